This is an optimization exercise on Yosys and OpenROAD, whose aim is small area, a short achievable clock period and few clock cycles per item, not a production implementation.
Only simulation tests tie the RTL to the original design; equivalence was not proved.
Order is by start time. A run may have started before the one above it ended, and the first run may already hold edits.
Not every run is shown, and edits may drop behaviour that the tests do not exercise.
Power is estimated from default activity; no workload was simulated.

==> design/flow/design.v <==
package phtc_pkg;
  localparam logic OP_START = 1'b0;
  localparam logic OP_TICK  = 1'b1;
  localparam logic [1:0] STATUS_RUN      = 2'd0;
  localparam logic [1:0] STATUS_CONVERGE = 2'd1;
  localparam logic [1:0] STATUS_TIMEOUT  = 2'd2;
  localparam logic [1:0] STATUS_IDLE     = 2'd3;
  localparam logic [2:0] REG_KP       = 3'd0;
  localparam logic [2:0] REG_KI       = 3'd1;
  localparam logic [2:0] REG_KD       = 3'd2;
  localparam logic [2:0] REG_PERIOD   = 3'd3;
  localparam logic [2:0] REG_ERR_TOL  = 3'd4;
  localparam logic [2:0] REG_PWR_TOL  = 3'd5;
  localparam logic signed [31:0] START_POWER = 32'sd25600;
  typedef struct packed {
    logic [15:0] kp_gain;
    logic [15:0] ki_gain;
    logic [15:0] kd_gain;
    logic [9:0]  period_ms;
    logic [14:0] error_tolerance;
    logic [15:0] power_tolerance;
  } cfg_t;
endpackage
import phtc_pkg::*;
module phtc_cfg
(
  input  logic        clk,
  input  logic        rst,
  input  logic        psel,
  input  logic        penable,
  input  logic        pwrite,
  input  logic [4:0]  paddr,
  input  logic [31:0] pwdata,
  output logic [31:0] prdata,
  output logic        pready,
  output phtc_pkg::cfg_t        cfg
);
  logic [2:0] reg_sel;
  logic       wr_en;
  assign reg_sel = paddr[4:2];
  assign pready  = 1'b1;
  assign wr_en   = psel && penable && pwrite;
  always_ff @(posedge clk) begin
    if (rst) begin
      cfg.kp_gain         <= 16'd0;
      cfg.ki_gain         <= 16'd0;
      cfg.kd_gain         <= 16'd0;
      cfg.period_ms       <= 10'd10;
      cfg.error_tolerance <= 15'd205;
      cfg.power_tolerance <= 16'd1280;
    end else if (wr_en) begin
      unique case (reg_sel)
        REG_KP:      cfg.kp_gain         <= pwdata[15:0];
        REG_KI:      cfg.ki_gain         <= pwdata[15:0];
        REG_KD:      cfg.kd_gain         <= pwdata[15:0];
        REG_PERIOD:  cfg.period_ms       <= pwdata[9:0];
        REG_ERR_TOL: cfg.error_tolerance <= pwdata[14:0];
        REG_PWR_TOL: cfg.power_tolerance <= pwdata[15:0];
        default: ;
      endcase
    end
  end
  always_comb begin
    unique case (reg_sel)
      REG_KP:      prdata = {16'd0, cfg.kp_gain};
      REG_KI:      prdata = {16'd0, cfg.ki_gain};
      REG_KD:      prdata = {16'd0, cfg.kd_gain};
      REG_PERIOD:  prdata = {22'd0, cfg.period_ms};
      REG_ERR_TOL: prdata = {17'd0, cfg.error_tolerance};
      REG_PWR_TOL: prdata = {16'd0, cfg.power_tolerance};
      default:     prdata = 32'd0;
    endcase
  end
endmodule
import phtc_pkg::*;
module phtc_core
(
  input  logic      clk,
  input  logic      rst,
  input  phtc_pkg::cfg_t               cfg,
  input  logic               cmd_valid,
  output logic               cmd_ready,
  input  logic               cmd_op,
  input  logic signed [15:0] cmd_target_angle,
  input  logic [15:0]        cmd_timeout_ms,
  input  logic signed [15:0] cmd_measured_angle,
  output logic               res_valid,
  input  logic               res_ready,
  output logic signed [7:0]  res_power_pct,
  output logic [1:0]         res_status
);
  logic               hold_valid;
  logic               hold_op;
  logic signed [15:0] hold_target;
  logic [15:0]        hold_timeout;
  logic signed [15:0] hold_meas;
  logic signed [15:0] goal_angle;
  logic [15:0]        time_limit;
  logic signed [16:0] prior_error;
  logic signed [31:0] error_sum;
  logic signed [31:0] drive_power;
  logic [15:0]        elapsed_ms;
  logic               running;
  logic signed [15:0] goal_angle_next;
  logic [15:0]        time_limit_next;
  logic signed [16:0] prior_error_next;
  logic signed [31:0] error_sum_next;
  logic signed [31:0] drive_power_next;
  logic [15:0]        elapsed_ms_next;
  logic               running_next;
  logic signed [7:0]  pct_next;
  logic [1:0]         status_next;
  logic advance;
  logic proc;
  logic signed [16:0] err;
  logic signed [16:0] start_err;
  logic signed [17:0] deriv;
  logic signed [32:0] sum_wide;
  logic signed [31:0] sum_sat;
  logic signed [33:0] p_kp;
  logic signed [48:0] p_ki;
  logic signed [34:0] p_kd;
  logic signed [50:0] acc;
  logic signed [38:0] acc_floor;
  logic signed [31:0] power_new;
  logic signed [31:0] power_adj;
  logic signed [23:0] pct_quot;
  logic signed [7:0]  pct_clamp;
  logic [16:0]        err_abs;
  logic [31:0]        power_abs;
  logic               converged;
  logic               timed_out;
  logic [16:0]        elapsed_sum;
  assign advance   = !res_valid || res_ready;
  assign cmd_ready = !hold_valid || advance;
  assign proc      = hold_valid && advance;
  always_ff @(posedge clk) begin
    if (rst) begin
      hold_valid <= 1'b0;
    end else if (cmd_ready) begin
      hold_valid <= cmd_valid;
    end
  end
  always_ff @(posedge clk) begin
    if (cmd_valid && cmd_ready) begin
      hold_op      <= cmd_op;
      hold_target  <= cmd_target_angle;
      hold_timeout <= cmd_timeout_ms;
      hold_meas    <= cmd_measured_angle;
    end
  end
  assign err       = 17'(goal_angle) - 17'(hold_meas);
  assign start_err = 17'(hold_target) - 17'(hold_meas);
  assign deriv     = 18'(err) - 18'(prior_error);
  assign sum_wide  = 33'(error_sum) + 33'(err);
  always_comb begin
    if (sum_wide[32] != sum_wide[31]) begin
      sum_sat = sum_wide[32] ? 32'sh8000_0000 : 32'sh7fff_ffff;
    end else begin
      sum_sat = sum_wide[31:0];
    end
  end
  assign p_kp = 34'(err) * 34'($signed({1'b0, cfg.kp_gain}));
  assign p_ki = 49'(sum_sat) * 49'($signed({1'b0, cfg.ki_gain}));
  assign p_kd = 35'(deriv) * 35'($signed({1'b0, cfg.kd_gain}));
  assign acc  = 51'(p_kp) + 51'(p_ki) + 51'(p_kd);
  assign acc_floor = acc[50:12];
  always_comb begin
    if (acc_floor[38:31] != {8{acc_floor[31]}}) begin
      power_new = acc_floor[38] ? 32'sh8000_0000 : 32'sh7fff_ffff;
    end else begin
      power_new = acc_floor[31:0];
    end
  end
  assign power_adj = power_new[31] ? (power_new + 32'sd255) : power_new;
  assign pct_quot  = power_adj[31:8];
  always_comb begin
    if (pct_quot > 24'sd100) begin
      pct_clamp = 8'sd100;
    end else if (pct_quot < -24'sd100) begin
      pct_clamp = -8'sd100;
    end else begin
      pct_clamp = pct_quot[7:0];
    end
  end
  assign err_abs     = prior_error[16] ? 17'(-prior_error) : 17'(prior_error);
  assign power_abs   = drive_power[31] ? 32'(-drive_power) : 32'(drive_power);
  assign converged   = (err_abs <= {2'b00, cfg.error_tolerance}) &&
                       (power_abs <= {16'd0, cfg.power_tolerance});
  assign timed_out   = (time_limit != 16'd0) && (elapsed_ms > time_limit);
  assign elapsed_sum = {1'b0, elapsed_ms} + {7'd0, cfg.period_ms};
  always_comb begin
    goal_angle_next  = goal_angle;
    time_limit_next  = time_limit;
    prior_error_next = prior_error;
    error_sum_next   = error_sum;
    drive_power_next = drive_power;
    elapsed_ms_next  = elapsed_ms;
    running_next     = running;
    pct_next         = 8'sd0;
    status_next      = STATUS_IDLE;
    if (hold_op == OP_START) begin
      goal_angle_next  = hold_target;
      time_limit_next  = hold_timeout;
      prior_error_next = start_err;
      error_sum_next   = 32'sd0;
      drive_power_next = START_POWER;
      elapsed_ms_next  = 16'd0;
      running_next     = 1'b1;
      status_next      = STATUS_RUN;
    end else if (!running) begin
      status_next = STATUS_IDLE;
    end else if (converged) begin
      running_next = 1'b0;
      status_next  = STATUS_CONVERGE;
    end else if (timed_out) begin
      running_next = 1'b0;
      status_next  = STATUS_TIMEOUT;
    end else begin
      prior_error_next = err;
      error_sum_next   = sum_sat;
      drive_power_next = power_new;
      elapsed_ms_next  = elapsed_sum[16] ? 16'hffff : elapsed_sum[15:0];
      pct_next         = pct_clamp;
      status_next      = STATUS_RUN;
    end
  end
  always_ff @(posedge clk) begin
    if (rst) begin
      goal_angle  <= 16'sd0;
      time_limit  <= 16'd0;
      prior_error <= 17'sd0;
      error_sum   <= 32'sd0;
      drive_power <= 32'sd0;
      elapsed_ms  <= 16'd0;
      running     <= 1'b0;
    end else if (proc) begin
      goal_angle  <= goal_angle_next;
      time_limit  <= time_limit_next;
      prior_error <= prior_error_next;
      error_sum   <= error_sum_next;
      drive_power <= drive_power_next;
      elapsed_ms  <= elapsed_ms_next;
      running     <= running_next;
    end
  end
  always_ff @(posedge clk) begin
    if (rst) begin
      res_valid <= 1'b0;
    end else if (advance) begin
      res_valid <= hold_valid;
    end
  end
  always_ff @(posedge clk) begin
    if (proc) begin
      res_power_pct <= pct_next;
      res_status    <= status_next;
    end
  end
endmodule
import phtc_pkg::*;
module pid_heading_turn_controller_top
(
  input  logic        clk,
  input  logic        rst,
  input  logic        cmd_valid,
  output logic        cmd_ready,
  input  logic        cmd_op,
  input  logic [15:0] cmd_target_angle,
  input  logic [15:0] cmd_timeout_ms,
  input  logic [15:0] cmd_measured_angle,
  output logic        res_valid,
  input  logic        res_ready,
  output logic [7:0]  res_power_pct,
  output logic [1:0]  res_status,
  input  logic        psel,
  input  logic        penable,
  input  logic        pwrite,
  input  logic [4:0]  paddr,
  input  logic [31:0] pwdata,
  output logic [31:0] prdata,
  output logic        pready
);
  phtc_pkg::cfg_t cfg;
  phtc_cfg u_cfg (
    .clk     (clk),
    .rst     (rst),
    .psel    (psel),
    .penable (penable),
    .pwrite  (pwrite),
    .paddr   (paddr),
    .pwdata  (pwdata),
    .prdata  (prdata),
    .pready  (pready),
    .cfg     (cfg)
  );
  phtc_core u_core (
    .clk                (clk),
    .rst                (rst),
    .cfg                (cfg),
    .cmd_valid          (cmd_valid),
    .cmd_ready          (cmd_ready),
    .cmd_op             (cmd_op),
    .cmd_target_angle   (cmd_target_angle),
    .cmd_timeout_ms     (cmd_timeout_ms),
    .cmd_measured_angle (cmd_measured_angle),
    .res_valid          (res_valid),
    .res_ready          (res_ready),
    .res_power_pct      (res_power_pct),
    .res_status         (res_status)
  );
endmodule
==> design/flow/run.sh <==
#!/bin/bash
# synth_recipe.tcl (not shown) runs the flow's synth.tcl, then flattens the netlist and writes it again
# the make line also repeats each setting of config.mk as NAME=value (left out here)
make -C /OpenROAD-flow-scripts/flow DESIGN_CONFIG=/design/flow/config.mk WORK_HOME=/design/flow/orfs CLKGATE_MAP_FILE= SYNTH_SCRIPT=/design/flow/synth_recipe.tcl finish
==> design/flow/config.mk <==
export PLATFORM = sky130hd
export DESIGN_NAME = pid_heading_turn_controller_top
export DESIGN_NICKNAME = pid_heading_turn_controller_top
export VERILOG_FILES = /design/flow/design.v
export SDC_FILE = /design/flow/constraint.sdc
export NUM_CORES = 4
export LEC_CHECK = 0
export CAP_MARGIN = 20
export CORE_MARGIN = 2
export CORE_UTILIZATION = 40
export SLEW_MARGIN = 20
==> design/flow/constraint.sdc <==
create_clock -name core_clock -period 16.0 [get_ports {clk}]
set_input_delay 3.2000 -clock core_clock [delete_from_list [all_inputs] [get_ports {clk}]]
set_output_delay 3.2000 -clock core_clock [all_outputs]
set_load 0.01 [all_outputs]
==> impl_metrics.py, run 1 <==
metrics = {
    "status": {
        "status": "timing/DRC/antenna clean",
    },
    "synthesis": {
        "yosysWarningCount": 2,
        "synth_area_um2": 60600,
        "synth_edf_count": 59,
        "synthFlopType": "dfxtp_1",
        "yosys.area.top_type": "fa_1",
        "synth_cells": 6761,
        "avgSynthCellArea_um2": 8.97,
        "ys_seq_area_frac": 0.102,
        "synth.distinct_cells": 100,
        "ys_ff_latch": 280,
        "synthArstFlopShare": 0,
        "ys_top_cells_by_area": "fa_1, inv_1, ha_1",
        "yosys.area.top_type_share": 0.429,
    },
    "sta": {
        "maxSlewViolCount": 0,
        "min_period_ns": 15.47,
        "slew_headroom": 0.222,
        "worst_pin_slew_ns": 1.17,
        "finalSetupViolations": 0,
        "layout_setup_ws_ns": 0.533,
        "clock.fmax_ghz": 0.0647,
        "finalSetupTns_ns": 0,
        "final-hold-violation-count": 0,
        "finalCritPeriodShare": 0.967,
        "clock_skew_ns": 0.0294,
    },
    "worst_hold_path": {
        "min_path_type": "reg2reg",
        "hold_depth": 2,
    },
    "floorplan": {
        "die_area_um2": 155000,
        "core_um2": 150000,
        "die_h_um": 393,
        "num_rows": 142,
        "pin_count": 138,
        "initial_core_util": 0.404,
        "dieWidth_um": 393,
    },
    "flow_run": {
        "maxCapViolCount": 0,
    },
    "clock_network": {
        "clockBufferDepth": 3,
        "holdBufCountCts": 0,
        "clk_pin_slew_ns": 0.06,
        "cts_inserted_buffers": 37,
        "cts-root-buf": "clkbuf_16",
        "clock_latency_ns": 0.58,
        "cts_sinks": 280,
        "cts_tree": "built",
        "htreeDepth": 2,
    },
    "worst_setup_path": {
        "r2r_cells": 66,
        "cp_slowest_cell": "fa_2",
        "cp.arrival_ns": 15.78,
        "crit_fanout": 18,
        "endpoint_kind": "register",
        "required_ns": 16.31,
        "startpoint_type": "register",
        "cp.depth": 66,
        "critPathTopFamily": "adder cells",
        "critPathBufInv": 16,
        "max_stage_delay_ns": 0.63,
        "path_class": "reg2reg",
        "crit_top_cell": "buf_4",
    },
    "detailed_routing": {
        "ant_nets": 0,
        "drc_errors": 0,
        "drt_first_pass_iters": 6,
        "routed_wl_um": 173000,
        "avgViaCountPerCell": 5.11,
        "wire_per_inst_um": 19.0,
        "first_iter_violations": 3092,
        "vias": 46785,
    },
    "grt": {
        "grt_pass1_wl_um": 282000,
        "grt_use_total": 0.230,
        "overflow": 0,
        "grt_max_degree": 86,
        "first_global_vias": 49934,
        "antenna_found_initial": 6,
    },
    "final_layout": {
        "regArea_um2": 6200,
        "drive_above_1_share": 0.104,
        "area_growth_pct": 13.6,
        "fin_nets": 8890,
        "fill_cells": 14517,
        "multi_input_area_um2": 48300,
        "layout_commonest_cell": "inv_1",
        "mostFrequentLayoutCells": "inv_1, fa_1, nand2_1",
    },
    "placement": {
        "gp_congestion": 0.931,
        "hpwlAfterDp_um": 147000,
        "pre_cts_slack_ns": -0.718,
        "portBuffers": 102,
    },
    "pwr": {
        "vdd_drop_max_mv": 0.0705,
        "p_leak_nw": 34.4,
        "cellPowerDensity_nw_per_um2": 46.4,
    },
}
tightest hold or removal path, stage by stage, from the launching register on:
cell and delay (ns):
dfxtp_1 0.31, nand2_1 0.05, nand2_1 0.04
logic make-up (layout without fill, tap and decap cells):
logic type,Yosys count,count (layout),synth area share
xor gates and xnor gates,120,120,0.0173
adders and majority gates,1713,1713,0.513
muxes,40,40,0.00679
DFF,280,280,0.102
buffers and inverters,1790,2146,0.113
AOI/OAI and AO/OA,815,815,0.0877
other,2,19,0.000124
and+or+nand+nor,2001,2001,0.159
sequential cells by signal, summed over array words and instances (netlist names):
name                  flops
u_cfg.cfg                89
u_core.drive_power       32
u_core.elapsed_ms        16
u_core.error_sum         32
u_core.goal_angle        16
u_core.hold_meas         16
u_core.hold_op            1
u_core.hold_target       16
u_core.hold_timeout      16
u_core.hold_valid         1
u_core.prior_error       17
u_core.res_power_pct      8
u_core.res_status         2
u_core.res_valid          1
u_core.running            1
u_core.time_limit        16
timing repair:
action | CTS | global route
setup endpoints to repair | 14 | 39
gates cloned | 0 | 0
pin swaps | 5 | 36
setup buffers | 2 | 11
resized for setup | 26 | 114
layer usage:
metal / wire (um) / part of all wire / global-route usage
met5: 19 / 0.00011 / 0
met4: 4900 / 0.028 / 0.0598
met3: 11600 / 0.067 / 0.0305
met2: 81600 / 0.47 / 0.379
met1: 75300 / 0.43 / 0.319
per-stage QoR:
step | hold WS (ns) | instances | util | instance area, um^2 | power [W]
final | 0.451 | 9150 | 0.459 | 68900 | 0.00319
after global routing | 0.466 | 9149 | 0.459 | 68900 | 0.00337
after floorplan | 0.422 | 6776 | - | 60700 | 0.00157
after detailed placement | 0.442 | 9067 | 0.446 | 67000 | 0.00228
after global placement | 0.430 | 9066 | 0.446 | 67000 | 0.00228
after CTS | 0.449 | 9137 | 0.455 | 68300 | 0.00317
cell usage after synthesis (12+ instances only):
master and number:
a221o_1 12, o21bai_1 15, a21o_1 47, a211o_1 15, a21oi_1 265, o21ai_1 25, xor2_1 27, edfxtp_1 59
nor2_1 212, o21a_1 33, buf_1 12, buf_2 23, or3_1 16, nand3_1 44, clkbuf_1 260, and3_1 26
fa_1 1299, o31ai_1 18, o22ai_1 12, a211oi_1 28, nand2b_1 25, mux2i_1 31, dfxtp_1 221, a31oi_1 12
buf_4 23, nor4_1 20, inv_1 1464, nand4_1 34, nor3_1 53, nor2b_1 53, a21boi_0 27, xnor2_1 93
a22oi_1 39, maj3_1 19, o211ai_1 12, and2_1 517, nand2_1 946, o21ai_0 141, ha_1 395
final cells by class:
| cell class | count | share of cell area |
|---|---|---|
| Timing Repair Buffer | 610 | 0.0734 |
| Sequential cell | 280 | 0.0901 |
| Clock inverter | 16 | 0.00254 |
| Antenna cell | 2 | 0.0000727 |
| Clock buffer | 52 | 0.0159 |
| Tap cell | 2016 | 0.0366 |
| Multi-Input combinational cell | 4706 | 0.701 |
| Inverter | 1468 | 0.0801 |
where the power goes:
group          internal (W)  total [W]  leakage [nW]  switching (W)
Combinational      0.000620    0.00157          31.5       0.000947
Sequential         0.000740   0.000758          2.36      0.0000177
Clock              0.000516   0.000867         0.616       0.000351
Total               0.00188    0.00319          34.4        0.00132
worst paths after layout:
| path | slack [ns] | endpoint | startpoint |
|---|---|---|---|
| setup / recovery | 0.53 | u_core.res_power_pct[6] | u_core.hold_meas[0] |
| hold / removal | 0.45 | u_core.error_sum[11] | u_core.error_sum[11] |
| setup reg to reg | 0.53 | u_core.res_power_pct[6] | u_core.hold_meas[0] |
| hold reg to reg | 0.45 | u_core.error_sum[11] | u_core.error_sum[11] |
Testbench counts, summed over its fixed seeds: cycles 12,096, items 12,000.
--- run 2: outline of the changes from run 1 ---
design/flow/design.v: 312 -> 4278 lines; modules unchanged: 1
  phtc_cfg: edited, 50 -> 65 lines
  phtc_core: edited, 185 -> 248 lines
  phtc_tree: new, 3888 lines, shown in part
==> module phtc_cfg, changes in run 2 <==
@@ -36,15 +36,30 @@
       endcase
     end
   end
+  logic [15:0] rd_next;
   always_comb begin
-    unique case (reg_sel)
-      REG_KP:      prdata = {16'd0, cfg.kp_gain};
-      REG_KI:      prdata = {16'd0, cfg.ki_gain};
-      REG_KD:      prdata = {16'd0, cfg.kd_gain};
-      REG_PERIOD:  prdata = {22'd0, cfg.period_ms};
-      REG_ERR_TOL: prdata = {17'd0, cfg.error_tolerance};
-      REG_PWR_TOL: prdata = {16'd0, cfg.power_tolerance};
-      default:     prdata = 32'd0;
-    endcase
+    if (rst) begin
+      unique case (reg_sel)
+        REG_PERIOD:  rd_next = 16'd10;
+        REG_ERR_TOL: rd_next = 16'd205;
+        REG_PWR_TOL: rd_next = 16'd1280;
+        default:     rd_next = 16'd0;
+      endcase
+    end else begin
+      unique case (reg_sel)
+        REG_KP:      rd_next = cfg.kp_gain;
+        REG_KI:      rd_next = cfg.ki_gain;
+        REG_KD:      rd_next = cfg.kd_gain;
+        REG_PERIOD:  rd_next = {6'd0, cfg.period_ms};
+        REG_ERR_TOL: rd_next = {1'b0, cfg.error_tolerance};
+        REG_PWR_TOL: rd_next = cfg.power_tolerance;
+        default:     rd_next = 16'd0;
+      endcase
+    end
   end
+  logic [15:0] rd_q;
+  always_ff @(posedge clk) begin
+    rd_q <= rd_next;
+  end
+  assign prdata = {16'd0, rd_q};
 endmodule
==> module phtc_core as of run 2 <==
module phtc_core
(
  input  logic      clk,
  input  logic      rst,
  input  phtc_pkg::cfg_t               cfg,
  input  logic               cmd_valid,
  output logic               cmd_ready,
  input  logic               cmd_op,
  input  logic signed [15:0] cmd_target_angle,
  input  logic [15:0]        cmd_timeout_ms,
  input  logic signed [15:0] cmd_measured_angle,
  output logic               res_valid,
  input  logic               res_ready,
  output logic signed [7:0]  res_power_pct,
  output logic [1:0]         res_status
);
  localparam int QD = 4;           
  logic               h_v;
  logic               h_op;
  logic signed [15:0] h_tgt;
  logic [15:0]        h_tmo;
  logic signed [15:0] h_meas;
  logic               accept;
  assign accept = cmd_valid && cmd_ready;
  always_ff @(posedge clk) begin
    if (rst) h_v <= 1'b0;
    else     h_v <= accept;
  end
  always_ff @(posedge clk) begin
    h_op   <= cmd_op;
    h_tgt  <= cmd_target_angle;
    h_tmo  <= cmd_timeout_ms;
    h_meas <= cmd_measured_angle;
  end
  logic signed [15:0] goal_angle;
  logic [15:0]        time_limit;
  logic signed [16:0] prior_error;
  logic signed [31:0] error_sum;
  logic [15:0]        elapsed_ms;
  logic               h_start;
  logic signed [15:0] ref_angle;
  logic signed [16:0] err1;
  logic signed [17:0] der1;
  logic signed [32:0] sum_wide;
  logic signed [31:0] sum_sat;
  logic [16:0]        elapsed_sum;
  logic [16:0]        prior_abs;
  logic               err_ok1;
  logic               time_out1;
  assign h_start   = (h_op == OP_START);
  assign ref_angle = h_start ? h_tgt : goal_angle;
  assign err1      = 17'(ref_angle) - 17'(h_meas);
  assign der1      = 18'(err1) - 18'(prior_error);
  assign sum_wide  = 33'(error_sum) + 33'(err1);
  always_comb begin
    if (sum_wide[32] != sum_wide[31]) begin
      sum_sat = sum_wide[32] ? 32'sh8000_0000 : 32'sh7fff_ffff;
    end else begin
      sum_sat = sum_wide[31:0];
    end
  end
  assign elapsed_sum = {1'b0, elapsed_ms} + {7'd0, cfg.period_ms};
  assign prior_abs   = prior_error[16] ? 17'(-prior_error) : 17'(prior_error);
  assign err_ok1     = (prior_abs <= {2'b00, cfg.error_tolerance});
  assign time_out1   = (time_limit != 16'd0) && (elapsed_ms > time_limit);
  always_ff @(posedge clk) begin
    if (h_v) begin
      if (h_start) begin
        goal_angle <= h_tgt;
        time_limit <= h_tmo;
        error_sum  <= 32'sd0;
        elapsed_ms <= 16'd0;
      end else begin
        error_sum  <= sum_sat;
        elapsed_ms <= elapsed_sum[16] ? 16'hffff : elapsed_sum[15:0];
      end
      prior_error <= err1;
    end
  end
  logic               s2_v;
  logic               s2_start;
  logic               s2_err_ok;
  logic               s2_time_out;
  logic [16:0]        s2_err;
  logic [17:0]        s2_der;
  always_ff @(posedge clk) begin
    if (rst) s2_v <= 1'b0;
    else     s2_v <= h_v;
  end
  always_ff @(posedge clk) begin
    s2_start    <= h_start;
    s2_err_ok   <= err_ok1;
    s2_time_out <= time_out1;
    s2_err      <= err1;
    s2_der      <= der1;
  end
  logic [48:12] tree_a;
  logic [48:12] tree_b;
  logic         tree_c;
  phtc_tree u_tree (
    .e  (s2_err),
    .d  (s2_der),
    .s  (error_sum),
    .kp (cfg.kp_gain),
    .ki (cfg.ki_gain),
    .kd (cfg.kd_gain),
    .ca (tree_a),
    .cb (tree_b),
    .cl (tree_c)
  );
  logic               s3_v;
  logic               s3_start;
  logic               s3_err_ok;
  logic               s3_time_out;
  logic [48:12]       s3_a;
  logic [48:12]       s3_b;
  logic               s3_c;
  always_ff @(posedge clk) begin
    if (rst) s3_v <= 1'b0;
    else     s3_v <= s2_v;
  end
  always_ff @(posedge clk) begin
    s3_start    <= s2_start;
    s3_err_ok   <= s2_err_ok;
    s3_time_out <= s2_time_out;
    s3_a        <= tree_a;
    s3_b        <= tree_b;
    s3_c        <= tree_c;
  end
  logic signed [36:0] acc_floor;
  logic               pwr_ok;
  logic               big_pos;
  logic               big_neg;
  logic signed [7:0]  pct_floor;
  logic signed [7:0]  pct_trunc;
  logic signed [7:0]  pct_clamp;
  logic               running;
  logic               last_pwr_ok;
  logic               converged;
  logic signed [7:0]  pct_next;
  logic [1:0]         status_next;
  logic               running_next;
  assign acc_floor = 37'(s3_a) + 37'(s3_b) + 37'(s3_c);
  assign pwr_ok = (acc_floor <= $signed({21'd0, cfg.power_tolerance})) &&
                  (acc_floor >= -$signed({21'd0, cfg.power_tolerance}));
  assign big_pos   = (acc_floor >= 37'sd25856);
  assign big_neg   = (acc_floor <= -37'sd25856);
  assign pct_floor = acc_floor[15:8];
  assign pct_trunc = (acc_floor[36] && (acc_floor[7:0] != 8'd0)) ? pct_floor + 8'sd1 : pct_floor;
  assign pct_clamp = big_pos ? 8'sd100 : big_neg ? -8'sd100 : pct_trunc;
  assign converged = s3_err_ok && last_pwr_ok;
  always_comb begin
    running_next = running;
    pct_next     = 8'sd0;
    status_next  = STATUS_IDLE;
    if (s3_start) begin
      running_next = 1'b1;
      status_next  = STATUS_RUN;
    end else if (!running) begin
      status_next  = STATUS_IDLE;
    end else if (converged) begin
      running_next = 1'b0;
      status_next  = STATUS_CONVERGE;
    end else if (s3_time_out) begin
      running_next = 1'b0;
      status_next  = STATUS_TIMEOUT;
    end else begin
      pct_next     = pct_clamp;
      status_next  = STATUS_RUN;
    end
  end
  always_ff @(posedge clk) begin
    if (rst) begin
      running <= 1'b0;
    end else if (s3_v) begin
      running <= running_next;
    end
  end
  always_ff @(posedge clk) begin
    if (s3_v) begin
      last_pwr_ok <= s3_start ? (cfg.power_tolerance >= 16'd25600) : pwr_ok;
    end
  end
  logic [7:0]          q_mem [QD];
  logic [1:0]          q_wr;
  logic [1:0]          q_rd;
  logic [2:0]          q_cnt;
  logic [2:0]          credit;
  logic                pop;
  logic                push;
  logic                q_empty;
  logic                load_out;
  logic                q_take;
  logic                q_put;
  logic [7:0]          enc_next;
  logic [7:0]          q_head;
  logic                head_special;
  assign pop      = res_valid && res_ready;
  assign push     = s3_v;
  assign q_empty  = (q_cnt == '0);
  assign load_out = !res_valid || res_ready;
  assign q_take   = load_out && !q_empty;
  assign q_put    = push && !(load_out && q_empty);
  assign enc_next = (status_next == STATUS_RUN) ? pct_next : {6'b100000, status_next};
  assign q_head   = q_mem[q_rd];
  assign head_special = (q_head[7:2] == 6'b100000);
  always_ff @(posedge clk) begin
    if (push) q_mem[q_wr] <= enc_next;
  end
  always_ff @(posedge clk) begin
    if (rst) begin
      q_wr  <= '0;
      q_rd  <= '0;
      q_cnt <= '0;
    end else begin
      if (q_put)  q_wr <= q_wr + 1'b1;
      if (q_take) q_rd <= q_rd + 1'b1;
      q_cnt <= q_cnt + q_put - q_take;
    end
  end
  always_ff @(posedge clk) begin
    if (rst) begin
      res_valid <= 1'b0;
    end else if (load_out) begin
      res_valid <= !q_empty || push;
    end
  end
  always_ff @(posedge clk) begin
    if (load_out) begin
      if (!q_empty) begin
        res_power_pct <= head_special ? 8'sd0 : q_head;
        res_status    <= head_special ? q_head[1:0] : STATUS_RUN;
      end else begin
        res_power_pct <= pct_next;
        res_status    <= status_next;
      end
    end
  end
  always_ff @(posedge clk) begin
    if (rst) begin
      credit    <= '0;
      cmd_ready <= 1'b1;
    end else begin
      credit    <= credit + accept - pop;
      cmd_ready <= (credit + accept - pop) < 3'(QD + 1);
    end
  end
endmodule
==> module phtc_tree as of run 2, first 112 of 3888 lines <==
module phtc_tree (
  input  logic [16:0] e,
  input  logic [17:0] d,
  input  logic [31:0] s,
  input  logic [15:0] kp,
  input  logic [15:0] ki,
  input  logic [15:0] kd,
  output logic [48:12] ca,
  output logic [48:12] cb,
  output logic        cl
);
  logic [48:0] ra, rb;
  logic [12:0] lo_sum;
  logic one_1;
  logic two_2;
  logic neg_3;
  logic pp_4;
  logic pp_5;
  logic pp_6;
  logic pp_7;
  logic pp_8;
  logic pp_9;
  logic pp_10;
  logic pp_11;
  logic pp_12;
  logic pp_13;
  logic pp_14;
  logic pp_15;
  logic pp_16;
  logic pp_17;
  logic pp_18;
  logic pp_19;
  logic pp_20;
  logic pp_21;
  logic one_22;
  logic two_23;
  logic neg_24;
  logic pp_25;
  logic pp_26;
  logic pp_27;
  logic pp_28;
  logic pp_29;
  logic pp_30;
  logic pp_31;
  logic pp_32;
  logic pp_33;
  logic pp_34;
  logic pp_35;
  logic pp_36;
  logic pp_37;
  logic pp_38;
  logic pp_39;
  logic pp_40;
  logic pp_41;
  logic pp_42;
  logic one_43;
  logic two_44;
  logic neg_45;
  logic pp_46;
  logic pp_47;
  logic pp_48;
  logic pp_49;
  logic pp_50;
  logic pp_51;
  logic pp_52;
  logic pp_53;
  logic pp_54;
  logic pp_55;
  logic pp_56;
  logic pp_57;
  logic pp_58;
  logic pp_59;
  logic pp_60;
  logic pp_61;
  logic pp_62;
  logic pp_63;
  logic one_64;
  logic two_65;
  logic neg_66;
  logic pp_67;
  logic pp_68;
  logic pp_69;
  logic pp_70;
  logic pp_71;
  logic pp_72;
  logic pp_73;
  logic pp_74;
  logic pp_75;
  logic pp_76;
  logic pp_77;
  logic pp_78;
  logic pp_79;
  logic pp_80;
  logic pp_81;
  logic pp_82;
  logic pp_83;
  logic pp_84;
  logic one_85;
  logic two_86;
  logic neg_87;
  logic pp_88;
  logic pp_89;
  logic pp_90;
  logic pp_91;
  logic pp_92;
  logic pp_93;
  logic pp_94;
  logic pp_95;
  logic pp_96;
  logic pp_97;
  logic pp_98;
  logic pp_99;
==> impl_metrics.py, run 2 <==
metrics = {
    "sta": {
        "min_period_ns": 8.52,
        "finalSetupTns_ns": 0,
        "whs_ns": 0.327,
        "clock.fmax_ghz": 0.117,
        "finalSetupViolations": 0,
        "rsz0062_at_grt": "false",
        "final-hold-violation-count": 0,
        "maxSlewViolCount": 0,
        "worst_pin_slew_ns": 1.14,
        "clock_skew_ns": 0.0647,
        "finalCritPeriodShare": 0.533,
        "slew_headroom": 0.239,
    },
    "clock_network": {
        "clk_pin_slew_ns": 0.06,
        "holdBufCountCts": 0,
        "cts_sinks": 427,
        "cts_tree": "built",
        "post-cts-setup-buffers": 0,
        "cts-root-buf": "clkbuf_16",
        "clock_latency_ns": 0.68,
        "cts_inserted_buffers": 50,
        "cts_resized": 0,
        "clockBufferDepth": 3,
        "htreeDepth": 2,
    },
    "final_layout": {
        "fill_cells": 15762,
        "top_regs": "u_cfg.cfg x89, u_core.s3_b x37, u_core.s3_a x36",
        "mostFrequentLayoutCells": "nand2_1, nor2_1, o21ai_0",
        "fin_nets": 9146,
        "n_antenna_cell": 0,
        "layout_commonest_cell": "nand2_1",
        "drive_above_1_share": 0.0424,
        "area_growth_pct": 5.21,
        "largest_reg_flops": 89,
        "top_register": "u_cfg.cfg",
    },
    "placement": {
        "hpwlAfterDp_um": 151000,
        "gp_congestion": 0.909,
        "portBuffers": 102,
    },
    "synthesis": {
        "synthFlopType": "dfxtp_1",
        "synth_area_um2": 61800,
        "avgSynthCellArea_um2": 7.01,
        "ys_ff_latch": 427,
        "ys_top_cells_by_area": "fa_1, dfxtp_1, o21ai_0",
        "synth_cells": 8819,
        "yosys.area.top_type": "fa_1",
        "yosysMostFrequentCell": "nand2_1",
        "synth.distinct_cells": 87,
        "synth_edf_count": 140,
        "yosys.area.top_type_share": 0.183,
        "yosysWarningCount": 2,
        "synthArstFlopShare": 0,
        "netlist_top_cells_count": "nand2_1, nor2_1, o21ai_0",
        "ys_seq_area_frac": 0.161,
    },
    "floorplan": {
        "num_rows": 144,
        "die_area_um2": 158000,
        "pin_count": 138,
        "initial_core_util": 0.402,
        "die_h_um": 397,
        "core_um2": 154000,
        "dieWidth_um": 397,
    },
    "worst_setup_path": {
        "cp.arrival_ns": 8.97,
        "max_stage_delay_ns": 0.66,
        "required_ns": 16.45,
        "crit_fanout": 28,
        "cp_slowest_cell": "nand2_1",
        "startpoint_type": "register",
        "path_class": "reg2reg",
        "endpoint_kind": "register",
    },
    "detailed_routing": {
        "ant_nets": 0,
        "routed_wl_um": 197000,
        "wire_per_inst_um": 19.0,
        "drc_errors": 0,
        "drt_first_pass_iters": 6,
        "avgViaCountPerCell": 5.77,
        "first_iter_violations": 5576,
        "vias": 59541,
    },
    "grt": {
        "antenna_found_initial": 4,
        "grt_max_degree": 125,
        "first_global_vias": 53964,
        "overflow": 0,
        "grt_use_total": 0.243,
        "grt_pass1_wl_um": 306000,
    },
    "pwr": {
        "cellPowerDensity_nw_per_um2": 93.7,
        "p_leak_nw": 23.0,
        "power.total_w": 0.00610,
        "vdd_drop_max_mv": 0.0945,
    },
    "worst_hold_path": {
        "min_path_type": "reg2reg",
    },
    "flow_run": {
        "maxCapViolCount": 0,
    },
    "status": {
        "status": "timing/DRC/antenna clean",
    },
}
## run 2: changes by cell type in the layout (fill, tap and decap cells not counted), moves of 144 or more
cell / previous run / this run
a21oi_1: 252 / 1023
and2_1: 514 / 23
buf_4: 485 / 144
fa_1: 1285 / 565
ha_1: 392 / 248
inv_1: 1463 / 553
nand2_1: 945 / 1259
nor2_1: 204 / 1234
o211ai_1: 12 / 360
o21ai_0: 126 / 1027
## run 2: through the flow
stage / instance area (um^2) / utilization / setup WS [ns] / instances
2_1_floorplan: 61900 / - / 9.23 / 8834
3_3_place_gp: 63300 / 0.411 / 7.27 / 10232
3_5_place_dp: 63300 / 0.411 / 7.27 / 10232
4_1_cts: 65100 / 0.423 / 7.21 / 10326
5_1_grt: 65100 / 0.423 / 6.52 / 10326
6_report: 65100 / 0.423 / 7.48 / 10326
## run 2: final cells by class
class | instances | area (um^2) | area share
multi-input combinational | 6956 | 46400 | 0.714
sequential | 427 | 10100 | 0.155
tap | 2044 | 2560 | 0.0393
timing repair buffer | 248 | 2130 | 0.0327
inverter | 557 | 2090 | 0.0321
clock buffer | 69 | 1520 | 0.0234
clock inverter | 25 | 273 | 0.00419
## run 2: layer usage
layer | vias up | global-route usage | share of wire
li1 | 28665 | - | -
met1 | 28694 | 0.344 | 0.45
met2 | 1948 | 0.392 | 0.45
met3 | 234 | 0.0306 | 0.073
met4 | 0 | 0.0590 | 0.022
met5 | - | 0 | 0
## run 2: where the power goes
part           switching, W  total (W)  leakage (nW)  internal (W)
Combinational       0.00232    0.00350          18.4       0.00119
Sequential        0.0000782    0.00136          3.73       0.00128
Clock              0.000536    0.00123         0.882      0.000698
## run 2: worst paths after layout
kind	startpoint	to	slack (ns)	cells past startpoint
max	u_core.h_op	u_core.error_sum[8]	7.48	28
max reg2reg	u_core.h_op	u_core.error_sum[8]	7.48	28
min	u_core.s2_start	u_core.s3_start	0.33	0
min reg2reg	u_core.s2_start	u_core.s3_start	0.33	0
## run 2: worst max-delay path, delay by kind of cell (launching register included)
family          cells  cell delay, ns
compound gates     18            4.76
fa+ha+maj           3            1.07
buf+inv             2            0.52
flops               1            0.31
mux                 2            0.79
simple gates        3            0.84
## run 2: kinds of logic (layout without fill, tap and decap cells)
group / Yosys count / count (layout) / synth area share
other: 2 / 17 / 0.000121
adder cells (fa/ha/maj): 972 / 972 / 0.259
XOR/XNOR: 236 / 236 / 0.0334
AO/OA/AOI/OAI: 2812 / 2812 / 0.259
buffers and inverters: 1451 / 899 / 0.0895
flip-flops: 427 / 427 / 0.161
multiplexers: 42 / 42 / 0.00977
AND/OR/NAND/NOR: 2877 / 2877 / 0.189
Testbench counts for the RTL of run 2, summed over its fixed seeds: cycles 12,192, items 12,000.
--- run 3: outline of the changes from run 2 ---
design/flow/design.v: 4278 -> 3730 lines; modules unchanged: 2
  phtc_core: edited, 248 -> 264 lines
  phtc_tree: edited, 3888 -> 3308 lines, shown in part
  phtc_fa: new, 4 lines
  phtc_ha: new, 4 lines
  phtc_bpp: new, 4 lines
  phtc_bppn: new, 4 lines
==> module phtc_core, changes in run 3 <==
@@ -14,7 +14,7 @@
   output logic signed [7:0]  res_power_pct,
   output logic [1:0]         res_status
 );
-  localparam int QD = 4;           
+  localparam int QD = 5;           
   logic               h_v;
   logic               h_op;
   logic signed [15:0] h_tgt;
@@ -34,47 +34,63 @@
   end
   logic signed [15:0] goal_angle;
   logic [15:0]        time_limit;
-  logic signed [16:0] prior_error;
-  logic signed [31:0] error_sum;
   logic [15:0]        elapsed_ms;
   logic               h_start;
   logic signed [15:0] ref_angle;
   logic signed [16:0] err1;
-  logic signed [17:0] der1;
-  logic signed [32:0] sum_wide;
-  logic signed [31:0] sum_sat;
   logic [16:0]        elapsed_sum;
-  logic [16:0]        prior_abs;
-  logic               err_ok1;
   logic               time_out1;
-  assign h_start   = (h_op == OP_START);
-  assign ref_angle = h_start ? h_tgt : goal_angle;
-  assign err1      = 17'(ref_angle) - 17'(h_meas);
-  assign der1      = 18'(err1) - 18'(prior_error);
-  assign sum_wide  = 33'(error_sum) + 33'(err1);
-  always_comb begin
-    if (sum_wide[32] != sum_wide[31]) begin
-      sum_sat = sum_wide[32] ? 32'sh8000_0000 : 32'sh7fff_ffff;
-    end else begin
-      sum_sat = sum_wide[31:0];
-    end
-  end
+  assign h_start     = (h_op == OP_START);
+  assign ref_angle   = h_start ? h_tgt : goal_angle;
+  assign err1        = 17'(ref_angle) - 17'(h_meas);
   assign elapsed_sum = {1'b0, elapsed_ms} + {7'd0, cfg.period_ms};
-  assign prior_abs   = prior_error[16] ? 17'(-prior_error) : 17'(prior_error);
-  assign err_ok1     = (prior_abs <= {2'b00, cfg.error_tolerance});
   assign time_out1   = (time_limit != 16'd0) && (elapsed_ms > time_limit);
   always_ff @(posedge clk) begin
     if (h_v) begin
       if (h_start) begin
         goal_angle <= h_tgt;
         time_limit <= h_tmo;
-        error_sum  <= 32'sd0;
         elapsed_ms <= 16'd0;
       end else begin
-        error_sum  <= sum_sat;
         elapsed_ms <= elapsed_sum[16] ? 16'hffff : elapsed_sum[15:0];
       end
-      prior_error <= err1;
+    end
+  end
+  logic               s1_v;
+  logic               s1_start;
+  logic               s1_time_out;
+  logic signed [16:0] s1_err;
+  always_ff @(posedge clk) begin
+    if (rst) s1_v <= 1'b0;
+    else     s1_v <= h_v;
+  end
+  always_ff @(posedge clk) begin
+    s1_start    <= h_start;
+    s1_time_out <= time_out1;
+    s1_err      <= err1;
+  end
+  logic signed [16:0] prior_error;
+  logic signed [31:0] error_sum;
+  logic signed [17:0] der1;
+  logic signed [32:0] sum_wide;
+  logic signed [31:0] sum_sat;
+  logic [16:0]        prior_abs;
+  logic               err_ok1;
+  assign der1      = 18'(s1_err) - 18'(prior_error);
+  assign sum_wide  = 33'(error_sum) + 33'(s1_err);
+  assign prior_abs = prior_error[16] ? 17'(-prior_error) : 17'(prior_error);
+  assign err_ok1   = (prior_abs <= {2'b00, cfg.error_tolerance});
+  always_comb begin
+    if (sum_wide[32] != sum_wide[31]) begin
+      sum_sat = sum_wide[32] ? 32'sh8000_0000 : 32'sh7fff_ffff;
+    end else begin
+      sum_sat = sum_wide[31:0];
+    end
+  end
+  always_ff @(posedge clk) begin
+    if (s1_v) begin
+      error_sum   <= s1_start ? 32'sd0 : sum_sat;
+      prior_error <= s1_err;
     end
   end
   logic               s2_v;
@@ -85,13 +101,13 @@
   logic [17:0]        s2_der;
   always_ff @(posedge clk) begin
     if (rst) s2_v <= 1'b0;
-    else     s2_v <= h_v;
-  end
-  always_ff @(posedge clk) begin
-    s2_start    <= h_start;
+    else     s2_v <= s1_v;
+  end
+  always_ff @(posedge clk) begin
+    s2_start    <= s1_start;
     s2_err_ok   <= err_ok1;
-    s2_time_out <= time_out1;
-    s2_err      <= err1;
+    s2_time_out <= s1_time_out;
+    s2_err      <= s1_err;
     s2_der      <= der1;
   end
   logic [48:12] tree_a;
@@ -182,8 +198,8 @@
     end
   end
   logic [7:0]          q_mem [QD];
-  logic [1:0]          q_wr;
-  logic [1:0]          q_rd;
+  logic [2:0]          q_wr;
+  logic [2:0]          q_rd;
   logic [2:0]          q_cnt;
   logic [2:0]          credit;
   logic                pop;
@@ -213,8 +229,8 @@
       q_rd  <= '0;
       q_cnt <= '0;
     end else begin
-      if (q_put)  q_wr <= q_wr + 1'b1;
-      if (q_take) q_rd <= q_rd + 1'b1;
+      if (q_put)  q_wr <= (q_wr == 3'(QD - 1)) ? 3'd0 : q_wr + 3'd1;
+      if (q_take) q_rd <= (q_rd == 3'(QD - 1)) ? 3'd0 : q_rd + 3'd1;
       q_cnt <= q_cnt + q_put - q_take;
     end
   end
==> module phtc_tree, changes in run 3, first 28 of 2987 lines <==
@@ -1903,171 +1903,171 @@
   assign one_1 = kp[0];
   assign two_2 = kp[1] & ~kp[0];
   assign neg_3 = kp[1];
-  assign pp_4 = ((one_1 & e[0]) ^ neg_3);
-  assign pp_5 = (((one_1 & e[1]) | (two_2 & e[0])) ^ neg_3);
-  assign pp_6 = (((one_1 & e[2]) | (two_2 & e[1])) ^ neg_3);
-  assign pp_7 = (((one_1 & e[3]) | (two_2 & e[2])) ^ neg_3);
-  assign pp_8 = (((one_1 & e[4]) | (two_2 & e[3])) ^ neg_3);
-  assign pp_9 = (((one_1 & e[5]) | (two_2 & e[4])) ^ neg_3);
-  assign pp_10 = (((one_1 & e[6]) | (two_2 & e[5])) ^ neg_3);
-  assign pp_11 = (((one_1 & e[7]) | (two_2 & e[6])) ^ neg_3);
-  assign pp_12 = (((one_1 & e[8]) | (two_2 & e[7])) ^ neg_3);
-  assign pp_13 = (((one_1 & e[9]) | (two_2 & e[8])) ^ neg_3);
-  assign pp_14 = (((one_1 & e[10]) | (two_2 & e[9])) ^ neg_3);
-  assign pp_15 = (((one_1 & e[11]) | (two_2 & e[10])) ^ neg_3);
-  assign pp_16 = (((one_1 & e[12]) | (two_2 & e[11])) ^ neg_3);
-  assign pp_17 = (((one_1 & e[13]) | (two_2 & e[12])) ^ neg_3);
-  assign pp_18 = (((one_1 & e[14]) | (two_2 & e[13])) ^ neg_3);
-  assign pp_19 = (((one_1 & e[15]) | (two_2 & e[14])) ^ neg_3);
-  assign pp_20 = (((one_1 & e[16]) | (two_2 & e[15])) ^ neg_3);
-  assign pp_21 = ~(((one_1 & e[16]) | (two_2 & e[16])) ^ neg_3);
+  phtc_bpp u1 (.one(one_1), .two(two_2), .neg(neg_3), .x1(e[0]), .x0(1'b0), .p(pp_4));
+  phtc_bpp u2 (.one(one_1), .two(two_2), .neg(neg_3), .x1(e[1]), .x0(e[0]), .p(pp_5));
+  phtc_bpp u3 (.one(one_1), .two(two_2), .neg(neg_3), .x1(e[2]), .x0(e[1]), .p(pp_6));
+  phtc_bpp u4 (.one(one_1), .two(two_2), .neg(neg_3), .x1(e[3]), .x0(e[2]), .p(pp_7));
+  phtc_bpp u5 (.one(one_1), .two(two_2), .neg(neg_3), .x1(e[4]), .x0(e[3]), .p(pp_8));
+  phtc_bpp u6 (.one(one_1), .two(two_2), .neg(neg_3), .x1(e[5]), .x0(e[4]), .p(pp_9));
==> module phtc_fa as of run 3 <==
module phtc_fa (input logic a, input logic b, input logic c, output logic s, output logic co);
  assign s  = a ^ b ^ c;
  assign co = (a & b) | (a & c) | (b & c);
endmodule
==> module phtc_ha as of run 3 <==
module phtc_ha (input logic a, input logic b, output logic s, output logic co);
  assign s  = a ^ b;
  assign co = a & b;
endmodule
==> module phtc_bpp as of run 3 <==
module phtc_bpp (input logic one, input logic two, input logic neg, input logic x1, input logic x0,
                 output logic p);
  assign p = ((one & x1) | (two & x0)) ^ neg;
endmodule
==> module phtc_bppn as of run 3 <==
module phtc_bppn (input logic one, input logic two, input logic neg, input logic x1, input logic x0,
                  output logic p);
  assign p = ~(((one & x1) | (two & x0)) ^ neg);
endmodule
--- a/design/flow/config.mk
+++ b/design/flow/config.mk
@@ -9,3 +9,5 @@
 export CORE_MARGIN = 2
 export CORE_UTILIZATION = 40
 export SLEW_MARGIN = 20
+export SYNTH_HIERARCHICAL = 1
+export SYNTH_MINIMUM_KEEP_SIZE = 0
==> impl_metrics.py, run 3 <==
metrics = {
    "status": {
        "status": "timing/DRC/antenna clean",
    },
    "synthesis": {
        "avgSynthCellArea_um2": 11.3,
        "synth.distinct_cells": 97,
        "ys_seq_area_frac": 0.215,
        "synth_xor_area_frac": 0.123,
        "synth_comb_area_leader": "adder cells",
        "netlist_top_cells_count": "xnor2_1, fa_1, a22oi_2",
        "ys_top_cells_by_area": "fa_1, a22oi_2, dfxtp_1",
        "yosys.area.top_type_share": 0.228,
        "yosysMostFrequentCell": "xnor2_1",
        "synth_compound_area_frac": 0.210,
        "ys_ff_latch": 459,
        "yosys.area.top_type": "fa_1",
        "synthArstFlopShare": 0,
        "synth_cells": 4392,
        "synth-simple-area-share": 0.0908,
        "synthFlopType": "dfxtp_1",
        "yosysWarningCount": 8,
        "synthMuxAreaShare": 0.0330,
        "synth_area_um2": 49500,
        "synthAdderAreaFrac": 0.291,
        "synth_edf_count": 148,
    },
    "worst_setup_path": {
        "crit_top_cell": "fa_1",
        "required_ns": 16.52,
        "critPathTopFamily": "adder cells",
        "path_class": "reg2reg",
        "crit_fanout": 41,
        "cp.arrival_ns": 6.99,
        "critPathBufInv": 2,
        "startpoint_type": "register",
        "path_cells": "buf_4 -> nand2b_1 -> o21ai_4 -> buf_4 -> a22oi_2 -> xnor2_1 -> fa_1 -> fa_1 -> fa_1 -> fa_1 -> fa_1 -> fa_1 -> ha_1 -> ha_1 -> a21oi_1 -> o21ai_1 -> a31oi_1 -> o31ai_2",
        "cp_slowest_cell": "buf_4",
        "max_stage_delay_ns": 0.66,
        "endpoint_kind": "register",
    },
    "sta": {
        "slew_headroom": 0.203,
        "maxSlewViolCount": 0,
        "min_period_ns": 6.47,
        "worst_pin_slew_ns": 1.19,
        "layout_setup_ws_ns": 9.53,
        "clock.fmax_ghz": 0.154,
        "finalSetupViolations": 0,
        "clock_skew_ns": 0.0270,
        "finalSetupTns_ns": 0,
        "final-hold-violation-count": 0,
        "rsz0062_at_grt": "false",
        "finalCritPeriodShare": 0.405,
    },
    "floorplan": {
        "pin_count": 138,
        "core_um2": 123000,
        "num_rows": 129,
        "dieWidth_um": 356,
        "initial_core_util": 0.402,
        "die_area_um2": 127000,
        "die_h_um": 356,
    },
    "placement": {
        "gp_congestion": 0.916,
        "pre_cts_slack_ns": 9.62,
        "placement.cell_area_um2": 53100,
        "hpwlAfterDp_um": 114000,
        "portBuffers": 102,
    },
    "clock_network": {
        "holdBufCountCts": 0,
        "clockBufferDepth": 3,
        "cts-root-buf": "clkbuf_16",
        "clk_pin_slew_ns": 0.06,
        "cts_tree": "built",
        "cts_sinks": 459,
        "htreeDepth": 2,
        "clock_latency_ns": 0.65,
        "cts_resized": 0,
        "cts_inserted_buffers": 51,
        "post-cts-setup-buffers": 0,
    },
    "final_layout": {
        "regArea_um2": 10700,
        "largest_reg_flops": 89,
        "mostFrequentLayoutCells": "xnor2_1, fa_1, a22oi_2",
        "final_area_um2": 54800,
        "fill_cells": 11586,
        "fin_nets": 5445,
        "top_register": "u_cfg.cfg",
        "top_regs": "u_cfg.cfg x89, u_core.q_mem x40",
        "multi_input_area_um2": 37600,
        "layout_commonest_cell": "xnor2_1",
        "drive_above_1_share": 0.200,
        "area_growth_pct": 10.7,
    },
    "grt": {
        "first_global_vias": 37312,
        "grt_max_degree": 84,
        "antenna_found_initial": 3,
        "grt_pass1_wl_um": 238000,
        "overflow": 0,
        "grt_use_total": 0.246,
    },
    "detailed_routing": {
        "avgViaCountPerCell": 5.83,
        "wire_per_inst_um": 25.1,
        "vias": 36226,
        "drc_errors": 0,
        "ant_nets": 0,
        "first_iter_violations": 2872,
        "routed_wl_um": 156000,
        "drt_first_pass_iters": 5,
    },
    "pwr": {
        "vdd_drop_max_mv": 0.107,
        "p_leak_nw": 21.2,
        "cellPowerDensity_nw_per_um2": 101,
    },
    "flow_run": {
        "maxCapViolCount": 0,
    },
    "worst_hold_path": {
        "min_path_type": "reg2reg",
    },
}
[run 3: cell types whose count changed in the layout (fill, tap and decap cells not counted), sizes merged, moves of 93 or more]
cell    change
maj3      -159
o211ai    -350
a22oi     +558
mux2i      +93
xnor2     +469
o21ai     -873
a21oi     -901
inv       -369
nand2b    +125
nand2    -1137
nor2     -1067
[run 3: report_power, final]
part           internal, W  switching, W
Combinational      0.00104       0.00173
Clock             0.000691      0.000517
Sequential         0.00140      0.000180
Total              0.00313       0.00243
[run 3: worst paths after layout]
check / startpoint / end / slack [ns] / cells after the start
worst max-delay path: u_cfg.cfg[60] / u_core.s3_c / 9.53 / 18
worst min-delay path: u_core.s2_start / u_core.s3_start / 0.33 / 0
worst max register to register: u_cfg.cfg[60] / u_core.s3_c / 9.53 / 18
worst min register to register: u_core.s2_start / u_core.s3_start / 0.33 / 0
[run 3: routing by layer]
| metal | vias to the layer above | part of all wire | global-route usage |
|---|---|---|---|
| met3 | 243 | 0.10 | 0.0717 |
| met1 | 18508 | 0.43 | 0.336 |
| li1 | 15945 | - | - |
| met5 | - | 0.00017 | 0 |
| met2 | 1526 | 0.44 | 0.382 |
| met4 | 4 | 0.024 | 0.0627 |
[run 3: per-stage QoR]
stage	hold slack (ns)	instances	utilization	power, W
after floorplan	0.310	4430	-	0.00357
after global placement	0.310	6122	0.430	0.00429
after detailed placement	0.312	6122	0.430	0.00433
after CTS	0.325	6217	0.444	0.00556
after global routing	0.331	6218	0.444	0.00592
final	0.326	6219	0.444	0.00556
[run 3: worst reg2reg max path, stage by stage (launching register included)]
cell	delay [ns]
dfxtp_2	0.31
buf_4	0.66
nand2b_1	0.30
o21ai_4	0.17
buf_4	0.58
a22oi_2	0.15
xnor2_1	0.18
fa_1	0.54
fa_1	0.44
fa_1	0.44
fa_1	0.44
fa_1	0.54
fa_1	0.44
ha_1	0.34
ha_1	0.33
a21oi_1	0.15
o21ai_1	0.08
a31oi_1	0.18
o31ai_2	0.10
[run 3: logic make-up after synthesis]
| family | Yosys count |
|---|---|
| compound gates | 1086 |
| simple gates | 822 |
| fa+ha+maj | 813 |
| xor+xnor | 694 |
| flops | 459 |
| buf+inv | 369 |
| mux | 146 |
| other cells | 3 |
[run 3: per-module statistics from Yosys (local to each module, per instance), a selection]
module     cell area, um^2  flip-flops and latches  cells
phtc_fa               20.0                       0      1
phtc_core            19300                     354   1912
phtc_tree             2030                       0    304
phtc_cfg              4870                     105    476
phtc_bppn             21.3                       0      2
phtc_bpp              21.3                       0      2
phtc_ha               12.5                       0      1
[run 3: cell type report]
cell class                      instances  share of cell area
Multi-Input combinational cell       3602               0.686
Sequential cell                       459               0.195
Tap cell                             1637              0.0374
Timing Repair Buffer                  237              0.0371
Clock buffer                           73              0.0275
Inverter                              188              0.0129
Clock inverter                         22             0.00388
Antenna cell                            1           0.0000457
Testbench counts for the RTL of run 3, summed over its fixed seeds: cycles 12,240, items 12,000.
==> run 4: too many edits to list; what changed since run 3 <==
design/flow/design.v: 3730 -> 3912 lines; modules unchanged: 6
  phtc_core: edited, 264 -> 270 lines
  phtc_mac: new, 3484 lines, shown in part
  removed: phtc_tree
==> module phtc_core, changes in run 4 <==
@@ -14,7 +14,7 @@
   output logic signed [7:0]  res_power_pct,
   output logic [1:0]         res_status
 );
-  localparam int QD = 5;           
+  localparam int QD = 6;           
   logic               h_v;
   logic               h_op;
   logic signed [15:0] h_tgt;
@@ -110,27 +110,21 @@
     s2_err      <= s1_err;
     s2_der      <= der1;
   end
-  logic [48:12] tree_a;
-  logic [48:12] tree_b;
-  logic         tree_c;
-  phtc_tree u_tree (
-    .e  (s2_err),
-    .d  (s2_der),
-    .s  (error_sum),
-    .kp (cfg.kp_gain),
-    .ki (cfg.ki_gain),
-    .kd (cfg.kd_gain),
-    .ca (tree_a),
-    .cb (tree_b),
-    .cl (tree_c)
+  logic [36:0]        mac_floor;
+  phtc_mac u_mac (
+    .clk       (clk),
+    .e         (s2_err),
+    .d         (s2_der),
+    .s         (error_sum),
+    .kp        (cfg.kp_gain),
+    .ki        (cfg.ki_gain),
+    .kd        (cfg.kd_gain),
+    .acc_floor (mac_floor)
   );
   logic               s3_v;
   logic               s3_start;
   logic               s3_err_ok;
   logic               s3_time_out;
-  logic [48:12]       s3_a;
-  logic [48:12]       s3_b;
-  logic               s3_c;
   always_ff @(posedge clk) begin
     if (rst) s3_v <= 1'b0;
     else     s3_v <= s2_v;
@@ -139,9 +133,21 @@
     s3_start    <= s2_start;
     s3_err_ok   <= s2_err_ok;
     s3_time_out <= s2_time_out;
-    s3_a        <= tree_a;
-    s3_b        <= tree_b;
-    s3_c        <= tree_c;
+  end
+  logic               s4_v;
+  logic               s4_start;
+  logic               s4_err_ok;
+  logic               s4_time_out;
+  logic signed [36:0] s4_acc;
+  always_ff @(posedge clk) begin
+    if (rst) s4_v <= 1'b0;
+    else     s4_v <= s3_v;
+  end
+  always_ff @(posedge clk) begin
+    s4_start    <= s3_start;
+    s4_err_ok   <= s3_err_ok;
+    s4_time_out <= s3_time_out;
+    s4_acc      <= mac_floor;
   end
   logic signed [36:0] acc_floor;
   logic               pwr_ok;
@@ -156,7 +162,7 @@
   logic signed [7:0]  pct_next;
   logic [1:0]         status_next;
   logic               running_next;
-  assign acc_floor = 37'(s3_a) + 37'(s3_b) + 37'(s3_c);
+  assign acc_floor = s4_acc;
   assign pwr_ok = (acc_floor <= $signed({21'd0, cfg.power_tolerance})) &&
                   (acc_floor >= -$signed({21'd0, cfg.power_tolerance}));
   assign big_pos   = (acc_floor >= 37'sd25856);
@@ -164,12 +170,12 @@
   assign pct_floor = acc_floor[15:8];
   assign pct_trunc = (acc_floor[36] && (acc_floor[7:0] != 8'd0)) ? pct_floor + 8'sd1 : pct_floor;
   assign pct_clamp = big_pos ? 8'sd100 : big_neg ? -8'sd100 : pct_trunc;
-  assign converged = s3_err_ok && last_pwr_ok;
+  assign converged = s4_err_ok && last_pwr_ok;
   always_comb begin
     running_next = running;
     pct_next     = 8'sd0;
     status_next  = STATUS_IDLE;
-    if (s3_start) begin
+    if (s4_start) begin
       running_next = 1'b1;
       status_next  = STATUS_RUN;
     end else if (!running) begin
@@ -177,7 +183,7 @@
     end else if (converged) begin
       running_next = 1'b0;
       status_next  = STATUS_CONVERGE;
-    end else if (s3_time_out) begin
+    end else if (s4_time_out) begin
       running_next = 1'b0;
       status_next  = STATUS_TIMEOUT;
     end else begin
@@ -188,13 +194,13 @@
   always_ff @(posedge clk) begin
     if (rst) begin
       running <= 1'b0;
-    end else if (s3_v) begin
+    end else if (s4_v) begin
       running <= running_next;
     end
   end
   always_ff @(posedge clk) begin
-    if (s3_v) begin
-      last_pwr_ok <= s3_start ? (cfg.power_tolerance >= 16'd25600) : pwr_ok;
+    if (s4_v) begin
+      last_pwr_ok <= s4_start ? (cfg.power_tolerance >= 16'd25600) : pwr_ok;
     end
   end
   logic [7:0]          q_mem [QD];
@@ -212,7 +218,7 @@
   logic [7:0]          q_head;
   logic                head_special;
   assign pop      = res_valid && res_ready;
-  assign push     = s3_v;
+  assign push     = s4_v;
   assign q_empty  = (q_cnt == '0);
   assign load_out = !res_valid || res_ready;
   assign q_take   = load_out && !q_empty;
==> module phtc_mac as of run 4, first 112 of 3484 lines <==
module phtc_mac (
  input  logic        clk,
  input  logic [16:0] e,
  input  logic [17:0] d,
  input  logic [31:0] s,
  input  logic [15:0] kp,
  input  logic [15:0] ki,
  input  logic [15:0] kd,
  output logic [36:0] acc_floor
);
  logic [134:0] cut_d;
  logic [134:0] cut_q;
  logic [48:0] ra, rb, sum;
  logic one_1;
  logic two_2;
  logic neg_3;
  logic pp_4;
  logic pp_5;
  logic pp_6;
  logic pp_7;
  logic pp_8;
  logic pp_9;
  logic pp_10;
  logic pp_11;
  logic pp_12;
  logic pp_13;
  logic pp_14;
  logic pp_15;
  logic pp_16;
  logic pp_17;
  logic pp_18;
  logic pp_19;
  logic pp_20;
  logic pp_21;
  logic one_22;
  logic two_23;
  logic neg_24;
  logic pp_25;
  logic pp_26;
  logic pp_27;
  logic pp_28;
  logic pp_29;
  logic pp_30;
  logic pp_31;
  logic pp_32;
  logic pp_33;
  logic pp_34;
  logic pp_35;
  logic pp_36;
  logic pp_37;
  logic pp_38;
  logic pp_39;
  logic pp_40;
  logic pp_41;
  logic pp_42;
  logic one_43;
  logic two_44;
  logic neg_45;
  logic pp_46;
  logic pp_47;
  logic pp_48;
  logic pp_49;
  logic pp_50;
  logic pp_51;
  logic pp_52;
  logic pp_53;
  logic pp_54;
  logic pp_55;
  logic pp_56;
  logic pp_57;
  logic pp_58;
  logic pp_59;
  logic pp_60;
  logic pp_61;
  logic pp_62;
  logic pp_63;
  logic one_64;
  logic two_65;
  logic neg_66;
  logic pp_67;
  logic pp_68;
  logic pp_69;
  logic pp_70;
  logic pp_71;
  logic pp_72;
  logic pp_73;
  logic pp_74;
  logic pp_75;
  logic pp_76;
  logic pp_77;
  logic pp_78;
  logic pp_79;
  logic pp_80;
  logic pp_81;
  logic pp_82;
  logic pp_83;
  logic pp_84;
  logic one_85;
  logic two_86;
  logic neg_87;
  logic pp_88;
  logic pp_89;
  logic pp_90;
  logic pp_91;
  logic pp_92;
  logic pp_93;
  logic pp_94;
  logic pp_95;
  logic pp_96;
  logic pp_97;
  logic pp_98;
  logic pp_99;
==> impl_metrics.py, run 4 <==
metrics = {
    "placement": {
        "hpwlAfterDp_um": 118000,
        "dp_cells": 6217,
        "placement.cell_area_um2": 55300,
        "portBuffers": 102,
        "gp_congestion": 0.916,
    },
    "synthesis": {
        "yosys.area.top_type": "fa_1",
        "ys_seq_area_frac": 0.253,
        "synthArstFlopShare": 0,
        "synthFlopType": "dfxtp_1",
        "ys_ff_latch": 567,
        "yosys.area.top_type_share": 0.220,
        "yosysWarningCount": 9,
        "synth_cells": 4388,
        "synth_area_um2": 51100,
        "synth.distinct_cells": 88,
        "yosysMostFrequentCell": "xnor2_1",
        "netlist_top_cells_count": "xnor2_1, fa_1, a22oi_2",
        "ys_top_cells_by_area": "fa_1, dfxtp_1, a22oi_2",
        "avgSynthCellArea_um2": 11.6,
        "synth_edf_count": 156,
    },
    "floorplan": {
        "num_rows": 131,
        "core_um2": 127000,
        "die_h_um": 361,
        "dieWidth_um": 361,
        "initial_core_util": 0.402,
        "die_area_um2": 131000,
        "pin_count": 138,
    },
    "grt": {
        "grt_pass1_wl_um": 249000,
        "antenna_found_initial": 2,
        "grt_max_degree": 90,
        "first_global_vias": 38630,
        "overflow": 0,
        "grt_use_total": 0.254,
    },
    "sta": {
        "finalSetupViolations": 0,
        "clock.fmax_ghz": 0.181,
        "slew_headroom": 0.153,
        "finalCritPeriodShare": 0.345,
        "final-hold-violation-count": 0,
        "clock_skew_ns": 0.0494,
        "maxSlewViolCount": 0,
        "finalSetupTns_ns": 0,
        "worst_pin_slew_ns": 1.27,
        "min_period_ns": 5.52,
        "rsz0062_at_grt": "false",
    },
    "final_layout": {
        "top_regs": "u_core.u_mac.cut_q x134, u_cfg.cfg x89, u_core.q_mem x48",
        "instances_no_fill": 6344,
        "fin_util": 0.454,
        "layout_commonest_cell": "xnor2_1",
        "drive_above_1_share": 0.199,
        "area_growth_pct": 13.0,
        "top_register": "u_core.u_mac.cut_q",
        "largest_reg_flops": 134,
        "fin_nets": 5542,
        "mostFrequentLayoutCells": "xnor2_1, fa_1, a22oi_2",
        "final_area_um2": 57700,
    },
    "worst_setup_path": {
        "startpoint_type": "register",
        "required_ns": 16.50,
        "path_class": "reg2reg",
        "crit_fanout": 37,
        "endpoint_kind": "register",
        "cp.arrival_ns": 6.02,
    },
    "pwr": {
        "p_sw_w": 0.00242,
        "p_leak_nw": 22.5,
        "cell_internal_pwr_w": 0.00358,
        "clkPwrFrac": 0.268,
        "p_sw_frac": 0.403,
        "cellPowerDensity_nw_per_um2": 104,
        "vdd_drop_max_mv": 0.0906,
        "combPwrFrac": 0.404,
        "power_frac_seq": 0.328,
        "power.total_w": 0.00600,
    },
    "detailed_routing": {
        "ant_nets": 0,
        "wire_per_inst_um": 26.5,
        "vias": 37403,
        "drc_errors": 0,
        "routed_wl_um": 168000,
        "drt_first_pass_iters": 6,
        "first_iter_violations": 3343,
        "avgViaCountPerCell": 5.90,
    },
    "clock_network": {
        "cts_sinks": 567,
        "holdBufCountCts": 0,
        "clock_latency_ns": 0.68,
        "cts_inserted_buffers": 66,
        "cts_tree": "built",
        "clockBufferDepth": 3,
        "clk_pin_slew_ns": 0.06,
        "cts_resized": 0,
        "cts-root-buf": "clkbuf_16",
        "htreeDepth": 3,
        "post-cts-setup-buffers": 0,
    },
    "worst_hold_path": {
        "min_path_type": "reg2reg",
    },
    "status": {
        "status": "timing/DRC/antenna clean",
    },
    "flow_run": {
        "maxCapViolCount": 0,
    },
}
-- run 4: critical path, stage by stage (launching register included) --
cell	delay, ns
dfxtp_2	0.37
buf_4	0.75
xor2_4	0.78
buf_4	0.54
a22oi_2	0.15
xnor2_1	0.18
fa_1	0.50
fa_1	0.48
fa_1	0.50
fa_1	0.48
fa_1	0.53
-- run 4: routing by layer --
layer,global-route usage,up-vias,routed length [um]
met5,0.00407,-,77
met4,0.102,4,6940
met3,0.0810,453,18100
met2,0.395,1897,74100
met1,0.326,18802,68800
li1,-,16247,-
-- run 4: final cells by class --
| cell class | count | area (um^2) |
|---|---|---|
| Sequential cell | 567 | 12900 |
| Timing Repair Buffer | 235 | 2090 |
| Inverter | 167 | 627 |
| Tap cell | 1662 | 2080 |
| Multi-Input combinational cell | 3590 | 37600 |
| Clock inverter | 38 | 557 |
| Clock buffer | 84 | 1800 |
| Fill cell | 11750 | 69500 |
| Antenna cell | 1 | 2.50 |
-- run 4: power by group through the flow --
stage	logic, W	registers [W]	clock network [W]
after global routing	0.00263	0.00199	0.00171
after CTS	0.00238	0.00197	0.00165
after global placement	0.00233	0.00200	0
final	0.00243	0.00197	0.00161
after floorplan	0.00146	0.00209	0
after detailed placement	0.00237	0.00200	0
-- run 4: kinds of logic after synthesis --
kind of cell / after synthesis / synth area share
AO/OA/AOI/OAI: 1089 / 0.204
XOR/XNOR: 709 / 0.122
adder cells (fa/ha/maj): 822 / 0.284
buffers and inverters: 269 / 0.0227
flip-flops: 567 / 0.253
multiplexers: 147 / 0.0323
other: 3 / 0.000220
AND/OR/NAND/NOR: 782 / 0.0823
-- run 4: stage by stage --
stage,hold slack (ns),setup slack (ns)
after floorplan,0.310,8.37
after global placement,0.312,10.11
after detailed placement,0.314,10.10
after CTS,0.327,10.59
after global routing,0.336,10.46
final,0.327,10.48
-- run 4: final timing paths --
check,end,slack (ns),depth (start not counted),start
setup / recovery,u_core.u_mac.cut_q[101],10.48,10,u_cfg.cfg[68]
hold / removal,u_core.s4_err_ok,0.33,0,u_core.s3_err_ok
setup reg to reg,u_core.u_mac.cut_q[101],10.48,10,u_cfg.cfg[68]
hold reg to reg,u_core.s4_err_ok,0.33,0,u_core.s3_err_ok
-- run 4: per-module statistics from Yosys (local to each module, per instance), a selection --
module     area (um^2)  cells  copies in the design
phtc_cfg          4870    476                     1
phtc_bppn         21.3      2                    24
phtc_bpp          21.3      2                   536
phtc_mac          6410    709                     1
phtc_ha           12.5      1                    38
phtc_fa           20.0      1                   556
phtc_core        16300   1489                     1
Testbench counts for the RTL of run 4, summed over its fixed seeds: cycles 12,288, items 12,000.
==> run 5: changes to the inputs <==
==> design/flow/flow/run.sh (new file) <==
#!/bin/bash
# The standard layout (standard.sh: ORFS synthesis, floorplan,
# placement, CTS, routing, finish), with the timing repair after CTS and after
# global routing asked to leave a setup margin of MARGIN ns, so that it works
# on paths that already meet the 16 ns clock. The SDC and every other setting
# are the standard flow's.
set -euo pipefail
MARGIN=11.5
bash standard.sh SETUP_SLACK_MARGIN=$MARGIN finish > standard.log 2>&1
==> design/flow/standard.sh (new file) <==
#!/bin/bash
# synth_recipe.tcl (not shown) runs the flow's synth.tcl, then flattens the netlist and writes it again
# the make line also repeats each setting of config.mk as NAME=value (left out here)
make -C /OpenROAD-flow-scripts/flow DESIGN_CONFIG=/design/flow/config.mk WORK_HOME=/design/flow/orfs CLKGATE_MAP_FILE= SYNTH_SCRIPT=/design/flow/synth_recipe.tcl "${@:-finish}"
removed: design/flow/run.sh
==> impl_metrics.py, run 5 <==
metrics = {
    "detailed_routing": {
        "first_iter_violations": 3610,
        "ant_nets": 0,
        "routed_wl_um": 173000,
        "wire_per_inst_um": 26.9,
        "drt_first_pass_iters": 6,
        "vias": 38149,
        "drc_errors": 0,
        "avgViaCountPerCell": 5.94,
    },
    "synthesis": {
        "yosys.area.top_type": "fa_1",
        "netlist_top_cells_count": "xnor2_1, fa_1, a22oi_2",
        "avgSynthCellArea_um2": 11.6,
        "yosysWarningCount": 9,
        "synthArstFlopShare": 0,
        "ys_ff_latch": 567,
        "synth_edf_count": 156,
        "synth.distinct_cells": 88,
        "synth_cells": 4388,
        "synthFlopType": "dfxtp_1",
        "ys_seq_area_frac": 0.253,
        "synth_area_um2": 51100,
        "yosys.area.top_type_share": 0.220,
        "yosysMostFrequentCell": "xnor2_1",
        "ys_top_cells_by_area": "fa_1, dfxtp_1, a22oi_2",
    },
    "pwr": {
        "power.total_w": 0.00599,
        "vdd_drop_max_mv": 0.108,
        "p_leak_nw": 23.1,
        "cellPowerDensity_nw_per_um2": 102,
    },
    "floorplan": {
        "core_um2": 127000,
        "num_rows": 131,
        "die_h_um": 361,
        "die_area_um2": 131000,
        "pin_count": 138,
        "dieWidth_um": 361,
        "initial_core_util": 0.402,
    },
    "sta": {
        "slew_headroom": 0.192,
        "clock_skew_ns": 0.0342,
        "finalSetupViolations": 0,
        "finalSetupTns_ns": 0,
        "worst_pin_slew_ns": 1.21,
        "clock.fmax_ghz": 0.224,
        "maxSlewViolCount": 0,
        "min_period_ns": 4.47,
        "rsz0062_at_grt": "true",
        "final-hold-violation-count": 0,
        "finalCritPeriodShare": 0.280,
    },
    "worst_setup_path": {
        "crit_fanout": 40,
        "cp.depth": 11,
        "path_class": "reg2reg",
        "critPathTopFamily": "adder cells",
        "max_stage_delay_ns": 0.65,
        "cp_slowest_cell": "fa_1",
        "critPathCapture": "u_core.u_mac.cut_q[90]",
        "reg2reg_slack_ns": 11.53,
        "crit_top_cell": "fa_1",
        "rr_startpoint": "u_cfg.cfg[62]",
        "startpoint_type": "register",
        "r2r_cells": 11,
        "path_cells": "buf_16 -> nand2b_1 -> o21ai_4 -> buf_12 -> a22oi_2 -> xnor2_1 -> fa_1 -> fa_1 -> fa_1 -> fa_1 -> fa_1",
        "r2r_end": "u_core.u_mac.cut_q[90]",
        "crit_start": "u_cfg.cfg[62]",
        "endpoint_kind": "register",
        "required_ns": 16.55,
        "cp.arrival_ns": 5.02,
        "critPathBufInv": 2,
    },
    "placement": {
        "hpwlAfterDp_um": 118000,
        "portBuffers": 102,
        "gp_congestion": 0.915,
    },
    "grt": {
        "grt_max_degree": 102,
        "antenna_found_initial": 4,
        "grt_use_total": 0.260,
        "first_global_vias": 38939,
        "overflow": 0,
        "grt_pass1_wl_um": 253000,
    },
    "clock_network": {
        "cts_inserted_buffers": 66,
        "clockBufferDepth": 3,
        "clock_latency_ns": 0.70,
        "cts_sinks": 567,
        "htreeDepth": 3,
        "cts-root-buf": "clkbuf_16",
        "cts_tree": "built",
        "clk_pin_slew_ns": 0.06,
    },
    "final_layout": {
        "mostFrequentLayoutCells": "xnor2_1, fa_1, a22oi_2",
        "top_regs": "u_core.u_mac.cut_q x134, u_cfg.cfg x89, u_core.q_mem x48",
        "top_register": "u_core.u_mac.cut_q",
        "area_growth_pct": 15.4,
        "drive_above_1_share": 0.221,
        "layout_commonest_cell": "xnor2_1",
        "multi_input_area_um2": 37800,
        "fill_cells": 11713,
        "regArea_um2": 13000,
        "fin_nets": 5614,
        "largest_reg_flops": 134,
        "fin_util": 0.463,
    },
    "flow_run": {
        "maxCapViolCount": 0,
    },
    "worst_hold_path": {
        "min_path_type": "reg2reg",
    },
    "status": {
        "status": "timing/DRC/antenna clean",
    },
}
[run 5: cell counts after synthesis]
No cell type changed its count.
[run 5: layer usage]
metal / global-route usage / up-vias / part of all wire
met5: 0 / - / 0.00020
met1: 0.324 / 19193 / 0.40
met2: 0.403 / 1972 / 0.44
met3: 0.0978 / 543 / 0.12
li1: - / 16437 / -
met4: 0.108 / 4 / 0.047
[run 5: how the worst min path moves through the flow]
stage	startpoint	end	slack, ns	cells after the start
floorplan	u_core.s1_time_out	u_core.s2_time_out	0.31	0
global placement	u_core.s2_time_out	u_core.s3_time_out	0.31	0
detailed placement	u_core.s3_time_out	u_core.s4_time_out	0.31	0
CTS	u_core.s3_time_out	u_core.s4_time_out	0.33	0
global route	u_core.s3_time_out	u_core.s4_time_out	0.34	0
finish	u_core.s3_start	u_core.s4_start	0.33	0
[run 5: final cells by class]
class / count / area share
clock inverter: 35 / 0.00815
clock buffer: 84 / 0.0309
sequential: 567 / 0.220
antenna: 8 / 0.000340
inverter: 167 / 0.0106
tap: 1662 / 0.0353
timing repair buffer: 307 / 0.0528
multi-input combinational: 3590 / 0.642
[run 5: what timing repair did]
| action | 4_1_cts | 5_1_grt |
|---|---|---|
| setup buffers | 65 | 16 |
| pin swaps | 17 | 4 |
| gates resized for setup | 122 | 31 |
| setup endpoints to repair | 217 | 78 |
| hold buffers | 0 | 0 |
[run 5: per-module statistics from Yosys (local to each module, per instance), a selection]
module	cells inside	times used	flops+latches	cell area [um^2]
phtc_core	1489	1	328	16300
phtc_ha	1	38	0	12.5
phtc_mac	709	1	134	6410
phtc_bppn	2	24	0	21.3
phtc_fa	1	556	0	20.0
phtc_bpp	2	536	0	21.3
phtc_cfg	476	1	105	4870
[run 5: cell families (layout without fill, tap and decap cells)]
group | after synthesis | in the layout | synth area share
multiplexers | 147 | 147 | 0.0323
flip-flops | 567 | 567 | 0.253
adder cells (fa/ha/maj) | 822 | 822 | 0.284
other | 3 | 49 | 0.000220
buffers and inverters | 269 | 593 | 0.0227
AO/OA/AOI/OAI | 1089 | 1089 | 0.204
AND/OR/NAND/NOR | 782 | 782 | 0.0823
XOR/XNOR | 709 | 709 | 0.122
[run 5: power breakdown]
group	switching [W]	leakage (nW)	internal [W]
clock network	0.000638	1.12	0.000950
registers	0.000201	4.87	0.00172
logic	0.00156	17.1	0.000918
total	0.00240	23.1	0.00359
[run 5: stage by stage]
| stage | hold slack, ns | setup WS [ns] | cells | area, um^2 |
|---|---|---|---|---|
| 6_report | 0.327 | 11.53 | 6420 | 58900 |
| 2_1_floorplan | 0.310 | 11.21 | 4426 | 51800 |
| 3_5_place_dp | 0.314 | 10.40 | 6212 | 55400 |
| 5_1_grt | 0.337 | 11.45 | 6412 | 58900 |
| 3_3_place_gp | 0.312 | 10.40 | 6211 | 55400 |
| 4_1_cts | 0.327 | 11.47 | 6396 | 58700 |
==> run 6: changes to the inputs <==
--- a/design/flow/design.v
+++ b/design/flow/design.v
@@ -161,6 +161,7 @@
   end
   logic signed [16:0] prior_error;
   logic signed [31:0] error_sum;
+  logic signed [31:0] error_sum_m;    
   logic signed [17:0] der1;
   logic signed [32:0] sum_wide;
   logic signed [31:0] sum_sat;
@@ -180,6 +181,7 @@
   always_ff @(posedge clk) begin
     if (s1_v) begin
       error_sum   <= s1_start ? 32'sd0 : sum_sat;
+      error_sum_m <= s1_start ? 32'sd0 : sum_sat;
       prior_error <= s1_err;
     end
   end
@@ -205,7 +207,7 @@
     .clk       (clk),
     .e         (s2_err),
     .d         (s2_der),
-    .s         (error_sum),
+    .s         (error_sum_m),
     .kp        (cfg.kp_gain),
     .ki        (cfg.ki_gain),
     .kd        (cfg.kd_gain),
@@ -302,8 +304,6 @@
   logic                push;
   logic                q_empty;
   logic                load_out;
-  logic                q_take;
-  logic                q_put;
   logic [7:0]          enc_next;
   logic [7:0]          q_head;
   logic                head_special;
@@ -311,23 +311,40 @@
   assign push     = s4_v;
   assign q_empty  = (q_cnt == '0);
   assign load_out = !res_valid || res_ready;
-  assign q_take   = load_out && !q_empty;
-  assign q_put    = push && !(load_out && q_empty);
   assign enc_next = (status_next == STATUS_RUN) ? pct_next : {6'b100000, status_next};
   assign q_head   = q_mem[q_rd];
   assign head_special = (q_head[7:2] == 6'b100000);
   always_ff @(posedge clk) begin
     if (push) q_mem[q_wr] <= enc_next;
   end
+  logic [2:0] wr_inc, rd_inc;
+  logic       put_r, take_r, put_n, take_n;
+  logic [2:0] q_wr_r, q_rd_r, q_cnt_r, q_wr_n, q_rd_n, q_cnt_n;
+  assign wr_inc  = (q_wr == 3'(QD - 1)) ? 3'd0 : q_wr + 3'd1;
+  assign rd_inc  = (q_rd == 3'(QD - 1)) ? 3'd0 : q_rd + 3'd1;
+  assign take_r  = !q_empty;
+  assign put_r   = push && !q_empty;
+  assign take_n  = !res_valid && !q_empty;
+  assign put_n   = push && (res_valid || !q_empty);
+  assign q_wr_r  = put_r  ? wr_inc : q_wr;
+  assign q_wr_n  = put_n  ? wr_inc : q_wr;
+  assign q_rd_r  = take_r ? rd_inc : q_rd;
+  assign q_rd_n  = take_n ? rd_inc : q_rd;
+  assign q_cnt_r = q_cnt + 3'(put_r) - 3'(take_r);
+  assign q_cnt_n = q_cnt + 3'(put_n) - 3'(take_n);
   always_ff @(posedge clk) begin
     if (rst) begin
       q_wr  <= '0;
       q_rd  <= '0;
       q_cnt <= '0;
+    end else if (res_ready) begin
+      q_wr  <= q_wr_r;
+      q_rd  <= q_rd_r;
+      q_cnt <= q_cnt_r;
     end else begin
-      if (q_put)  q_wr <= (q_wr == 3'(QD - 1)) ? 3'd0 : q_wr + 3'd1;
-      if (q_take) q_rd <= (q_rd == 3'(QD - 1)) ? 3'd0 : q_rd + 3'd1;
-      q_cnt <= q_cnt + q_put - q_take;
+      q_wr  <= q_wr_n;
+      q_rd  <= q_rd_n;
+      q_cnt <= q_cnt_n;
     end
   end
   always_ff @(posedge clk) begin
@@ -348,13 +365,30 @@
       end
     end
   end
+  logic [2:0] credit_up, credit_dn;
+  logic       ready_up, ready_same;
+  assign credit_up  = credit + 3'd1;
+  assign credit_dn  = credit - 3'd1;
+  assign ready_up   = (credit_up < 3'(QD + 1));
+  assign ready_same = (credit < 3'(QD + 1));
   always_ff @(posedge clk) begin
     if (rst) begin
       credit    <= '0;
       cmd_ready <= 1'b1;
     end else begin
-      credit    <= credit + accept - pop;
-      cmd_ready <= (credit + accept - pop) < 3'(QD + 1);
+      unique case ({accept, pop})
+        2'b10: begin
+          credit    <= credit_up;
+          cmd_ready <= ready_up;
+        end
+        2'b01: begin
+          credit    <= credit_dn;
+          cmd_ready <= 1'b1;
+        end
+        default: begin
+          cmd_ready <= ready_same;
+        end
+      endcase
     end
   end
 endmodule
==> design/flow/flow/run.sh (replaced) <==
#!/bin/bash
# The standard layout (standard.sh), with three changes:
#  - after synthesis, every combinational cell gets the smallest drive
#    strength of its family (flow/downsize.tcl);
#  - the port buffers are buf_2 cells instead of the default choice;
#  - the timing repair after CTS and after global routing is asked to leave a
#    setup margin of MARGIN ns, so that it also works on paths that already
#    meet the 16 ns clock.
# The SDC, the clock period and every other setting are the standard flow's.
set -euo pipefail
MARGIN=11.7
bash standard.sh synth > synth.log 2>&1
ODB=orfs/results/sky130hd/pid_heading_turn_controller_top/base/1_synth.odb openroad -exit flow/downsize.tcl > downsize.log 2>&1
bash standard.sh SETUP_SLACK_MARGIN=$MARGIN "BUFFER_PORTS_ARGS=-buffer_cell sky130_fd_sc_hd__buf_2" finish > standard.log 2>&1
==> design/flow/flow/downsize.tcl (new file) <==
# Give every combinational cell of the synthesized netlist the smallest drive
# strength of its family; the timing repair later in the flow sizes up the
# cells on critical paths. Flip-flops, tie cells and buffers are left alone.
# usage: ODB=<odb> openroad -exit downsize.tcl
read_db $::env(ODB)
set db [ord::get_db]
set n_swapped 0
set area_before 0.0
set area_after 0.0
foreach inst [[ord::get_db_block] getInsts] {
  set m [$inst getMaster]
  set name [$m getName]
  set a [expr {[$m getWidth] * [$m getHeight] / 1e6}]
  set area_before [expr {$area_before + $a}]
  set best $m
  if {[regexp {^(sky130_fd_sc_hd__([a-z0-9]+))_([0-9]+)$} $name -> base fam size]
      && ![regexp {^(df|edf|sdf|dl|conb|buf|clk|inv|tap|fill|decap|dly|probe|lpflow|macro)} $fam]} {
    foreach cand {0 1 2 4} {
      set cm [$db findMaster ${base}_$cand]
      if {$cm eq "NULL" || $cm eq ""} { continue }
      if {[$cm getWidth] * [$cm getHeight] < [$best getWidth] * [$best getHeight]} {
        set best $cm
      }
    }
  }
  if {$best ne $m} {
    $inst swapMaster $best
    incr n_swapped
  }
  set area_after [expr {$area_after + [$best getWidth] * [$best getHeight] / 1e6}]
}
puts [format "downsize: %d cells swapped, area %.1f -> %.1f um2" $n_swapped $area_before $area_after]
write_db $::env(ODB)
--- a/design/flow/config.mk
+++ b/design/flow/config.mk
@@ -7,7 +7,7 @@
 export LEC_CHECK = 0
 export CAP_MARGIN = 20
 export CORE_MARGIN = 2
-export CORE_UTILIZATION = 40
+export CORE_UTILIZATION = 55
 export SLEW_MARGIN = 20
 export SYNTH_HIERARCHICAL = 1
 export SYNTH_MINIMUM_KEEP_SIZE = 0
==> impl_metrics.py, run 6 <==
metrics = {
    "status": {
        "status": "timing/DRC/antenna clean",
    },
    "clock_network": {
        "cts_inserted_buffers": 67,
        "cts_sinks": 567,
        "cts_tree": "built",
        "htreeDepth": 3,
        "cts-root-buf": "clkbuf_16",
        "clk_pin_slew_ns": 0.06,
        "clock_latency_ns": 0.64,
        "clockBufferDepth": 3,
        "holdBufCountCts": 0,
    },
    "detailed_routing": {
        "wire_per_inst_um": 28.4,
        "avgViaCountPerCell": 6.53,
        "drt_first_pass_iters": 12,
        "drc_errors": 0,
        "first_iter_violations": 4430,
        "routed_wl_um": 169000,
        "ant_nets": 0,
        "vias": 38848,
    },
    "final_layout": {
        "multi_input_area_um2": 35100,
        "fin_util": 0.633,
        "drive_above_1_share": 0.112,
        "fill_cells": 7195,
        "top_regs": "u_core.u_mac.cut_q x134, u_cfg.cfg x89, u_core.q_mem x48",
        "layout_commonest_cell": "xnor2_1",
        "instances_no_fill": 5950,
        "largest_reg_flops": 134,
        "mostFrequentLayoutCells": "xnor2_1, a22oi_1, fa_1",
        "regArea_um2": 13000,
        "area_growth_pct": 13.6,
        "fin_nets": 5661,
        "top_register": "u_core.u_mac.cut_q",
    },
    "worst_setup_path": {
        "path_class": "reg2reg",
        "cp_slowest_cell": "dfxtp_1",
        "endpoint_kind": "register",
        "required_ns": 16.47,
        "critPathTopFamily": "adder cells",
        "path_cells": "a22oi_1 -> xnor2_1 -> fa_1 -> fa_1 -> fa_1 -> fa_1 -> fa_1",
        "startpoint_type": "register",
        "crit_fanout": 25,
        "cp.arrival_ns": 4.84,
        "critPathBufInv": 0,
        "max_stage_delay_ns": 1.13,
        "crit_top_cell": "fa_1",
    },
    "sta": {
        "clock.fmax_ghz": 0.229,
        "finalCritPeriodShare": 0.273,
        "rsz0062_at_grt": "true",
        "final-hold-violation-count": 0,
        "worst_pin_slew_ns": 1.27,
        "whs_ns": 0.325,
        "finalSetupTns_ns": 0,
        "clock_skew_ns": 0.0393,
        "finalSetupViolations": 0,
        "slew_headroom": 0.155,
        "min_period_ns": 4.37,
        "maxSlewViolCount": 0,
    },
    "placement": {
        "portBuffers": 102,
        "hpwlAfterDp_um": 112000,
        "dp_cells": 5713,
        "gp_congestion": 0.953,
    },
    "grt": {
        "antenna_found_initial": 4,
        "grt_use_total": 0.369,
        "grt_max_degree": 90,
        "first_global_vias": 38755,
        "overflow": 0,
        "grt_pass1_wl_um": 247000,
    },
    "synthesis": {
        "avgSynthCellArea_um2": 10.9,
        "synth_area_um2": 48600,
        "synth_cells": 4456,
        "yosysWarningCount": 9,
    },
    "floorplan": {
        "core_um2": 87200,
        "initial_core_util": 0.557,
        "num_rows": 108,
        "die_h_um": 301,
        "pin_count": 138,
        "dieWidth_um": 301,
        "die_area_um2": 90700,
    },
    "pwr": {
        "p_leak_nw": 23.0,
        "vdd_drop_max_mv": 0.107,
        "cellPowerDensity_nw_per_um2": 103,
    },
    "flow_run": {
        "maxCapViolCount": 0,
    },
    "worst_hold_path": {
        "min_path_type": "reg2reg",
    },
}
[run 6: path summary, 6_finish.rpt]
check,startpoint,endpoint,slack (ns),cells past startpoint
worst min-delay path,u_core.s3_time_out,u_core.s4_time_out,0.33,0
worst max register to register,u_core.s2_der[17],u_core.u_mac.cut_q[64],11.63,7
worst max-delay path,u_core.s2_der[17],u_core.u_mac.cut_q[64],11.63,7
worst min register to register,u_core.s3_time_out,u_core.s4_time_out,0.33,0
[run 6: what timing repair did]
action                                 in CTS  in global routing
resized for setup                          75                 35
gates cloned                                0                  1
endpoints found under the hold margin       0                  0
setup buffers                              85                 28
pin swaps                                  12                  4
setup endpoints to repair                 253                138
[run 6: power by group]
group	internal [W]	total (W)	switching (W)	leakage (nW)
Combinational	0.000822	0.00199	0.00117	17.0
Clock	0.000888	0.00150	0.000610	1.07
Sequential	0.00171	0.00218	0.000463	4.90
[run 6: worst reg2reg max path: stages, from the launching register on]
cell	delay, ns
dfxtp_1	1.13
a22oi_1	0.28
xnor2_1	0.30
fa_1	0.47
fa_1	0.47
fa_1	0.44
fa_1	0.57
fa_1	0.55
[run 6: cell type report]
type                    count  area share
well taps                1155      0.0262
repair buffers            286      0.0501
inverters                 176      0.0120
flip-flops and latches    567       0.236
multi-input cells        3645       0.636
diodes                      1   0.0000454
clock inverters            22     0.00440
clock buffers              98      0.0349
[run 6: routing by layer]
metal	vias to the layer above	global-route usage	routed length, um
li1	16627	-	-
met3	683	0.133	20500
met2	2434	0.568	73900
met5	-	0.00317	31
met1	19100	0.455	63700
met4	4	0.196	11100
[run 6: through the flow]
stage | power, W | setup WS (ns) | instance area (um^2)
after global placement | 0.00405 | 10.58 | 51000
after floorplan | 0.00338 | 11.68 | 49100
after global routing | 0.00597 | 11.62 | 55200
after CTS | 0.00562 | 11.63 | 54600
final | 0.00566 | 11.63 | 55200
after detailed placement | 0.00407 | 10.57 | 51000
Testbench counts for the RTL of run 6, summed over its fixed seeds: cycles 12,288, items 12,000.
--- run 7: outline of the changes from run 6 ---
design/flow/design.v: 3946 -> 3944 lines; modules unchanged: 7
  phtc_mac: edited, 3484 -> 3482 lines, shown in part
==> module phtc_mac, changes in run 7, first 71 of 1533 lines <==
@@ -8,8 +8,8 @@
   input  logic [15:0] kd,
   output logic [36:0] acc_floor
 );
-  logic [134:0] cut_d;
-  logic [134:0] cut_q;
+  logic [111:0] cut_d;
+  logic [111:0] cut_q;
   logic [48:0] ra, rb, sum;
   logic one_1;
   logic two_2;
@@ -1928,6 +1928,20 @@
   logic c_1915;
   logic s_1916;
   logic c_1917;
+  logic s_1918;
+  logic c_1919;
+  logic s_1920;
+  logic c_1921;
+  logic s_1922;
+  logic c_1923;
+  logic s_1924;
+  logic c_1925;
+  logic s_1926;
+  logic c_1927;
+  logic s_1928;
+  logic c_1929;
+  logic s_1930;
+  logic c_1931;
   assign cut_d[0] = s_712;
   assign cut_d[1] = s_714;
   assign cut_d[2] = s_716;
@@ -1944,125 +1958,102 @@
   assign cut_d[13] = s_792;
   assign cut_d[14] = s_812;
   assign cut_d[15] = s_814;
-  assign cut_d[16] = c_813;
-  assign cut_d[17] = c_815;
-  assign cut_d[18] = s_840;
-  assign cut_d[19] = c_841;
-  assign cut_d[20] = s_866;
-  assign cut_d[21] = c_865;
-  assign cut_d[22] = s_894;
-  assign cut_d[23] = s_896;
-  assign cut_d[24] = c_867;
-  assign cut_d[25] = s_924;
-  assign cut_d[26] = c_897;
-  assign cut_d[27] = s_926;
-  assign cut_d[28] = s_960;
-  assign cut_d[29] = c_927;
-  assign cut_d[30] = s_962;
-  assign cut_d[31] = s_996;
-  assign cut_d[32] = c_963;
-  assign cut_d[33] = s_998;
-  assign cut_d[34] = s_1038;
-  assign cut_d[35] = c_999;
-  assign cut_d[36] = s_1040;
-  assign cut_d[37] = s_1076;
-  assign cut_d[38] = s_1078;
-  assign cut_d[39] = c_1039;
-  assign cut_d[40] = c_1041;
-  assign cut_d[41] = s_1080;
-  assign cut_d[42] = c_1081;
-  assign cut_d[43] = s_1122;
-  assign cut_d[44] = s_1124;
-  assign cut_d[45] = c_1123;
-  assign cut_d[46] = s_1168;
-  assign cut_d[47] = c_1125;
-  assign cut_d[48] = s_1170;
-  assign cut_d[49] = s_1210;
-  assign cut_d[50] = s_1212;
==> impl_metrics.py, run 7 <==
metrics = {
    "pwr": {
        "cellPowerDensity_nw_per_um2": 94.4,
        "p_leak_nw": 23.8,
        "power.total_w": 0.00551,
        "vdd_drop_max_mv": 0.0993,
    },
    "final_layout": {
        "top_regs": "u_core.u_mac.cut_q x111, u_cfg.cfg x89, u_core.q_mem x48",
        "mostFrequentLayoutCells": "xnor2_1, a22oi_1, fa_1",
        "fin_nets": 5812,
        "layout_commonest_cell": "xnor2_1",
        "area_growth_pct": 21.2,
        "drive_above_1_share": 0.221,
        "final_area_um2": 58400,
        "largest_reg_flops": 111,
        "top_register": "u_core.u_mac.cut_q",
    },
    "synthesis": {
        "yosysWarningCount": 9,
        "avgSynthCellArea_um2": 10.9,
        "synth_cells": 4440,
        "synth_area_um2": 48200,
    },
    "worst_hold_path": {
        "hold_end": "u_core.s4_start",
        "hold_depth": 0,
        "hp-start": "u_core.s3_start",
        "min_path_type": "reg2reg",
    },
    "worst_setup_path": {
        "r2r_end": "u_core.u_mac.cut_q[45]",
        "endpoint_kind": "register",
        "r2r_cells": 13,
        "crit_fanout": 6,
        "reg2reg_slack_ns": 11.48,
        "required_ns": 16.53,
        "startpoint_type": "register",
        "path_class": "reg2reg",
        "rr_startpoint": "u_cfg.cfg[62]",
        "cp.arrival_ns": 5.04,
    },
    "sta": {
        "final-hold-violation-count": 0,
        "worst_pin_slew_ns": 1.04,
        "clock.fmax_ghz": 0.221,
        "finalSetupTns_ns": 0,
        "whs_ns": 0.323,
        "maxSlewViolCount": 0,
        "rsz0062_at_grt": "true",
        "finalSetupViolations": 0,
        "clock_skew_ns": 0.0479,
        "slew_headroom": 0.306,
        "finalCritPeriodShare": 0.282,
        "min_period_ns": 4.52,
    },
    "detailed_routing": {
        "avgViaCountPerCell": 6.56,
        "first_iter_violations": 4522,
        "wire_per_inst_um": 29.4,
        "ant_nets": 0,
        "vias": 40008,
        "drc_errors": 0,
        "routed_wl_um": 179000,
        "drt_first_pass_iters": 10,
    },
    "clock_network": {
        "clockBufferDepth": 3,
        "htreeDepth": 2,
        "cts_tree": "built",
        "cts_inserted_buffers": 60,
        "cts_sinks": 544,
        "clock_latency_ns": 0.69,
        "holdBufCountCts": 0,
        "cts-root-buf": "clkbuf_16",
        "clk_pin_slew_ns": 0.06,
    },
    "floorplan": {
        "die_h_um": 300,
        "num_rows": 108,
        "core_um2": 86800,
        "die_area_um2": 90000,
        "initial_core_util": 0.555,
        "pin_count": 138,
        "dieWidth_um": 300,
    },
    "placement": {
        "hpwlAfterDp_um": 112000,
        "gp_congestion": 0.937,
        "placement.cell_area_um2": 50800,
        "portBuffers": 102,
    },
    "grt": {
        "met3_usage": 0.143,
        "grt_use_total": 0.387,
        "met1_usage": 0.476,
        "overflow": 0,
        "grt_pass1_wl_um": 258000,
        "first_global_vias": 39826,
        "grt_busiest_layer": "met2",
        "met2_usage": 0.588,
        "antenna_found_initial": 7,
        "grt_max_degree": 78,
    },
    "status": {
        "status": "timing/DRC/antenna clean",
    },
    "flow_run": {
        "maxCapViolCount": 0,
    },
}
-- run 7: per-layer routing --
layer  share of wire  up-vias
met5         0.00023        -
met1            0.37    19513
met3            0.13      803
met4           0.075        6
met2            0.43     2771
li1                -    16915
-- run 7: cell type report --
class / instances / area, um^2
Multi-Input combinational cell: 3652 / 36600
Fill cell: 6751 / 28300
Sequential cell: 544 / 12600
Timing Repair Buffer: 453 / 5040
Clock buffer: 95 / 1770
Tap cell: 1155 / 1450
Inverter: 176 / 661
Clock inverter: 19 / 218
Antenna cell: 4 / 10.0
-- run 7: worst max-delay path by stage --
stage,from,endpoint
2_1_floorplan,u_cfg.cfg[62],u_core.u_mac.cut_q[45]
3_3_place_gp,u_cfg.cfg[86],u_core.u_mac.cut_q[45]
3_5_place_dp,u_core.error_sum_m[0],u_core.error_sum_m[21]
4_1_cts,u_cfg.cfg[62],u_core.u_mac.cut_q[30]
5_1_grt,u_cfg.cfg[62],u_core.u_mac.cut_q[45]
6_report,u_cfg.cfg[62],u_core.u_mac.cut_q[45]
-- run 7: stage by stage --
| stage | setup WS, ns | std cells | utilization |
|---|---|---|---|
| 2_1_floorplan | 11.43 | 4478 | - |
| 3_3_place_gp | 10.47 | 5690 | 0.586 |
| 3_5_place_dp | 10.38 | 5690 | 0.586 |
| 4_1_cts | 11.52 | 6038 | 0.656 |
| 5_1_grt | 11.40 | 6094 | 0.673 |
| 6_report | 11.48 | 6098 | 0.673 |
-- run 7: report_power, final --
group / internal, W / switching [W]
Clock: 0.000796 / 0.000589
Sequential: 0.00166 / 0.000459
Combinational: 0.000848 / 0.00116
Total: 0.00330 / 0.00221
-- run 7: critical path: stages (launching register included) --
cell,delay (ns)
dfxtp_4,0.36
buf_16,0.15
nand3b_1,0.22
o21ai_4,0.11
buf_12,0.16
buf_12,0.18
a22oi_2,0.09
xnor2_2,0.16
fa_2,0.58
fa_2,0.49
fa_2,0.50
fa_2,0.38
fa_2,0.57
fa_1,0.40
-- run 7: what timing repair did --
item                       in CTS  in global routing
setup buffers                 220                 50
setup endpoints to repair     223                128
cloned                         14                  6
gates resized for setup       365                205
pin swaps                     163                146
Testbench counts for the RTL of run 7, summed over its fixed seeds: cycles 12,288, items 12,000.
==> run 8: too many edits to list; what changed since run 7 <==
design/flow/design.v: 3944 -> 3940 lines; modules unchanged: 6
  phtc_core: edited, 304 -> 298 lines
  phtc_mac: edited, 3482 -> 3484 lines, shown in part
==> module phtc_core, changes in run 8 <==
@@ -14,7 +14,7 @@
   output logic signed [7:0]  res_power_pct,
   output logic [1:0]         res_status
 );
-  localparam int QD = 6;           
+  localparam int QD = 5;           
   logic               h_v;
   logic               h_op;
   logic signed [15:0] h_tgt;
@@ -35,52 +35,37 @@
   logic signed [15:0] goal_angle;
   logic [15:0]        time_limit;
   logic [15:0]        elapsed_ms;
+  logic signed [16:0] prior_error;
+  logic signed [31:0] error_sum;
+  logic signed [31:0] error_sum_m;    
   logic               h_start;
   logic signed [15:0] ref_angle;
   logic signed [16:0] err1;
+  logic signed [17:0] der1;
+  logic [32:0]        sum_s;
+  logic [32:0]        sum_c;
+  logic [32:0]        sum_wide;
+  logic signed [31:0] sum_sat;
   logic [16:0]        elapsed_sum;
   logic               time_out1;
+  logic [16:0]        prior_abs;
+  logic               err_ok1;
   assign h_start     = (h_op == OP_START);
   assign ref_angle   = h_start ? h_tgt : goal_angle;
   assign err1        = 17'(ref_angle) - 17'(h_meas);
+  assign der1        = 18'(err1) - 18'(prior_error);
   assign elapsed_sum = {1'b0, elapsed_ms} + {7'd0, cfg.period_ms};
   assign time_out1   = (time_limit != 16'd0) && (elapsed_ms > time_limit);
-  always_ff @(posedge clk) begin
-    if (h_v) begin
-      if (h_start) begin
-        goal_angle <= h_tgt;
-        time_limit <= h_tmo;
-        elapsed_ms <= 16'd0;
-      end else begin
-        elapsed_ms <= elapsed_sum[16] ? 16'hffff : elapsed_sum[15:0];
-      end
-    end
-  end
-  logic               s1_v;
-  logic               s1_start;
-  logic               s1_time_out;
-  logic signed [16:0] s1_err;
-  always_ff @(posedge clk) begin
-    if (rst) s1_v <= 1'b0;
-    else     s1_v <= h_v;
-  end
-  always_ff @(posedge clk) begin
-    s1_start    <= h_start;
-    s1_time_out <= time_out1;
-    s1_err      <= err1;
+  assign prior_abs   = prior_error[16] ? 17'(-prior_error) : 17'(prior_error);
+  assign err_ok1     = (prior_abs <= {2'b00, cfg.error_tolerance});
+  logic [32:0] op_a, op_b, op_c;
+  assign op_a = 33'(error_sum);
+  assign op_b = 33'(ref_angle);
+  assign op_c = ~(33'(h_meas));
+  for (genvar i = 0; i < 33; i++) begin : g_csa
+    phtc_fa u_fa (.a(op_a[i]), .b(op_b[i]), .c(op_c[i]), .s(sum_s[i]), .co(sum_c[i]));
   end
-  logic signed [16:0] prior_error;
-  logic signed [31:0] error_sum;
-  logic signed [31:0] error_sum_m;    
-  logic signed [17:0] der1;
-  logic signed [32:0] sum_wide;
-  logic signed [31:0] sum_sat;
-  logic [16:0]        prior_abs;
-  logic               err_ok1;
-  assign der1      = 18'(s1_err) - 18'(prior_error);
-  assign sum_wide  = 33'(error_sum) + 33'(s1_err);
-  assign prior_abs = prior_error[16] ? 17'(-prior_error) : 17'(prior_error);
-  assign err_ok1   = (prior_abs <= {2'b00, cfg.error_tolerance});
+  assign sum_wide = sum_s + {sum_c[31:0], 1'b1};
   always_comb begin
     if (sum_wide[32] != sum_wide[31]) begin
       sum_sat = sum_wide[32] ? 32'sh8000_0000 : 32'sh7fff_ffff;
@@ -89,10 +74,19 @@
     end
   end
   always_ff @(posedge clk) begin
-    if (s1_v) begin
-      error_sum   <= s1_start ? 32'sd0 : sum_sat;
-      error_sum_m <= s1_start ? 32'sd0 : sum_sat;
-      prior_error <= s1_err;
+    if (h_v) begin
+      if (h_start) begin
+        goal_angle  <= h_tgt;
+        time_limit  <= h_tmo;
+        elapsed_ms  <= 16'd0;
+        error_sum   <= 32'sd0;
+        error_sum_m <= 32'sd0;
+      end else begin
+        elapsed_ms  <= elapsed_sum[16] ? 16'hffff : elapsed_sum[15:0];
+        error_sum   <= sum_sat;
+        error_sum_m <= sum_sat;
+      end
+      prior_error <= err1;
     end
   end
   logic               s2_v;
@@ -103,13 +97,13 @@
   logic [17:0]        s2_der;
   always_ff @(posedge clk) begin
     if (rst) s2_v <= 1'b0;
-    else     s2_v <= s1_v;
+    else     s2_v <= h_v;
   end
   always_ff @(posedge clk) begin
-    s2_start    <= s1_start;
+    s2_start    <= h_start;
     s2_err_ok   <= err_ok1;
-    s2_time_out <= s1_time_out;
-    s2_err      <= s1_err;
+    s2_time_out <= time_out1;
+    s2_err      <= err1;
     s2_der      <= der1;
   end
   logic [36:0]        mac_floor;
==> module phtc_mac, changes in run 8, first 71 of 1533 lines <==
@@ -8,8 +8,8 @@
   input  logic [15:0] kd,
   output logic [36:0] acc_floor
 );
-  logic [111:0] cut_d;
-  logic [111:0] cut_q;
+  logic [134:0] cut_d;
+  logic [134:0] cut_q;
   logic [48:0] ra, rb, sum;
   logic one_1;
   logic two_2;
@@ -1928,20 +1928,6 @@
   logic c_1915;
   logic s_1916;
   logic c_1917;
-  logic s_1918;
-  logic c_1919;
-  logic s_1920;
-  logic c_1921;
-  logic s_1922;
-  logic c_1923;
-  logic s_1924;
-  logic c_1925;
-  logic s_1926;
-  logic c_1927;
-  logic s_1928;
-  logic c_1929;
-  logic s_1930;
-  logic c_1931;
   assign cut_d[0] = s_712;
   assign cut_d[1] = s_714;
   assign cut_d[2] = s_716;
@@ -1958,102 +1944,125 @@
   assign cut_d[13] = s_792;
   assign cut_d[14] = s_812;
   assign cut_d[15] = s_814;
-  assign cut_d[16] = s_840;
-  assign cut_d[17] = s_842;
-  assign cut_d[18] = c_843;
-  assign cut_d[19] = s_870;
-  assign cut_d[20] = s_902;
-  assign cut_d[21] = s_904;
-  assign cut_d[22] = c_903;
-  assign cut_d[23] = s_936;
-  assign cut_d[24] = c_905;
-  assign cut_d[25] = c_937;
-  assign cut_d[26] = s_974;
-  assign cut_d[27] = c_975;
-  assign cut_d[28] = s_1012;
-  assign cut_d[29] = c_1013;
-  assign cut_d[30] = s_1056;
-  assign cut_d[31] = c_1055;
-  assign cut_d[32] = s_1096;
-  assign cut_d[33] = s_1098;
-  assign cut_d[34] = c_1057;
-  assign cut_d[35] = c_1099;
-  assign cut_d[36] = s_1144;
-  assign cut_d[37] = s_1190;
-  assign cut_d[38] = c_1145;
-  assign cut_d[39] = s_1192;
-  assign cut_d[40] = c_1191;
-  assign cut_d[41] = s_1236;
-  assign cut_d[42] = s_1238;
-  assign cut_d[43] = c_1193;
-  assign cut_d[44] = c_1239;
-  assign cut_d[45] = s_1284;
-  assign cut_d[46] = s_1326;
-  assign cut_d[47] = c_1285;
-  assign cut_d[48] = s_1328;
-  assign cut_d[49] = s_1368;
-  assign cut_d[50] = c_1329;
==> impl_metrics.py, run 8 <==
metrics = {
    "sta": {
        "maxSlewViolCount": 0,
        "layout_setup_ws_ns": 11.61,
        "worst_pin_slew_ns": 1.25,
        "min_period_ns": 4.39,
        "rsz0062_at_grt": "true",
        "clock_skew_ns": 0.0656,
        "slew_headroom": 0.166,
        "finalSetupTns_ns": 0,
        "clock.fmax_ghz": 0.228,
        "final-hold-violation-count": 0,
        "finalCritPeriodShare": 0.275,
        "finalSetupViolations": 0,
    },
    "floorplan": {
        "core_um2": 87000,
        "die_area_um2": 90400,
        "num_rows": 108,
        "initial_core_util": 0.556,
        "dieWidth_um": 301,
        "pin_count": 138,
        "die_h_um": 301,
    },
    "worst_setup_path": {
        "max_stage_delay_ns": 0.37,
        "critPathBufInv": 1,
        "startpoint_type": "register",
        "cp_slowest_cell": "edfxtp_1",
        "required_ns": 12.80,
        "path_cells": "buf_2",
        "cp.arrival_ns": 1.19,
        "crit_fanout": 1,
        "path_class": "reg2out",
        "endpoint_kind": "primary output",
        "critPathTopFamily": "flip-flops",
    },
    "pwr": {
        "combPwrFrac": 0.462,
        "power.total_w": 0.00687,
        "cellPowerDensity_nw_per_um2": 123,
        "power_frac_seq": 0.326,
        "p_sw_frac": 0.446,
        "cell_internal_pwr_w": 0.00380,
        "clkPwrFrac": 0.212,
        "vdd_drop_max_mv": 0.201,
        "p_leak_nw": 23.1,
        "p_sw_w": 0.00306,
    },
    "placement": {
        "hpwlAfterDp_um": 114000,
        "pre_cts_slack_ns": 10.38,
        "gp_congestion": 0.940,
        "placement.cell_area_um2": 50900,
        "dp_cells": 5698,
        "portBuffers": 102,
    },
    "final_layout": {
        "fin_nets": 5709,
        "top_regs": "u_core.u_mac.cut_q x134, u_cfg.cfg x89, u_core.q_mem x40",
        "instances_no_fill": 5967,
        "final_area_um2": 56000,
        "area_growth_pct": 15.7,
        "largest_reg_flops": 134,
        "layout_commonest_cell": "xnor2_1",
        "mostFrequentLayoutCells": "xnor2_1, fa_1, a22oi_1",
        "drive_above_1_share": 0.135,
        "top_register": "u_core.u_mac.cut_q",
    },
    "grt": {
        "first_global_vias": 39136,
        "grt_use_total": 0.374,
        "antenna_found_initial": 7,
        "grt_pass1_wl_um": 250000,
        "overflow": 0,
        "grt_max_degree": 86,
    },
    "clock_network": {
        "clockBufferDepth": 3,
        "cts-root-buf": "clkbuf_16",
        "clock_latency_ns": 0.73,
        "cts_tree": "built",
        "cts_sinks": 539,
        "clk_pin_slew_ns": 0.06,
        "holdBufCountCts": 0,
        "htreeDepth": 2,
        "cts_inserted_buffers": 61,
    },
    "status": {
        "status": "timing/DRC/antenna clean",
    },
    "detailed_routing": {
        "wire_per_inst_um": 29.2,
        "avgViaCountPerCell": 6.52,
        "routed_wl_um": 174000,
        "drt_first_pass_iters": 7,
        "ant_nets": 0,
        "vias": 38889,
        "drc_errors": 0,
        "first_iter_violations": 4219,
    },
    "synthesis": {
        "synth_cells": 4435,
        "synth_area_um2": 48400,
        "avgSynthCellArea_um2": 10.9,
        "yosysWarningCount": 9,
    },
    "flow_run": {
        "maxCapViolCount": 0,
    },
    "worst_hold_path": {
        "min_path_type": "reg2reg",
    },
}
==> run 8: power by group through the flow <==
stage | clock, W | sequential, W | combinational (W)
floorplan | 0 | 0.00205 | 0.00187
global placement | 0 | 0.00227 | 0.00263
detailed placement | 0 | 0.00227 | 0.00266
CTS | 0.00149 | 0.00223 | 0.00279
global route | 0.00154 | 0.00223 | 0.00345
finish | 0.00146 | 0.00224 | 0.00317
==> run 8: through the flow <==
step	util	hold WS [ns]
5_1_grt	0.643	0.330
3_3_place_gp	0.585	0.312
2_1_floorplan	-	0.310
6_report	0.643	0.326
3_5_place_dp	0.585	0.312
4_1_cts	0.627	0.326
==> run 8: cell type report <==
cell class              instances  area [um^2]
repair buffers                318         3120
clock buffers                  70         1640
inverters                     175          657
well taps                    1155         1450
fillers                      7193        31000
flip-flops and latches        539        12400
multi-input cells            3660        36200
diodes                          4         10.0
clock inverters                46          494
==> run 8: worst paths after layout <==
check | endpoint | start | slack [ns] | cells past startpoint
hold reg to reg | u_core.s4_start | u_core.s3_start | 0.33 | 0
setup reg to reg | u_core.u_mac.cut_q[72] | u_core.error_sum_m[22] | 11.67 | 7
hold / removal | u_core.s4_start | u_core.s3_start | 0.33 | 0
setup / recovery | res_power_pct[5] | u_core.res_power_pct[5] | 11.61 | 1
==> run 8: timing repair <==
| item | CTS | global route |
|---|---|---|
| resized for setup | 112 | 139 |
| gates cloned | 3 | 8 |
| pin swaps | 25 | 46 |
| setup buffers | 69 | 67 |
| setup endpoints to repair | 267 | 146 |
| hold endpoints to repair | 0 | 0 |
==> run 8: routing by layer <==
layer	up-vias	track usage	part of all wire
met5	-	0.00476	0.00061
li1	16565	-	-
met1	19312	0.468	0.38
met2	2361	0.581	0.44
met4	10	0.172	0.059
met3	641	0.135	0.12
Testbench counts for the RTL of run 8, summed over its fixed seeds: cycles 12,240, items 12,000.
==> run 9: changes to the inputs <==
==> design/flow/design.v: back to that of run 6 <==
==> design/flow/flow/run.sh (replaced) <==
#!/bin/bash
# The standard layout (standard.sh), with three changes:
#  - after synthesis, every combinational cell gets the smallest drive
#    strength of its family (flow/downsize.tcl);
#  - the port buffers are buf_2 cells instead of the default choice;
#  - the timing repair after CTS and after global routing is asked to leave a
#    setup margin of MARGIN ns, so that it also works on paths that already
#    meet the 16 ns clock, and may resize a cell to one of another footprint
#    (MATCH_CELL_FOOTPRINT=0).
# The SDC, the clock period and every other setting are the standard flow's.
set -euo pipefail
MARGIN=11.7
bash standard.sh synth > synth.log 2>&1
ODB=orfs/results/sky130hd/pid_heading_turn_controller_top/base/1_synth.odb openroad -exit flow/downsize.tcl > downsize.log 2>&1
bash standard.sh SETUP_SLACK_MARGIN=$MARGIN MATCH_CELL_FOOTPRINT=0 "BUFFER_PORTS_ARGS=-buffer_cell sky130_fd_sc_hd__buf_2" finish > standard.log 2>&1
==> impl_metrics.py, run 9 <==
metrics = {
    "clock_network": {
        "cts_tree": "built",
        "clk_pin_slew_ns": 0.06,
        "clockBufferDepth": 3,
        "cts-root-buf": "clkbuf_16",
        "clock_latency_ns": 0.65,
        "holdBufCountCts": 0,
        "cts_sinks": 567,
        "htreeDepth": 3,
        "cts_inserted_buffers": 67,
    },
    "final_layout": {
        "fin_nets": 5659,
        "area_growth_pct": 13.6,
        "top_register": "u_core.u_mac.cut_q",
        "fin_util": 0.633,
        "drive_above_1_share": 0.112,
        "layout_commonest_cell": "xnor2_1",
        "largest_reg_flops": 134,
        "top_regs": "u_core.u_mac.cut_q x134, u_cfg.cfg x89, u_core.q_mem x48",
        "mostFrequentLayoutCells": "xnor2_1, a22oi_1, fa_1",
    },
    "synthesis": {
        "synth_area_um2": 48600,
        "yosysWarningCount": 9,
        "synth_cells": 4456,
        "avgSynthCellArea_um2": 10.9,
    },
    "worst_setup_path": {
        "crit_fanout": 25,
        "path_class": "reg2reg",
        "endpoint_kind": "register",
        "startpoint_type": "register",
        "reg2reg_slack_ns": 11.66,
        "rr_startpoint": "u_core.s2_der[17]",
        "cp.arrival_ns": 4.81,
        "required_ns": 16.47,
        "r2r_end": "u_core.u_mac.cut_q[64]",
        "r2r_cells": 7,
    },
    "placement": {
        "pre_cts_slack_ns": 10.57,
        "gp_congestion": 0.953,
        "hpwlAfterDp_um": 112000,
        "portBuffers": 102,
    },
    "flow_run": {
        "maxCapViolCount": 0,
    },
    "floorplan": {
        "die_h_um": 301,
        "dieWidth_um": 301,
        "core_um2": 87200,
        "initial_core_util": 0.557,
        "die_area_um2": 90700,
        "pin_count": 138,
        "num_rows": 108,
    },
    "detailed_routing": {
        "first_iter_violations": 4390,
        "avgViaCountPerCell": 6.54,
        "wire_per_inst_um": 28.4,
        "routed_wl_um": 169000,
        "vias": 38917,
        "drt_first_pass_iters": 11,
        "drc_errors": 0,
        "ant_nets": 0,
    },
    "grt": {
        "grt_pass1_wl_um": 246000,
        "grt_max_degree": 90,
        "first_global_vias": 38748,
        "grt_use_total": 0.369,
        "antenna_found_initial": 3,
        "overflow": 0,
    },
    "sta": {
        "min_period_ns": 4.34,
        "finalSetupViolations": 0,
        "rsz0062_at_grt": "true",
        "final-hold-violation-count": 0,
        "whs_ns": 0.323,
        "finalCritPeriodShare": 0.271,
        "clock.fmax_ghz": 0.230,
        "worst_pin_slew_ns": 1.25,
        "maxSlewViolCount": 0,
        "layout_setup_ws_ns": 11.66,
        "slew_headroom": 0.168,
        "finalSetupTns_ns": 0,
        "clock_skew_ns": 0.0387,
    },
    "worst_hold_path": {
        "hold_depth": 0,
        "hold_end": "u_core.s4_time_out",
        "min_path_type": "reg2reg",
        "hp-start": "u_core.s3_time_out",
    },
    "pwr": {
        "p_sw_frac": 0.395,
        "clkPwrFrac": 0.265,
        "power_frac_seq": 0.384,
        "p_sw_w": 0.00223,
        "p_leak_nw": 23.0,
        "vdd_drop_max_mv": 0.106,
        "cell_internal_pwr_w": 0.00342,
        "combPwrFrac": 0.352,
        "cellPowerDensity_nw_per_um2": 103,
    },
    "status": {
        "status": "timing/DRC/antenna clean",
    },
}
-- run 9: cell type report --
type / instances / area, um^2
Inverter: 176 / 661
Tap cell: 1155 / 1450
Clock buffer: 98 / 1920
Clock inverter: 22 / 243
Fill cell: 7176 / 32000
Timing Repair Buffer: 284 / 2760
Sequential cell: 567 / 13000
Multi-Input combinational cell: 3645 / 35100
Antenna cell: 1 / 2.50
-- run 9: worst max path at each step --
stage,slack [ns],startpoint,endpoint,cells after the start
2_1_floorplan,11.68,paddr[3],u_cfg.cfg[78],5
3_3_place_gp,10.58,paddr[2],u_cfg.cfg[72],5
3_5_place_dp,10.57,paddr[2],u_cfg.cfg[58],5
4_1_cts,11.63,u_core.res_power_pct[5],res_power_pct[5],1
5_1_grt,11.62,u_core.res_power_pct[5],res_power_pct[5],1
6_report,11.66,u_core.s2_der[17],u_core.u_mac.cut_q[64],7
-- run 9: power by group through the flow --
stage | clock, W | combinational (W) | sequential [W]
2_1_floorplan | 0 | 0.00140 | 0.00198
3_3_place_gp | 0 | 0.00186 | 0.00220
3_5_place_dp | 0 | 0.00187 | 0.00220
4_1_cts | 0.00153 | 0.00195 | 0.00214
5_1_grt | 0.00158 | 0.00221 | 0.00217
6_report | 0.00150 | 0.00199 | 0.00217
-- run 9: critical path, cell delays in order, from the launching register on --
cell and delay, ns:
dfxtp_1 1.12, a22oi_1 0.26, xnor2_1 0.31, fa_1 0.48
fa_1 0.46, fa_1 0.43, fa_1 0.55, fa_1 0.55
-- run 9: metal layers --
metal  routed length (um)  GRT usage  vias to the layer above
met1                63200      0.455                    19179
met5                  100    0.00317                        -
met4                11100      0.198                        3
met2                73900      0.566                     2470
met3                20600      0.132                      649
li1                     -          -                    16616
-- run 9: per-stage QoR --
stage / cell area, um^2 / instances / total power, W
after floorplan: 49100 / 4494 / 0.00338
after global placement: 51000 / 5713 / 0.00405
after detailed placement: 51000 / 5713 / 0.00407
after CTS: 54600 / 5920 / 0.00562
after global routing: 55200 / 5947 / 0.00596
final: 55200 / 5948 / 0.00566
-- run 9: timing repair --
action / in CTS / in global routing
gates resized for setup: 75 / 40
setup buffers: 87 / 26
endpoints found under the setup margin: 253 / 141
pin swaps: 12 / 2
Testbench counts for the RTL of run 9, summed over its fixed seeds: cycles 12,288, items 12,000.
==> run 10: changes to the inputs <==
--- a/design/flow/design.v
+++ b/design/flow/design.v
@@ -104,7 +104,7 @@
   output logic signed [7:0]  res_power_pct,
   output logic [1:0]         res_status
 );
-  localparam int QD = 6;           
+  localparam int QD = 5;           
   logic               h_v;
   logic               h_op;
   logic signed [15:0] h_tgt;
@@ -125,52 +125,36 @@
   logic signed [15:0] goal_angle;
   logic [15:0]        time_limit;
   logic [15:0]        elapsed_ms;
+  logic signed [16:0] prior_error;
+  logic signed [31:0] error_sum;
   logic               h_start;
   logic signed [15:0] ref_angle;
   logic signed [16:0] err1;
+  logic signed [17:0] der1;
+  logic [32:0]        sum_s;
+  logic [32:0]        sum_c;
+  logic [32:0]        sum_wide;
+  logic signed [31:0] sum_sat;
   logic [16:0]        elapsed_sum;
   logic               time_out1;
+  logic [16:0]        prior_abs;
+  logic               err_ok1;
   assign h_start     = (h_op == OP_START);
   assign ref_angle   = h_start ? h_tgt : goal_angle;
   assign err1        = 17'(ref_angle) - 17'(h_meas);
+  assign der1        = 18'(err1) - 18'(prior_error);
   assign elapsed_sum = {1'b0, elapsed_ms} + {7'd0, cfg.period_ms};
   assign time_out1   = (time_limit != 16'd0) && (elapsed_ms > time_limit);
-  always_ff @(posedge clk) begin
-    if (h_v) begin
-      if (h_start) begin
-        goal_angle <= h_tgt;
-        time_limit <= h_tmo;
-        elapsed_ms <= 16'd0;
-      end else begin
-        elapsed_ms <= elapsed_sum[16] ? 16'hffff : elapsed_sum[15:0];
-      end
-    end
-  end
-  logic               s1_v;
-  logic               s1_start;
-  logic               s1_time_out;
-  logic signed [16:0] s1_err;
-  always_ff @(posedge clk) begin
-    if (rst) s1_v <= 1'b0;
-    else     s1_v <= h_v;
-  end
-  always_ff @(posedge clk) begin
-    s1_start    <= h_start;
-    s1_time_out <= time_out1;
-    s1_err      <= err1;
+  assign prior_abs   = prior_error[16] ? 17'(-prior_error) : 17'(prior_error);
+  assign err_ok1     = (prior_abs <= {2'b00, cfg.error_tolerance});
+  logic [32:0] op_a, op_b, op_c;
+  assign op_a = 33'(error_sum);
+  assign op_b = 33'(ref_angle);
+  assign op_c = ~(33'(h_meas));
+  for (genvar i = 0; i < 33; i++) begin : g_csa
+    phtc_fa u_fa (.a(op_a[i]), .b(op_b[i]), .c(op_c[i]), .s(sum_s[i]), .co(sum_c[i]));
   end
-  logic signed [16:0] prior_error;
-  logic signed [31:0] error_sum;
-  logic signed [31:0] error_sum_m;    
-  logic signed [17:0] der1;
-  logic signed [32:0] sum_wide;
-  logic signed [31:0] sum_sat;
-  logic [16:0]        prior_abs;
-  logic               err_ok1;
-  assign der1      = 18'(s1_err) - 18'(prior_error);
-  assign sum_wide  = 33'(error_sum) + 33'(s1_err);
-  assign prior_abs = prior_error[16] ? 17'(-prior_error) : 17'(prior_error);
-  assign err_ok1   = (prior_abs <= {2'b00, cfg.error_tolerance});
+  assign sum_wide = sum_s + {sum_c[31:0], 1'b1};
   always_comb begin
     if (sum_wide[32] != sum_wide[31]) begin
       sum_sat = sum_wide[32] ? 32'sh8000_0000 : 32'sh7fff_ffff;
@@ -179,10 +163,17 @@
     end
   end
   always_ff @(posedge clk) begin
-    if (s1_v) begin
-      error_sum   <= s1_start ? 32'sd0 : sum_sat;
-      error_sum_m <= s1_start ? 32'sd0 : sum_sat;
-      prior_error <= s1_err;
+    if (h_v) begin
+      if (h_start) begin
+        goal_angle  <= h_tgt;
+        time_limit  <= h_tmo;
+        elapsed_ms  <= 16'd0;
+        error_sum   <= 32'sd0;
+      end else begin
+        elapsed_ms  <= elapsed_sum[16] ? 16'hffff : elapsed_sum[15:0];
+        error_sum   <= sum_sat;
+      end
+      prior_error <= err1;
     end
   end
   logic               s2_v;
@@ -193,13 +184,13 @@
   logic [17:0]        s2_der;
   always_ff @(posedge clk) begin
     if (rst) s2_v <= 1'b0;
-    else     s2_v <= s1_v;
+    else     s2_v <= h_v;
   end
   always_ff @(posedge clk) begin
-    s2_start    <= s1_start;
+    s2_start    <= h_start;
     s2_err_ok   <= err_ok1;
-    s2_time_out <= s1_time_out;
-    s2_err      <= s1_err;
+    s2_time_out <= time_out1;
+    s2_err      <= err1;
     s2_der      <= der1;
   end
   logic [36:0]        mac_floor;
@@ -207,7 +198,7 @@
     .clk       (clk),
     .e         (s2_err),
     .d         (s2_der),
-    .s         (error_sum_m),
+    .s         (error_sum),
     .kp        (cfg.kp_gain),
     .ki        (cfg.ki_gain),
     .kd        (cfg.kd_gain),
==> design/flow/flow/run.sh (replaced) <==
#!/bin/bash
# The standard layout (standard.sh), with three changes:
#  - after synthesis, every combinational cell gets the smallest drive
#    strength of its family (flow/downsize.tcl);
#  - the port buffers are buf_2 cells instead of the default choice;
#  - the timing repair after CTS and after global routing is asked to leave a
#    setup margin of MARGIN ns, so that it also works on paths that already
#    meet the 16 ns clock.
# The SDC, the clock period and every other setting are the standard flow's.
set -euo pipefail
MARGIN=11.7
bash standard.sh synth > synth.log 2>&1
ODB=orfs/results/sky130hd/pid_heading_turn_controller_top/base/1_synth.odb openroad -exit flow/downsize.tcl > downsize.log 2>&1
bash standard.sh SETUP_SLACK_MARGIN=$MARGIN "BUFFER_PORTS_ARGS=-buffer_cell sky130_fd_sc_hd__buf_2" finish > standard.log 2>&1
==> impl_metrics.py, run 10 <==
metrics = {
    "worst_setup_path": {
        "endpoint_kind": "primary output",
        "reg2reg_slack_ns": 11.68,
        "max_stage_delay_ns": 0.36,
        "crit_start": "u_core.res_power_pct[5]",
        "path_cells": "buf_2",
        "critPathTopFamily": "flip-flops",
        "cp_slowest_cell": "edfxtp_1",
        "path_class": "reg2out",
        "cp.arrival_ns": 1.16,
        "cp.depth": 1,
        "rr_startpoint": "u_core.s2_der[8]",
        "r2r_end": "u_core.u_mac.cut_q[68]",
        "required_ns": 12.80,
        "startpoint_type": "register",
        "crit_fanout": 1,
        "critPathBufInv": 1,
        "r2r_cells": 7,
        "critPathCapture": "res_power_pct[5]",
    },
    "sta": {
        "clock.fmax_ghz": 0.229,
        "maxSlewViolCount": 0,
        "min_period_ns": 4.36,
        "finalSetupTns_ns": 0,
        "clock_skew_ns": 0.0394,
        "rsz0062_at_grt": "true",
        "worst_pin_slew_ns": 1.26,
        "finalSetupViolations": 0,
        "final-hold-violation-count": 0,
        "finalCritPeriodShare": 0.273,
        "slew_headroom": 0.156,
    },
    "placement": {
        "hpwlAfterDp_um": 114000,
        "placement.cell_area_um2": 51200,
        "portBuffers": 102,
        "gp_congestion": 0.926,
    },
    "clock_network": {
        "cts_inserted_buffers": 61,
        "cts-root-buf": "clkbuf_16",
        "clock_latency_ns": 0.68,
        "holdBufCountCts": 0,
        "htreeDepth": 2,
        "cts_sinks": 539,
        "clk_pin_slew_ns": 0.06,
        "cts_tree": "built",
        "clockBufferDepth": 3,
    },
    "final_layout": {
        "mostFrequentLayoutCells": "xnor2_1, fa_1, a22oi_1",
        "top_register": "u_core.u_mac.cut_q",
        "largest_reg_flops": 134,
        "final_area_um2": 55500,
        "drive_above_1_share": 0.124,
        "top_regs": "u_core.u_mac.cut_q x134, u_cfg.cfg x89, u_core.q_mem x40",
        "layout_commonest_cell": "xnor2_1",
        "area_growth_pct": 14.2,
        "fin_nets": 5697,
        "fin_util": 0.631,
    },
    "grt": {
        "first_global_vias": 38936,
        "antenna_found_initial": 7,
        "grt_max_degree": 115,
        "grt_use_total": 0.374,
        "grt_pass1_wl_um": 251000,
        "overflow": 0,
    },
    "pwr": {
        "p_leak_nw": 23.0,
        "vdd_drop_max_mv": 0.167,
        "cellPowerDensity_nw_per_um2": 120,
        "power.total_w": 0.00668,
    },
    "detailed_routing": {
        "wire_per_inst_um": 28.7,
        "drc_errors": 0,
        "vias": 38664,
        "avgViaCountPerCell": 6.48,
        "ant_nets": 0,
        "first_iter_violations": 4278,
        "routed_wl_um": 171000,
        "drt_first_pass_iters": 7,
    },
    "floorplan": {
        "dieWidth_um": 301,
        "die_area_um2": 90800,
        "pin_count": 138,
        "num_rows": 109,
        "initial_core_util": 0.553,
        "core_um2": 88000,
        "die_h_um": 301,
    },
    "flow_run": {
        "maxCapViolCount": 0,
    },
    "status": {
        "status": "timing/DRC/antenna clean",
    },
    "worst_hold_path": {
        "min_path_type": "reg2reg",
        "hp-start": "u_core.s3_start",
    },
    "synthesis": {
        "yosysWarningCount": 9,
        "avgSynthCellArea_um2": 10.9,
        "synth_cells": 4452,
        "synth_area_um2": 48600,
    },
}
==> run 10: cell types whose count changed in the layout (fill, tap and decap cells not counted), sizes merged, moves of 10 or more <==
cell	change
clkbuf	-10
fa	+33
buf	+12
xnor2	+14
dfxtp	-20
nand2	-18
a21oi	-21
==> run 10: metrics by stage <==
step / hold slack [ns] / setup slack, ns / std cells
after floorplan: 0.310 / 11.68 / 4490
after global placement: 0.312 / 10.54 / 5724
after detailed placement: 0.312 / 10.55 / 5725
after CTS: 0.325 / 11.59 / 5914
after global routing: 0.328 / 11.58 / 5962
final: 0.325 / 11.64 / 5964
==> run 10: timing repair <==
item / 4_1_cts / 5_1_grt
endpoints found under the hold margin: 0 / 0
setup buffers: 72 / 44
endpoints found under the setup margin: 262 / 160
gates resized for setup: 99 / 86
pin swaps: 22 / 17
cloned: 1 / 2
==> run 10: final cells by class <==
type / instances / area (um^2)
antenna: 3 / 7.51
clock buffer: 88 / 1790
clock inverter: 28 / 304
fill: 7344 / 32500
inverter: 179 / 676
multi-input combinational: 3665 / 36100
sequential: 539 / 12400
tap: 1165 / 1460
timing repair buffer: 297 / 2800
==> run 10: metal layers <==
layer / global-route usage / vias up / share of wire
met3: 0.135 / 605 / 0.12
met5: 0 / - / 0.00054
met1: 0.468 / 19106 / 0.38
met4: 0.175 / 12 / 0.056
met2: 0.577 / 2324 / 0.44
li1: - / 16617 / -
==> run 10: where the power goes <==
| part | switching [W] | leakage [nW] | internal (W) | total, W |
|---|---|---|---|---|
| clock network | 0.000603 | 1.02 | 0.000850 | 0.00145 |
| logic | 0.00178 | 17.3 | 0.00120 | 0.00298 |
| registers | 0.000551 | 4.67 | 0.00170 | 0.00225 |
==> run 10: worst min-delay path by stage <==
stage / to / slack [ns] / depth (start not counted)
6_report: u_core.s4_start / 0.33 / 0
5_1_grt: u_core.s4_start / 0.33 / 0
4_1_cts: u_core.s4_start / 0.33 / 0
3_5_place_dp: u_core.s4_start / 0.31 / 0
3_3_place_gp: u_core.s4_time_out / 0.31 / 0
2_1_floorplan: u_core.s3_err_ok / 0.31 / 0
Testbench counts for the RTL of run 10, summed over its fixed seeds: cycles 12,240, items 12,000.
==> run 11: changes to the inputs <==
--- a/design/flow/design.v
+++ b/design/flow/design.v
@@ -182,6 +182,9 @@
   logic               s2_time_out;
   logic [16:0]        s2_err;
   logic [17:0]        s2_der;
+  logic               s2_err_sx;
+  logic               s2_der_sx;
+  logic               error_sum_sx;
   always_ff @(posedge clk) begin
     if (rst) s2_v <= 1'b0;
     else     s2_v <= h_v;
@@ -192,6 +195,11 @@
     s2_time_out <= time_out1;
     s2_err      <= err1;
     s2_der      <= der1;
+    s2_err_sx   <= (ref_angle < h_meas);
+    s2_der_sx   <= (err1 < prior_error);
+  end
+  always_ff @(posedge clk) begin
+    if (h_v) error_sum_sx <= !h_start && sum_wide[32];
   end
   logic [36:0]        mac_floor;
   phtc_mac u_mac (
@@ -199,6 +207,9 @@
     .e         (s2_err),
     .d         (s2_der),
     .s         (error_sum),
+    .e_sx      (s2_err_sx),
+    .d_sx      (s2_der_sx),
+    .s_sx      (error_sum_sx),
     .kp        (cfg.kp_gain),
     .ki        (cfg.ki_gain),
     .kd        (cfg.kd_gain),
@@ -388,6 +399,9 @@
   input  logic [16:0] e,
   input  logic [17:0] d,
   input  logic [31:0] s,
+  input  logic        e_sx,      
+  input  logic        d_sx,
+  input  logic        s_sx,
   input  logic [15:0] kp,
   input  logic [15:0] ki,
   input  logic [15:0] kd,
@@ -2469,7 +2483,7 @@
   phtc_bpp u15 (.one(one_1), .two(two_2), .neg(neg_3), .x1(e[14]), .x0(e[13]), .p(pp_18));
   phtc_bpp u16 (.one(one_1), .two(two_2), .neg(neg_3), .x1(e[15]), .x0(e[14]), .p(pp_19));
   phtc_bpp u17 (.one(one_1), .two(two_2), .neg(neg_3), .x1(e[16]), .x0(e[15]), .p(pp_20));
-  phtc_bppn u18 (.one(one_1), .two(two_2), .neg(neg_3), .x1(e[16]), .x0(e[16]), .p(pp_21));
+  phtc_bppn u18 (.one(one_1), .two(two_2), .neg(neg_3), .x1(e_sx), .x0(e_sx), .p(pp_21));
   assign one_22 = kp[2] ^ kp[1];
   assign two_23 = (kp[3] & ~kp[2] & ~kp[1]) | (~kp[3] & kp[2] & kp[1]);
   assign neg_24 = kp[3];
@@ -2490,7 +2504,7 @@
   phtc_bpp u33 (.one(one_22), .two(two_23), .neg(neg_24), .x1(e[14]), .x0(e[13]), .p(pp_39));
   phtc_bpp u34 (.one(one_22), .two(two_23), .neg(neg_24), .x1(e[15]), .x0(e[14]), .p(pp_40));
   phtc_bpp u35 (.one(one_22), .two(two_23), .neg(neg_24), .x1(e[16]), .x0(e[15]), .p(pp_41));
-  phtc_bppn u36 (.one(one_22), .two(two_23), .neg(neg_24), .x1(e[16]), .x0(e[16]), .p(pp_42));
+  phtc_bppn u36 (.one(one_22), .two(two_23), .neg(neg_24), .x1(e_sx), .x0(e_sx), .p(pp_42));
   assign one_43 = kp[4] ^ kp[3];
   assign two_44 = (kp[5] & ~kp[4] & ~kp[3]) | (~kp[5] & kp[4] & kp[3]);
   assign neg_45 = kp[5];
@@ -2511,7 +2525,7 @@
   phtc_bpp u51 (.one(one_43), .two(two_44), .neg(neg_45), .x1(e[14]), .x0(e[13]), .p(pp_60));
   phtc_bpp u52 (.one(one_43), .two(two_44), .neg(neg_45), .x1(e[15]), .x0(e[14]), .p(pp_61));
   phtc_bpp u53 (.one(one_43), .two(two_44), .neg(neg_45), .x1(e[16]), .x0(e[15]), .p(pp_62));
-  phtc_bppn u54 (.one(one_43), .two(two_44), .neg(neg_45), .x1(e[16]), .x0(e[16]), .p(pp_63));
+  phtc_bppn u54 (.one(one_43), .two(two_44), .neg(neg_45), .x1(e_sx), .x0(e_sx), .p(pp_63));
   assign one_64 = kp[6] ^ kp[5];
   assign two_65 = (kp[7] & ~kp[6] & ~kp[5]) | (~kp[7] & kp[6] & kp[5]);
   assign neg_66 = kp[7];
@@ -2532,7 +2546,7 @@
   phtc_bpp u69 (.one(one_64), .two(two_65), .neg(neg_66), .x1(e[14]), .x0(e[13]), .p(pp_81));
   phtc_bpp u70 (.one(one_64), .two(two_65), .neg(neg_66), .x1(e[15]), .x0(e[14]), .p(pp_82));
   phtc_bpp u71 (.one(one_64), .two(two_65), .neg(neg_66), .x1(e[16]), .x0(e[15]), .p(pp_83));
-  phtc_bppn u72 (.one(one_64), .two(two_65), .neg(neg_66), .x1(e[16]), .x0(e[16]), .p(pp_84));
+  phtc_bppn u72 (.one(one_64), .two(two_65), .neg(neg_66), .x1(e_sx), .x0(e_sx), .p(pp_84));
   assign one_85 = kp[8] ^ kp[7];
   assign two_86 = (kp[9] & ~kp[8] & ~kp[7]) | (~kp[9] & kp[8] & kp[7]);
   assign neg_87 = kp[9];
@@ -2553,7 +2567,7 @@
   phtc_bpp u87 (.one(one_85), .two(two_86), .neg(neg_87), .x1(e[14]), .x0(e[13]), .p(pp_102));
   phtc_bpp u88 (.one(one_85), .two(two_86), .neg(neg_87), .x1(e[15]), .x0(e[14]), .p(pp_103));
   phtc_bpp u89 (.one(one_85), .two(two_86), .neg(neg_87), .x1(e[16]), .x0(e[15]), .p(pp_104));
-  phtc_bppn u90 (.one(one_85), .two(two_86), .neg(neg_87), .x1(e[16]), .x0(e[16]), .p(pp_105));
+  phtc_bppn u90 (.one(one_85), .two(two_86), .neg(neg_87), .x1(e_sx), .x0(e_sx), .p(pp_105));
   assign one_106 = kp[10] ^ kp[9];
   assign two_107 = (kp[11] & ~kp[10] & ~kp[9]) | (~kp[11] & kp[10] & kp[9]);
   assign neg_108 = kp[11];
@@ -2574,7 +2588,7 @@
   phtc_bpp u105 (.one(one_106), .two(two_107), .neg(neg_108), .x1(e[14]), .x0(e[13]), .p(pp_123));
   phtc_bpp u106 (.one(one_106), .two(two_107), .neg(neg_108), .x1(e[15]), .x0(e[14]), .p(pp_124));
   phtc_bpp u107 (.one(one_106), .two(two_107), .neg(neg_108), .x1(e[16]), .x0(e[15]), .p(pp_125));
-  phtc_bppn u108 (.one(one_106), .two(two_107), .neg(neg_108), .x1(e[16]), .x0(e[16]), .p(pp_126));
+  phtc_bppn u108 (.one(one_106), .two(two_107), .neg(neg_108), .x1(e_sx), .x0(e_sx), .p(pp_126));
   assign one_127 = kp[12] ^ kp[11];
   assign two_128 = (kp[13] & ~kp[12] & ~kp[11]) | (~kp[13] & kp[12] & kp[11]);
   assign neg_129 = kp[13];
@@ -2595,7 +2609,7 @@
   phtc_bpp u123 (.one(one_127), .two(two_128), .neg(neg_129), .x1(e[14]), .x0(e[13]), .p(pp_144));
   phtc_bpp u124 (.one(one_127), .two(two_128), .neg(neg_129), .x1(e[15]), .x0(e[14]), .p(pp_145));
   phtc_bpp u125 (.one(one_127), .two(two_128), .neg(neg_129), .x1(e[16]), .x0(e[15]), .p(pp_146));
-  phtc_bppn u126 (.one(one_127), .two(two_128), .neg(neg_129), .x1(e[16]), .x0(e[16]), .p(pp_147));
+  phtc_bppn u126 (.one(one_127), .two(two_128), .neg(neg_129), .x1(e_sx), .x0(e_sx), .p(pp_147));
   assign one_148 = kp[14] ^ kp[13];
   assign two_149 = (kp[15] & ~kp[14] & ~kp[13]) | (~kp[15] & kp[14] & kp[13]);
   assign neg_150 = kp[15];
@@ -2616,7 +2630,7 @@
   phtc_bpp u141 (.one(one_148), .two(two_149), .neg(neg_150), .x1(e[14]), .x0(e[13]), .p(pp_165));
   phtc_bpp u142 (.one(one_148), .two(two_149), .neg(neg_150), .x1(e[15]), .x0(e[14]), .p(pp_166));
   phtc_bpp u143 (.one(one_148), .two(two_149), .neg(neg_150), .x1(e[16]), .x0(e[15]), .p(pp_167));
-  phtc_bppn u144 (.one(one_148), .two(two_149), .neg(neg_150), .x1(e[16]), .x0(e[16]), .p(pp_168));
+  phtc_bppn u144 (.one(one_148), .two(two_149), .neg(neg_150), .x1(e_sx), .x0(e_sx), .p(pp_168));
   assign one_169 = kp[15];
   assign pp_172 = (one_169 & e[0]);
   assign pp_173 = (one_169 & e[1]);
@@ -2635,7 +2649,7 @@
   assign pp_186 = (one_169 & e[14]);
   assign pp_187 = (one_169 & e[15]);
   assign pp_188 = (one_169 & e[16]);
-  assign pp_189 = ~(one_169 & e[16]);
+  assign pp_189 = ~(one_169 & e_sx);
   assign one_190 = ki[0];
   assign two_191 = ki[1] & ~ki[0];
   assign neg_192 = ki[1];
@@ -2671,7 +2685,7 @@
   phtc_bpp u174 (.one(one_190), .two(two_191), .neg(neg_192), .x1(s[29]), .x0(s[28]), .p(pp_222));
   phtc_bpp u175 (.one(one_190), .two(two_191), .neg(neg_192), .x1(s[30]), .x0(s[29]), .p(pp_223));
   phtc_bpp u176 (.one(one_190), .two(two_191), .neg(neg_192), .x1(s[31]), .x0(s[30]), .p(pp_224));
-  phtc_bppn u177 (.one(one_190), .two(two_191), .neg(neg_192), .x1(s[31]), .x0(s[31]), .p(pp_225));
+  phtc_bppn u177 (.one(one_190), .two(two_191), .neg(neg_192), .x1(s_sx), .x0(s_sx), .p(pp_225));
   assign one_226 = ki[2] ^ ki[1];
   assign two_227 = (ki[3] & ~ki[2] & ~ki[1]) | (~ki[3] & ki[2] & ki[1]);
   assign neg_228 = ki[3];
@@ -2707,7 +2721,7 @@
   phtc_bpp u207 (.one(one_226), .two(two_227), .neg(neg_228), .x1(s[29]), .x0(s[28]), .p(pp_258));
   phtc_bpp u208 (.one(one_226), .two(two_227), .neg(neg_228), .x1(s[30]), .x0(s[29]), .p(pp_259));
   phtc_bpp u209 (.one(one_226), .two(two_227), .neg(neg_228), .x1(s[31]), .x0(s[30]), .p(pp_260));
-  phtc_bppn u210 (.one(one_226), .two(two_227), .neg(neg_228), .x1(s[31]), .x0(s[31]), .p(pp_261));
+  phtc_bppn u210 (.one(one_226), .two(two_227), .neg(neg_228), .x1(s_sx), .x0(s_sx), .p(pp_261));
   assign one_262 = ki[4] ^ ki[3];
   assign two_263 = (ki[5] & ~ki[4] & ~ki[3]) | (~ki[5] & ki[4] & ki[3]);
   assign neg_264 = ki[5];
@@ -2743,7 +2757,7 @@
   phtc_bpp u240 (.one(one_262), .two(two_263), .neg(neg_264), .x1(s[29]), .x0(s[28]), .p(pp_294));
   phtc_bpp u241 (.one(one_262), .two(two_263), .neg(neg_264), .x1(s[30]), .x0(s[29]), .p(pp_295));
   phtc_bpp u242 (.one(one_262), .two(two_263), .neg(neg_264), .x1(s[31]), .x0(s[30]), .p(pp_296));
-  phtc_bppn u243 (.one(one_262), .two(two_263), .neg(neg_264), .x1(s[31]), .x0(s[31]), .p(pp_297));
+  phtc_bppn u243 (.one(one_262), .two(two_263), .neg(neg_264), .x1(s_sx), .x0(s_sx), .p(pp_297));
   assign one_298 = ki[6] ^ ki[5];
   assign two_299 = (ki[7] & ~ki[6] & ~ki[5]) | (~ki[7] & ki[6] & ki[5]);
   assign neg_300 = ki[7];
@@ -2779,7 +2793,7 @@
   phtc_bpp u273 (.one(one_298), .two(two_299), .neg(neg_300), .x1(s[29]), .x0(s[28]), .p(pp_330));
   phtc_bpp u274 (.one(one_298), .two(two_299), .neg(neg_300), .x1(s[30]), .x0(s[29]), .p(pp_331));
   phtc_bpp u275 (.one(one_298), .two(two_299), .neg(neg_300), .x1(s[31]), .x0(s[30]), .p(pp_332));
-  phtc_bppn u276 (.one(one_298), .two(two_299), .neg(neg_300), .x1(s[31]), .x0(s[31]), .p(pp_333));
+  phtc_bppn u276 (.one(one_298), .two(two_299), .neg(neg_300), .x1(s_sx), .x0(s_sx), .p(pp_333));
   assign one_334 = ki[8] ^ ki[7];
   assign two_335 = (ki[9] & ~ki[8] & ~ki[7]) | (~ki[9] & ki[8] & ki[7]);
   assign neg_336 = ki[9];
@@ -2815,7 +2829,7 @@
   phtc_bpp u306 (.one(one_334), .two(two_335), .neg(neg_336), .x1(s[29]), .x0(s[28]), .p(pp_366));
   phtc_bpp u307 (.one(one_334), .two(two_335), .neg(neg_336), .x1(s[30]), .x0(s[29]), .p(pp_367));
   phtc_bpp u308 (.one(one_334), .two(two_335), .neg(neg_336), .x1(s[31]), .x0(s[30]), .p(pp_368));
-  phtc_bppn u309 (.one(one_334), .two(two_335), .neg(neg_336), .x1(s[31]), .x0(s[31]), .p(pp_369));
+  phtc_bppn u309 (.one(one_334), .two(two_335), .neg(neg_336), .x1(s_sx), .x0(s_sx), .p(pp_369));
   assign one_370 = ki[10] ^ ki[9];
   assign two_371 = (ki[11] & ~ki[10] & ~ki[9]) | (~ki[11] & ki[10] & ki[9]);
   assign neg_372 = ki[11];
@@ -2851,7 +2865,7 @@
   phtc_bpp u339 (.one(one_370), .two(two_371), .neg(neg_372), .x1(s[29]), .x0(s[28]), .p(pp_402));
   phtc_bpp u340 (.one(one_370), .two(two_371), .neg(neg_372), .x1(s[30]), .x0(s[29]), .p(pp_403));
   phtc_bpp u341 (.one(one_370), .two(two_371), .neg(neg_372), .x1(s[31]), .x0(s[30]), .p(pp_404));
-  phtc_bppn u342 (.one(one_370), .two(two_371), .neg(neg_372), .x1(s[31]), .x0(s[31]), .p(pp_405));
+  phtc_bppn u342 (.one(one_370), .two(two_371), .neg(neg_372), .x1(s_sx), .x0(s_sx), .p(pp_405));
   assign one_406 = ki[12] ^ ki[11];
   assign two_407 = (ki[13] & ~ki[12] & ~ki[11]) | (~ki[13] & ki[12] & ki[11]);
   assign neg_408 = ki[13];
@@ -2887,7 +2901,7 @@
   phtc_bpp u372 (.one(one_406), .two(two_407), .neg(neg_408), .x1(s[29]), .x0(s[28]), .p(pp_438));
   phtc_bpp u373 (.one(one_406), .two(two_407), .neg(neg_408), .x1(s[30]), .x0(s[29]), .p(pp_439));
   phtc_bpp u374 (.one(one_406), .two(two_407), .neg(neg_408), .x1(s[31]), .x0(s[30]), .p(pp_440));
-  phtc_bppn u375 (.one(one_406), .two(two_407), .neg(neg_408), .x1(s[31]), .x0(s[31]), .p(pp_441));
+  phtc_bppn u375 (.one(one_406), .two(two_407), .neg(neg_408), .x1(s_sx), .x0(s_sx), .p(pp_441));
   assign one_442 = ki[14] ^ ki[13];
   assign two_443 = (ki[15] & ~ki[14] & ~ki[13]) | (~ki[15] & ki[14] & ki[13]);
   assign neg_444 = ki[15];
@@ -2923,7 +2937,7 @@
   phtc_bpp u405 (.one(one_442), .two(two_443), .neg(neg_444), .x1(s[29]), .x0(s[28]), .p(pp_474));
   phtc_bpp u406 (.one(one_442), .two(two_443), .neg(neg_444), .x1(s[30]), .x0(s[29]), .p(pp_475));
   phtc_bpp u407 (.one(one_442), .two(two_443), .neg(neg_444), .x1(s[31]), .x0(s[30]), .p(pp_476));
-  phtc_bppn u408 (.one(one_442), .two(two_443), .neg(neg_444), .x1(s[31]), .x0(s[31]), .p(pp_477));
+  phtc_bppn u408 (.one(one_442), .two(two_443), .neg(neg_444), .x1(s_sx), .x0(s_sx), .p(pp_477));
   assign one_478 = ki[15];
   assign pp_481 = (one_478 & s[0]);
   assign pp_482 = (one_478 & s[1]);
@@ -2957,7 +2971,7 @@
   assign pp_510 = (one_478 & s[29]);
   assign pp_511 = (one_478 & s[30]);
   assign pp_512 = (one_478 & s[31]);
-  assign pp_513 = ~(one_478 & s[31]);
+  assign pp_513 = ~(one_478 & s_sx);
   assign one_514 = kd[0];
   assign two_515 = kd[1] & ~kd[0];
   assign neg_516 = kd[1];
@@ -2979,7 +2993,7 @@
   phtc_bpp u424 (.one(one_514), .two(two_515), .neg(neg_516), .x1(d[15]), .x0(d[14]), .p(pp_532));
   phtc_bpp u425 (.one(one_514), .two(two_515), .neg(neg_516), .x1(d[16]), .x0(d[15]), .p(pp_533));
   phtc_bpp u426 (.one(one_514), .two(two_515), .neg(neg_516), .x1(d[17]), .x0(d[16]), .p(pp_534));
-  phtc_bppn u427 (.one(one_514), .two(two_515), .neg(neg_516), .x1(d[17]), .x0(d[17]), .p(pp_535));
+  phtc_bppn u427 (.one(one_514), .two(two_515), .neg(neg_516), .x1(d_sx), .x0(d_sx), .p(pp_535));
   assign one_536 = kd[2] ^ kd[1];
   assign two_537 = (kd[3] & ~kd[2] & ~kd[1]) | (~kd[3] & kd[2] & kd[1]);
   assign neg_538 = kd[3];
@@ -3001,7 +3015,7 @@
   phtc_bpp u443 (.one(one_536), .two(two_537), .neg(neg_538), .x1(d[15]), .x0(d[14]), .p(pp_554));
   phtc_bpp u444 (.one(one_536), .two(two_537), .neg(neg_538), .x1(d[16]), .x0(d[15]), .p(pp_555));
   phtc_bpp u445 (.one(one_536), .two(two_537), .neg(neg_538), .x1(d[17]), .x0(d[16]), .p(pp_556));
-  phtc_bppn u446 (.one(one_536), .two(two_537), .neg(neg_538), .x1(d[17]), .x0(d[17]), .p(pp_557));
+  phtc_bppn u446 (.one(one_536), .two(two_537), .neg(neg_538), .x1(d_sx), .x0(d_sx), .p(pp_557));
   assign one_558 = kd[4] ^ kd[3];
   assign two_559 = (kd[5] & ~kd[4] & ~kd[3]) | (~kd[5] & kd[4] & kd[3]);
   assign neg_560 = kd[5];
@@ -3023,7 +3037,7 @@
   phtc_bpp u462 (.one(one_558), .two(two_559), .neg(neg_560), .x1(d[15]), .x0(d[14]), .p(pp_576));
   phtc_bpp u463 (.one(one_558), .two(two_559), .neg(neg_560), .x1(d[16]), .x0(d[15]), .p(pp_577));
   phtc_bpp u464 (.one(one_558), .two(two_559), .neg(neg_560), .x1(d[17]), .x0(d[16]), .p(pp_578));
-  phtc_bppn u465 (.one(one_558), .two(two_559), .neg(neg_560), .x1(d[17]), .x0(d[17]), .p(pp_579));
+  phtc_bppn u465 (.one(one_558), .two(two_559), .neg(neg_560), .x1(d_sx), .x0(d_sx), .p(pp_579));
   assign one_580 = kd[6] ^ kd[5];
   assign two_581 = (kd[7] & ~kd[6] & ~kd[5]) | (~kd[7] & kd[6] & kd[5]);
   assign neg_582 = kd[7];
@@ -3045,7 +3059,7 @@
   phtc_bpp u481 (.one(one_580), .two(two_581), .neg(neg_582), .x1(d[15]), .x0(d[14]), .p(pp_598));
   phtc_bpp u482 (.one(one_580), .two(two_581), .neg(neg_582), .x1(d[16]), .x0(d[15]), .p(pp_599));
   phtc_bpp u483 (.one(one_580), .two(two_581), .neg(neg_582), .x1(d[17]), .x0(d[16]), .p(pp_600));
-  phtc_bppn u484 (.one(one_580), .two(two_581), .neg(neg_582), .x1(d[17]), .x0(d[17]), .p(pp_601));
+  phtc_bppn u484 (.one(one_580), .two(two_581), .neg(neg_582), .x1(d_sx), .x0(d_sx), .p(pp_601));
   assign one_602 = kd[8] ^ kd[7];
   assign two_603 = (kd[9] & ~kd[8] & ~kd[7]) | (~kd[9] & kd[8] & kd[7]);
   assign neg_604 = kd[9];
@@ -3067,7 +3081,7 @@
   phtc_bpp u500 (.one(one_602), .two(two_603), .neg(neg_604), .x1(d[15]), .x0(d[14]), .p(pp_620));
   phtc_bpp u501 (.one(one_602), .two(two_603), .neg(neg_604), .x1(d[16]), .x0(d[15]), .p(pp_621));
   phtc_bpp u502 (.one(one_602), .two(two_603), .neg(neg_604), .x1(d[17]), .x0(d[16]), .p(pp_622));
-  phtc_bppn u503 (.one(one_602), .two(two_603), .neg(neg_604), .x1(d[17]), .x0(d[17]), .p(pp_623));
+  phtc_bppn u503 (.one(one_602), .two(two_603), .neg(neg_604), .x1(d_sx), .x0(d_sx), .p(pp_623));
   assign one_624 = kd[10] ^ kd[9];
   assign two_625 = (kd[11] & ~kd[10] & ~kd[9]) | (~kd[11] & kd[10] & kd[9]);
   assign neg_626 = kd[11];
@@ -3089,7 +3103,7 @@
   phtc_bpp u519 (.one(one_624), .two(two_625), .neg(neg_626), .x1(d[15]), .x0(d[14]), .p(pp_642));
   phtc_bpp u520 (.one(one_624), .two(two_625), .neg(neg_626), .x1(d[16]), .x0(d[15]), .p(pp_643));
   phtc_bpp u521 (.one(one_624), .two(two_625), .neg(neg_626), .x1(d[17]), .x0(d[16]), .p(pp_644));
-  phtc_bppn u522 (.one(one_624), .two(two_625), .neg(neg_626), .x1(d[17]), .x0(d[17]), .p(pp_645));
+  phtc_bppn u522 (.one(one_624), .two(two_625), .neg(neg_626), .x1(d_sx), .x0(d_sx), .p(pp_645));
   assign one_646 = kd[12] ^ kd[11];
   assign two_647 = (kd[13] & ~kd[12] & ~kd[11]) | (~kd[13] & kd[12] & kd[11]);
   assign neg_648 = kd[13];
@@ -3111,7 +3125,7 @@
   phtc_bpp u538 (.one(one_646), .two(two_647), .neg(neg_648), .x1(d[15]), .x0(d[14]), .p(pp_664));
   phtc_bpp u539 (.one(one_646), .two(two_647), .neg(neg_648), .x1(d[16]), .x0(d[15]), .p(pp_665));
   phtc_bpp u540 (.one(one_646), .two(two_647), .neg(neg_648), .x1(d[17]), .x0(d[16]), .p(pp_666));
-  phtc_bppn u541 (.one(one_646), .two(two_647), .neg(neg_648), .x1(d[17]), .x0(d[17]), .p(pp_667));
+  phtc_bppn u541 (.one(one_646), .two(two_647), .neg(neg_648), .x1(d_sx), .x0(d_sx), .p(pp_667));
   assign one_668 = kd[14] ^ kd[13];
   assign two_669 = (kd[15] & ~kd[14] & ~kd[13]) | (~kd[15] & kd[14] & kd[13]);
   assign neg_670 = kd[15];
@@ -3133,7 +3147,7 @@
   phtc_bpp u557 (.one(one_668), .two(two_669), .neg(neg_670), .x1(d[15]), .x0(d[14]), .p(pp_686));
   phtc_bpp u558 (.one(one_668), .two(two_669), .neg(neg_670), .x1(d[16]), .x0(d[15]), .p(pp_687));
   phtc_bpp u559 (.one(one_668), .two(two_669), .neg(neg_670), .x1(d[17]), .x0(d[16]), .p(pp_688));
-  phtc_bppn u560 (.one(one_668), .two(two_669), .neg(neg_670), .x1(d[17]), .x0(d[17]), .p(pp_689));
+  phtc_bppn u560 (.one(one_668), .two(two_669), .neg(neg_670), .x1(d_sx), .x0(d_sx), .p(pp_689));
   assign one_690 = kd[15];
   assign pp_693 = (one_690 & d[0]);
   assign pp_694 = (one_690 & d[1]);
@@ -3153,7 +3167,7 @@
   assign pp_708 = (one_690 & d[15]);
   assign pp_709 = (one_690 & d[16]);
   assign pp_710 = (one_690 & d[17]);
-  assign pp_711 = ~(one_690 & d[17]);
+  assign pp_711 = ~(one_690 & d_sx);
   phtc_fa u561 (.a(neg_3), .b(neg_192), .c(neg_516), .s(s_712), .co(c_713));
   phtc_fa u562 (.a(pp_4), .b(pp_193), .c(pp_517), .s(s_714), .co(c_715));
   phtc_fa u563 (.a(pp_5), .b(pp_194), .c(pp_518), .s(s_716), .co(c_717));
@@ -3864,7 +3878,527 @@
   assign rb[47] = s_1914;
   assign ra[48] = c_1915;
   assign rb[48] = s_1916;
-  assign sum = ra + rb;
+  logic [48:0] pg_p, pg_g;
+  assign pg_p = ra ^ rb;
+  assign pg_g = ra & rb;
+  logic pf_g0_1;
+  assign pf_g0_1 = pg_g[1] | (pg_p[1] & pg_g[0]);
+  logic pf_p0_1;
+  assign pf_p0_1 = pg_p[1] & pg_p[0];
+  logic pf_g0_3;
+  assign pf_g0_3 = pg_g[3] | (pg_p[3] & pg_g[2]);
+  logic pf_p0_3;
+  assign pf_p0_3 = pg_p[3] & pg_p[2];
+  logic pf_g0_5;
+  assign pf_g0_5 = pg_g[5] | (pg_p[5] & pg_g[4]);
+  logic pf_p0_5;
+  assign pf_p0_5 = pg_p[5] & pg_p[4];
+  logic pf_g0_7;
+  assign pf_g0_7 = pg_g[7] | (pg_p[7] & pg_g[6]);
+  logic pf_p0_7;
+  assign pf_p0_7 = pg_p[7] & pg_p[6];
+  logic pf_g0_9;
+  assign pf_g0_9 = pg_g[9] | (pg_p[9] & pg_g[8]);
+  logic pf_p0_9;
+  assign pf_p0_9 = pg_p[9] & pg_p[8];
+  logic pf_g0_11;
+  assign pf_g0_11 = pg_g[11] | (pg_p[11] & pg_g[10]);
+  logic pf_p0_11;
+  assign pf_p0_11 = pg_p[11] & pg_p[10];
+  logic pf_g0_13;
+  assign pf_g0_13 = pg_g[13] | (pg_p[13] & pg_g[12]);
+  logic pf_p0_13;
+  assign pf_p0_13 = pg_p[13] & pg_p[12];
+  logic pf_g0_15;
+  assign pf_g0_15 = pg_g[15] | (pg_p[15] & pg_g[14]);
+  logic pf_p0_15;
+  assign pf_p0_15 = pg_p[15] & pg_p[14];
+  logic pf_g0_17;
+  assign pf_g0_17 = pg_g[17] | (pg_p[17] & pg_g[16]);
+  logic pf_p0_17;
+  assign pf_p0_17 = pg_p[17] & pg_p[16];
+  logic pf_g0_19;
+  assign pf_g0_19 = pg_g[19] | (pg_p[19] & pg_g[18]);
+  logic pf_p0_19;
+  assign pf_p0_19 = pg_p[19] & pg_p[18];
+  logic pf_g0_21;
+  assign pf_g0_21 = pg_g[21] | (pg_p[21] & pg_g[20]);
+  logic pf_p0_21;
+  assign pf_p0_21 = pg_p[21] & pg_p[20];
+  logic pf_g0_23;
+  assign pf_g0_23 = pg_g[23] | (pg_p[23] & pg_g[22]);
+  logic pf_p0_23;
+  assign pf_p0_23 = pg_p[23] & pg_p[22];
+  logic pf_g0_25;
+  assign pf_g0_25 = pg_g[25] | (pg_p[25] & pg_g[24]);
+  logic pf_p0_25;
+  assign pf_p0_25 = pg_p[25] & pg_p[24];
+  logic pf_g0_27;
+  assign pf_g0_27 = pg_g[27] | (pg_p[27] & pg_g[26]);
+  logic pf_p0_27;
+  assign pf_p0_27 = pg_p[27] & pg_p[26];
+  logic pf_g0_29;
+  assign pf_g0_29 = pg_g[29] | (pg_p[29] & pg_g[28]);
+  logic pf_p0_29;
+  assign pf_p0_29 = pg_p[29] & pg_p[28];
+  logic pf_g0_31;
+  assign pf_g0_31 = pg_g[31] | (pg_p[31] & pg_g[30]);
+  logic pf_p0_31;
+  assign pf_p0_31 = pg_p[31] & pg_p[30];
+  logic pf_g0_33;
+  assign pf_g0_33 = pg_g[33] | (pg_p[33] & pg_g[32]);
+  logic pf_p0_33;
+  assign pf_p0_33 = pg_p[33] & pg_p[32];
+  logic pf_g0_35;
+  assign pf_g0_35 = pg_g[35] | (pg_p[35] & pg_g[34]);
+  logic pf_p0_35;
+  assign pf_p0_35 = pg_p[35] & pg_p[34];
+  logic pf_g0_37;
+  assign pf_g0_37 = pg_g[37] | (pg_p[37] & pg_g[36]);
+  logic pf_p0_37;
+  assign pf_p0_37 = pg_p[37] & pg_p[36];
+  logic pf_g0_39;
+  assign pf_g0_39 = pg_g[39] | (pg_p[39] & pg_g[38]);
+  logic pf_p0_39;
+  assign pf_p0_39 = pg_p[39] & pg_p[38];
+  logic pf_g0_41;
+  assign pf_g0_41 = pg_g[41] | (pg_p[41] & pg_g[40]);
+  logic pf_p0_41;
+  assign pf_p0_41 = pg_p[41] & pg_p[40];
+  logic pf_g0_43;
+  assign pf_g0_43 = pg_g[43] | (pg_p[43] & pg_g[42]);
+  logic pf_p0_43;
+  assign pf_p0_43 = pg_p[43] & pg_p[42];
+  logic pf_g0_45;
+  assign pf_g0_45 = pg_g[45] | (pg_p[45] & pg_g[44]);
+  logic pf_p0_45;
+  assign pf_p0_45 = pg_p[45] & pg_p[44];
+  logic pf_g0_47;
+  assign pf_g0_47 = pg_g[47] | (pg_p[47] & pg_g[46]);
+  logic pf_p0_47;
+  assign pf_p0_47 = pg_p[47] & pg_p[46];
+  logic pf_g1_2;
+  assign pf_g1_2 = pg_g[2] | (pg_p[2] & pf_g0_1);
+  logic pf_p1_2;
+  assign pf_p1_2 = pg_p[2] & pf_p0_1;
+  logic pf_g1_3;
+  assign pf_g1_3 = pf_g0_3 | (pf_p0_3 & pf_g0_1);
+  logic pf_p1_3;
+  assign pf_p1_3 = pf_p0_3 & pf_p0_1;
+  logic pf_g1_6;
+  assign pf_g1_6 = pg_g[6] | (pg_p[6] & pf_g0_5);
+  logic pf_p1_6;
+  assign pf_p1_6 = pg_p[6] & pf_p0_5;
+  logic pf_g1_7;
+  assign pf_g1_7 = pf_g0_7 | (pf_p0_7 & pf_g0_5);
+  logic pf_p1_7;
+  assign pf_p1_7 = pf_p0_7 & pf_p0_5;
+  logic pf_g1_10;
+  assign pf_g1_10 = pg_g[10] | (pg_p[10] & pf_g0_9);
+  logic pf_p1_10;
+  assign pf_p1_10 = pg_p[10] & pf_p0_9;
+  logic pf_g1_11;
+  assign pf_g1_11 = pf_g0_11 | (pf_p0_11 & pf_g0_9);
+  logic pf_p1_11;
+  assign pf_p1_11 = pf_p0_11 & pf_p0_9;
+  logic pf_g1_14;
+  assign pf_g1_14 = pg_g[14] | (pg_p[14] & pf_g0_13);
+  logic pf_p1_14;
+  assign pf_p1_14 = pg_p[14] & pf_p0_13;
+  logic pf_g1_15;
+  assign pf_g1_15 = pf_g0_15 | (pf_p0_15 & pf_g0_13);
+  logic pf_p1_15;
+  assign pf_p1_15 = pf_p0_15 & pf_p0_13;
+  logic pf_g1_18;
+  assign pf_g1_18 = pg_g[18] | (pg_p[18] & pf_g0_17);
+  logic pf_p1_18;
+  assign pf_p1_18 = pg_p[18] & pf_p0_17;
+  logic pf_g1_19;
+  assign pf_g1_19 = pf_g0_19 | (pf_p0_19 & pf_g0_17);
+  logic pf_p1_19;
+  assign pf_p1_19 = pf_p0_19 & pf_p0_17;
+  logic pf_g1_22;
+  assign pf_g1_22 = pg_g[22] | (pg_p[22] & pf_g0_21);
+  logic pf_p1_22;
+  assign pf_p1_22 = pg_p[22] & pf_p0_21;
+  logic pf_g1_23;
+  assign pf_g1_23 = pf_g0_23 | (pf_p0_23 & pf_g0_21);
+  logic pf_p1_23;
+  assign pf_p1_23 = pf_p0_23 & pf_p0_21;
+  logic pf_g1_26;
+  assign pf_g1_26 = pg_g[26] | (pg_p[26] & pf_g0_25);
+  logic pf_p1_26;
+  assign pf_p1_26 = pg_p[26] & pf_p0_25;
+  logic pf_g1_27;
+  assign pf_g1_27 = pf_g0_27 | (pf_p0_27 & pf_g0_25);
+  logic pf_p1_27;
+  assign pf_p1_27 = pf_p0_27 & pf_p0_25;
+  logic pf_g1_30;
+  assign pf_g1_30 = pg_g[30] | (pg_p[30] & pf_g0_29);
+  logic pf_p1_30;
+  assign pf_p1_30 = pg_p[30] & pf_p0_29;
+  logic pf_g1_31;
+  assign pf_g1_31 = pf_g0_31 | (pf_p0_31 & pf_g0_29);
+  logic pf_p1_31;
+  assign pf_p1_31 = pf_p0_31 & pf_p0_29;
+  logic pf_g1_34;
+  assign pf_g1_34 = pg_g[34] | (pg_p[34] & pf_g0_33);
+  logic pf_p1_34;
+  assign pf_p1_34 = pg_p[34] & pf_p0_33;
+  logic pf_g1_35;
+  assign pf_g1_35 = pf_g0_35 | (pf_p0_35 & pf_g0_33);
+  logic pf_p1_35;
+  assign pf_p1_35 = pf_p0_35 & pf_p0_33;
+  logic pf_g1_38;
+  assign pf_g1_38 = pg_g[38] | (pg_p[38] & pf_g0_37);
+  logic pf_p1_38;
+  assign pf_p1_38 = pg_p[38] & pf_p0_37;
+  logic pf_g1_39;
+  assign pf_g1_39 = pf_g0_39 | (pf_p0_39 & pf_g0_37);
+  logic pf_p1_39;
+  assign pf_p1_39 = pf_p0_39 & pf_p0_37;
+  logic pf_g1_42;
+  assign pf_g1_42 = pg_g[42] | (pg_p[42] & pf_g0_41);
+  logic pf_p1_42;
+  assign pf_p1_42 = pg_p[42] & pf_p0_41;
+  logic pf_g1_43;
+  assign pf_g1_43 = pf_g0_43 | (pf_p0_43 & pf_g0_41);
+  logic pf_p1_43;
+  assign pf_p1_43 = pf_p0_43 & pf_p0_41;
+  logic pf_g1_46;
+  assign pf_g1_46 = pg_g[46] | (pg_p[46] & pf_g0_45);
+  logic pf_p1_46;
+  assign pf_p1_46 = pg_p[46] & pf_p0_45;
+  logic pf_g1_47;
+  assign pf_g1_47 = pf_g0_47 | (pf_p0_47 & pf_g0_45);
+  logic pf_p1_47;
+  assign pf_p1_47 = pf_p0_47 & pf_p0_45;
+  logic pf_g2_4;
+  assign pf_g2_4 = pg_g[4] | (pg_p[4] & pf_g1_3);
+  logic pf_p2_4;
+  assign pf_p2_4 = pg_p[4] & pf_p1_3;
+  logic pf_g2_5;
+  assign pf_g2_5 = pf_g0_5 | (pf_p0_5 & pf_g1_3);
+  logic pf_p2_5;
+  assign pf_p2_5 = pf_p0_5 & pf_p1_3;
+  logic pf_g2_6;
+  assign pf_g2_6 = pf_g1_6 | (pf_p1_6 & pf_g1_3);
+  logic pf_p2_6;
+  assign pf_p2_6 = pf_p1_6 & pf_p1_3;
+  logic pf_g2_7;
+  assign pf_g2_7 = pf_g1_7 | (pf_p1_7 & pf_g1_3);
+  logic pf_p2_7;
+  assign pf_p2_7 = pf_p1_7 & pf_p1_3;
+  logic pf_g2_12;
+  assign pf_g2_12 = pg_g[12] | (pg_p[12] & pf_g1_11);
+  logic pf_p2_12;
+  assign pf_p2_12 = pg_p[12] & pf_p1_11;
+  logic pf_g2_13;
+  assign pf_g2_13 = pf_g0_13 | (pf_p0_13 & pf_g1_11);
+  logic pf_p2_13;
+  assign pf_p2_13 = pf_p0_13 & pf_p1_11;
+  logic pf_g2_14;
+  assign pf_g2_14 = pf_g1_14 | (pf_p1_14 & pf_g1_11);
+  logic pf_p2_14;
+  assign pf_p2_14 = pf_p1_14 & pf_p1_11;
+  logic pf_g2_15;
+  assign pf_g2_15 = pf_g1_15 | (pf_p1_15 & pf_g1_11);
+  logic pf_p2_15;
+  assign pf_p2_15 = pf_p1_15 & pf_p1_11;
+  logic pf_g2_20;
+  assign pf_g2_20 = pg_g[20] | (pg_p[20] & pf_g1_19);
+  logic pf_p2_20;
+  assign pf_p2_20 = pg_p[20] & pf_p1_19;
+  logic pf_g2_21;
+  assign pf_g2_21 = pf_g0_21 | (pf_p0_21 & pf_g1_19);
+  logic pf_p2_21;
+  assign pf_p2_21 = pf_p0_21 & pf_p1_19;
+  logic pf_g2_22;
+  assign pf_g2_22 = pf_g1_22 | (pf_p1_22 & pf_g1_19);
+  logic pf_p2_22;
+  assign pf_p2_22 = pf_p1_22 & pf_p1_19;
+  logic pf_g2_23;
+  assign pf_g2_23 = pf_g1_23 | (pf_p1_23 & pf_g1_19);
+  logic pf_p2_23;
+  assign pf_p2_23 = pf_p1_23 & pf_p1_19;
+  logic pf_g2_28;
+  assign pf_g2_28 = pg_g[28] | (pg_p[28] & pf_g1_27);
+  logic pf_p2_28;
+  assign pf_p2_28 = pg_p[28] & pf_p1_27;
+  logic pf_g2_29;
+  assign pf_g2_29 = pf_g0_29 | (pf_p0_29 & pf_g1_27);
+  logic pf_p2_29;
+  assign pf_p2_29 = pf_p0_29 & pf_p1_27;
+  logic pf_g2_30;
+  assign pf_g2_30 = pf_g1_30 | (pf_p1_30 & pf_g1_27);
+  logic pf_p2_30;
+  assign pf_p2_30 = pf_p1_30 & pf_p1_27;
+  logic pf_g2_31;
+  assign pf_g2_31 = pf_g1_31 | (pf_p1_31 & pf_g1_27);
+  logic pf_p2_31;
+  assign pf_p2_31 = pf_p1_31 & pf_p1_27;
+  logic pf_g2_36;
+  assign pf_g2_36 = pg_g[36] | (pg_p[36] & pf_g1_35);
+  logic pf_p2_36;
+  assign pf_p2_36 = pg_p[36] & pf_p1_35;
+  logic pf_g2_37;
+  assign pf_g2_37 = pf_g0_37 | (pf_p0_37 & pf_g1_35);
+  logic pf_p2_37;
+  assign pf_p2_37 = pf_p0_37 & pf_p1_35;
+  logic pf_g2_38;
+  assign pf_g2_38 = pf_g1_38 | (pf_p1_38 & pf_g1_35);
+  logic pf_p2_38;
+  assign pf_p2_38 = pf_p1_38 & pf_p1_35;
+  logic pf_g2_39;
+  assign pf_g2_39 = pf_g1_39 | (pf_p1_39 & pf_g1_35);
+  logic pf_p2_39;
+  assign pf_p2_39 = pf_p1_39 & pf_p1_35;
+  logic pf_g2_44;
+  assign pf_g2_44 = pg_g[44] | (pg_p[44] & pf_g1_43);
+  logic pf_p2_44;
+  assign pf_p2_44 = pg_p[44] & pf_p1_43;
+  logic pf_g2_45;
+  assign pf_g2_45 = pf_g0_45 | (pf_p0_45 & pf_g1_43);
+  logic pf_p2_45;
+  assign pf_p2_45 = pf_p0_45 & pf_p1_43;
+  logic pf_g2_46;
+  assign pf_g2_46 = pf_g1_46 | (pf_p1_46 & pf_g1_43);
+  logic pf_p2_46;
+  assign pf_p2_46 = pf_p1_46 & pf_p1_43;
+  logic pf_g2_47;
+  assign pf_g2_47 = pf_g1_47 | (pf_p1_47 & pf_g1_43);
+  logic pf_p2_47;
+  assign pf_p2_47 = pf_p1_47 & pf_p1_43;
+  logic pf_g3_8;
+  assign pf_g3_8 = pg_g[8] | (pg_p[8] & pf_g2_7);
+  logic pf_p3_8;
+  assign pf_p3_8 = pg_p[8] & pf_p2_7;
+  logic pf_g3_9;
+  assign pf_g3_9 = pf_g0_9 | (pf_p0_9 & pf_g2_7);
+  logic pf_p3_9;
+  assign pf_p3_9 = pf_p0_9 & pf_p2_7;
+  logic pf_g3_10;
+  assign pf_g3_10 = pf_g1_10 | (pf_p1_10 & pf_g2_7);
+  logic pf_p3_10;
+  assign pf_p3_10 = pf_p1_10 & pf_p2_7;
+  logic pf_g3_11;
+  assign pf_g3_11 = pf_g1_11 | (pf_p1_11 & pf_g2_7);
+  logic pf_p3_11;
+  assign pf_p3_11 = pf_p1_11 & pf_p2_7;
+  logic pf_g3_12;
+  assign pf_g3_12 = pf_g2_12 | (pf_p2_12 & pf_g2_7);
+  logic pf_p3_12;
+  assign pf_p3_12 = pf_p2_12 & pf_p2_7;
+  logic pf_g3_13;
+  assign pf_g3_13 = pf_g2_13 | (pf_p2_13 & pf_g2_7);
+  logic pf_p3_13;
+  assign pf_p3_13 = pf_p2_13 & pf_p2_7;
+  logic pf_g3_14;
+  assign pf_g3_14 = pf_g2_14 | (pf_p2_14 & pf_g2_7);
+  logic pf_p3_14;
+  assign pf_p3_14 = pf_p2_14 & pf_p2_7;
+  logic pf_g3_15;
+  assign pf_g3_15 = pf_g2_15 | (pf_p2_15 & pf_g2_7);
+  logic pf_p3_15;
+  assign pf_p3_15 = pf_p2_15 & pf_p2_7;
+  logic pf_g3_24;
+  assign pf_g3_24 = pg_g[24] | (pg_p[24] & pf_g2_23);
+  logic pf_p3_24;
+  assign pf_p3_24 = pg_p[24] & pf_p2_23;
+  logic pf_g3_25;
+  assign pf_g3_25 = pf_g0_25 | (pf_p0_25 & pf_g2_23);
+  logic pf_p3_25;
+  assign pf_p3_25 = pf_p0_25 & pf_p2_23;
+  logic pf_g3_26;
+  assign pf_g3_26 = pf_g1_26 | (pf_p1_26 & pf_g2_23);
+  logic pf_p3_26;
+  assign pf_p3_26 = pf_p1_26 & pf_p2_23;
+  logic pf_g3_27;
+  assign pf_g3_27 = pf_g1_27 | (pf_p1_27 & pf_g2_23);
+  logic pf_p3_27;
+  assign pf_p3_27 = pf_p1_27 & pf_p2_23;
+  logic pf_g3_28;
+  assign pf_g3_28 = pf_g2_28 | (pf_p2_28 & pf_g2_23);
+  logic pf_p3_28;
+  assign pf_p3_28 = pf_p2_28 & pf_p2_23;
+  logic pf_g3_29;
+  assign pf_g3_29 = pf_g2_29 | (pf_p2_29 & pf_g2_23);
+  logic pf_p3_29;
+  assign pf_p3_29 = pf_p2_29 & pf_p2_23;
+  logic pf_g3_30;
+  assign pf_g3_30 = pf_g2_30 | (pf_p2_30 & pf_g2_23);
+  logic pf_p3_30;
+  assign pf_p3_30 = pf_p2_30 & pf_p2_23;
+  logic pf_g3_31;
+  assign pf_g3_31 = pf_g2_31 | (pf_p2_31 & pf_g2_23);
+  logic pf_p3_31;
+  assign pf_p3_31 = pf_p2_31 & pf_p2_23;
+  logic pf_g3_40;
+  assign pf_g3_40 = pg_g[40] | (pg_p[40] & pf_g2_39);
+  logic pf_p3_40;
+  assign pf_p3_40 = pg_p[40] & pf_p2_39;
+  logic pf_g3_41;
+  assign pf_g3_41 = pf_g0_41 | (pf_p0_41 & pf_g2_39);
+  logic pf_p3_41;
+  assign pf_p3_41 = pf_p0_41 & pf_p2_39;
+  logic pf_g3_42;
+  assign pf_g3_42 = pf_g1_42 | (pf_p1_42 & pf_g2_39);
+  logic pf_p3_42;
+  assign pf_p3_42 = pf_p1_42 & pf_p2_39;
+  logic pf_g3_43;
+  assign pf_g3_43 = pf_g1_43 | (pf_p1_43 & pf_g2_39);
+  logic pf_p3_43;
+  assign pf_p3_43 = pf_p1_43 & pf_p2_39;
+  logic pf_g3_44;
+  assign pf_g3_44 = pf_g2_44 | (pf_p2_44 & pf_g2_39);
+  logic pf_p3_44;
+  assign pf_p3_44 = pf_p2_44 & pf_p2_39;
+  logic pf_g3_45;
+  assign pf_g3_45 = pf_g2_45 | (pf_p2_45 & pf_g2_39);
+  logic pf_p3_45;
+  assign pf_p3_45 = pf_p2_45 & pf_p2_39;
+  logic pf_g3_46;
+  assign pf_g3_46 = pf_g2_46 | (pf_p2_46 & pf_g2_39);
+  logic pf_p3_46;
+  assign pf_p3_46 = pf_p2_46 & pf_p2_39;
+  logic pf_g3_47;
+  assign pf_g3_47 = pf_g2_47 | (pf_p2_47 & pf_g2_39);
+  logic pf_p3_47;
+  assign pf_p3_47 = pf_p2_47 & pf_p2_39;
+  logic pf_g4_16;
+  assign pf_g4_16 = pg_g[16] | (pg_p[16] & pf_g3_15);
+  logic pf_p4_16;
+  assign pf_p4_16 = pg_p[16] & pf_p3_15;
+  logic pf_g4_17;
+  assign pf_g4_17 = pf_g0_17 | (pf_p0_17 & pf_g3_15);
+  logic pf_p4_17;
+  assign pf_p4_17 = pf_p0_17 & pf_p3_15;
+  logic pf_g4_18;
+  assign pf_g4_18 = pf_g1_18 | (pf_p1_18 & pf_g3_15);
+  logic pf_p4_18;
+  assign pf_p4_18 = pf_p1_18 & pf_p3_15;
+  logic pf_g4_19;
+  assign pf_g4_19 = pf_g1_19 | (pf_p1_19 & pf_g3_15);
+  logic pf_p4_19;
+  assign pf_p4_19 = pf_p1_19 & pf_p3_15;
+  logic pf_g4_20;
+  assign pf_g4_20 = pf_g2_20 | (pf_p2_20 & pf_g3_15);
+  logic pf_p4_20;
+  assign pf_p4_20 = pf_p2_20 & pf_p3_15;
+  logic pf_g4_21;
+  assign pf_g4_21 = pf_g2_21 | (pf_p2_21 & pf_g3_15);
+  logic pf_p4_21;
+  assign pf_p4_21 = pf_p2_21 & pf_p3_15;
+  logic pf_g4_22;
+  assign pf_g4_22 = pf_g2_22 | (pf_p2_22 & pf_g3_15);
+  logic pf_p4_22;
+  assign pf_p4_22 = pf_p2_22 & pf_p3_15;
+  logic pf_g4_23;
+  assign pf_g4_23 = pf_g2_23 | (pf_p2_23 & pf_g3_15);
+  logic pf_p4_23;
+  assign pf_p4_23 = pf_p2_23 & pf_p3_15;
+  logic pf_g4_24;
+  assign pf_g4_24 = pf_g3_24 | (pf_p3_24 & pf_g3_15);
+  logic pf_p4_24;
+  assign pf_p4_24 = pf_p3_24 & pf_p3_15;
+  logic pf_g4_25;
+  assign pf_g4_25 = pf_g3_25 | (pf_p3_25 & pf_g3_15);
+  logic pf_p4_25;
+  assign pf_p4_25 = pf_p3_25 & pf_p3_15;
+  logic pf_g4_26;
+  assign pf_g4_26 = pf_g3_26 | (pf_p3_26 & pf_g3_15);
+  logic pf_p4_26;
+  assign pf_p4_26 = pf_p3_26 & pf_p3_15;
+  logic pf_g4_27;
+  assign pf_g4_27 = pf_g3_27 | (pf_p3_27 & pf_g3_15);
+  logic pf_p4_27;
+  assign pf_p4_27 = pf_p3_27 & pf_p3_15;
+  logic pf_g4_28;
+  assign pf_g4_28 = pf_g3_28 | (pf_p3_28 & pf_g3_15);
+  logic pf_p4_28;
+  assign pf_p4_28 = pf_p3_28 & pf_p3_15;
+  logic pf_g4_29;
+  assign pf_g4_29 = pf_g3_29 | (pf_p3_29 & pf_g3_15);
+  logic pf_p4_29;
+  assign pf_p4_29 = pf_p3_29 & pf_p3_15;
+  logic pf_g4_30;
+  assign pf_g4_30 = pf_g3_30 | (pf_p3_30 & pf_g3_15);
+  logic pf_p4_30;
+  assign pf_p4_30 = pf_p3_30 & pf_p3_15;
+  logic pf_g4_31;
+  assign pf_g4_31 = pf_g3_31 | (pf_p3_31 & pf_g3_15);
+  logic pf_p4_31;
+  assign pf_p4_31 = pf_p3_31 & pf_p3_15;
+  logic pf_g5_32;
+  assign pf_g5_32 = pg_g[32] | (pg_p[32] & pf_g4_31);
+  logic pf_g5_33;
+  assign pf_g5_33 = pf_g0_33 | (pf_p0_33 & pf_g4_31);
+  logic pf_g5_34;
+  assign pf_g5_34 = pf_g1_34 | (pf_p1_34 & pf_g4_31);
+  logic pf_g5_35;
+  assign pf_g5_35 = pf_g1_35 | (pf_p1_35 & pf_g4_31);
+  logic pf_g5_36;
+  assign pf_g5_36 = pf_g2_36 | (pf_p2_36 & pf_g4_31);
+  logic pf_g5_37;
+  assign pf_g5_37 = pf_g2_37 | (pf_p2_37 & pf_g4_31);
+  logic pf_g5_38;
+  assign pf_g5_38 = pf_g2_38 | (pf_p2_38 & pf_g4_31);
+  logic pf_g5_39;
+  assign pf_g5_39 = pf_g2_39 | (pf_p2_39 & pf_g4_31);
+  logic pf_g5_40;
+  assign pf_g5_40 = pf_g3_40 | (pf_p3_40 & pf_g4_31);
+  logic pf_g5_41;
+  assign pf_g5_41 = pf_g3_41 | (pf_p3_41 & pf_g4_31);
+  logic pf_g5_42;
+  assign pf_g5_42 = pf_g3_42 | (pf_p3_42 & pf_g4_31);
+  logic pf_g5_43;
+  assign pf_g5_43 = pf_g3_43 | (pf_p3_43 & pf_g4_31);
+  logic pf_g5_44;
+  assign pf_g5_44 = pf_g3_44 | (pf_p3_44 & pf_g4_31);
+  logic pf_g5_45;
+  assign pf_g5_45 = pf_g3_45 | (pf_p3_45 & pf_g4_31);
+  logic pf_g5_46;
+  assign pf_g5_46 = pf_g3_46 | (pf_p3_46 & pf_g4_31);
+  logic pf_g5_47;
+  assign pf_g5_47 = pf_g3_47 | (pf_p3_47 & pf_g4_31);
+  assign sum[12] = pg_p[12] ^ pf_g3_11;
+  assign sum[13] = pg_p[13] ^ pf_g3_12;
+  assign sum[14] = pg_p[14] ^ pf_g3_13;
+  assign sum[15] = pg_p[15] ^ pf_g3_14;
+  assign sum[16] = pg_p[16] ^ pf_g3_15;
+  assign sum[17] = pg_p[17] ^ pf_g4_16;
+  assign sum[18] = pg_p[18] ^ pf_g4_17;
+  assign sum[19] = pg_p[19] ^ pf_g4_18;
+  assign sum[20] = pg_p[20] ^ pf_g4_19;
+  assign sum[21] = pg_p[21] ^ pf_g4_20;
+  assign sum[22] = pg_p[22] ^ pf_g4_21;
+  assign sum[23] = pg_p[23] ^ pf_g4_22;
+  assign sum[24] = pg_p[24] ^ pf_g4_23;
+  assign sum[25] = pg_p[25] ^ pf_g4_24;
+  assign sum[26] = pg_p[26] ^ pf_g4_25;
+  assign sum[27] = pg_p[27] ^ pf_g4_26;
+  assign sum[28] = pg_p[28] ^ pf_g4_27;
+  assign sum[29] = pg_p[29] ^ pf_g4_28;
+  assign sum[30] = pg_p[30] ^ pf_g4_29;
+  assign sum[31] = pg_p[31] ^ pf_g4_30;
+  assign sum[32] = pg_p[32] ^ pf_g4_31;
+  assign sum[33] = pg_p[33] ^ pf_g5_32;
+  assign sum[34] = pg_p[34] ^ pf_g5_33;
+  assign sum[35] = pg_p[35] ^ pf_g5_34;
+  assign sum[36] = pg_p[36] ^ pf_g5_35;
+  assign sum[37] = pg_p[37] ^ pf_g5_36;
+  assign sum[38] = pg_p[38] ^ pf_g5_37;
+  assign sum[39] = pg_p[39] ^ pf_g5_38;
+  assign sum[40] = pg_p[40] ^ pf_g5_39;
+  assign sum[41] = pg_p[41] ^ pf_g5_40;
+  assign sum[42] = pg_p[42] ^ pf_g5_41;
+  assign sum[43] = pg_p[43] ^ pf_g5_42;
+  assign sum[44] = pg_p[44] ^ pf_g5_43;
+  assign sum[45] = pg_p[45] ^ pf_g5_44;
+  assign sum[46] = pg_p[46] ^ pf_g5_45;
+  assign sum[47] = pg_p[47] ^ pf_g5_46;
+  assign sum[48] = pg_p[48] ^ pf_g5_47;
+  assign sum[11:0] = '0;
   assign acc_floor = sum[48:12];
 endmodule
 module phtc_fa (input logic a, input logic b, input logic c, output logic s, output logic co);
==> design/flow/flow/run.sh (replaced) <==
#!/bin/bash
# The standard layout (standard.sh), with three changes:
#  - after synthesis, every combinational cell gets the smallest drive
#    strength of its family (flow/downsize.tcl);
#  - the port buffers are buf_2 cells instead of the default choice;
#  - the timing repair after CTS and after global routing is asked to leave a
#    setup margin of MARGIN ns, so that it also works on paths that already
#    meet the 16 ns clock, and may resize a cell to one of another footprint
#    (MATCH_CELL_FOOTPRINT=0).
# The SDC, the clock period and every other setting are the standard flow's.
set -euo pipefail
MARGIN=11.7
bash standard.sh synth > synth.log 2>&1
ODB=orfs/results/sky130hd/pid_heading_turn_controller_top/base/1_synth.odb openroad -exit flow/downsize.tcl > downsize.log 2>&1
bash standard.sh SETUP_SLACK_MARGIN=$MARGIN MATCH_CELL_FOOTPRINT=0 "BUFFER_PORTS_ARGS=-buffer_cell sky130_fd_sc_hd__buf_2" finish > standard.log 2>&1
==> impl_metrics.py, run 11 <==
metrics = {
    "status": {
        "status": "timing/DRC/antenna clean",
    },
    "grt": {
        "first_global_vias": 38244,
        "grt_pass1_wl_um": 255000,
        "overflow": 0,
        "grt_max_degree": 121,
        "antenna_found_initial": 6,
        "grt_use_total": 0.390,
    },
    "pwr": {
        "p_sw_frac": 0.424,
        "cell_internal_pwr_w": 0.00369,
        "p_sw_w": 0.00271,
        "combPwrFrac": 0.434,
        "cellPowerDensity_nw_per_um2": 113,
        "p_leak_nw": 23.3,
        "clkPwrFrac": 0.222,
        "power_frac_seq": 0.344,
        "vdd_drop_max_mv": 0.203,
    },
    "worst_setup_path": {
        "path_class": "reg2out",
        "cp.arrival_ns": 1.31,
        "critPathBufInv": 1,
        "max_stage_delay_ns": 0.42,
        "endpoint_kind": "primary output",
        "startpoint_type": "register",
        "required_ns": 12.80,
        "critPathTopFamily": "flip-flops",
        "path_cells": "buf_2",
        "cp_slowest_cell": "edfxtp_1",
        "r2r_cells": 19,
        "cp.depth": 1,
        "crit_fanout": 1,
    },
    "sta": {
        "finalSetupTns_ns": 0,
        "whs_ns": 0.319,
        "slew_headroom": 0.220,
        "worst_pin_slew_ns": 1.17,
        "finalCritPeriodShare": 0.282,
        "maxSlewViolCount": 0,
        "clock_skew_ns": 0.0986,
        "finalSetupViolations": 0,
        "rsz0062_at_grt": "true",
        "min_period_ns": 4.51,
        "final-hold-violation-count": 0,
        "clock.fmax_ghz": 0.222,
    },
    "final_layout": {
        "fill_cells": 6935,
        "multi_input_area_um2": 36000,
        "layout_commonest_cell": "xnor2_1",
        "mostFrequentLayoutCells": "xnor2_1, fa_1, a22oi_1",
        "drive_above_1_share": 0.163,
        "top_regs": "u_core.u_mac.cut_q x135, u_cfg.cfg x89, u_core.q_mem x40",
        "top_register": "u_core.u_mac.cut_q",
        "fin_nets": 5655,
        "largest_reg_flops": 135,
        "regArea_um2": 12500,
        "area_growth_pct": 18.2,
    },
    "clock_network": {
        "cts-root-buf": "clkbuf_16",
        "cts_inserted_buffers": 60,
        "clock_latency_ns": 0.74,
        "clk_pin_slew_ns": 0.06,
        "clockBufferDepth": 3,
        "cts_tree": "built",
        "cts_sinks": 543,
        "htreeDepth": 2,
    },
    "synthesis": {
        "avgSynthCellArea_um2": 11.1,
        "yosysWarningCount": 9,
        "synth_area_um2": 47800,
        "synth_cells": 4291,
    },
    "floorplan": {
        "core_um2": 86500,
        "die_h_um": 299,
        "dieWidth_um": 299,
        "num_rows": 108,
        "pin_count": 138,
        "die_area_um2": 89400,
        "initial_core_util": 0.553,
    },
    "detailed_routing": {
        "ant_nets": 0,
        "drt_first_pass_iters": 11,
        "avgViaCountPerCell": 6.48,
        "wire_per_inst_um": 30.3,
        "drc_errors": 0,
        "vias": 38294,
        "first_iter_violations": 4499,
        "routed_wl_um": 179000,
    },
    "placement": {
        "gp_congestion": 0.927,
        "hpwlAfterDp_um": 114000,
        "portBuffers": 102,
    },
    "worst_hold_path": {
        "min_path_type": "reg2reg",
        "hold_depth": 0,
    },
    "flow_run": {
        "maxCapViolCount": 0,
    },
}
## run 11: timing repair
| item | 4_1_cts | 5_1_grt |
|---|---|---|
| pin swaps | 83 | 79 |
| endpoints found under the setup margin | 261 | 133 |
| resized for setup | 246 | 141 |
| gates cloned | 15 | 5 |
| hold buffers | 0 | 0 |
| setup buffers | 116 | 85 |
## run 11: per-layer routing
metal,vias to the layer above,wire [um],track usage
met4,6,9850,0.181
met1,18979,67500,0.502
met5,-,152,0.0116
met2,2449,77200,0.575
li1,16222,-,-
met3,638,24300,0.157
## run 11: power groups by stage
| stage | Combinational (W) | Sequential [W] | Clock, W |
|---|---|---|---|
| 4_1_cts | 0.00251 | 0.00218 | 0.00144 |
| 3_5_place_dp | 0.00218 | 0.00227 | 0 |
| 2_1_floorplan | 0.00155 | 0.00201 | 0 |
| 3_3_place_gp | 0.00216 | 0.00226 | 0 |
| 6_report | 0.00278 | 0.00221 | 0.00142 |
| 5_1_grt | 0.00301 | 0.00220 | 0.00150 |
## run 11: metrics by stage
stage               total power [W]  worst slack (ns)  std cells  cell area, um^2   util
finish                      0.00641             11.49       5909            56600  0.654
global placement            0.00442             10.37       5569            50400  0.583
CTS                         0.00614             11.46       5814            55100  0.637
detailed placement          0.00445             10.37       5569            50400  0.583
global route                0.00671             11.44       5906            56600  0.654
floorplan                   0.00356             11.68       4329            48400      -
## run 11: cell type report
class                      count  share of cell area
antenna                        5            0.000221
clock buffer                  87              0.0302
clock inverter                27             0.00546
inverter                     164              0.0109
multi-input combinational   3538               0.636
sequential                   543               0.221
tap                         1155              0.0255
timing repair buffer         389              0.0708
timing repair inverter         1           0.0000885
## run 11: worst paths after layout
check	startpoint	end	slack, ns
max reg2reg	u_core.h_op	u_core.error_sum[24]	11.62
min reg2reg	u_core.s3_start	u_core.s4_start	0.32
min	u_core.s3_start	u_core.s4_start	0.32
max	u_core.res_status[1]	res_status[1]	11.49
Testbench counts for the RTL of run 11, summed over its fixed seeds: cycles 12,240, items 12,000.
==> run 12: changes to the inputs <==
--- a/design/flow/design.v
+++ b/design/flow/design.v
@@ -107,8 +107,6 @@
   localparam int QD = 5;           
   logic               h_v;
   logic               h_op;
-  logic signed [15:0] h_tgt;
-  logic [15:0]        h_tmo;
   logic signed [15:0] h_meas;
   logic               accept;
   assign accept = cmd_valid && cmd_ready;
@@ -118,17 +116,20 @@
   end
   always_ff @(posedge clk) begin
     h_op   <= cmd_op;
-    h_tgt  <= cmd_target_angle;
-    h_tmo  <= cmd_timeout_ms;
     h_meas <= cmd_measured_angle;
   end
   logic signed [15:0] goal_angle;
   logic [15:0]        time_limit;
+  always_ff @(posedge clk) begin
+    if (accept && cmd_op == OP_START) begin
+      goal_angle <= cmd_target_angle;
+      time_limit <= cmd_timeout_ms;
+    end
+  end
   logic [15:0]        elapsed_ms;
   logic signed [16:0] prior_error;
   logic signed [31:0] error_sum;
   logic               h_start;
-  logic signed [15:0] ref_angle;
   logic signed [16:0] err1;
   logic signed [17:0] der1;
   logic [32:0]        sum_s;
@@ -140,8 +141,7 @@
   logic [16:0]        prior_abs;
   logic               err_ok1;
   assign h_start     = (h_op == OP_START);
-  assign ref_angle   = h_start ? h_tgt : goal_angle;
-  assign err1        = 17'(ref_angle) - 17'(h_meas);
+  assign err1        = 17'(goal_angle) - 17'(h_meas);
   assign der1        = 18'(err1) - 18'(prior_error);
   assign elapsed_sum = {1'b0, elapsed_ms} + {7'd0, cfg.period_ms};
   assign time_out1   = (time_limit != 16'd0) && (elapsed_ms > time_limit);
@@ -149,7 +149,7 @@
   assign err_ok1     = (prior_abs <= {2'b00, cfg.error_tolerance});
   logic [32:0] op_a, op_b, op_c;
   assign op_a = 33'(error_sum);
-  assign op_b = 33'(ref_angle);
+  assign op_b = 33'(goal_angle);
   assign op_c = ~(33'(h_meas));
   for (genvar i = 0; i < 33; i++) begin : g_csa
     phtc_fa u_fa (.a(op_a[i]), .b(op_b[i]), .c(op_c[i]), .s(sum_s[i]), .co(sum_c[i]));
@@ -165,8 +165,6 @@
   always_ff @(posedge clk) begin
     if (h_v) begin
       if (h_start) begin
-        goal_angle  <= h_tgt;
-        time_limit  <= h_tmo;
         elapsed_ms  <= 16'd0;
         error_sum   <= 32'sd0;
       end else begin
@@ -195,7 +193,7 @@
     s2_time_out <= time_out1;
     s2_err      <= err1;
     s2_der      <= der1;
-    s2_err_sx   <= (ref_angle < h_meas);
+    s2_err_sx   <= (goal_angle < h_meas);
     s2_der_sx   <= (err1 < prior_error);
   end
   always_ff @(posedge clk) begin
==> impl_metrics.py, run 12 <==
metrics = {
    "worst_setup_path": {
        "crit_fanout": 1,
        "r2r_cells": 7,
        "critPathBufInv": 1,
        "critPathTopFamily": "flip-flops",
        "path_cells": "buf_2",
        "startpoint_type": "register",
        "rr_startpoint": "u_core.s2_der[11]",
        "path_class": "reg2out",
        "max_stage_delay_ns": 0.42,
        "cp_slowest_cell": "edfxtp_1",
        "endpoint_kind": "primary output",
        "cp.arrival_ns": 1.26,
        "required_ns": 12.80,
        "r2r_end": "u_core.u_mac.cut_q[72]",
        "reg2reg_slack_ns": 11.58,
    },
    "detailed_routing": {
        "drt_first_pass_iters": 10,
        "vias": 37215,
        "wire_per_inst_um": 29.3,
        "ant_nets": 0,
        "avgViaCountPerCell": 6.49,
        "met3WireLength_um": 23000,
        "top_layer_used": "met5",
        "drc_errors": 0,
        "met2_length_um": 72000,
        "routed_wl_um": 168000,
        "wl_met1_um": 65300,
        "first_iter_violations": 4024,
    },
    "final_layout": {
        "layout_commonest_cell": "xnor2_1",
        "mostFrequentLayoutCells": "xnor2_1, fa_1, a22oi_1",
        "drive_above_1_share": 0.117,
        "top_regs": "u_core.u_mac.cut_q x135, u_cfg.cfg x89, u_core.q_mem x40",
        "largest_reg_flops": 135,
        "fin_nets": 5496,
        "final_area_um2": 53600,
        "instances_no_fill": 5731,
        "area_growth_pct": 14.0,
        "top_register": "u_core.u_mac.cut_q",
    },
    "worst_hold_path": {
        "hold_depth": 0,
        "hp-start": "u_core.s3_err_ok",
        "hold_end": "u_core.s4_err_ok",
        "min_path_type": "reg2reg",
    },
    "clock_network": {
        "clockBufferDepth": 3,
        "cts_inserted_buffers": 56,
        "clock_latency_ns": 0.69,
        "cts_sinks": 511,
        "htreeDepth": 2,
        "holdBufCountCts": 0,
        "cts_tree": "built",
        "cts-root-buf": "clkbuf_16",
        "clk_pin_slew_ns": 0.06,
    },
    "floorplan": {
        "initial_core_util": 0.554,
        "dieWidth_um": 296,
        "die_h_um": 296,
        "num_rows": 107,
        "die_area_um2": 87800,
        "core_um2": 84900,
        "pin_count": 138,
    },
    "sta": {
        "worst_pin_slew_ns": 1.42,
        "maxSlewViolCount": 0,
        "slew_headroom": 0.0506,
        "clock.fmax_ghz": 0.224,
        "rsz0062_at_grt": "true",
        "finalSetupTns_ns": 0,
        "finalSetupViolations": 0,
        "min_period_ns": 4.46,
        "whs_ns": 0.327,
        "clock_skew_ns": 0.0710,
        "final-hold-violation-count": 0,
        "finalCritPeriodShare": 0.279,
    },
    "grt": {
        "grt_use_total": 0.376,
        "overflow": 0,
        "grt_pass1_wl_um": 241000,
        "grt_max_degree": 117,
        "antenna_found_initial": 3,
        "first_global_vias": 36921,
    },
    "pwr": {
        "cellPowerDensity_nw_per_um2": 107,
        "p_leak_nw": 22.2,
        "vdd_drop_max_mv": 0.112,
        "power.total_w": 0.00571,
    },
    "synthesis": {
        "yosysWarningCount": 9,
        "synth_area_um2": 47000,
        "avgSynthCellArea_um2": 11.1,
        "synth_cells": 4244,
    },
    "placement": {
        "hpwlAfterDp_um": 112000,
        "placement.cell_area_um2": 49600,
        "dp_cells": 5505,
        "gp_congestion": 0.958,
        "portBuffers": 102,
    },
    "flow_run": {
        "maxCapViolCount": 0,
    },
    "status": {
        "status": "timing/DRC/antenna clean",
    },
}
==> run 12: cell types whose count changed in the layout (fill, tap and decap cells not counted), moves of 18 or more <==
cell | previous run | this run
ha_4 | 18 | 0
o21ai_0 | 60 | 97
nor2_1 | 145 | 125
o21ai_2 | 33 | 6
dfxtp_1 | 343 | 321
ha_1 | 247 | 267
buf_4 | 184 | 110
==> run 12: how the worst max path moves through the flow <==
stage	startpoint	end	slack (ns)	depth (start not counted)
2_1_floorplan	cmd_valid	u_core.cmd_ready	11.66	5
3_3_place_gp	u_core.error_sum[1]	u_core.error_sum[18]	10.34	11
3_5_place_dp	u_core.error_sum[1]	u_core.error_sum[16]	10.29	11
4_1_cts	u_core.res_status[1]	res_status[1]	11.51	1
5_1_grt	u_core.res_status[1]	res_status[1]	11.51	1
6_report	u_core.res_power_pct[1]	res_power_pct[1]	11.54	1
==> run 12: what timing repair did <==
action                                  4_1_cts  5_1_grt
cloned                                        2        1
endpoints found under the setup margin      249      131
pin swaps                                    15       10
hold endpoints to repair                      0        0
setup buffers                                70       47
gates resized for setup                      85       80
==> run 12: final cells by class <==
cell class	count	area [um^2]
inverter	180	679
tap	1144	1430
antenna	1	2.50
clock buffer	82	1630
clock inverter	23	307
multi-input combinational	3505	35000
sequential	511	11800
timing repair inverter	1	5.00
timing repair buffer	284	2690
fill	7097	31300
==> run 12: metal layers <==
metal / up-vias / GRT usage
met3: 569 / 0.156
met2: 2348 / 0.558
met5: - / 0.00554
met4: 4 / 0.147
li1: 15817 / -
met1: 18477 / 0.489
==> run 12: power by group <==
group / leakage (nW) / internal, W / switching, W
Combinational: 16.8 / 0.000928 / 0.00134
Sequential: 4.44 / 0.00160 / 0.000495
Clock: 0.955 / 0.000778 / 0.000576
==> run 12: metrics by stage <==
stage	util	worst slack (ns)
3_5_place_dp	0.584	10.29
3_3_place_gp	0.584	10.34
4_1_cts	0.622	11.51
5_1_grt	0.631	11.51
2_1_floorplan	-	11.66
6_report	0.631	11.54
Testbench counts for the RTL of run 12, summed over its fixed seeds: cycles 12,240, items 12,000.
==> run 13: changes to the inputs <==
--- a/design/flow/design.v
+++ b/design/flow/design.v
@@ -132,8 +132,6 @@
   logic               h_start;
   logic signed [16:0] err1;
   logic signed [17:0] der1;
-  logic [32:0]        sum_s;
-  logic [32:0]        sum_c;
   logic [32:0]        sum_wide;
   logic signed [31:0] sum_sat;
   logic [16:0]        elapsed_sum;
@@ -147,14 +145,7 @@
   assign time_out1   = (time_limit != 16'd0) && (elapsed_ms > time_limit);
   assign prior_abs   = prior_error[16] ? 17'(-prior_error) : 17'(prior_error);
   assign err_ok1     = (prior_abs <= {2'b00, cfg.error_tolerance});
-  logic [32:0] op_a, op_b, op_c;
-  assign op_a = 33'(error_sum);
-  assign op_b = 33'(goal_angle);
-  assign op_c = ~(33'(h_meas));
-  for (genvar i = 0; i < 33; i++) begin : g_csa
-    phtc_fa u_fa (.a(op_a[i]), .b(op_b[i]), .c(op_c[i]), .s(sum_s[i]), .co(sum_c[i]));
-  end
-  assign sum_wide = sum_s + {sum_c[31:0], 1'b1};
+  assign sum_wide = 33'(error_sum) + 33'(err1);
   always_comb begin
     if (sum_wide[32] != sum_wide[31]) begin
       sum_sat = sum_wide[32] ? 32'sh8000_0000 : 32'sh7fff_ffff;
==> impl_metrics.py, run 13 <==
metrics = {
    "sta": {
        "finalSetupTns_ns": 0,
        "clock.fmax_ghz": 0.190,
        "slew_headroom": 0.117,
        "rsz0062_at_grt": "true",
        "layout_setup_ws_ns": 10.75,
        "min_period_ns": 5.25,
        "finalSetupViolations": 0,
        "clock_skew_ns": 0.0402,
        "final-hold-violation-count": 0,
        "finalCritPeriodShare": 0.328,
        "worst_pin_slew_ns": 1.32,
        "maxSlewViolCount": 0,
    },
    "pwr": {
        "p_sw_frac": 0.400,
        "p_leak_nw": 22.3,
        "cell_internal_pwr_w": 0.00321,
        "p_sw_w": 0.00214,
        "power.total_w": 0.00535,
        "combPwrFrac": 0.368,
        "vdd_drop_max_mv": 0.0968,
        "power_frac_seq": 0.376,
        "cellPowerDensity_nw_per_um2": 99.0,
        "clkPwrFrac": 0.256,
    },
    "worst_setup_path": {
        "cp_slowest_cell": "a2111oi_4",
        "reg2reg_slack_ns": 10.75,
        "startpoint_type": "register",
        "endpoint_kind": "register",
        "critPathTopFamily": "compound AO/OA/AOI/OAI gates",
        "required_ns": 16.36,
        "crit_fanout": 10,
        "path_class": "reg2reg",
        "rr_startpoint": "u_core.goal_angle[0]",
        "cp.arrival_ns": 5.62,
        "max_stage_delay_ns": 0.41,
        "r2r_end": "u_core.error_sum[29]",
        "r2r_cells": 25,
        "critPathBufInv": 4,
    },
    "floorplan": {
        "die_h_um": 294,
        "die_area_um2": 86600,
        "initial_core_util": 0.555,
        "dieWidth_um": 294,
        "core_um2": 83600,
        "pin_count": 138,
        "num_rows": 106,
    },
    "worst_hold_path": {
        "min_path_type": "reg2reg",
        "hold_depth": 0,
        "hp-start": "u_core.s3_start",
        "hold_end": "u_core.s4_start",
    },
    "placement": {
        "gp_congestion": 0.961,
        "placement.cell_area_um2": 48900,
        "hpwlAfterDp_um": 113000,
        "pre_cts_slack_ns": 9.85,
        "portBuffers": 102,
    },
    "grt": {
        "grt_max_degree": 76,
        "antenna_found_initial": 8,
        "grt_use_total": 0.378,
        "first_global_vias": 36886,
        "overflow": 0,
        "grt_pass1_wl_um": 241000,
    },
    "final_layout": {
        "mostFrequentLayoutCells": "xnor2_1, a22oi_1, fa_1",
        "largest_reg_flops": 135,
        "layout_commonest_cell": "xnor2_1",
        "top_register": "u_core.u_mac.cut_q",
        "fin_nets": 5466,
        "area_growth_pct": 16.6,
        "final_area_um2": 54100,
        "drive_above_1_share": 0.140,
        "top_regs": "u_core.u_mac.cut_q x135, u_cfg.cfg x89, u_core.q_mem x40",
    },
    "clock_network": {
        "clock_latency_ns": 0.66,
        "cts-root-buf": "clkbuf_16",
        "holdBufCountCts": 0,
        "htreeDepth": 2,
        "cts_inserted_buffers": 58,
        "cts_sinks": 511,
        "cts_tree": "built",
        "clockBufferDepth": 3,
        "clk_pin_slew_ns": 0.06,
    },
    "detailed_routing": {
        "vias": 37227,
        "drc_errors": 0,
        "avgViaCountPerCell": 6.56,
        "first_iter_violations": 4274,
        "drt_first_pass_iters": 10,
        "wire_per_inst_um": 29.3,
        "routed_wl_um": 166000,
        "ant_nets": 0,
    },
    "synthesis": {
        "synth_area_um2": 46400,
        "synth_cells": 4207,
        "yosysWarningCount": 9,
        "avgSynthCellArea_um2": 11.0,
    },
    "status": {
        "status": "timing/DRC/antenna clean",
    },
    "flow_run": {
        "maxCapViolCount": 0,
    },
}
run 13: worst reg2reg max path, stage by stage, from the launching register on:
cell and delay (ns):
edfxtp_1 0.34, inv_2 0.05, ha_4 0.16, fa_2 0.34
nor2b_1 0.13, o21ai_1 0.08, a21boi_1 0.19, o21ai_1 0.13
a21oi_2 0.20, a41oi_2 0.17, a2111oi_4 0.41, o21a_1 0.24
o41ai_4 0.09, buf_12 0.17, ha_4 0.30, a21oi_4 0.16
o21ai_2 0.09, or3_4 0.40, a2111oi_4 0.30, o31ai_2 0.12
a21oi_2 0.16, buf_6 0.14, nand3_4 0.12, o311ai_4 0.17
clkbuf_16 0.24, o21ai_0 0.08
run 13: final cells by class:
class | count | area (um^2)
multi-input combinational | 3484 | 34900
tap | 1080 | 1350
clock inverter | 30 | 352
inverter | 168 | 631
clock buffer | 80 | 1650
fill | 6775 | 29500
sequential | 511 | 11800
antenna | 3 | 7.51
timing repair buffer | 318 | 3370
run 13: worst max path at each step:
stage                                    start                   end  cells after the start
after floorplan           u_core.goal_angle[0]  u_core.error_sum[11]                     23
after CTS                 u_core.goal_angle[0]  u_core.error_sum[29]                     24
after global placement    u_core.goal_angle[0]  u_core.error_sum[26]                     23
after global routing      u_core.goal_angle[0]  u_core.error_sum[29]                     25
after detailed placement  u_core.goal_angle[0]  u_core.error_sum[22]                     23
final                     u_core.goal_angle[0]  u_core.error_sum[29]                     25
run 13: timing repair:
item                       CTS  global route
cloned                       3             2
setup buffers               80            66
resized for setup          143           115
setup endpoints to repair  245           166
hold endpoints to repair     0             0
pin swaps                   31            28
run 13: stage by stage:
stage	util	hold WS, ns	std cells
3_3_place_gp	0.585	0.312	5406
2_1_floorplan	-	0.310	4245
5_1_grt	0.647	0.349	5672
4_1_cts	0.630	0.334	5600
6_report	0.647	0.336	5674
3_5_place_dp	0.586	0.317	5407
run 13: routing by layer:
metal | up-vias | GRT usage | share of wire | wire length (um)
met5 | - | 0.00681 | 0.00082 | 136
met4 | 8 | 0.144 | 0.047 | 7790
met3 | 499 | 0.134 | 0.13 | 21800
met2 | 2389 | 0.567 | 0.43 | 72000
met1 | 18507 | 0.501 | 0.39 | 64600
li1 | 15824 | - | - | -
run 13: power by group through the flow:
stage / clock (W) / combinational [W] / sequential [W]
floorplan: 0 / 0.00124 / 0.00183
global placement: 0 / 0.00169 / 0.00206
detailed placement: 0 / 0.00171 / 0.00206
CTS: 0.00139 / 0.00179 / 0.00203
global route: 0.00144 / 0.00217 / 0.00201
finish: 0.00137 / 0.00197 / 0.00201
Testbench counts for the RTL of run 13, summed over its fixed seeds: cycles 12,240, items 12,000.
==> run 14: changes to the inputs <==
--- a/design/flow/design.v
+++ b/design/flow/design.v
@@ -129,9 +129,12 @@
   logic [15:0]        elapsed_ms;
   logic signed [16:0] prior_error;
   logic signed [31:0] error_sum;
+  logic signed [31:0] error_sum_t;    
   logic               h_start;
   logic signed [16:0] err1;
   logic signed [17:0] der1;
+  logic [32:0]        sum_s;
+  logic [32:0]        sum_c;
   logic [32:0]        sum_wide;
   logic signed [31:0] sum_sat;
   logic [16:0]        elapsed_sum;
@@ -145,7 +148,14 @@
   assign time_out1   = (time_limit != 16'd0) && (elapsed_ms > time_limit);
   assign prior_abs   = prior_error[16] ? 17'(-prior_error) : 17'(prior_error);
   assign err_ok1     = (prior_abs <= {2'b00, cfg.error_tolerance});
-  assign sum_wide = 33'(error_sum) + 33'(err1);
+  logic [32:0] op_a, op_b, op_c;
+  assign op_a = 33'(error_sum);
+  assign op_b = 33'(goal_angle);
+  assign op_c = ~(33'(h_meas));
+  for (genvar i = 0; i < 33; i++) begin : g_csa
+    phtc_fa u_fa (.a(op_a[i]), .b(op_b[i]), .c(op_c[i]), .s(sum_s[i]), .co(sum_c[i]));
+  end
+  assign sum_wide = sum_s + {sum_c[31:0], 1'b1};
   always_comb begin
     if (sum_wide[32] != sum_wide[31]) begin
       sum_sat = sum_wide[32] ? 32'sh8000_0000 : 32'sh7fff_ffff;
@@ -188,14 +198,15 @@
     s2_der_sx   <= (err1 < prior_error);
   end
   always_ff @(posedge clk) begin
-    if (h_v) error_sum_sx <= !h_start && sum_wide[32];
+    error_sum_t  <= h_start ? 32'sd0 : sum_sat;
+    error_sum_sx <= !h_start && sum_wide[32];
   end
   logic [36:0]        mac_floor;
   phtc_mac u_mac (
     .clk       (clk),
     .e         (s2_err),
     .d         (s2_der),
-    .s         (error_sum),
+    .s         (error_sum_t),
     .e_sx      (s2_err_sx),
     .d_sx      (s2_der_sx),
     .s_sx      (error_sum_sx),
==> design/flow/flow/run.sh (replaced) <==
#!/bin/bash
# The standard layout (standard.sh), with three changes:
#  - after synthesis, every combinational cell gets the smallest drive
#    strength of its family (flow/downsize.tcl);
#  - the port buffers are buf_2 cells instead of the default choice;
#  - the timing repair after CTS and after global routing is asked to leave a
#    setup margin of MARGIN ns, so that it also works on paths that already
#    meet the 16 ns clock.
# The SDC, the clock period and every other setting are the standard flow's.
set -euo pipefail
MARGIN=11.7
bash standard.sh synth > synth.log 2>&1
ODB=orfs/results/sky130hd/pid_heading_turn_controller_top/base/1_synth.odb openroad -exit flow/downsize.tcl > downsize.log 2>&1
bash standard.sh SETUP_SLACK_MARGIN=$MARGIN "BUFFER_PORTS_ARGS=-buffer_cell sky130_fd_sc_hd__buf_2" finish > standard.log 2>&1
==> impl_metrics.py, run 14 <==
metrics = {
    "grt": {
        "overflow": 0,
        "grt_max_degree": 131,
        "grt_use_total": 0.381,
        "antenna_found_initial": 4,
        "grt_pass1_wl_um": 251000,
        "first_global_vias": 37215,
    },
    "detailed_routing": {
        "wire_per_inst_um": 30.1,
        "avgViaCountPerCell": 6.49,
        "routed_wl_um": 174000,
        "ant_nets": 0,
        "drt_first_pass_iters": 10,
        "vias": 37504,
        "first_iter_violations": 4341,
        "drc_errors": 0,
    },
    "floorplan": {
        "die_area_um2": 89200,
        "num_rows": 108,
        "initial_core_util": 0.553,
        "die_h_um": 299,
        "pin_count": 138,
        "dieWidth_um": 299,
        "core_um2": 86300,
    },
    "clock_network": {
        "htreeDepth": 2,
        "holdBufCountCts": 0,
        "clk_pin_slew_ns": 0.06,
        "cts_inserted_buffers": 59,
        "clock_latency_ns": 0.66,
        "cts_tree": "built",
        "clockBufferDepth": 3,
        "cts-root-buf": "clkbuf_16",
        "cts_sinks": 542,
    },
    "pwr": {
        "p_sw_w": 0.00259,
        "cell_internal_pwr_w": 0.00353,
        "vdd_drop_max_mv": 0.156,
        "power_frac_seq": 0.400,
        "p_sw_frac": 0.424,
        "clkPwrFrac": 0.231,
        "cellPowerDensity_nw_per_um2": 112,
        "p_leak_nw": 22.4,
        "combPwrFrac": 0.368,
    },
    "final_layout": {
        "drive_above_1_share": 0.131,
        "mostFrequentLayoutCells": "xnor2_1, a22oi_1, fa_1",
        "top_regs": "u_core.u_mac.cut_q x135, u_cfg.cfg x89, u_core.q_mem x40",
        "fill_cells": 7003,
        "layout_commonest_cell": "xnor2_1",
        "top_register": "u_core.u_mac.cut_q",
        "fin_nets": 5526,
        "area_growth_pct": 14.8,
        "largest_reg_flops": 135,
    },
    "worst_hold_path": {
        "hold_depth": 0,
        "hp-start": "u_core.s3_err_ok",
        "min_path_type": "reg2reg",
        "hold_end": "u_core.s4_err_ok",
    },
    "placement": {
        "gp_congestion": 0.965,
        "hpwlAfterDp_um": 117000,
        "portBuffers": 102,
    },
    "worst_setup_path": {
        "endpoint_kind": "primary output",
        "startpoint_type": "register",
        "cp.arrival_ns": 1.19,
        "path_cells": "buf_2",
        "r2r_end": "u_core.u_mac.cut_q[36]",
        "reg2reg_slack_ns": 11.63,
        "path_class": "reg2out",
        "rr_startpoint": "u_core.s2_der[12]",
        "critPathTopFamily": "flip-flops",
        "cp_slowest_cell": "edfxtp_1",
        "max_stage_delay_ns": 0.38,
        "crit_fanout": 1,
        "r2r_cells": 7,
        "required_ns": 12.80,
        "critPathBufInv": 1,
    },
    "sta": {
        "slew_headroom": 0.146,
        "min_period_ns": 4.39,
        "finalCritPeriodShare": 0.274,
        "whs_ns": 0.325,
        "finalSetupViolations": 0,
        "worst_pin_slew_ns": 1.28,
        "clock_skew_ns": 0.0357,
        "clock.fmax_ghz": 0.228,
        "finalSetupTns_ns": 0,
        "maxSlewViolCount": 0,
        "final-hold-violation-count": 0,
        "rsz0062_at_grt": "true",
    },
    "synthesis": {
        "avgSynthCellArea_um2": 11.2,
        "synth_area_um2": 47800,
        "yosysWarningCount": 9,
        "synth_cells": 4273,
    },
    "status": {
        "status": "timing/DRC/antenna clean",
    },
    "flow_run": {
        "maxCapViolCount": 0,
    },
}
==> run 14: worst max-delay path by stage <==
stage / startpoint / endpoint / slack, ns / cells past startpoint
after floorplan: cmd_valid / u_core.cmd_ready / 11.66 / 5
after global placement: u_cfg.cfg[8] / u_core.last_pwr_ok / 9.82 / 11
after detailed placement: paddr[2] / u_cfg.cfg[72] / 10.45 / 4
after CTS: u_core.res_power_pct[0] / res_power_pct[0] / 11.58 / 1
after global routing: u_core.res_power_pct[0] / res_power_pct[0] / 11.56 / 1
final: u_core.res_power_pct[0] / res_power_pct[0] / 11.61 / 1
==> run 14: final cells by class <==
class / instances / area [um^2] / share of cell area
Timing Repair Buffer: 287 / 2930 / 0.0535
Inverter: 170 / 642 / 0.0117
Sequential cell: 542 / 12400 / 0.227
Tap cell: 1155 / 1450 / 0.0264
Clock inverter: 27 / 332 / 0.00605
Antenna cell: 2 / 5.00 / 0.0000913
Clock buffer: 85 / 1690 / 0.0308
Multi-Input combinational cell: 3508 / 35300 / 0.645
Timing Repair inverter: 1 / 7.51 / 0.000137
==> run 14: power by group through the flow <==
stage | Sequential [W] | Combinational [W] | Clock [W]
2_1_floorplan | 0.00207 | 0.00157 | 0
3_3_place_gp | 0.00241 | 0.00213 | 0
3_5_place_dp | 0.00241 | 0.00214 | 0
4_1_cts | 0.00238 | 0.00219 | 0.00144
5_1_grt | 0.00243 | 0.00249 | 0.00149
6_report | 0.00245 | 0.00226 | 0.00142
==> run 14: metrics by stage <==
stage / worst slack (ns) / utilization / instances / instance area [um^2] / power (W)
after floorplan: 11.66 / - / 4311 / 48300 / 0.00363
after global placement: 9.82 / 0.583 / 5547 / 50300 / 0.00453
after detailed placement: 10.45 / 0.583 / 5550 / 50400 / 0.00454
after CTS: 11.58 / 0.624 / 5733 / 53900 / 0.00600
after global routing: 11.56 / 0.635 / 5775 / 54800 / 0.00641
final: 11.61 / 0.635 / 5777 / 54800 / 0.00612
==> run 14: repair_timing <==
action | 4_1_cts | 5_1_grt
endpoints found under the setup margin | 276 | 174
cloned | 4 | 4
setup buffers | 67 | 38
pin swaps | 22 | 44
endpoints found under the hold margin | 0 | 0
resized for setup | 112 | 122
==> run 14: worst reg2reg max path, stage by stage (launching register included) <==
cell and delay [ns]:
dfxtp_1 1.11, a22oi_1 0.29, xnor2_1 0.36, fa_1 0.50, fa_1 0.43, fa_1 0.54
fa_1 0.62, fa_1 0.42
==> run 14: per-layer routing <==
metal,share of wire,global-route usage,vias up
met5,0.00052,0.00899,-
met4,0.048,0.154,2
met3,0.14,0.157,507
met2,0.42,0.549,2353
met1,0.39,0.507,18697
li1,-,-,15945
Testbench counts for the RTL of run 14, summed over its fixed seeds: cycles 12,240, items 12,000.
==> run 15: changes to the inputs <==
--- a/design/flow/config.mk
+++ b/design/flow/config.mk
@@ -8,6 +8,7 @@
 export CAP_MARGIN = 20
 export CORE_MARGIN = 2
 export CORE_UTILIZATION = 55
+export CTS_BUF_LIST = sky130_fd_sc_hd__clkbuf_8
 export SLEW_MARGIN = 20
 export SYNTH_HIERARCHICAL = 1
 export SYNTH_MINIMUM_KEEP_SIZE = 0
==> impl_metrics.py, run 15 <==
metrics = {
    "status": {
        "status": "timing/DRC/antenna clean",
    },
    "clock_network": {
        "cts_tree": "built",
        "holdBufCountCts": 0,
        "cts_sinks": 542,
        "clk_pin_slew_ns": 0.06,
        "cts-root-buf": "clkbuf_8",
        "clockBufferDepth": 3,
        "htreeDepth": 3,
        "cts_inserted_buffers": 93,
        "clock_latency_ns": 0.79,
    },
    "floorplan": {
        "num_rows": 108,
        "pin_count": 138,
        "core_um2": 86300,
        "die_area_um2": 89200,
        "initial_core_util": 0.553,
        "dieWidth_um": 299,
        "die_h_um": 299,
    },
    "sta": {
        "finalSetupTns_ns": 0,
        "min_period_ns": 4.48,
        "clock.fmax_ghz": 0.223,
        "maxSlewViolCount": 0,
        "final-hold-violation-count": 0,
        "finalSetupViolations": 0,
        "clock_skew_ns": 0.0801,
        "finalCritPeriodShare": 0.280,
        "rsz0062_at_grt": "true",
        "worst_pin_slew_ns": 1.21,
        "slew_headroom": 0.190,
    },
    "final_layout": {
        "top_regs": "u_core.u_mac.cut_q x135, u_cfg.cfg x89, u_core.q_mem x40",
        "top_register": "u_core.u_mac.cut_q",
        "largest_reg_flops": 135,
        "drive_above_1_share": 0.149,
        "multi_input_area_um2": 35300,
        "layout_commonest_cell": "xnor2_1",
        "regArea_um2": 12500,
        "fill_cells": 7006,
        "mostFrequentLayoutCells": "xnor2_1, a22oi_1, fa_1",
        "fin_nets": 5601,
        "area_growth_pct": 15.7,
    },
    "detailed_routing": {
        "vias": 38073,
        "ant_nets": 0,
        "first_iter_violations": 4541,
        "avgViaCountPerCell": 6.48,
        "routed_wl_um": 178000,
        "drc_errors": 0,
        "drt_first_pass_iters": 9,
        "wire_per_inst_um": 30.2,
    },
    "flow_run": {
        "maxCapViolCount": 0,
    },
    "synthesis": {
        "yosysWarningCount": 9,
        "avgSynthCellArea_um2": 11.2,
        "synth_cells": 4273,
        "synth_area_um2": 47800,
    },
    "grt": {
        "grt_max_degree": 131,
        "first_global_vias": 37503,
        "antenna_found_initial": 5,
        "grt_pass1_wl_um": 251000,
        "grt_use_total": 0.383,
        "overflow": 0,
    },
    "pwr": {
        "p_leak_nw": 22.8,
        "cellPowerDensity_nw_per_um2": 109,
        "power.total_w": 0.00601,
        "vdd_drop_max_mv": 0.168,
    },
    "worst_setup_path": {
        "cp_slowest_cell": "edfxtp_1",
        "critPathTopFamily": "flip-flops",
        "cp.arrival_ns": 1.28,
        "path_class": "reg2out",
        "path_cells": "buf_2",
        "endpoint_kind": "primary output",
        "startpoint_type": "register",
        "crit_fanout": 1,
        "max_stage_delay_ns": 0.37,
        "required_ns": 12.80,
        "critPathBufInv": 1,
    },
    "placement": {
        "gp_congestion": 0.965,
        "portBuffers": 102,
        "hpwlAfterDp_um": 117000,
    },
    "worst_hold_path": {
        "min_path_type": "reg2reg",
    },
}
==> run 15: cell type report <==
| type | count | area share |
|---|---|---|
| diodes | 3 | 0.000136 |
| inverters | 170 | 0.0116 |
| flip-flops and latches | 542 | 0.225 |
| well taps | 1155 | 0.0262 |
| repair buffers | 328 | 0.0626 |
| repair inverters | 1 | 0.000136 |
| clock buffers | 111 | 0.0276 |
| clock inverters | 60 | 0.00713 |
| multi-input cells | 3508 | 0.639 |
==> run 15: power by group <==
group	switching, W	internal, W	total (W)
logic	0.00129	0.000985	0.00227
clock network	0.000610	0.000686	0.00130
registers	0.000723	0.00172	0.00244
total	0.00262	0.00339	0.00601
==> run 15: worst paths after layout <==
check / start / to / slack (ns) / depth (start not counted)
setup / recovery: u_core.res_power_pct[0] / res_power_pct[0] / 11.52 / 1
hold / removal: u_core.s3_err_ok / u_core.s4_err_ok / 0.33 / 0
setup reg to reg: u_core.s2_der[14] / u_core.u_mac.cut_q[44] / 11.63 / 7
hold reg to reg: u_core.s3_err_ok / u_core.s4_err_ok / 0.33 / 0
==> run 15: repair_timing <==
action                     CTS  global route
pin swaps                   23            43
gates cloned                 4            14
setup endpoints to repair  258           194
resized for setup          117           126
setup buffers               77            58
==> run 15: routing by layer <==
metal | vias up | global-route usage | part of all wire
met5 | - | 0.0180 | 0.0013
met4 | 8 | 0.162 | 0.053
met3 | 562 | 0.159 | 0.14
met2 | 2474 | 0.551 | 0.42
met1 | 18901 | 0.507 | 0.39
li1 | 16128 | - | -
==> run 15: per-stage QoR <==
stage / util / hold WS [ns] / area [um^2] / worst slack [ns] / cells
after detailed placement: 0.583 / 0.317 / 50400 / 10.45 / 5550
final: 0.640 / 0.327 / 55300 / 11.52 / 5878
after global routing: 0.640 / 0.336 / 55300 / 11.45 / 5876
after floorplan: - / 0.310 / 48300 / 11.66 / 4311
after CTS: 0.624 / 0.329 / 53900 / 11.45 / 5802
after global placement: 0.583 / 0.312 / 50300 / 9.82 / 5547
==> run 16: changes to the inputs <==
--- a/design/flow/design.v
+++ b/design/flow/design.v
@@ -129,7 +129,6 @@
   logic [15:0]        elapsed_ms;
   logic signed [16:0] prior_error;
   logic signed [31:0] error_sum;
-  logic signed [31:0] error_sum_t;    
   logic               h_start;
   logic signed [16:0] err1;
   logic signed [17:0] der1;
@@ -198,15 +197,14 @@
     s2_der_sx   <= (err1 < prior_error);
   end
   always_ff @(posedge clk) begin
-    error_sum_t  <= h_start ? 32'sd0 : sum_sat;
-    error_sum_sx <= !h_start && sum_wide[32];
+    if (h_v) error_sum_sx <= !h_start && sum_wide[32];
   end
   logic [36:0]        mac_floor;
   phtc_mac u_mac (
     .clk       (clk),
     .e         (s2_err),
     .d         (s2_der),
-    .s         (error_sum_t),
+    .s         (error_sum),
     .e_sx      (s2_err_sx),
     .d_sx      (s2_der_sx),
     .s_sx      (error_sum_sx),
==> design/flow/flow/run.sh (replaced) <==
#!/bin/bash
# The standard layout (standard.sh), with three changes:
#  - after synthesis, every combinational cell gets the smallest drive
#    strength of its family (flow/downsize.tcl);
#  - the port buffers are buf_2 cells instead of the default choice;
#  - the timing repair after CTS and after global routing is asked to leave a
#    setup margin of MARGIN ns, so that it also works on paths that already
#    meet the 16 ns clock, and may resize a cell to one of another footprint
#    (MATCH_CELL_FOOTPRINT=0).
# The SDC, the clock period and every other setting are the standard flow's.
set -euo pipefail
MARGIN=11.6
bash standard.sh synth > synth.log 2>&1
ODB=orfs/results/sky130hd/pid_heading_turn_controller_top/base/1_synth.odb openroad -exit flow/downsize.tcl > downsize.log 2>&1
bash standard.sh SETUP_SLACK_MARGIN=$MARGIN MATCH_CELL_FOOTPRINT=0 "BUFFER_PORTS_ARGS=-buffer_cell sky130_fd_sc_hd__buf_2" finish > standard.log 2>&1
--- a/design/flow/config.mk
+++ b/design/flow/config.mk
@@ -8,7 +8,6 @@
 export CAP_MARGIN = 20
 export CORE_MARGIN = 2
 export CORE_UTILIZATION = 55
-export CTS_BUF_LIST = sky130_fd_sc_hd__clkbuf_8
 export SLEW_MARGIN = 20
 export SYNTH_HIERARCHICAL = 1
 export SYNTH_MINIMUM_KEEP_SIZE = 0
==> impl_metrics.py, run 16 <==
metrics = {
    "pwr": {
        "vdd_drop_max_mv": 0.104,
        "cellPowerDensity_nw_per_um2": 107,
        "p_leak_nw": 22.0,
    },
    "grt": {
        "grt_use_total": 0.379,
        "grt_max_degree": 117,
        "first_global_vias": 36986,
        "grt_pass1_wl_um": 243000,
        "antenna_found_initial": 3,
        "overflow": 0,
    },
    "floorplan": {
        "die_area_um2": 87800,
        "num_rows": 107,
        "core_um2": 84900,
        "die_h_um": 296,
        "initial_core_util": 0.554,
        "dieWidth_um": 296,
        "pin_count": 138,
    },
    "worst_setup_path": {
        "cp.arrival_ns": 1.24,
        "crit_fanout": 1,
        "path_class": "reg2out",
        "r2r_cells": 9,
        "reg2reg_slack_ns": 11.61,
        "startpoint_type": "register",
        "max_stage_delay_ns": 0.42,
        "rr_startpoint": "u_cfg.cfg[54]",
        "path_cells": "buf_6",
        "endpoint_kind": "primary output",
        "r2r_end": "u_core.u_mac.cut_q[68]",
        "required_ns": 12.80,
        "cp_slowest_cell": "edfxtp_1",
        "critPathBufInv": 1,
        "critPathTopFamily": "flip-flops",
    },
    "sta": {
        "maxSlewViolCount": 0,
        "final-hold-violation-count": 0,
        "finalCritPeriodShare": 0.278,
        "finalSetupTns_ns": 0,
        "worst_pin_slew_ns": 1.27,
        "slew_headroom": 0.154,
        "clock_skew_ns": 0.0879,
        "finalSetupViolations": 0,
        "whs_ns": 0.326,
        "rsz0062_at_grt": "true",
        "clock.fmax_ghz": 0.225,
        "min_period_ns": 4.44,
    },
    "final_layout": {
        "final_area_um2": 53100,
        "top_regs": "u_core.u_mac.cut_q x135, u_cfg.cfg x89, u_core.q_mem x40",
        "mostFrequentLayoutCells": "xnor2_1, fa_1, a22oi_1",
        "area_growth_pct": 13.0,
        "top_register": "u_core.u_mac.cut_q",
        "drive_above_1_share": 0.107,
        "fin_nets": 5479,
        "layout_commonest_cell": "xnor2_1",
        "largest_reg_flops": 135,
    },
    "detailed_routing": {
        "vias": 37053,
        "drt_first_pass_iters": 7,
        "first_iter_violations": 4244,
        "routed_wl_um": 169000,
        "avgViaCountPerCell": 6.48,
        "ant_nets": 0,
        "wire_per_inst_um": 29.5,
        "drc_errors": 0,
    },
    "worst_hold_path": {
        "hp-start": "u_core.s3_start",
        "min_path_type": "reg2reg",
        "hold_depth": 0,
        "hold_end": "u_core.s4_start",
    },
    "synthesis": {
        "yosysWarningCount": 9,
        "synth_cells": 4244,
        "avgSynthCellArea_um2": 11.1,
        "synth_area_um2": 47000,
    },
    "clock_network": {
        "cts_inserted_buffers": 57,
        "clk_pin_slew_ns": 0.06,
        "htreeDepth": 2,
        "holdBufCountCts": 0,
        "cts_sinks": 511,
        "cts-root-buf": "clkbuf_16",
        "clockBufferDepth": 3,
        "clock_latency_ns": 0.70,
        "cts_tree": "built",
    },
    "flow_run": {
        "maxCapViolCount": 0,
    },
    "placement": {
        "portBuffers": 102,
        "hpwlAfterDp_um": 112000,
        "placement.cell_area_um2": 49600,
        "gp_congestion": 0.926,
    },
    "status": {
        "status": "timing/DRC/antenna clean",
    },
}
run 16: worst max-delay path by stage:
stage	from	endpoint	slack [ns]	depth (start not counted)
after floorplan	u_cfg.cfg[64]	u_core.u_mac.cut_q[48]	11.62	9
after global placement	u_core.error_sum[1]	u_core.error_sum[28]	10.38	11
after detailed placement	u_core.error_sum[1]	u_core.error_sum[20]	10.28	11
after CTS	u_core.res_power_pct[7]	res_power_pct[7]	11.53	1
after global routing	u_core.res_power_pct[7]	res_power_pct[7]	11.52	1
final	u_core.res_power_pct[7]	res_power_pct[7]	11.56	1
run 16: per-layer routing:
layer / vias to the layer above / wire length (um) / global-route usage
met5: - / 43 / 0
met4: 4 / 9290 / 0.167
met3: 597 / 22900 / 0.148
met2: 2374 / 71300 / 0.562
met1: 18289 / 65100 / 0.491
li1: 15789 / - / -
run 16: what timing repair did:
action | CTS | global route
gates resized for setup | 58 | 41
cloned | 2 | 0
setup buffers | 55 | 39
endpoints found under the setup margin | 228 | 117
pin swaps | 11 | 3
run 16: through the flow:
| step | power [W] | utilization | worst slack [ns] | std cells |
|---|---|---|---|---|
| after floorplan | 0.00336 | - | 11.62 | 4282 |
| after detailed placement | 0.00419 | 0.584 | 10.28 | 5511 |
| after global routing | 0.00594 | 0.626 | 11.52 | 5715 |
| final | 0.00566 | 0.626 | 11.56 | 5715 |
| after CTS | 0.00558 | 0.618 | 11.53 | 5675 |
| after global placement | 0.00417 | 0.584 | 10.38 | 5510 |
run 16: final cells by class:
class / count / area (um^2)
multi-input combinational: 3505 / 34900
fill: 7112 / 31700
sequential: 511 / 11800
timing repair buffer: 266 / 2370
clock buffer: 76 / 1570
tap: 1144 / 1430
inverter: 180 / 679
clock inverter: 31 / 379
timing repair inverter: 1 / 5.00
antenna: 1 / 2.50
run 16: power breakdown:
part | switching, W | internal [W]
logic | 0.00132 | 0.000905
clock network | 0.000568 | 0.000778
registers | 0.000494 | 0.00160
total | 0.00238 | 0.00328
Testbench counts for the RTL of run 16, summed over its fixed seeds: cycles 12,240, items 12,000.
==> run 17: changes to the inputs <==
--- a/design/flow/flow/run.sh
+++ b/design/flow/flow/run.sh
@@ -9,7 +9,7 @@
 #    (MATCH_CELL_FOOTPRINT=0).
 # The SDC, the clock period and every other setting are the standard flow's.
 set -euo pipefail
-MARGIN=11.6
+MARGIN=11.5
 bash standard.sh synth > synth.log 2>&1
 ODB=orfs/results/sky130hd/pid_heading_turn_controller_top/base/1_synth.odb openroad -exit flow/downsize.tcl > downsize.log 2>&1
 bash standard.sh SETUP_SLACK_MARGIN=$MARGIN MATCH_CELL_FOOTPRINT=0 "BUFFER_PORTS_ARGS=-buffer_cell sky130_fd_sc_hd__buf_2" finish > standard.log 2>&1
==> impl_metrics.py, run 17 <==
metrics = {
    "sta": {
        "clock.fmax_ghz": 0.223,
        "min_period_ns": 4.48,
        "worst_pin_slew_ns": 1.31,
        "slew_headroom": 0.125,
        "finalCritPeriodShare": 0.280,
        "finalSetupTns_ns": 0,
        "final-hold-violation-count": 0,
        "maxSlewViolCount": 0,
        "finalSetupViolations": 0,
        "rsz0062_at_grt": "false",
        "clock_skew_ns": 0.0828,
    },
    "grt": {
        "first_global_vias": 37115,
        "grt_max_degree": 96,
        "grt_pass1_wl_um": 241000,
        "overflow": 0,
        "antenna_found_initial": 7,
        "grt_use_total": 0.376,
    },
    "detailed_routing": {
        "drc_errors": 0,
        "vias": 36915,
        "drt_first_pass_iters": 9,
        "wire_per_inst_um": 29.3,
        "routed_wl_um": 167000,
        "ant_nets": 0,
        "avgViaCountPerCell": 6.49,
        "first_iter_violations": 4272,
    },
    "clock_network": {
        "clk_pin_slew_ns": 0.06,
        "clockBufferDepth": 3,
        "clock_latency_ns": 0.71,
        "cts-root-buf": "clkbuf_16",
        "cts_inserted_buffers": 57,
        "cts_sinks": 511,
        "htreeDepth": 2,
        "holdBufCountCts": 0,
        "cts_tree": "built",
    },
    "floorplan": {
        "core_um2": 84900,
        "die_h_um": 296,
        "initial_core_util": 0.554,
        "die_area_um2": 87800,
        "pin_count": 138,
        "num_rows": 107,
        "dieWidth_um": 296,
    },
    "final_layout": {
        "top_regs": "u_core.u_mac.cut_q x135, u_cfg.cfg x89, u_core.q_mem x40",
        "fin_nets": 5453,
        "multi_input_area_um2": 34900,
        "top_register": "u_core.u_mac.cut_q",
        "fill_cells": 7160,
        "drive_above_1_share": 0.102,
        "mostFrequentLayoutCells": "xnor2_1, fa_1, a22oi_1",
        "regArea_um2": 11800,
        "area_growth_pct": 12.3,
        "largest_reg_flops": 135,
        "final_area_um2": 52800,
        "layout_commonest_cell": "xnor2_1",
    },
    "placement": {
        "placement.cell_area_um2": 49700,
        "gp_congestion": 0.948,
        "portBuffers": 102,
        "hpwlAfterDp_um": 113000,
    },
    "worst_setup_path": {
        "path_cells": "xor2_4 -> a22oi_1 -> xnor2_1 -> fa_1 -> fa_1 -> fa_1 -> fa_1 -> fa_1",
        "crit_fanout": 19,
        "reg2reg_slack_ns": 11.52,
        "crit_top_cell": "fa_1",
        "cp_slowest_cell": "xor2_4",
        "required_ns": 16.49,
        "endpoint_kind": "register",
        "startpoint_type": "register",
        "max_stage_delay_ns": 0.78,
        "cp.arrival_ns": 4.97,
        "path_class": "reg2reg",
    },
    "status": {
        "status": "timing/DRC/antenna clean",
    },
    "synthesis": {
        "yosysWarningCount": 9,
        "synth_area_um2": 47000,
        "avgSynthCellArea_um2": 11.1,
        "synth_cells": 4244,
    },
    "pwr": {
        "cellPowerDensity_nw_per_um2": 108,
        "vdd_drop_max_mv": 0.113,
        "p_leak_nw": 21.8,
    },
    "flow_run": {
        "maxCapViolCount": 0,
    },
    "worst_hold_path": {
        "min_path_type": "reg2reg",
    },
}
run 17: where the power goes:
part	leakage (nW)	switching, W	internal [W]
Clock	0.973	0.000570	0.000803
Combinational	16.4	0.00133	0.000897
Sequential	4.43	0.000484	0.00160
Total	21.8	0.00238	0.00330
run 17: path summary, 6_finish.rpt:
kind,to,start,cells after the start
max,u_core.u_mac.cut_q[72],u_cfg.cfg[49],8
min,u_core.s4_err_ok,u_core.s3_err_ok,0
max reg2reg,u_core.u_mac.cut_q[72],u_cfg.cfg[49],8
min reg2reg,u_core.s4_err_ok,u_core.s3_err_ok,0
run 17: critical path, delay by kind of cell (launching register included):
| family | cells | cell delay, ns |
|---|---|---|
| XOR/XNOR | 2 | 1.01 |
| adder cells (fa/ha/maj) | 5 | 2.48 |
| AO/OA/AOI/OAI | 1 | 0.23 |
| flip-flops | 1 | 0.50 |
run 17: area by class of cell:
type,instances,area share
sequential,511,0.223
multi-input combinational,3505,0.660
antenna,1,0.0000474
tap,1144,0.0271
clock inverter,27,0.00682
clock buffer,80,0.0311
timing repair inverter,1,0.0000948
timing repair buffer,240,0.0383
inverter,180,0.0129
run 17: through the flow:
stage	utilization	power [W]	worst slack, ns	hold slack, ns	instances
2_1_floorplan	-	0.00336	11.50	0.310	4282
3_3_place_gp	0.585	0.00418	10.01	0.311	5524
3_5_place_dp	0.585	0.00420	9.96	0.312	5526
4_1_cts	0.616	0.00560	11.50	0.327	5668
5_1_grt	0.622	0.00598	11.49	0.334	5688
6_report	0.622	0.00568	11.52	0.325	5689
run 17: metal layers:
layer | vias to the layer above | wire (um) | track usage
li1 | 15717 | - | -
met1 | 18222 | 64000 | 0.480
met2 | 2406 | 70600 | 0.555
met3 | 560 | 23900 | 0.165
met4 | 10 | 7980 | 0.159
met5 | - | 169 | 0.00887
run 17: what timing repair did:
item / in CTS / in global routing
resized for setup: 56 / 42
pin swaps: 9 / 7
setup buffers: 33 / 18
cloned: 2 / 2
setup endpoints to repair: 196 / 114
==> run 18: changes to the inputs <==
--- a/design/flow/flow/run.sh
+++ b/design/flow/flow/run.sh
@@ -9,7 +9,7 @@
 #    (MATCH_CELL_FOOTPRINT=0).
 # The SDC, the clock period and every other setting are the standard flow's.
 set -euo pipefail
-MARGIN=11.5
+MARGIN=11.4
 bash standard.sh synth > synth.log 2>&1
 ODB=orfs/results/sky130hd/pid_heading_turn_controller_top/base/1_synth.odb openroad -exit flow/downsize.tcl > downsize.log 2>&1
 bash standard.sh SETUP_SLACK_MARGIN=$MARGIN MATCH_CELL_FOOTPRINT=0 "BUFFER_PORTS_ARGS=-buffer_cell sky130_fd_sc_hd__buf_2" finish > standard.log 2>&1
==> impl_metrics.py, run 18 <==
metrics = {
    "status": {
        "status": "timing/DRC/antenna clean",
    },
    "sta": {
        "finalSetupViolations": 0,
        "worst_pin_slew_ns": 1.32,
        "finalCritPeriodShare": 0.291,
        "min_period_ns": 4.65,
        "rsz0062_at_grt": "true",
        "clock_skew_ns": 0.0708,
        "maxSlewViolCount": 0,
        "slew_headroom": 0.119,
        "clock.fmax_ghz": 0.215,
        "layout_setup_ws_ns": 11.35,
        "final-hold-violation-count": 0,
        "finalSetupTns_ns": 0,
    },
    "grt": {
        "antenna_found_initial": 5,
        "grt_max_degree": 121,
        "first_global_vias": 36805,
        "grt_use_total": 0.373,
        "grt_pass1_wl_um": 240000,
        "overflow": 0,
    },
    "worst_setup_path": {
        "cp.arrival_ns": 5.06,
        "crit_fanout": 10,
        "path_class": "reg2reg",
        "critPathBufInv": 1,
        "required_ns": 16.41,
        "path_cells": "buf_4 -> nor4_4 -> nand3_1 -> nor4_1 -> ha_1 -> nand4_1 -> nor4_4 -> o21ai_1 -> o31ai_1 -> o21a_1 -> or3_1 -> a31oi_1",
        "critPathTopFamily": "simple AND/OR/NAND/NOR gates",
        "cp_slowest_cell": "nor4_1",
        "max_stage_delay_ns": 0.65,
        "endpoint_kind": "register",
        "startpoint_type": "register",
        "crit_top_cell": "nor4_4",
    },
    "floorplan": {
        "dieWidth_um": 296,
        "num_rows": 107,
        "pin_count": 138,
        "core_um2": 84900,
        "initial_core_util": 0.554,
        "die_h_um": 296,
        "die_area_um2": 87800,
    },
    "synthesis": {
        "avgSynthCellArea_um2": 11.1,
        "synth_cells": 4244,
        "yosysWarningCount": 9,
        "synth_area_um2": 47000,
    },
    "final_layout": {
        "area_growth_pct": 11.3,
        "multi_input_area_um2": 34800,
        "mostFrequentLayoutCells": "xnor2_1, fa_1, a22oi_1",
        "layout_commonest_cell": "xnor2_1",
        "top_regs": "u_core.u_mac.cut_q x135, u_cfg.cfg x89, u_core.q_mem x40",
        "regArea_um2": 11800,
        "largest_reg_flops": 135,
        "drive_above_1_share": 0.0967,
        "fin_util": 0.617,
        "top_register": "u_core.u_mac.cut_q",
        "fin_nets": 5428,
        "fill_cells": 7130,
    },
    "clock_network": {
        "cts_inserted_buffers": 57,
        "cts_tree": "built",
        "cts-root-buf": "clkbuf_16",
        "clk_pin_slew_ns": 0.06,
        "cts_sinks": 511,
        "htreeDepth": 2,
        "holdBufCountCts": 0,
        "clock_latency_ns": 0.68,
        "clockBufferDepth": 3,
    },
    "detailed_routing": {
        "wire_per_inst_um": 28.9,
        "first_iter_violations": 3691,
        "drt_first_pass_iters": 9,
        "vias": 36594,
        "drc_errors": 0,
        "ant_nets": 0,
        "avgViaCountPerCell": 6.46,
        "routed_wl_um": 164000,
    },
    "placement": {
        "gp_congestion": 0.933,
        "portBuffers": 102,
        "hpwlAfterDp_um": 112000,
        "pre_cts_slack_ns": 9.94,
    },
    "pwr": {
        "p_sw_frac": 0.421,
        "combPwrFrac": 0.388,
        "cellPowerDensity_nw_per_um2": 108,
        "p_sw_w": 0.00238,
        "vdd_drop_max_mv": 0.111,
        "cell_internal_pwr_w": 0.00329,
        "clkPwrFrac": 0.242,
        "power_frac_seq": 0.369,
        "p_leak_nw": 21.6,
    },
    "worst_hold_path": {
        "min_path_type": "reg2reg",
    },
    "flow_run": {
        "maxCapViolCount": 0,
    },
}
run 18: what timing repair did:
action,CTS,global route
gates resized for setup,55,33
gates cloned,2,0
setup endpoints to repair,171,111
setup buffers,17,18
pin swaps,3,6
run 18: final timing paths:
| path | start | to | slack (ns) | depth (start not counted) |
|---|---|---|---|---|
| hold reg to reg | u_core.s3_time_out | u_core.s4_time_out | 0.33 | 0 |
| setup / recovery | u_cfg.cfg[4] | u_core.last_pwr_ok | 11.35 | 12 |
| hold / removal | u_core.s3_time_out | u_core.s4_time_out | 0.33 | 0 |
| setup reg to reg | u_cfg.cfg[4] | u_core.last_pwr_ok | 11.35 | 12 |
run 18: power by group through the flow:
stage | Combinational [W] | Clock, W | Sequential [W]
global placement | 0.00203 | 0 | 0.00214
detailed placement | 0.00205 | 0 | 0.00215
finish | 0.00220 | 0.00137 | 0.00210
CTS | 0.00213 | 0.00140 | 0.00207
global route | 0.00245 | 0.00145 | 0.00209
floorplan | 0.00145 | 0 | 0.00191
run 18: metal layers:
| metal | GRT usage | vias up | wire [um] |
|---|---|---|---|
| met2 | 0.558 | 2183 | 70700 |
| met4 | 0.139 | 4 | 6800 |
| met5 | 0.00831 | - | 77 |
| met3 | 0.146 | 457 | 21600 |
| li1 | - | 15691 | - |
| met1 | 0.487 | 18259 | 64700 |
run 18: layout make-up:
| type | instances | share of cell area |
|---|---|---|
| Antenna cell | 4 | 0.000191 |
| Timing Repair Buffer | 215 | 0.0308 |
| Tap cell | 1144 | 0.0273 |
| Inverter | 180 | 0.0130 |
| Clock inverter | 33 | 0.00719 |
| Clock buffer | 75 | 0.0313 |
| Multi-Input combinational cell | 3505 | 0.665 |
| Sequential cell | 511 | 0.225 |
| Timing Repair inverter | 1 | 0.0000956 |
run 18: through the flow:
| step | power, W | instance area, um^2 | hold slack (ns) | instances |
|---|---|---|---|---|
| 2_1_floorplan | 0.00336 | 47400 | 0.310 | 4282 |
| 3_3_place_gp | 0.00417 | 49600 | 0.311 | 5518 |
| 3_5_place_dp | 0.00420 | 49600 | 0.312 | 5518 |
| 4_1_cts | 0.00561 | 52000 | 0.326 | 5645 |
| 5_1_grt | 0.00599 | 52300 | 0.330 | 5664 |
| 6_report | 0.00567 | 52400 | 0.326 | 5668 |

afterwards: timing with drivers on the ports:
The results above use ideal ports. As a check the final layouts listed here were re-extracted and re-timed, cells and wires unchanged.
Step 1 (the two cells are an assumption about what drives the block):
set clk [get_ports {clk}]
set_driving_cell -lib_cell sky130_fd_sc_hd__clkbuf_16 $clk
set_driving_cell -lib_cell sky130_fd_sc_hd__buf_2 [delete_from_list [all_inputs] $clk]
Step 2 times the ports against the registers' clock, not the clock port: input delays grow and output delays shrink by t, the midpoint of the rising clock arrivals with the driver on.
Slacks: no drivers / after step 1 / after step 2; pairs: no drivers / after step 1.
run | t, ns | setup slack, ns | slew at the worst register clock pin (ns) | worst slew at a driven data input, ns | cell pins on the clock port's net
run 1 | 0.629 | 0.533 / 0.533 / 0.533 | 0.06 / 0.06 | 0.07 | 1
run 2 | 0.720 | 7.477 / 7.477 / 7.477 | 0.08 / 0.08 | 0.06 | 1
run 3 | 0.706 | 9.526 / 9.526 / 9.526 | 0.07 / 0.07 | 0.04 | 1
run 4 | 0.730 | 10.476 / 10.476 / 10.128 | 0.06 / 0.06 | 0.05 | 1
run 5 | 0.752 | 11.527 / 11.470 / 10.862 | 0.07 / 0.07 | 0.05 | 1
run 6 | 0.695 | 11.630 / 11.602 / 11.119 | 0.07 / 0.07 | 0.06 | 1
run 7 | 0.736 | 11.484 / 11.484 / 10.992 | 0.07 / 0.07 | 0.06 | 1
run 8 | 0.762 | 11.606 / 11.538 / 11.090 | 0.08 / 0.08 | 0.07 | 1
run 9 | 0.697 | 11.658 / 11.602 / 11.082 | 0.07 / 0.07 | 0.06 | 1
run 10 | 0.727 | 11.638 / 11.568 / 11.084 | 0.07 / 0.07 | 0.06 | 1
run 11 | 0.758 | 11.489 / 11.418 / 11.039 | 0.07 / 0.07 | 0.07 | 1
run 12 | 0.721 | 11.542 / 11.473 / 11.021 | 0.07 / 0.07 | 0.07 | 1
run 13 | 0.709 | 10.747 / 10.747 / 10.747 | 0.07 / 0.07 | 0.05 | 1
run 14 | 0.716 | 11.610 / 11.537 / 11.013 | 0.07 / 0.07 | 0.11 | 1
run 15 | 0.813 | 11.524 / 11.457 / 10.987 | 0.07 / 0.07 | 0.10 | 1
run 16 | 0.718 | 11.558 / 11.492 / 10.957 | 0.07 / 0.07 | 0.07 | 1
run 17 | 0.742 | 11.524 / 11.524 / 10.892 | 0.07 / 0.07 | 0.06 | 1
run 18 | 0.718 | 11.347 / 11.347 / 10.812 | 0.07 / 0.07 | 0.06 | 1
After both steps every run listed still meets setup and hold. The setup slack of run 5, which loses most, moves by -0.057 ns with the drivers and by -0.665 ns with both steps.
